What follows belongs to an exercise in optimizing a design on an open flow for small area, a short achievable clock period and few clock cycles; a production flow would make more cautious choices.
At most, simulation tests tie the RTL to the original design; equivalence was not proved.
Order is by start time. A run may have started before the one above it ended, and the first run may already hold edits.
Some runs may be left out. An edit can pass the tests and still lose a function that they never use.
Function not checked in runs 3 to 6: the RTL went through the layout flow alone.

==> design.v <==
package rv_core_pkg;
    typedef enum logic [6:0] {
        OP_ARITH_R = 7'b0110011,
        OP_ARITH_I = 7'b0010011,
        OP_BRANCH  = 7'b1100011,
        OP_JAL     = 7'b1101111,
        OP_JALR    = 7'b1100111,
        OP_LOAD    = 7'b0000011,
        OP_STORE   = 7'b0100011,
        OP_LUI     = 7'b0110111,
        OP_AUIPC   = 7'b0010111
    } opcode_e;
    typedef enum logic [2:0] {
        F3_ADD_SUB = 3'b000,
        F3_SLL     = 3'b001,
        F3_SLT     = 3'b010,
        F3_SLTU    = 3'b011,
        F3_XOR     = 3'b100,
        F3_SRL_SRA = 3'b101,
        F3_OR      = 3'b110,
        F3_AND     = 3'b111
    } funct3_arith_e;
    typedef enum logic [2:0] {
        F3_BEQ  = 3'b000,
        F3_BNE  = 3'b001,
        F3_BLT  = 3'b100,
        F3_BGE  = 3'b101,
        F3_BLTU = 3'b110,
        F3_BGEU = 3'b111
    } funct3_branch_e;
    typedef enum logic [3:0] {
        ST_FETCH      = 4'b0001,
        ST_WAIT_FETCH = 4'b0010,
        ST_EXECUTE    = 4'b0100,
        ST_WAIT_MEM   = 4'b1000
    } core_state_e;
    typedef struct packed {
        logic [6:0] funct7;
        logic [4:0] rs2;
        logic [4:0] rs1;
        logic [2:0] funct3;
        logic [4:0] rd;
        logic [6:0] opcode;
    } instr_r_t;
    typedef struct packed {
        logic [11:0] imm;
        logic [4:0]  rs1;
        logic [2:0]  funct3;
        logic [4:0]  rd;
        logic [6:0]  opcode;
    } instr_i_t;
    typedef union packed {
        instr_r_t r;
        instr_i_t i;
    } instr_word_u;
    typedef struct packed {
        logic             arith_reg;
        logic             arith_imm;
        logic             branch;
        logic             jal;
        logic             jalr;
        logic             lui;
        logic             auipc;
        logic             load;
        logic             store;
        logic [4:0]       rd;
        logic [4:0]       rs1;
        logic [4:0]       rs2;
        logic [2:0]       funct3;
        logic             alt;
        logic [32-1:0] imm;
    } decoded_instr_t;
    typedef struct packed {
        logic [32-1:0] alu_result;
        logic [32-1:0] next_pc;
        logic [32-1:0] data_addr;
    } exec_result_t;
    typedef enum logic [1:0] {
        BUS_NONE  = 2'b00,
        BUS_LOAD  = 2'b01,
        BUS_STORE = 2'b10
    } bus_cmd_e;
    typedef struct packed {
        bus_cmd_e         cmd;
        logic [32-1:0] addr;
        logic [32-1:0] wdata;
    } bus_req_t;
endpackage
`timescale 1ns/1ps
module instr_decode (
    input  rv_core_pkg::instr_word_u    instruction,
    output rv_core_pkg::decoded_instr_t decoded
);
    rv_core_pkg::opcode_e opcode;
    logic                 sign;
    logic [32-1:0]     imm_i;
    logic [32-1:0]     imm_s;
    logic [32-1:0]     imm_b;
    logic [32-1:0]     imm_u;
    logic [32-1:0]     imm_j;
    assign opcode = rv_core_pkg::opcode_e'(instruction.r.opcode);
    assign sign   = instruction.r.funct7[6];
    assign imm_i = {{(32-12){instruction.i.imm[11]}}, instruction.i.imm};
    assign imm_s = {{(32-12){sign}}, instruction.r.funct7, instruction.r.rd};
    assign imm_b = {{(32-12){sign}}, instruction.r.rd[0], instruction.r.funct7[5:0],
                    instruction.r.rd[4:1], 1'b0};
    assign imm_u = {instruction.r.funct7, instruction.r.rs2, instruction.r.rs1,
                    instruction.r.funct3, 12'h000};
    assign imm_j = {{(32-20){sign}}, instruction.r.rs1, instruction.r.funct3,
                    instruction.r.rs2[0], instruction.r.funct7[5:0],
                    instruction.r.rs2[4:1], 1'b0};
    always_comb begin
        decoded.arith_reg = (opcode == rv_core_pkg::OP_ARITH_R);
        decoded.arith_imm = (opcode == rv_core_pkg::OP_ARITH_I);
        decoded.branch    = (opcode == rv_core_pkg::OP_BRANCH);
        decoded.jal       = (opcode == rv_core_pkg::OP_JAL);
        decoded.jalr      = (opcode == rv_core_pkg::OP_JALR);
        decoded.lui       = (opcode == rv_core_pkg::OP_LUI);
        decoded.auipc     = (opcode == rv_core_pkg::OP_AUIPC);
        decoded.load      = (opcode == rv_core_pkg::OP_LOAD);
        decoded.store     = (opcode == rv_core_pkg::OP_STORE);
        decoded.rd        = instruction.r.rd;
        decoded.rs1       = instruction.r.rs1;
        decoded.rs2       = instruction.r.rs2;
        decoded.funct3    = instruction.r.funct3;
        decoded.alt       = instruction.r.funct7[5];
        if (decoded.store) begin
            decoded.imm = imm_s;
        end else if (decoded.branch) begin
            decoded.imm = imm_b;
        end else if (decoded.lui || decoded.auipc) begin
            decoded.imm = imm_u;
        end else if (decoded.jal) begin
            decoded.imm = imm_j;
        end else begin
            decoded.imm = imm_i;
        end
    end
endmodule
`timescale 1ns/1ps
module alu_execute (
    input  rv_core_pkg::decoded_instr_t decoded,
    input  logic [32-1:0]            pc,
    input  logic [32-1:0]            rs1_data,
    input  logic [32-1:0]            rs2_data,
    output rv_core_pkg::exec_result_t   exec
);
    rv_core_pkg::funct3_arith_e  arith_op;
    rv_core_pkg::funct3_branch_e branch_op;
    logic [32-1:0]            operand_b;
    logic [32-1:0]            sum;
    logic [32-1:0]            diff;
    logic                        borrow;
    logic                        zero;
    logic                        overflow;
    logic                        less_signed;
    logic [4:0]                  shamt;
    logic                        branch_taken;
    assign arith_op  = rv_core_pkg::funct3_arith_e'(decoded.funct3);
    assign branch_op = rv_core_pkg::funct3_branch_e'(decoded.funct3);
    assign operand_b = (decoded.arith_reg || decoded.branch) ? rs2_data : decoded.imm;
    assign shamt     = operand_b[4:0];
    assign sum = rs1_data + operand_b;
    assign {borrow, diff} = {1'b0, rs1_data} - {1'b0, operand_b};
    assign zero        = (diff == '0);
    assign overflow    = (rs1_data[32-1] != operand_b[32-1]) &&
                         (diff[32-1] != rs1_data[32-1]);
    assign less_signed = diff[32-1] ^ overflow;
    always_comb begin
        case (arith_op)
            rv_core_pkg::F3_ADD_SUB: exec.alu_result = (decoded.arith_reg && decoded.alt) ? diff : sum;
            rv_core_pkg::F3_SLL:     exec.alu_result = rs1_data << shamt;
            rv_core_pkg::F3_SLT:     exec.alu_result = {{(32-1){1'b0}}, less_signed};
            rv_core_pkg::F3_SLTU:    exec.alu_result = {{(32-1){1'b0}}, borrow};
            rv_core_pkg::F3_XOR:     exec.alu_result = rs1_data ^ operand_b;
            rv_core_pkg::F3_SRL_SRA: begin
                if (decoded.alt) begin
                    exec.alu_result = $signed(rs1_data) >>> shamt;
                end else begin
                    exec.alu_result = rs1_data >> shamt;
                end
            end
            rv_core_pkg::F3_OR:      exec.alu_result = rs1_data | operand_b;
            default:                 exec.alu_result = rs1_data & operand_b;
        endcase
    end
    always_comb begin
        case (branch_op)
            rv_core_pkg::F3_BEQ:  branch_taken = zero;
            rv_core_pkg::F3_BNE:  branch_taken = ~zero;
            rv_core_pkg::F3_BLT:  branch_taken = less_signed;
            rv_core_pkg::F3_BGE:  branch_taken = ~less_signed;
            rv_core_pkg::F3_BLTU: branch_taken = borrow;
            rv_core_pkg::F3_BGEU: branch_taken = ~borrow;
            default:              branch_taken = 1'b0;
        endcase
    end
    always_comb begin
        if (decoded.jal || (decoded.branch && branch_taken)) begin
            exec.next_pc = pc + decoded.imm;
        end else if (decoded.jalr) begin
            exec.next_pc = sum;
        end else begin
            exec.next_pc = pc + 32'(4);
        end
    end
    assign exec.data_addr = sum;
endmodule
`timescale 1ns/1ps
module result_writeback (
    input  logic                        clk_in,
    input  rv_core_pkg::decoded_instr_t decoded,
    input  rv_core_pkg::exec_result_t   exec,
    input  logic [32-1:0]            pc,
    input  logic [32-1:0]            load_data,
    input  logic                        wb_enable,
    input  logic [4:0]                  rd_rs1_index,
    input  logic [4:0]                  rd_rs2_index,
    output logic [32-1:0]            rs1_read,
    output logic [32-1:0]            rs2_read
);
    logic [32-1:0] regs [32];
    logic [32-1:0] wb_value;
    always_comb begin
        if (decoded.lui) begin
            wb_value = decoded.imm;
        end else if (decoded.auipc) begin
            wb_value = pc + decoded.imm;
        end else if (decoded.jal || decoded.jalr) begin
            wb_value = pc + 32'(4);
        end else if (decoded.load) begin
            wb_value = load_data;
        end else begin
            wb_value = exec.alu_result;
        end
    end
    always_ff @(posedge clk_in) begin
        if (wb_enable && (decoded.rd != '0)) begin
            regs[decoded.rd] <= wb_value;
        end
    end
    assign rs1_read = (rd_rs1_index == '0) ? '0 : regs[rd_rs1_index];
    assign rs2_read = (rd_rs2_index == '0) ? '0 : regs[rd_rs2_index];
endmodule
`timescale 1ns/1ps
module wb_bus_master (
    input  logic                  clk_in,
    input  logic                  reset_in,
    input  rv_core_pkg::bus_req_t req,
    output logic                  busy,
    output logic [32-1:0]      rdata,
    output logic                  wb_we,
    output logic                  wb_stb,
    output logic                  wb_cyc,
    output logic [32-1:0]      wb_addr,
    output logic [32-1:0]      wb_wdata,
    input  logic                  wb_ack,
    input  logic [32-1:0]      wb_rdata
);
    logic active;
    assign wb_cyc = active;
    assign wb_stb = active;
    assign busy   = active;
    always_ff @(posedge clk_in) begin
        if (!reset_in) begin
            active <= 1'b0;
            wb_we  <= 1'b0;
        end else if (req.cmd != rv_core_pkg::BUS_NONE) begin
            active <= 1'b1;
            wb_we  <= (req.cmd == rv_core_pkg::BUS_STORE);
        end else if (active && wb_ack) begin
            active <= 1'b0;
            wb_we  <= 1'b0;
        end
    end
    always_ff @(posedge clk_in) begin
        if (req.cmd != rv_core_pkg::BUS_NONE) begin
            wb_addr  <= {req.addr[32-1:2], 2'b00};
            wb_wdata <= req.wdata;
        end
        if (active && wb_ack) begin
            rdata <= wb_rdata;
        end
    end
endmodule
`timescale 1ns/1ps
module core_control (
    input  logic                        clk_in,
    input  logic                        reset_in,
    input  rv_core_pkg::decoded_instr_t decoded,
    input  rv_core_pkg::exec_result_t   exec,
    input  logic                        busy,
    input  logic [32-1:0]            rdata,
    input  logic [32-1:0]            rs1_read,
    input  logic [32-1:0]            rs2_read,
    output rv_core_pkg::instr_word_u    instruction,
    output logic [32-1:0]            pc,
    output logic [32-1:0]            rs1_data,
    output logic [32-1:0]            rs2_data,
    output rv_core_pkg::bus_req_t       bus_req,
    output logic                        wb_enable
);
    rv_core_pkg::core_state_e state;
    logic                     writes_rd;
    logic                     mem_op;
    assign writes_rd = decoded.arith_reg | decoded.arith_imm | decoded.lui | decoded.auipc |
                       decoded.jal | decoded.jalr;
    assign mem_op    = decoded.load | decoded.store;
    assign wb_enable = ((state == rv_core_pkg::ST_EXECUTE) && writes_rd) ||
                       ((state == rv_core_pkg::ST_WAIT_MEM) && decoded.load && !busy);
    always_comb begin
        bus_req.cmd   = rv_core_pkg::BUS_NONE;
        bus_req.addr  = pc;
        bus_req.wdata = rs2_data;
        if (state == rv_core_pkg::ST_FETCH) begin
            bus_req.cmd = rv_core_pkg::BUS_LOAD;
        end else if ((state == rv_core_pkg::ST_EXECUTE) && mem_op) begin
            bus_req.addr = exec.data_addr;
            bus_req.cmd  = decoded.load ? rv_core_pkg::BUS_LOAD : rv_core_pkg::BUS_STORE;
        end
    end
    always_ff @(posedge clk_in) begin
        if (!reset_in) begin
            state <= rv_core_pkg::ST_FETCH;
            pc    <= 32'h0000_0000;
        end else begin
            case (state)
                rv_core_pkg::ST_FETCH: state <= rv_core_pkg::ST_WAIT_FETCH;
                rv_core_pkg::ST_WAIT_FETCH: begin
                    if (!busy) begin
                        state <= rv_core_pkg::ST_EXECUTE;
                    end
                end
                rv_core_pkg::ST_EXECUTE: begin
                    if (mem_op) begin
                        state <= rv_core_pkg::ST_WAIT_MEM;
                    end else begin
                        state <= rv_core_pkg::ST_FETCH;
                        pc    <= exec.next_pc;
                    end
                end
                default: begin
                    if (!busy) begin
                        state <= rv_core_pkg::ST_FETCH;
                        pc    <= exec.next_pc;
                    end
                end
            endcase
        end
    end
    always_ff @(posedge clk_in) begin
        if ((state == rv_core_pkg::ST_WAIT_FETCH) && !busy) begin
            instruction <= rdata;
            rs1_data    <= rs1_read;
            rs2_data    <= rs2_read;
        end
    end
endmodule
`timescale 1ns/1ps
module rv_core (
    input  logic             clk_in,
    input  logic             reset_in,
    output logic             wb_we,
    output logic             wb_stb,
    output logic             wb_cyc,
    output logic [32-1:0] wb_wdata,
    output logic [32-1:0] wb_addr,
    input  logic             wb_ack,
    input  logic [32-1:0] wb_rdata
);
    rv_core_pkg::instr_word_u    instruction;
    rv_core_pkg::decoded_instr_t decoded;
    rv_core_pkg::exec_result_t   exec;
    rv_core_pkg::bus_req_t       bus_req;
    logic [32-1:0]            pc;
    logic [32-1:0]            rs1_data;
    logic [32-1:0]            rs2_data;
    logic [32-1:0]            rs1_read;
    logic [32-1:0]            rs2_read;
    logic [32-1:0]            bus_rdata;
    logic                        bus_busy;
    logic                        wb_enable;
    core_control u_control (
        .clk_in(clk_in), .reset_in(reset_in), .decoded(decoded), .exec(exec),
        .busy(bus_busy), .rdata(bus_rdata), .rs1_read(rs1_read), .rs2_read(rs2_read),
        .instruction(instruction), .pc(pc), .rs1_data(rs1_data), .rs2_data(rs2_data),
        .bus_req(bus_req), .wb_enable(wb_enable)
    );
    instr_decode u_decode (.instruction(instruction), .decoded(decoded));
    alu_execute u_execute (
        .decoded(decoded), .pc(pc), .rs1_data(rs1_data), .rs2_data(rs2_data), .exec(exec)
    );
    result_writeback u_writeback (
        .clk_in(clk_in), .decoded(decoded), .exec(exec), .pc(pc), .load_data(bus_rdata),
        .wb_enable(wb_enable), .rd_rs1_index(bus_rdata[19:15]),
        .rd_rs2_index(bus_rdata[24:20]), .rs1_read(rs1_read), .rs2_read(rs2_read)
    );
    wb_bus_master u_bus (
        .clk_in(clk_in), .reset_in(reset_in), .req(bus_req), .busy(bus_busy),
        .rdata(bus_rdata), .wb_we(wb_we), .wb_stb(wb_stb), .wb_cyc(wb_cyc),
        .wb_addr(wb_addr), .wb_wdata(wb_wdata), .wb_ack(wb_ack), .wb_rdata(wb_rdata)
    );
endmodule
==> run.sh <==
#!/bin/bash
# synth_recipe.tcl (not shown) runs the flow's synth.tcl, then flattens the netlist and writes it again
# the make line also repeats each setting of config.mk as NAME=value (left out here)
make -C /OpenROAD-flow-scripts/flow DESIGN_CONFIG=/design/flow/config.mk WORK_HOME=/design/flow/orfs CLKGATE_MAP_FILE= SYNTH_SCRIPT=/design/flow/synth_recipe.tcl finish
==> config.mk <==
export PLATFORM = sky130hd
export DESIGN_NAME = rv_core
export DESIGN_NICKNAME = rv_core
export VERILOG_FILES = /design/flow/design.v
export SDC_FILE = /design/flow/constraint.sdc
export NUM_CORES = 4
export LEC_CHECK = 0
export CAP_MARGIN = 20
export CORE_MARGIN = 2
export CORE_UTILIZATION = 40
export PLACE_DENSITY = 0.6
export SLEW_MARGIN = 20
==> constraint.sdc <==
create_clock -name core_clock -period 10.0 [get_ports {clk_in}]
set_input_delay 2.0000 -clock core_clock [delete_from_list [all_inputs] [get_ports {clk_in}]]
set_output_delay 2.0000 -clock core_clock [all_outputs]
set_load 0.01 [all_outputs]
==> impl_metrics.csv, run 1 <==
group,metric,value,unit
sta,slew_viol_final,0,
sta,rsz0062_at_grt,"no",
worst_setup_path,worst-setup-path-type,"flop to flop",
detailed_routing,drt_iter0_drc,7181,
worst_setup_path,cp_slowest_stage_delay,700,ps
clock_network,cts.htree.levels,4,
floorplanning,dieArea,0.175,mm2
detailed_routing,wl,255000,um
yosys,ys_types,102,
sta,worstMarginPinSlew,1160,ps
yosys,seq_area_frac_synth,0.543,
detailed_routing,drc,0,
yosys,synth_area_per_cell,14.5,um2
yosys,syn_area,0.0685,mm2
cells_and_area,drive_above_1_share,0.231,
worst_setup_path,crit_fanout,29,
placed_design,place_ws,1200,ps
sta,slew_headroom,0.222,
yosys,yosys_warnings,6,
sta,finClkSkew,49.0,ps
job,cap_violations,0,
global_route,antenna_found_initial,11,
sta,max_clock_freq,110,MHz
sta,timing.hold.ws,510,ps
detailed_routing,vias,47300,
sta,setup_violations,0,
yosys,synthTopCellsByArea,"edfxtp_1 53%, mux4_2 21%, mux2i_1 2.4%",
clock_network,worstSkewPairLatency,820,ps
yosys,synth_flop_cell,"edfxtp_1",
worst_setup_path,cp.required,10670,ps
worst_hold_path,hold_path_class,"flop to flop",
clock_network,clockBufferDepth,3,
sta,finalCritPeriodShare,0.908,
worst_setup_path,slowest_stage,"o31ai_4",
floorplanning,start_util,0.404,
worst_setup_path,reg2reg_setup_slack,920,ps
detailed_routing,via_per_inst,6.64,
placed_design,dp.final_hpwl,168000,um
worst_hold_path,hp-start,"u_control.rs2_data[4]",
detailed_routing,dr.pass1.iters,6,
worst_hold_path,holdPathStages,0,
clock_network,ctsHoldBuffers,0,
cells_and_area,nFillCells,14800,
cells_and_area,nets,4959,
clock_network,numCtsBuffers,137,
yosys,netlist.top_cell.by_area,"edfxtp_1",
clock_network,cts_setup_buffers,0,
cells_and_area,syn_to_final_growth,13.1,%
worst_setup_path,ff2ff_path_depth,32,
clock_network,cts_resized,0,
sta,hold_viol_final,0,
floorplanning,io_pins,102,
floorplanning,coreArea,0.170,mm2
worst_setup_path,endpoint_kind,"flop",
worst_hold_path,holdPathEnd,"u_bus.wb_wdata[4]",
detailed_routing,wl_per_cell,35.8,um
floorplanning,die_x,418,um
placed_design,numPortBuffers,99,
yosys,yosys_register_bits,1252,
clock_network,tritoncts,"built",
yosys,synth_async_sr_flop_share,0,
yosys,synth.top_cell.area_share,0.532,
worst_setup_path,r2r_end,"u_control.pc[26]",
placed_design,dpl-instance-area,0.0727,mm2
sta,fin_crit,9080,ps
global_route,grt_overflow,0,
clock_network,cts.sinks,1252,
clock_network,path_clk_slew,60,ps
floorplanning,num_rows,151,
worst_setup_path,cp_common_cell,"a21oi_1",
global_route,grt_max_degree,118,
worst_setup_path,crit_arrival,9750,ps
yosys,syn_inst,4733,
global_route,grt_pass1_wl,359000,um
global_route,grtUsageTotal,0.291,
placed_design,gp_congestion,1.04,
detailed_routing,drtAntennaViolNets,0,
floorplanning,die_h,418,um
clock_network,cts-root-buf,"clkbuf_16",
sta,worst_slack,918,ps
cells_and_area,stdcell_area,0.0774,mm2
sta,tns,0,ps
worst_setup_path,critPathLaunchType,"flop",
yosys,synth_edf_count,1214,
run_status,outcome,"timing/DRC/antenna clean",
worst_setup_path,r2r_start,"u_control.instruction[3]",
global_route,grt_pass1_vias,46500,
flip-flops by register name, summed over array words and instances (netlist names), 30 cells and up:
signal / flops
u_writeback.regs: 1024
u_bus.rdata: 32
u_bus.wb_wdata: 32
u_control.instruction: 32
u_control.pc: 32
u_control.rs1_data: 32
u_control.rs2_data: 32
u_bus.wb_addr: 30
logic make-up (layout without fill, tap and decap cells):
| family | after synthesis | after routing | share of synthesized area |
|---|---|---|---|
| flops | 1252 | 1252 | 0.543 |
| simple gates | 986 | 986 | 0.0655 |
| compound gates | 933 | 933 | 0.0864 |
| mux | 833 | 833 | 0.240 |
| buf+inv | 492 | 635 | 0.0278 |
| fa+ha+maj | 125 | 125 | 0.0229 |
| xor+xnor | 111 | 111 | 0.0143 |
| other cells | 1 | 37 | 0.0000548 |
worst max-delay path: cells and delay by family, from the launching register on:
| kind | cells | cell delay, ps |
|---|---|---|
| adder cells (fa/ha/maj) | 2 | 800 |
| AO/OA/AOI/OAI | 12 | 2670 |
| buffers and inverters | 5 | 1320 |
| AND/OR/NAND/NOR | 13 | 3550 |
| flip-flops | 1 | 550 |
metal layers:
layer,share of wire,track usage
met1,0.38,0.391
met2,0.46,0.454
met3,0.096,0.0548
met5,0.00017,0
met4,0.059,0.148
cells in the mapped netlist (all sizes together), types with 13 or more instances:
cell	count
o21ai	212
xnor2	81
inv	132
xor2	30
nand2	311
nand2b	21
nor4	27
a211o	16
dfxtp	38
o21bai	15
o21a	35
and3	31
a211oi	50
a221oi	16
ha	120
o311ai	14
a21o	25
nor3	67
a31oi	35
a21oi	316
edfxtp	1214
o22ai	18
mux2	25
nor2	343
or3	19
mux4	642
buf	104
nand3	65
mux2i	166
nand4	25
a22oi	13
nor2b	15
o211ai	32
o31ai	19
o221ai	22
and2	24
clkbuf	251
placed cells by master, fill, tap and decap left out, types with 16 or more instances in the layout:
| cell type | n |
|---|---|
| nor3_1 | 65 |
| clkdlybuf4s50_1 | 99 |
| o211ai_1 | 32 |
| dfxtp_1 | 38 |
| and3_1 | 29 |
| nor2_1 | 305 |
| conb_1 | 34 |
| clkinv_1 | 30 |
| clkbuf_16 | 142 |
| mux4_2 | 642 |
| a211oi_1 | 49 |
| a211o_1 | 16 |
| a21o_1 | 25 |
| o21ai_0 | 198 |
| mux2i_1 | 166 |
| nand2_1 | 308 |
| and2_1 | 23 |
| o21a_1 | 32 |
| nand2b_1 | 21 |
| clkinv_2 | 21 |
| o31ai_1 | 18 |
| nor4_1 | 23 |
| nand3_1 | 62 |
| mux2_2 | 23 |
| a31oi_1 | 32 |
| nand4_1 | 25 |
| xor2_1 | 30 |
| clkbuf_1 | 18 |
| or3_1 | 19 |
| ha_1 | 120 |
| edfxtp_1 | 1214 |
| inv_1 | 130 |
| o221ai_1 | 16 |
| nor2_4 | 35 |
| xnor2_1 | 80 |
| bufinv_16 | 19 |
| buf_4 | 141 |
| a21oi_1 | 311 |
stage by stage:
stage,cells,util
after floorplan,4766,-
after global placement,6879,0.429
after detailed placement,6881,0.429
after CTS,7127,0.456
after global routing,7127,0.456
final,7130,0.456
layout make-up:
type / instances / area (um2) / share of cell area
diodes: 3 / 7.51 / 0.0000969
well taps: 2218 / 2780 / 0.0358
clock inverters: 85 / 1040 / 0.0134
clock buffers: 161 / 3630 / 0.0469
inverters: 137 / 514 / 0.00664
multi-input cells: 3022 / 30000 / 0.387
flip-flops and latches: 1252 / 37200 / 0.481
repair buffers: 252 / 2280 / 0.0294
worst max path at each step:
stage / startpoint / endpoint / slack (ps) / cells past startpoint
2_1_floorplan: u_control.instruction[1] / u_control.pc[6] / 2360 / 32
3_3_place_gp: u_control.instruction[6] / u_control.pc[26] / 1330 / 32
3_5_place_dp: u_control.instruction[3] / u_control.pc[22] / 1200 / 32
4_1_cts: u_control.instruction[3] / u_control.pc[26] / 1130 / 32
5_1_grt: u_control.instruction[6] / u_control.pc[31] / 320 / 32
6_report: u_control.instruction[3] / u_control.pc[26] / 920 / 32
Testbench counts, summed over its fixed seeds: cycles 48,186.
Power of run 1 is not shown: the default activity estimate is doubtful for this run.
==> inputs of run 2 (changes only) <==
==> design.v (replaced) <==
package rv_core_pkg;
    typedef enum logic [6:0] {
        OP_ARITH_R = 7'b0110011,
        OP_ARITH_I = 7'b0010011,
        OP_BRANCH  = 7'b1100011,
        OP_JAL     = 7'b1101111,
        OP_JALR    = 7'b1100111,
        OP_LOAD    = 7'b0000011,
        OP_STORE   = 7'b0100011,
        OP_LUI     = 7'b0110111,
        OP_AUIPC   = 7'b0010111
    } opcode_e;
    typedef enum logic [2:0] {
        F3_ADD_SUB = 3'b000,
        F3_SLL     = 3'b001,
        F3_SLT     = 3'b010,
        F3_SLTU    = 3'b011,
        F3_XOR     = 3'b100,
        F3_SRL_SRA = 3'b101,
        F3_OR      = 3'b110,
        F3_AND     = 3'b111
    } funct3_arith_e;
    typedef enum logic [2:0] {
        F3_BEQ  = 3'b000,
        F3_BNE  = 3'b001,
        F3_BLT  = 3'b100,
        F3_BGE  = 3'b101,
        F3_BLTU = 3'b110,
        F3_BGEU = 3'b111
    } funct3_branch_e;
    typedef enum logic [3:0] {
        ST_FETCH      = 4'b0001,
        ST_WAIT_FETCH = 4'b0010,
        ST_EXECUTE    = 4'b0100,
        ST_WAIT_MEM   = 4'b1000
    } core_state_e;
    typedef struct packed {
        logic [6:0] funct7;
        logic [4:0] rs2;
        logic [4:0] rs1;
        logic [2:0] funct3;
        logic [4:0] rd;
        logic [6:0] opcode;
    } instr_r_t;
    typedef struct packed {
        logic [11:0] imm;
        logic [4:0]  rs1;
        logic [2:0]  funct3;
        logic [4:0]  rd;
        logic [6:0]  opcode;
    } instr_i_t;
    typedef union packed {
        instr_r_t r;
        instr_i_t i;
    } instr_word_u;
    typedef struct packed {
        logic             arith_reg;
        logic             arith_imm;
        logic             branch;
        logic             jal;
        logic             jalr;
        logic             lui;
        logic             auipc;
        logic             load;
        logic             store;
        logic [4:0]       rd;
        logic [4:0]       rs1;
        logic [4:0]       rs2;
        logic [2:0]       funct3;
        logic             alt;
        logic [32-1:0] imm;
    } decoded_instr_t;
    typedef struct packed {
        logic [32-1:0] alu_result;
        logic [32-1:0] next_pc;
        logic [32-1:0] data_addr;
    } exec_result_t;
    typedef enum logic [1:0] {
        BUS_NONE  = 2'b00,
        BUS_LOAD  = 2'b01,
        BUS_STORE = 2'b10
    } bus_cmd_e;
    typedef struct packed {
        bus_cmd_e         cmd;
        logic [32-1:0] addr;
        logic [32-1:0] wdata;
    } bus_req_t;
endpackage
`timescale 1ns/1ps
module rv_core (
    input  logic             clk_in,
    input  logic             reset_in,
    output logic             wb_we,
    output logic             wb_stb,
    output logic             wb_cyc,
    output logic [32-1:0] wb_wdata,
    output logic [32-1:0] wb_addr,
    input  logic             wb_ack,
    input  logic [32-1:0] wb_rdata
);
    logic        run_q;       
    logic        mem_q;       
    logic        we_q;
    logic [29:0] addr_q;      
    logic [31:0] wdata_q;
    logic        ld_q;        
    logic [4:0]  ld_rd_q;
    assign wb_stb   = run_q;
    assign wb_cyc   = run_q;
    assign wb_we    = we_q;
    assign wb_addr  = {addr_q, 2'b00};
    assign wb_wdata = wdata_q;
    logic adv;
    assign adv = run_q & wb_ack;
    logic        x_valid;
    logic [29:0] x_pc;
    logic [31:0] x_rs1;
    logic [31:0] x_rs2;
    logic [31:0] x_imm;
    logic [4:0]  x_rd;
    logic [4:0]  x_rs1_idx;
    logic [4:0]  x_rs2_idx;
    logic [2:0]  x_f3;
    logic        x_alt;        
    logic        x_op;         
    logic        x_opimm;      
    logic        x_lui;
    logic        x_auipc;
    logic        x_jal;
    logic        x_jalr;
    logic        x_branch;
    logic        x_load;
    logic        x_store;
    logic        x_wr;         
    logic [31:0] regs [1:31];
    logic [31:0] opb;
    logic        sub;
    logic [32:0] sum33;
    logic [31:0] sum;
    logic        lt_u;
    logic        lt_s;
    logic        eq;
    logic        taken;
    logic [29:0] tgt;
    logic [29:0] link;
    logic [31:0] shin;
    logic [31:0] shrev;
    logic [32:0] shx;
    logic [31:0] shr;
    logic [31:0] shl;
    logic [31:0] alu;
    logic [31:0] result;
    logic        redirect;
    logic        ex_go;
    assign opb = (x_op | x_branch) ? x_rs2 : x_imm;
    assign sub = x_branch | ((x_op | x_opimm) & ((x_f3 == 3'd2) | (x_f3 == 3'd3))) |
                 (x_op & (x_f3 == 3'd0) & x_alt);
    assign sum33 = {1'b0, x_rs1} + {1'b0, opb ^ {32{sub}}} + {32'd0, sub};
    assign sum   = sum33[31:0];
    assign lt_u  = ~sum33[32];
    assign lt_s  = (x_rs1[31] ^ opb[31]) ? x_rs1[31] : sum[31];
    assign eq    = (x_rs1 == x_rs2);
    always_comb begin
        case (x_f3)
            3'd0:    taken = eq;
            3'd1:    taken = ~eq;
            3'd4:    taken = lt_s;
            3'd5:    taken = ~lt_s;
            3'd6:    taken = lt_u;
            3'd7:    taken = ~lt_u;
            default: taken = 1'b0;
        endcase
    end
    assign tgt  = x_pc + x_imm[31:2];
    assign link = x_pc + 30'd1;
    always_comb begin
        for (int i = 0; i < 32; i++) begin
            shrev[i] = x_rs1[31-i];
        end
    end
    assign shin = (x_f3 == 3'd1) ? shrev : x_rs1;
    assign shx  = $signed({x_alt & (x_f3 == 3'd5) & x_rs1[31], shin}) >>> opb[4:0];
    assign shr  = shx[31:0];
    always_comb begin
        for (int i = 0; i < 32; i++) begin
            shl[i] = shr[31-i];
        end
    end
    always_comb begin
        case (x_f3)
            3'd0:    alu = sum;
            3'd1:    alu = shl;
            3'd2:    alu = {31'd0, lt_s};
            3'd3:    alu = {31'd0, lt_u};
            3'd4:    alu = x_rs1 ^ opb;
            3'd5:    alu = shr;
            3'd6:    alu = x_rs1 | opb;
            default: alu = x_rs1 & opb;
        endcase
    end
    always_comb begin
        if (x_lui) begin
            result = x_imm;
        end else if (x_auipc) begin
            result = {tgt, 2'b00};
        end else if (x_jal | x_jalr) begin
            result = {link, 2'b00};
        end else begin
            result = alu;
        end
    end
    assign ex_go    = adv & ~mem_q & x_valid;
    assign redirect = x_jal | x_jalr | (x_branch & taken);
    logic [31:0] w;
    logic [6:0]  w_opc;
    logic        w_op, w_opimm, w_lui, w_auipc, w_jal, w_jalr, w_branch, w_load, w_store;
    logic [31:0] w_imm;
    logic [4:0]  w_rs1, w_rs2, w_rd;
    logic [31:0] w_rv1, w_rv2;
    logic        fwd_ok;
    assign w       = wb_rdata;
    assign w_opc   = w[6:0];
    assign w_op    = (w_opc == 7'b0110011);
    assign w_opimm = (w_opc == 7'b0010011);
    assign w_lui   = (w_opc == 7'b0110111);
    assign w_auipc = (w_opc == 7'b0010111);
    assign w_jal   = (w_opc == 7'b1101111);
    assign w_jalr  = (w_opc == 7'b1100111);
    assign w_branch= (w_opc == 7'b1100011);
    assign w_load  = (w_opc == 7'b0000011);
    assign w_store = (w_opc == 7'b0100011);
    assign w_rs1   = w[19:15];
    assign w_rs2   = w[24:20];
    assign w_rd    = w[11:7];
    always_comb begin
        if (w_store) begin
            w_imm = {{20{w[31]}}, w[31:25], w[11:7]};
        end else if (w_branch) begin
            w_imm = {{20{w[31]}}, w[7], w[30:25], w[11:8], 1'b0};
        end else if (w_lui | w_auipc) begin
            w_imm = {w[31:12], 12'h000};
        end else if (w_jal) begin
            w_imm = {{12{w[31]}}, w[19:12], w[20], w[30:21], 1'b0};
        end else begin
            w_imm = {{20{w[31]}}, w[31:20]};
        end
    end
    assign fwd_ok = ex_go & x_wr;
    assign w_rv1 = (fwd_ok && (w_rs1 == x_rd)) ? result :
                   (w_rs1 == 5'd0) ? 32'd0 : regs[w_rs1];
    assign w_rv2 = (fwd_ok && (w_rs2 == x_rd)) ? result :
                   (w_rs2 == 5'd0) ? 32'd0 : regs[w_rs2];
    logic        rf_we;
    logic [4:0]  rf_wa;
    logic [31:0] rf_wd;
    assign rf_we = mem_q ? (adv & ld_q) : (ex_go & x_wr);
    assign rf_wa = mem_q ? ld_rd_q : x_rd;
    assign rf_wd = mem_q ? wb_rdata : result;
    always_ff @(posedge clk_in) begin
        if (rf_we) begin
            regs[rf_wa] <= rf_wd;
        end
    end
    logic accept;      
    assign accept = adv & ~mem_q & ~(x_valid & redirect);
    always_ff @(posedge clk_in) begin
        if (!reset_in) begin
            run_q   <= 1'b0;
            mem_q   <= 1'b0;
            we_q    <= 1'b0;
            addr_q  <= 30'd0;
            x_valid <= 1'b0;
        end else begin
            run_q <= 1'b1;
            if (adv) begin
                if (mem_q) begin
                    mem_q  <= 1'b0;
                    we_q   <= 1'b0;
                    addr_q <= link;
                end else if (x_valid & (x_load | x_store)) begin
                    mem_q   <= 1'b1;
                    we_q    <= x_store;
                    addr_q  <= sum[31:2];
                    x_valid <= 1'b1;
                end else if (x_valid & redirect) begin
                    addr_q  <= x_jalr ? sum[31:2] : tgt;
                    x_valid <= 1'b0;
                end else begin
                    addr_q  <= addr_q + 30'd1;
                    x_valid <= 1'b1;
                end
            end
        end
    end
    always_ff @(posedge clk_in) begin
        if (ex_go) begin
            wdata_q <= x_rs2;
            ld_q    <= x_load & (x_rd != 5'd0);
            ld_rd_q <= x_rd;
        end
    end
    always_ff @(posedge clk_in) begin
        if (accept) begin
            x_pc      <= addr_q;
            x_rs1     <= w_rv1;
            x_rs2     <= w_rv2;
            x_imm     <= w_imm;
            x_rd      <= w_rd;
            x_rs1_idx <= w_rs1;
            x_rs2_idx <= w_rs2;
            x_f3      <= w[14:12];
            x_alt     <= w[30];
            x_op      <= w_op;
            x_opimm   <= w_opimm;
            x_lui     <= w_lui;
            x_auipc   <= w_auipc;
            x_jal     <= w_jal;
            x_jalr    <= w_jalr;
            x_branch  <= w_branch;
            x_load    <= w_load;
            x_store   <= w_store;
            x_wr      <= (w_op | w_opimm | w_lui | w_auipc | w_jal | w_jalr) &
                         (w_rd != 5'd0);
        end else if (adv & mem_q & ld_q) begin
            if (x_rs1_idx == ld_rd_q) begin
                x_rs1 <= wb_rdata;
            end
            if (x_rs2_idx == ld_rd_q) begin
                x_rs2 <= wb_rdata;
            end
        end
    end
endmodule
==> run 2 against run 1 <==
Against the previous run:
- sequential cell count decreased by 33
- die area down 1.7%
- via count grew 1.0%
- count of clock-buffer cells in the layout up 4
- cell area down 2.1%
- hold slack got worse by 13 ps
- utilization fell by 0.31 points
- non-clock buffer count increased by 3
- sequential share of layout area fell by 0.21 points
- synthesized cell count is 2.8% higher
- first-iteration DRC count decreased by 7.9%
- clock skew rose by 14 ps
- highest routed layer unchanged
==> impl_metrics.csv, run 2 <==
group,metric,value,unit
run_status,outcome,"timing/DRC/antenna clean",
cells_and_area,multi_input_area,0.0296,mm2
global_route,grtUsageTotal,0.300,
sta,rsz0062_at_grt,"no",
yosys,synth_flop_cell,"edfxtp_1",
global_route,grt_overflow,0,
yosys,yosysMostFrequentCell,"edfxtp_1",
clock_network,clockBufferDepth,3,
yosys,syn_area,0.0673,mm2
detailed_routing,drtAntennaViolNets,0,
worst_setup_path,cp_slowest_stage_delay,700,ps
clock_network,cts_setup_buffers,0,
cells_and_area,largest_reg_flops,992,
clock_network,cts_resized,0,
floorplanning,start_util,0.403,
placed_design,dp.final_hpwl,169000,um
worst_setup_path,crit_arrival,8360,ps
job,cap_violations,0,
worst_setup_path,ff2ff_path_depth,21,
worst_hold_path,hold_path_class,"flop to flop",
placed_design,numPortBuffers,99,
cells_and_area,drive_above_1_share,0.197,
yosys,netlist.top_cell.by_area,"edfxtp_1",
clock_network,numCtsBuffers,137,
global_route,met1_usage,0.374,
global_route,grt_pass1_vias,46600,
detailed_routing,drt_iter0_drc,6616,
sta,finClkSkew,62.6,ps
detailed_routing,dr.pass1.iters,6,
worst_setup_path,endpoint_kind,"flop",
floorplanning,io_pins,102,
yosys,yosys_register_bits,1219,
yosys,yosys_warnings,1,
yosys,seq_area_frac_synth,0.539,
worst_setup_path,cp_cell_sequence,"buf_4 > or3_1 > o221ai_4 > buf_4 > xnor2_1 > ha_1 > o21ai_0 > o21ai_0 > a41oi_1 > a2111oi_0 > a21boi_1 > o31ai_1 > a221oi_1 > o21ai_2 > buf_4 > nand2_2 > nand2_2 > inv_6 > buf_4 > o221ai_1 > o21a_1",
worst_setup_path,critPathLaunchType,"flop",
cells_and_area,nFillCells,14700,
global_route,use_met2,0.484,
clock_network,worstSkewPairLatency,810,ps
clock_network,path_clk_slew,60,ps
yosys,synth.top_cell.area_share,0.529,
cells_and_area,final-seq-area,0.0363,mm2
yosys,synth_common_cells,"1185 x edfxtp_1, 465 x mux4_2, 367 x mux2i_1",
floorplanning,coreArea,0.167,mm2
detailed_routing,wl,262000,um
yosys,syn_inst,4864,
sta,slew_viol_final,0,
yosys,ys_types,98,
cells_and_area,regMostFlops,"regs",
placed_design,gp_congestion,0.995,
sta,worstMarginPinSlew,1250,ps
cells_and_area,syn_to_final_growth,12.6,%
cells_and_area,nets,5065,
clock_network,cts.htree.levels,4,
global_route,grt-busiest-layer,"met2",
worst_setup_path,cp.required,10540,ps
worst_setup_path,crit_fanout,110,
worst_setup_path,slowest_stage,"o221ai_4",
floorplanning,die_h,414,um
detailed_routing,via_per_inst,6.62,
sta,setup_violations,0,
global_route,grt_pass1_wl,364000,um
sta,slew_headroom,0.168,
worst_hold_path,holdPathStages,2,
clock_network,cts.sinks,1219,
detailed_routing,wl_per_cell,36.3,um
clock_network,cts-root-buf,"clkbuf_16",
sta,hold_viol_final,0,
sta,fin_crit,7820,ps
yosys,synth_edf_count,1185,
detailed_routing,drc,0,
yosys,synth_area_per_cell,13.8,um2
worst_setup_path,cp_common_cell,"buf_4",
worst_setup_path,worst-setup-path-type,"flop to flop",
clock_network,ctsHoldBuffers,0,
global_route,grt_max_degree,112,
floorplanning,die_x,414,um
detailed_routing,vias,47800,
sta,max_clock_freq,128,MHz
sta,tns,0,ps
cells_and_area,final_common_cell,"edfxtp_1",
yosys,synth_async_sr_flop_share,0,
global_route,grtUsageMet3,0.0588,
cells_and_area,final_cell_mix,"1185 x edfxtp_1, 465 x mux4_2, 353 x mux2i_1",
yosys,synthTopCellsByArea,"edfxtp_1 53%, mux4_2 16%, mux2i_1 5.5%",
floorplanning,dieArea,0.172,mm2
sta,finalCritPeriodShare,0.782,
global_route,antenna_found_initial,14,
floorplanning,num_rows,150,
clock_network,tritoncts,"built",
==> run 2: cell count changes in the layout (fill, tap and decap cells not counted), sizes merged, moves of 19 or more <==
cell | previous run | this run
nor2 | 343 | 303
mux4 | 642 | 465
a21oi | 316 | 285
o21a | 35 | 16
edfxtp | 1214 | 1185
xor2 | 30 | 71
mux2i | 166 | 367
o22ai | 18 | 43
xnor2 | 81 | 122
o221ai | 22 | 55
a221oi | 16 | 75
conb | 34 | 2
==> run 2: per-stage QoR <==
| step | area [um2] | utilization | worst slack [ps] | hold WS (ps) | instances |
|---|---|---|---|---|---|
| floorplan | 67300 | - | 3820 | 424 | 4865 |
| global placement | 71300 | 0.426 | 2330 | 495 | 6965 |
| detailed placement | 71300 | 0.427 | 2370 | 493 | 6967 |
| CTS | 75800 | 0.453 | 2330 | 502 | 7214 |
| global route | 75800 | 0.453 | 1770 | 550 | 7218 |
| finish | 75800 | 0.453 | 2180 | 498 | 7222 |
==> run 2: kinds of logic after synthesis <==
logic type,after synthesis,synth area share
XOR/XNOR,193,0.0251
buffers and inverters,475,0.0288
other,1,0.0000557
flip-flops,1219,0.539
multiplexers,858,0.215
adder cells (fa/ha/maj),128,0.0240
AO/OA/AOI/OAI,1067,0.106
AND/OR/NAND/NOR,923,0.0623
==> run 2: critical path: cells and delay by family, from the launching register on <==
| kind | cells | cell delay, ps |
|---|---|---|
| fa+ha+maj | 1 | 430 |
| simple gates | 3 | 1190 |
| buf+inv | 5 | 2130 |
| compound gates | 11 | 3190 |
| flops | 1 | 350 |
| xor+xnor | 1 | 130 |
==> run 2: area by class of cell <==
type	instances	share of cell area
Sequential cell	1219	0.478
Multi-Input combinational cell	3171	0.390
Clock buffer	165	0.0481
Tap cell	2204	0.0364
Timing Repair Buffer	255	0.0299
Clock inverter	82	0.0107
Inverter	118	0.00597
Antenna cell	8	0.000264
==> run 2: path summary, 6_finish.rpt <==
check,from,slack [ps],end
worst max-delay path,x_f3[0],2180,x_rs1[27]
worst min-delay path,we_q,500,we_q
worst max register to register,x_f3[0],2180,x_rs1[27]
worst min register to register,we_q,500,we_q
==> run 2: metal layers <==
| metal | vias to the layer above | wire length (um) |
|---|---|---|
| met5 | - | 29 |
| met4 | 4 | 18200 |
| met3 | 746 | 23800 |
| met2 | 2918 | 124000 |
| met1 | 24500 | 96400 |
| li1 | 19700 | - |
Testbench counts for the RTL of run 2, summed over its fixed seeds: cycles 14,862.
Power of run 2 is not shown: the default activity estimate is doubtful for this run.
==> inputs of run 3 (changes only) <==
--- a/design.v
+++ b/design.v
@@ -246,10 +246,20 @@
         end
     end
     assign fwd_ok = ex_go & x_wr;
-    assign w_rv1 = (fwd_ok && (w_rs1 == x_rd)) ? result :
-                   (w_rs1 == 5'd0) ? 32'd0 : regs[w_rs1];
-    assign w_rv2 = (fwd_ok && (w_rs2 == x_rd)) ? result :
-                   (w_rs2 == 5'd0) ? 32'd0 : regs[w_rs2];
+    logic [31:1] sel1, sel2;
+    logic [31:0] rd1, rd2;
+    always_comb begin
+        rd1 = 32'd0;
+        rd2 = 32'd0;
+        for (int r = 1; r < 32; r++) begin
+            sel1[r] = (w_rs1 == 5'(r));
+            sel2[r] = (w_rs2 == 5'(r));
+            rd1 = rd1 | (regs[r] & {32{sel1[r]}});
+            rd2 = rd2 | (regs[r] & {32{sel2[r]}});
+        end
+    end
+    assign w_rv1 = (fwd_ok && (w_rs1 == x_rd)) ? result : rd1;
+    assign w_rv2 = (fwd_ok && (w_rs2 == x_rd)) ? result : rd2;
     logic        rf_we;
     logic [4:0]  rf_wa;
     logic [31:0] rf_wd;
@@ -262,7 +272,7 @@
         end
     end
     logic accept;      
-    assign accept = adv & ~mem_q & ~(x_valid & redirect);
+    assign accept = adv & ~mem_q;
     always_ff @(posedge clk_in) begin
         if (!reset_in) begin
             run_q   <= 1'b0;
--- a/config.mk
+++ b/config.mk
@@ -5,8 +5,10 @@
 export SDC_FILE = /design/flow/constraint.sdc
 export NUM_CORES = 4
 export LEC_CHECK = 0
+export ABC_CLOCK_PERIOD_IN_PS = 5000
 export CAP_MARGIN = 20
 export CORE_MARGIN = 2
 export CORE_UTILIZATION = 40
 export PLACE_DENSITY = 0.6
+export SETUP_SLACK_MARGIN = 5
 export SLEW_MARGIN = 20
==> run 3 against run 2 <==
Against the previous run:
- critical endpoint is now addr_q[7]
- fmax up 48%
- count of clock-buffer cells in the layout down 10
- routed wire length up 31%
- clock skew shrank 11 ps
- critical path depth increased by 1
- cell count up 2.5%
- hold slack gained 19 ps
- sequential cell count unchanged
- register-to-register slack better by 2500 ps
- still clean on timing, DRC and antenna
- cell area about the same
- via count rose by 21%
==> impl_metrics.csv, run 3 <==
group,metric,value,unit
yosys,yosysMostFrequentCell,"edfxtp_1",
yosys,synth-compound-area-share,0.213,
clock_network,cts.htree.levels,4,
detailed_routing,wl_per_cell,46.3,um
placed_design,dp.final_hpwl,201000,um
yosys,synth_async_sr_flop_share,0,
worst_hold_path,hold_path_class,"flop to flop",
floorplanning,die_h,396,um
yosys,netlist.top_cell.by_area,"edfxtp_1",
clock_network,numCtsBuffers,133,
yosys,synthTopCellsByArea,"edfxtp_1 58%, a221oi_1 4.7%, a22o_1 4.3%",
floorplanning,dieArea,0.157,mm2
global_route,grt_max_degree,61,
worst_setup_path,crit_arrival,6010,ps
clock_network,cts.sinks,1219,
detailed_routing,via_per_inst,7.81,
cells_and_area,final_common_cell,"edfxtp_1",
cells_and_area,regMostFlops,"regs",
placed_design,placed_cells,6877,
clock_network,ctsHoldBuffers,0,
worst_setup_path,endpoint_kind,"flop",
floorplanning,io_pins,102,
sta,hold_viol_final,0,
sta,worstMarginPinSlew,1280,ps
global_route,grt_pass1_wl,447000,um
floorplanning,num_rows,143,
yosys,synthAdderAreaFrac,0.0263,
worst_setup_path,crit_fanout,6,
floorplanning,die_x,396,um
yosys,synth_edf_count,1185,
sta,tns,0,ps
cells_and_area,fin_cells,7402,
detailed_routing,wl,343000,um
detailed_routing,dr.pass1.iters,14,
yosys,synth_area_per_cell,12.5,um2
global_route,grt_pass1_vias,52400,
yosys,synth_xor_area_frac,0.0285,
global_route,antenna_found_initial,24,
cells_and_area,stdcell_area,0.0758,mm2
yosys,yosys.area_share.simple,0.0787,
placed_design,gp_congestion,1.11,
clock_network,cts-root-buf,"clkbuf_16",
placed_design,dpl-instance-area,0.0660,mm2
detailed_routing,drtAntennaViolNets,0,
yosys,synth_flop_cell,"edfxtp_1",
detailed_routing,drc,0,
yosys,seq_area_frac_synth,0.590,
sta,rsz0062_at_grt,"yes",
cells_and_area,final_cell_mix,"1185 x edfxtp_1, 328 x buf_4, 321 x a221oi_1",
placed_design,numPortBuffers,99,
sta,slew_viol_final,0,
sta,finalCritPeriodShare,0.530,
clock_network,clockBufferDepth,3,
sta,fin_crit,5300,ps
sta,setup_violations,0,
yosys,ys_types,96,
clock_network,path_clk_slew,60,ps
yosys,yosys_register_bits,1219,
job,cap_violations,0,
yosys,yosys_warnings,1,
detailed_routing,drt_iter0_drc,13800,
cells_and_area,nets,5422,
global_route,grt_overflow,0,
yosys,synth_common_cells,"1185 x edfxtp_1, 333 x a221oi_1, 305 x a22o_1",
worst_setup_path,worst-setup-path-type,"flop to flop",
detailed_routing,vias,57800,
yosys,synth_mux_area_frac,0.0339,
worst_setup_path,critPathLaunchType,"flop",
floorplanning,coreArea,0.152,mm2
yosys,synth.top_cell.area_share,0.579,
run_status,outcome,"timing/DRC/antenna clean",
sta,finClkSkew,51.9,ps
worst_setup_path,cp.required,10710,ps
clock_network,worstSkewPairLatency,820,ps
sta,max_clock_freq,189,MHz
cells_and_area,largest_reg_flops,992,
cells_and_area,drive_above_1_share,0.209,
sta,slew_headroom,0.145,
floorplanning,start_util,0.404,
yosys,syn_inst,4900,
yosys,synth_comb_area_leader,"compound AO/OA/AOI/OAI gates",
cells_and_area,syn_to_final_growth,23.3,%
clock_network,tritoncts,"built",
sta,timing.hold.ws,517,ps
yosys,syn_area,0.0615,mm2
global_route,grtUsageTotal,0.416,
[run 3: cell types whose count changed in the layout (fill, tap and decap cells not counted), sizes merged, moves of 34 or more]
cell    before  now
a21oi      285  211
a221oi      75  334
a222oi       0   64
a22o        10  305
a22oi       25  304
buf        166  449
mux2i      367  167
mux4       465    4
nand2      293  207
nand3       81  117
nand4       26  159
nor2       303  269
o21ai      213  159
[run 3: final cells by class]
type / count / area, um2
repair buffers: 557 / 5470
diodes: 14 / 35.0
multi-input cells: 3242 / 26600
flip-flops and latches: 1219 / 36300
clock inverters: 79 / 930
clock buffers: 155 / 3500
well taps: 2030 / 2540
fillers: 13000 / 76500
inverters: 106 / 420
[run 3: final timing paths]
kind	slack, ps	endpoint	depth (start not counted)	startpoint
setup / recovery	4700	addr_q[7]	22	x_op
hold / removal	520	we_q	2	we_q
setup reg to reg	4700	addr_q[7]	22	x_op
hold reg to reg	520	we_q	2	we_q
[run 3: routing by layer]
metal  part of all wire  global-route usage  wire (um)  vias to the layer above
li1                   -                   -          -                    21000
met2               0.38               0.562     132000                     6775
met5             0.0028              0.0252        957                        -
met1               0.34               0.518     117000                    28000
met3               0.18               0.203      61200                     1998
met4              0.094               0.278      32100                       38
[run 3: logic make-up after synthesis]
| logic type | count (synthesis) |
|---|---|
| fa+ha+maj | 128 |
| buf+inv | 459 |
| simple gates | 993 |
| mux | 198 |
| xor+xnor | 199 |
| compound gates | 1703 |
| other cells | 1 |
| flops | 1219 |
[run 3: critical path: stages (launching register included)]
cell       delay, ps
edfxtp_1         450
or2_4            270
a31oi_4          200
nand2_4          150
buf_12           170
buf_12           150
xnor2_4          220
ha_4             250
a21oi_1          140
nor2b_1           80
o41a_1           470
nand3_4          170
nand3_4          130
a2111o_1         440
nand4_1          300
o221a_4          360
o21ai_4          110
buf_12           180
buf_12           130
buf_16           140
or4b_1           460
o2111ai_1        100
a21oi_1           90
[run 3: what timing repair did]
item,in CTS,in global routing
gates cloned,23,17
setup endpoints to repair,1868,1604
gates resized for setup,310,236
setup buffers,147,90
pin swaps,84,109
[run 3: stage by stage]
stage | setup WS, ps | util
4_1_cts | 4840 | 0.484
3_5_place_dp | 2570 | 0.434
2_1_floorplan | 5010 | -
5_1_grt | 4640 | 0.498
3_3_place_gp | 2560 | 0.433
6_report | 4700 | 0.498
Power of run 3 is not shown: the default activity estimate is doubtful for this run.
==> inputs of run 4 (changes only) <==
--- a/config.mk
+++ b/config.mk
@@ -5,10 +5,8 @@
 export SDC_FILE = /design/flow/constraint.sdc
 export NUM_CORES = 4
 export LEC_CHECK = 0
-export ABC_CLOCK_PERIOD_IN_PS = 5000
 export CAP_MARGIN = 20
 export CORE_MARGIN = 2
 export CORE_UTILIZATION = 40
 export PLACE_DENSITY = 0.6
-export SETUP_SLACK_MARGIN = 5
 export SLEW_MARGIN = 20
==> run 4 against run 3 <==
Against the previous run:
- still clean
- synthesized cell count did not move
- sequential share of layout area grew 3.7 points
- cell count decreased by 4.0%
- clock skew shrank 17 ps
- count of clock-buffer cells in the layout is 1 higher
==> impl_metrics.csv, run 4 <==
group,metric,value,unit
run_status,outcome,"timing/DRC/antenna clean",
floorplanning,die_x,396,um
clock_network,cts-root-buf,"clkbuf_16",
detailed_routing,dr.pass1.iters,12,
worst_setup_path,critPathLaunchType,"flop",
detailed_routing,vias,54500,
yosys,synth_common_cells,"1185 x edfxtp_1, 333 x a221oi_1, 305 x a22o_1",
global_route,grt-busiest-layer,"met2",
global_route,grt_pass1_vias,50000,
sta,rsz0062_at_grt,"no",
cells_and_area,syn_to_final_growth,14.5,%
sta,hold_viol_final,0,
clock_network,clockBufferDepth,3,
global_route,grt_max_degree,60,
yosys,synthTopCellsByArea,"edfxtp_1 58%, a221oi_1 4.7%, a22o_1 4.3%",
sta,worst_slack,2730,ps
yosys,seq_area_frac_synth,0.590,
yosys,yosysMostFrequentCell,"edfxtp_1",
worst_setup_path,endpoint_kind,"flop",
detailed_routing,drc,0,
sta,setup_violations,0,
sta,slew_viol_final,0,
worst_hold_path,hold_path_class,"flop to flop",
yosys,ys_types,96,
clock_network,cts.sinks,1219,
cells_and_area,drive_above_1_share,0.115,
yosys,synth_edf_count,1185,
floorplanning,die_h,396,um
yosys,synth_flop_cell,"edfxtp_1",
sta,fin_crit,7270,ps
worst_setup_path,crit_fanout,41,
global_route,met1_usage,0.505,
detailed_routing,drt_iter0_drc,13200,
detailed_routing,wl,324000,um
yosys,synth_async_sr_flop_share,0,
sta,finClkSkew,35.3,ps
cells_and_area,nets,5132,
cells_and_area,regMostFlops,"regs",
worst_setup_path,worst-setup-path-type,"flop to flop",
global_route,use_met2,0.559,
clock_network,ctsHoldBuffers,0,
placed_design,gp_congestion,1.06,
floorplanning,num_rows,143,
detailed_routing,drtAntennaViolNets,0,
cells_and_area,utilization,0.462,
global_route,grtUsageMet3,0.176,
clock_network,cts.htree.levels,4,
job,cap_violations,0,
clock_network,numCtsBuffers,131,
floorplanning,start_util,0.404,
placed_design,dp.final_hpwl,202000,um
worst_setup_path,cp.required,10470,ps
placed_design,numPortBuffers,99,
detailed_routing,wl_per_cell,45.7,um
cells_and_area,final_common_cell,"edfxtp_1",
yosys,yosys_warnings,1,
worst_setup_path,crit_arrival,7740,ps
cells_and_area,final-seq-area,0.0363,mm2
yosys,syn_area,0.0615,mm2
global_route,grt_overflow,0,
clock_network,cts_resized,0,
placed_design,place_ws,2580,ps
global_route,antenna_found_initial,13,
global_route,grt_pass1_wl,430000,um
floorplanning,coreArea,0.152,mm2
sta,finalCritPeriodShare,0.727,
yosys,synth_area_per_cell,12.5,um2
yosys,syn_inst,4900,
floorplanning,io_pins,102,
clock_network,path_clk_slew,60,ps
cells_and_area,multi_input_area,0.0244,mm2
clock_network,worstSkewPairLatency,790,ps
sta,tns,0,ps
cells_and_area,final_cell_mix,"1185 x edfxtp_1, 332 x a221oi_1, 305 x a22o_1",
detailed_routing,via_per_inst,7.67,
sta,worstMarginPinSlew,1280,ps
yosys,netlist.top_cell.by_area,"edfxtp_1",
sta,slew_headroom,0.143,
cells_and_area,largest_reg_flops,992,
clock_network,tritoncts,"built",
sta,max_clock_freq,138,MHz
global_route,grtUsageTotal,0.400,
yosys,yosys_register_bits,1219,
yosys,synth.top_cell.area_share,0.579,
floorplanning,dieArea,0.157,mm2
clock_network,cts_setup_buffers,0,
cells_and_area,nFillCells,13500,
[run 4: critical path, stage by stage, from the launching register on]
cell and delay [ps]:
edfxtp_1 320, buf_4 460, clkinv_1 810, a31oi_1 560
nand2_2 70, buf_4 320, xnor2_1 290, inv_1 80
fa_1 410, nand2b_1 190, a211oi_1 340, o41a_1 290
nand3_1 160, a211oi_1 380, o22ai_1 240, o311a_1 350
xnor2_1 290, a211oi_1 130, nor4_1 460, nor3_1 160
a21oi_4 610
[run 4: layout make-up]
type,instances,share of cell area
flip-flops and latches,1219,0.515
multi-input cells,3223,0.346
clock buffers,156,0.0499
well taps,2030,0.0361
repair buffers,288,0.0349
clock inverters,80,0.0118
inverters,106,0.00569
diodes,3,0.000107
[run 4: metrics by stage]
stage	hold WS, ps	instance area (um2)	std cells
2_1_floorplan	424	61500	4901
3_3_place_gp	480	65800	6861
5_1_grt	535	70400	7102
6_report	495	70400	7105
3_5_place_dp	480	65900	6862
4_1_cts	498	70200	7098
[run 4: logic make-up (layout without fill, tap and decap cells)]
group	Yosys count	in the layout	synth area share
muxes	198	198	0.0339
DFF	1219	1219	0.590
and+or+nand+nor	993	993	0.0787
buffers and inverters	459	630	0.0294
AOI/OAI and AO/OA	1703	1703	0.213
xor gates and xnor gates	199	199	0.0285
other	1	5	0.0000610
adders and majority gates	128	128	0.0263
[run 4: final timing paths]
| kind | to | cells after the start | slack [ps] | startpoint |
|---|---|---|---|---|
| worst min register to register | we_q | 2 | 490 | we_q |
| worst max-delay path | regs[25][26] | 20 | 2730 | x_f3[2] |
| worst min-delay path | we_q | 2 | 490 | we_q |
| worst max register to register | regs[25][26] | 20 | 2730 | x_f3[2] |
[run 4: layer usage]
metal / part of all wire / wire length (um)
met4: 0.082 / 26800
met2: 0.40 / 129000
met3: 0.17 / 56400
met5: 0.00085 / 276
met1: 0.35 / 112000
Power of run 4 is not shown: the default activity estimate is doubtful for this run.
==> inputs of run 5 (changes only) <==
==> design.v (replaced) <==
package rv_core_pkg;
    typedef enum logic [6:0] {
        OP_ARITH_R = 7'b0110011,
        OP_ARITH_I = 7'b0010011,
        OP_BRANCH  = 7'b1100011,
        OP_JAL     = 7'b1101111,
        OP_JALR    = 7'b1100111,
        OP_LOAD    = 7'b0000011,
        OP_STORE   = 7'b0100011,
        OP_LUI     = 7'b0110111,
        OP_AUIPC   = 7'b0010111
    } opcode_e;
    typedef enum logic [2:0] {
        F3_ADD_SUB = 3'b000,
        F3_SLL     = 3'b001,
        F3_SLT     = 3'b010,
        F3_SLTU    = 3'b011,
        F3_XOR     = 3'b100,
        F3_SRL_SRA = 3'b101,
        F3_OR      = 3'b110,
        F3_AND     = 3'b111
    } funct3_arith_e;
    typedef enum logic [2:0] {
        F3_BEQ  = 3'b000,
        F3_BNE  = 3'b001,
        F3_BLT  = 3'b100,
        F3_BGE  = 3'b101,
        F3_BLTU = 3'b110,
        F3_BGEU = 3'b111
    } funct3_branch_e;
    typedef enum logic [3:0] {
        ST_FETCH      = 4'b0001,
        ST_WAIT_FETCH = 4'b0010,
        ST_EXECUTE    = 4'b0100,
        ST_WAIT_MEM   = 4'b1000
    } core_state_e;
    typedef struct packed {
        logic [6:0] funct7;
        logic [4:0] rs2;
        logic [4:0] rs1;
        logic [2:0] funct3;
        logic [4:0] rd;
        logic [6:0] opcode;
    } instr_r_t;
    typedef struct packed {
        logic [11:0] imm;
        logic [4:0]  rs1;
        logic [2:0]  funct3;
        logic [4:0]  rd;
        logic [6:0]  opcode;
    } instr_i_t;
    typedef union packed {
        instr_r_t r;
        instr_i_t i;
    } instr_word_u;
    typedef struct packed {
        logic             arith_reg;
        logic             arith_imm;
        logic             branch;
        logic             jal;
        logic             jalr;
        logic             lui;
        logic             auipc;
        logic             load;
        logic             store;
        logic [4:0]       rd;
        logic [4:0]       rs1;
        logic [4:0]       rs2;
        logic [2:0]       funct3;
        logic             alt;
        logic [32-1:0] imm;
    } decoded_instr_t;
    typedef struct packed {
        logic [32-1:0] alu_result;
        logic [32-1:0] next_pc;
        logic [32-1:0] data_addr;
    } exec_result_t;
    typedef enum logic [1:0] {
        BUS_NONE  = 2'b00,
        BUS_LOAD  = 2'b01,
        BUS_STORE = 2'b10
    } bus_cmd_e;
    typedef struct packed {
        bus_cmd_e         cmd;
        logic [32-1:0] addr;
        logic [32-1:0] wdata;
    } bus_req_t;
endpackage
`timescale 1ns/1ps
module rv_core (
    input  logic             clk_in,
    input  logic             reset_in,
    output logic             wb_we,
    output logic             wb_stb,
    output logic             wb_cyc,
    output logic [32-1:0] wb_wdata,
    output logic [32-1:0] wb_addr,
    input  logic             wb_ack,
    input  logic [32-1:0] wb_rdata
);
    logic        run_q;       
    logic        mem_q;       
    logic        we_q;
    logic [29:0] addr_q;      
    logic [31:0] wdata_q;
    logic        ld_q;        
    logic [4:0]  ld_rd_q;
    assign wb_stb   = run_q;
    assign wb_cyc   = run_q;
    assign wb_we    = we_q;
    assign wb_addr  = {addr_q, 2'b00};
    assign wb_wdata = wdata_q;
    logic adv;
    assign adv = run_q & wb_ack;
    logic        x_valid;
    logic [29:0] x_pc;
    logic [31:0] x_rs1;
    logic [31:0] x_opb;        
    logic [12:0] x_imm;        
    logic [4:0]  x_rd;
    logic        x_ld1;        
    logic        x_ld2;        
    logic        x_pred;       
    logic        x_opb_rs2;    
    logic        x_sub;        
    logic        x_sleft;      
    logic        x_sra;        
    logic        x_r_add, x_r_sll, x_r_slt, x_r_sltu, x_r_xor, x_r_sr, x_r_or, x_r_and;
    logic        x_r_link;
    logic        x_beq, x_bne, x_blt, x_bge, x_bltu, x_bgeu;
    logic        x_branch;
    logic        x_jalr;
    logic        x_use_sum;    
    logic        x_mem;        
    logic        x_store;
    logic        x_ld_wr;      
    logic        x_wr;         
    logic [31:0] regs [1:31];
    logic [32:0] sum33;
    logic [31:0] sum;
    logic        lt_u;
    logic        lt_s;
    logic        eq;
    logic        taken;
    logic [31:0] tgt_base;
    logic [31:0] tgt_off;
    logic [31:0] tgt32;
    logic [29:0] tgt;
    logic [29:0] link;
    logic [31:0] shrev;
    logic [31:0] shin;
    logic [32:0] shx;
    logic [31:0] shr;
    logic [31:0] shl;
    logic [31:0] result;
    logic        redirect;
    logic        ex_go;
    assign sum33 = {1'b0, x_rs1} + {1'b0, x_opb ^ {32{x_sub}}} + {32'd0, x_sub};
    assign sum   = sum33[31:0];
    assign lt_u  = ~sum33[32];
    assign lt_s  = (x_rs1[31] ^ x_opb[31]) ? x_rs1[31] : sum[31];
    assign eq    = (x_rs1 == x_opb);
    assign taken = (x_beq & eq) | (x_bne & ~eq) | (x_blt & lt_s) | (x_bge & ~lt_s) |
                   (x_bltu & lt_u) | (x_bgeu & ~lt_u);
    assign tgt_base = x_store ? x_rs1 : {x_pc, 2'b00};
    assign tgt_off  = x_opb_rs2 ? {{19{x_imm[12]}}, x_imm} : x_opb;
    assign tgt32    = tgt_base + tgt_off;
    assign tgt      = tgt32[31:2];
    assign link     = x_pc + 30'd1;
    always_comb begin
        for (int i = 0; i < 32; i++) begin
            shrev[i] = x_rs1[31-i];
        end
    end
    assign shin = x_sleft ? shrev : x_rs1;
    assign shx  = $signed({x_sra & x_rs1[31], shin}) >>> x_opb[4:0];
    assign shr  = shx[31:0];
    always_comb begin
        for (int i = 0; i < 32; i++) begin
            shl[i] = shr[31-i];
        end
    end
    assign result = ({32{x_r_add}}  & sum) |
                    ({32{x_r_sll}}  & shl) |
                    ({32{x_r_slt}}  & {31'd0, lt_s}) |
                    ({32{x_r_sltu}} & {31'd0, lt_u}) |
                    ({32{x_r_xor}}  & (x_rs1 ^ x_opb)) |
                    ({32{x_r_sr}}   & shr) |
                    ({32{x_r_or}}   & (x_rs1 | x_opb)) |
                    ({32{x_r_and}}  & (x_rs1 & x_opb)) |
                    ({32{x_r_link}} & {link, 2'b00});
    assign ex_go    = adv & ~mem_q & x_valid;
    assign redirect = x_jalr | (x_branch & (taken ^ x_pred));
    logic [31:0] w;
    logic [6:0]  w_opc;
    logic [2:0]  w_f3;
    logic        w_op, w_opimm, w_lui, w_auipc, w_jal, w_jalr, w_branch, w_load, w_store;
    logic        w_alu;
    logic        w_use_rs2;
    logic        w_upper;
    logic [31:0] w_imm;
    logic [4:0]  w_rs1, w_rs2, w_rd;
    logic        fwd_ok;
    logic        fwd1, fwd2;
    assign w         = wb_rdata;
    assign w_opc     = w[6:0];
    assign w_f3      = w[14:12];
    assign w_op      = (w_opc == 7'b0110011);
    assign w_opimm   = (w_opc == 7'b0010011);
    assign w_lui     = (w_opc == 7'b0110111);
    assign w_auipc   = (w_opc == 7'b0010111);
    assign w_jal     = (w_opc == 7'b1101111);
    assign w_jalr    = (w_opc == 7'b1100111);
    assign w_branch  = (w_opc == 7'b1100011);
    assign w_load    = (w_opc == 7'b0000011);
    assign w_store   = (w_opc == 7'b0100011);
    assign w_alu     = w_op | w_opimm;
    assign w_use_rs2 = w_op | w_branch | w_store;
    assign w_upper   = w_lui | w_auipc;
    assign w_rs1     = w[19:15];
    assign w_rs2     = w[24:20];
    assign w_rd      = w[11:7];
    always_comb begin
        if (w_store) begin
            w_imm = {{20{w[31]}}, w[31:25], w[11:7]};
        end else if (w_branch) begin
            w_imm = {{20{w[31]}}, w[7], w[30:25], w[11:8], 1'b0};
        end else if (w_lui | w_auipc) begin
            w_imm = {w[31:12], 12'h000};
        end else if (w_jal) begin
            w_imm = {{12{w[31]}}, w[19:12], w[20], w[30:21], 1'b0};
        end else begin
            w_imm = {{20{w[31]}}, w[31:20]};
        end
    end
    logic [31:1] sel1, sel2;
    logic [31:0] rd1, rd2;
    always_comb begin
        rd1 = w_auipc ? {addr_q, 2'b00} : 32'd0;
        rd2 = w_use_rs2 ? 32'd0 : w_imm;
        for (int r = 1; r < 32; r++) begin
            sel1[r] = (w_rs1 == 5'(r)) & ~w_upper;
            sel2[r] = (w_rs2 == 5'(r)) & w_use_rs2;
            rd1 = rd1 | (regs[r] & {32{sel1[r]}});
            rd2 = rd2 | (regs[r] & {32{sel2[r]}});
        end
    end
    assign fwd_ok = ex_go & x_wr;
    assign fwd1   = fwd_ok & (w_rs1 == x_rd) & ~w_upper;
    assign fwd2   = fwd_ok & (w_rs2 == x_rd) & w_use_rs2;
    logic        w_pred;
    logic [29:0] w_off;
    logic [29:0] w_tgt;
    assign w_pred = w_jal | (w_branch & w[31]);
    assign w_off  = w_jal ? {{12{w[31]}}, w[19:12], w[20], w[30:22]} :
                            {{20{w[31]}}, w[7], w[30:25], w[11:9]};
    assign w_tgt  = addr_q + w_off;
    logic        rf_we;
    logic [4:0]  rf_wa;
    logic [31:0] rf_wd;
    assign rf_we = mem_q ? (adv & ld_q) : (ex_go & x_wr);
    assign rf_wa = mem_q ? ld_rd_q : x_rd;
    assign rf_wd = mem_q ? wb_rdata : result;
    always_ff @(posedge clk_in) begin
        if (rf_we) begin
            regs[rf_wa] <= rf_wd;
        end
    end
    logic accept;      
    assign accept = adv & ~mem_q;
    always_ff @(posedge clk_in) begin
        if (!reset_in) begin
            run_q   <= 1'b0;
            mem_q   <= 1'b0;
            we_q    <= 1'b0;
            addr_q  <= 30'd0;
            x_valid <= 1'b0;
        end else begin
            run_q <= 1'b1;
            if (adv) begin
                if (mem_q) begin
                    mem_q  <= 1'b0;
                    we_q   <= 1'b0;
                    addr_q <= x_pred ? tgt : link;
                end else if (x_valid & x_mem) begin
                    mem_q   <= 1'b1;
                    we_q    <= x_store;
                    addr_q  <= x_use_sum ? sum[31:2] : tgt;
                    x_valid <= 1'b1;
                end else if (x_valid & redirect) begin
                    addr_q  <= x_jalr ? sum[31:2] : (x_pred ? link : tgt);
                    x_valid <= 1'b0;
                end else begin
                    addr_q  <= w_pred ? w_tgt : addr_q + 30'd1;
                    x_valid <= 1'b1;
                end
            end
        end
    end
    always_ff @(posedge clk_in) begin
        if (ex_go) begin
            wdata_q <= x_opb;
            ld_q    <= x_ld_wr;
            ld_rd_q <= x_rd;
        end
    end
    always_ff @(posedge clk_in) begin
        if (accept) begin
            x_pc      <= addr_q;
            x_rs1     <= fwd1 ? result : rd1;
            x_opb     <= fwd2 ? result : rd2;
            x_imm     <= w_imm[12:0];
            x_rd      <= w_rd;
            x_ld1     <= x_ld_wr & (w_rs1 == x_rd) & ~w_upper;
            x_ld2     <= x_ld_wr & (w_rs2 == x_rd) & w_use_rs2;
            x_pred    <= w_pred;
            x_opb_rs2 <= w_use_rs2;
            x_sub     <= w_branch | (w_alu & (w_f3[2:1] == 2'b01)) |
                         (w_op & (w_f3 == 3'd0) & w[30]);
            x_sleft   <= (w_f3 == 3'd1);
            x_sra     <= (w_f3 == 3'd5) & w[30];
            x_r_add   <= (w_alu & (w_f3 == 3'd0)) | w_upper;
            x_r_sll   <= w_alu & (w_f3 == 3'd1);
            x_r_slt   <= w_alu & (w_f3 == 3'd2);
            x_r_sltu  <= w_alu & (w_f3 == 3'd3);
            x_r_xor   <= w_alu & (w_f3 == 3'd4);
            x_r_sr    <= w_alu & (w_f3 == 3'd5);
            x_r_or    <= w_alu & (w_f3 == 3'd6);
            x_r_and   <= w_alu & (w_f3 == 3'd7);
            x_r_link  <= w_jal | w_jalr;
            x_beq     <= w_branch & (w_f3 == 3'd0);
            x_bne     <= w_branch & (w_f3 == 3'd1);
            x_blt     <= w_branch & (w_f3 == 3'd4);
            x_bge     <= w_branch & (w_f3 == 3'd5);
            x_bltu    <= w_branch & (w_f3 == 3'd6);
            x_bgeu    <= w_branch & (w_f3 == 3'd7);
            x_branch  <= w_branch;
            x_jalr    <= w_jalr;
            x_use_sum <= w_jalr | w_load;
            x_mem     <= w_load | w_store;
            x_store   <= w_store;
            x_ld_wr   <= w_load & (w_rd != 5'd0);
            x_wr      <= (w_alu | w_lui | w_auipc | w_jal | w_jalr) & (w_rd != 5'd0);
        end else if (adv & mem_q & ld_q) begin
            if (x_ld1) begin
                x_rs1 <= wb_rdata;
            end
            if (x_ld2) begin
                x_opb <= wb_rdata;
            end
        end
    end
endmodule
--- a/config.mk
+++ b/config.mk
@@ -5,8 +5,10 @@
 export SDC_FILE = /design/flow/constraint.sdc
 export NUM_CORES = 4
 export LEC_CHECK = 0
+export ABC_CLOCK_PERIOD_IN_PS = 5000
 export CAP_MARGIN = 20
 export CORE_MARGIN = 2
-export CORE_UTILIZATION = 40
-export PLACE_DENSITY = 0.6
+export CORE_UTILIZATION = 35
+export PLACE_DENSITY = 0.5
+export SETUP_SLACK_MARGIN = 5
 export SLEW_MARGIN = 20
==> run 5 against run 4 <==
Against the previous run:
- utilization fell by 4.4 points
- cell count rose by 12%
- synthesized area rose by 2.1%
- highest routed layer unchanged
- synthesized cell count up 7.3%
- non-clock buffer count rose by 159
- first-iteration DRC count is 13% lower
- worst setup slack gained 1900 ps
- register-to-register slack gained 2200 ps
- largest cell class unchanged
==> impl_metrics.csv, run 5 <==
group,metric,value,unit
global_route,grt_pass1_vias,53500,
yosys,seq_area_frac_synth,0.571,
sta,finClkSkew,71.7,ps
yosys,yosysMostFrequentCell,"edfxtp_1",
floorplanning,die_h,427,um
cells_and_area,nets,5670,
detailed_routing,wl_met2,152000,um
detailed_routing,wl,365000,um
yosys,synth_comb_area_leader,"compound AO/OA/AOI/OAI gates",
worst_hold_path,hold_path_class,"flop to flop",
yosys,yosys.area_share.simple,0.0895,
yosys,syn_area,0.0628,mm2
sta,hold_viol_final,0,
yosys,synth-compound-area-share,0.218,
global_route,antenna_found_initial,44,
global_route,grtUsageTotal,0.388,
yosys,synth_xor_area_frac,0.0209,
yosys,synth_common_cells,"1171 x edfxtp_1, 460 x a22oi_1, 375 x nand2_1",
yosys,yosys_warnings,1,
cells_and_area,largest_reg_flops,992,
clock_network,tritoncts,"built",
worst_setup_path,ff2ff_path_depth,12,
global_route,grt_overflow,0,
sta,slew_headroom,0.119,
sta,fin_crit,5410,ps
detailed_routing,drc,0,
worst_setup_path,critPathLaunchType,"input port",
detailed_routing,highest_layer,"met5",
cells_and_area,syn_to_final_growth,18.8,%
floorplanning,coreArea,0.178,mm2
global_route,grt_pass1_wl,478000,um
cells_and_area,drive_above_1_share,0.164,
worst_setup_path,cp.required,10540,ps
detailed_routing,drtAntennaViolNets,0,
floorplanning,die_x,427,um
sta,max_clock_freq,185,MHz
yosys,synthTopCellsByArea,"edfxtp_1 56%, a22oi_1 5.5%, a221oi_1 3.5%",
placed_design,gp_congestion,1.02,
yosys,ys_types,92,
cells_and_area,nFillCells,16500,
job,cap_violations,0,
sta,tns,0,ps
floorplanning,start_util,0.352,
yosys,synth_edf_count,1171,
worst_setup_path,crit_fanout,16,
cells_and_area,final_common_cell,"edfxtp_1",
global_route,grt_max_degree,67,
detailed_routing,vias,58100,
detailed_routing,drt_iter0_drc,11500,
floorplanning,dieArea,0.183,mm2
detailed_routing,drt-met1-wl,125000,um
sta,finalCritPeriodShare,0.541,
sta,setup_violations,0,
clock_network,path_clk_slew,60,ps
cells_and_area,final_cell_mix,"1171 x edfxtp_1, 459 x a22oi_1, 372 x nand2_1",
cells_and_area,regMostFlops,"regs",
worst_setup_path,reg2reg_setup_slack,4970,ps
sta,rsz0062_at_grt,"yes",
detailed_routing,dr.pass1.iters,12,
floorplanning,io_pins,102,
floorplanning,num_rows,155,
clock_network,ctsHoldBuffers,0,
worst_setup_path,worst-setup-path-type,"input port to flop",
detailed_routing,route.met3.wl,53100,um
detailed_routing,via_per_inst,7.30,
yosys,synth_async_sr_flop_share,0,
yosys,synth_area_per_cell,11.9,um2
clock_network,cts.sinks,1205,
run_status,outcome,"timing/DRC/antenna clean",
clock_network,cts.htree.levels,4,
yosys,netlist.top_cell.by_area,"edfxtp_1",
yosys,synth_flop_cell,"edfxtp_1",
yosys,synthAdderAreaFrac,0.0315,
placed_design,dp.final_hpwl,229000,um
worst_hold_path,holdPathStages,0,
detailed_routing,wl_per_cell,45.9,um
sta,timing.hold.ws,496,ps
placed_design,numPortBuffers,99,
clock_network,worstSkewPairLatency,850,ps
sta,worstMarginPinSlew,1320,ps
yosys,synth.top_cell.area_share,0.560,
yosys,synth_mux_area_frac,0.0387,
clock_network,cts-root-buf,"clkbuf_16",
clock_network,numCtsBuffers,140,
worst_setup_path,crit_arrival,5950,ps
worst_setup_path,endpoint_kind,"flop",
yosys,yosys_register_bits,1205,
sta,slew_viol_final,0,
yosys,syn_inst,5259,
clock_network,clockBufferDepth,3,
-- run 5: cell count changes after synthesis, sizes merged, moves of 70 or more --
cell	previous run	this run
xnor2	137	65
mux2i	167	97
nand2	207	376
o21ai	156	288
a22oi	304	460
a22o	305	175
a221oi	334	254
-- run 5: layer usage --
layer,vias up,global-route usage
li1,21900,-
met1,28600,0.454
met2,5790,0.563
met3,1832,0.163
met4,30,0.295
met5,-,0.00741
-- run 5: layout make-up --
class | count | area [um2] | share of cell area
timing repair inverter | 2 | 13.8 | 0.000185
tap | 2355 | 2950 | 0.0395
timing repair buffer | 447 | 3920 | 0.0526
clock inverter | 84 | 1130 | 0.0152
inverter | 110 | 438 | 0.00587
antenna | 26 | 65.1 | 0.000872
multi-input combinational | 3572 | 26600 | 0.356
sequential | 1205 | 35800 | 0.481
clock buffer | 168 | 3650 | 0.0490
-- run 5: worst paths after layout --
path,startpoint,to
max,wb_rdata[15],x_rs1[27]
min,x_ld_wr,ld_q
max reg2reg,x_opb[12],x_rs1[27]
min reg2reg,x_ld_wr,ld_q
-- run 5: what timing repair did --
| item | CTS | global route |
|---|---|---|
| setup buffers | 64 | 16 |
| resized for setup | 118 | 61 |
| endpoints found under the setup margin | 495 | 414 |
| pin swaps | 33 | 17 |
| cloned | 5 | 4 |
-- run 5: kinds of logic (layout without fill, tap and decap cells) --
family | Yosys count | count (layout)
AO/OA/AOI/OAI | 1880 | 1882
XOR/XNOR | 150 | 150
adder cells (fa/ha/maj) | 157 | 157
buffers and inverters | 488 | 811
flip-flops | 1205 | 1205
multiplexers | 195 | 195
other | 1 | 28
AND/OR/NAND/NOR | 1183 | 1186
-- run 5: metrics by stage --
stage | instances | utilization | setup slack, ps | cell area (um2)
after floorplan | 5260 | - | 4500 | 62900
after global placement | 7598 | 0.382 | 2330 | 68100
after detailed placement | 7602 | 0.383 | 2380 | 68300
after CTS | 7923 | 0.415 | 4960 | 74000
after global routing | 7952 | 0.418 | 4880 | 74500
final | 7969 | 0.418 | 4590 | 74600
-- run 5: critical path, stage by stage --
cell and delay, ps:
buf_4 230, buf_4 310, nor2_2 140, buf_4 380, nand4_1 210, buf_6 270
nor2_2 690, buf_4 420, a22o_1 190, a221oi_1 60, nand4_1 130, o21ai_0 120
o21ai_0 670
Power of run 5 is not shown: the default activity estimate is doubtful for this run.
==> inputs of run 6 (changes only) <==
--- a/config.mk
+++ b/config.mk
@@ -9,6 +9,8 @@
 export CAP_MARGIN = 20
 export CORE_MARGIN = 2
 export CORE_UTILIZATION = 35
+export CTS_BUF_LIST = sky130_fd_sc_hd__clkbuf_8
+export CTS_CLUSTER_SIZE = 30
 export PLACE_DENSITY = 0.5
 export SETUP_SLACK_MARGIN = 5
 export SLEW_MARGIN = 20
==> run 6 against run 5 <==
Against the previous run:
- still clean
- die area did not move
- critical path depth fell by 2
- synthesized cell count did not move
- sequential share of layout area rose by 0.68 points
- via count rose by 0.41%
- register-to-register slack barely moved
- critical path type unchanged
==> impl_metrics.csv, run 6 <==
group,metric,value,unit
detailed_routing,highest_layer,"met5",
worst_setup_path,worst-setup-path-type,"input port to flop",
run_status,outcome,"timing/DRC/antenna clean",
clock_network,path_clk_slew,60,ps
cells_and_area,largest_reg_flops,992,
worst_hold_path,holdPathEnd,"ld_q",
detailed_routing,dr.pass1.iters,13,
placed_design,numPortBuffers,99,
global_route,grt_pass1_vias,53800,
detailed_routing,vias,58400,
cells_and_area,drive_above_1_share,0.168,
yosys,yosys_register_bits,1205,
cells_and_area,final_cell_mix,"1171 x edfxtp_1, 458 x a22oi_1, 372 x nand2_1",
job,cap_violations,0,
sta,finClkSkew,98.7,ps
sta,fin_crit,5560,ps
yosys,yosys.area_share.simple,0.0895,
yosys,synth.top_cell.area_share,0.560,
yosys,yosysMostFrequentCell,"edfxtp_1",
detailed_routing,drt_iter0_drc,11600,
global_route,grtUsageTotal,0.387,
detailed_routing,drc,0,
floorplanning,start_util,0.352,
sta,setup_violations,0,
sta,worst_slack,4440,ps
clock_network,worstSkewPairLatency,1030,ps
floorplanning,num_rows,155,
sta,rsz0062_at_grt,"yes",
sta,finalCritPeriodShare,0.556,
worst_hold_path,holdPathStages,0,
worst_setup_path,critPathLaunchType,"input port",
worst_setup_path,path_buf_inv,3,
placed_design,dpl-instance-area,0.0683,mm2
yosys,synth_flop_cell,"edfxtp_1",
worst_setup_path,crit_family,"simple AND/OR/NAND/NOR gates",
yosys,synth_comb_area_leader,"compound AO/OA/AOI/OAI gates",
yosys,netlist.top_cell.by_area,"edfxtp_1",
yosys,synth_xor_area_frac,0.0209,
detailed_routing,wl_met2,153000,um
yosys,synth_edf_count,1171,
detailed_routing,drt-met1-wl,125000,um
detailed_routing,wl_per_cell,45.2,um
global_route,grt_max_degree,67,
cells_and_area,stdcell_area,0.0735,mm2
global_route,grt_overflow,0,
floorplanning,die_h,427,um
clock_network,cts.htree.levels,4,
yosys,synthAdderAreaFrac,0.0315,
clock_network,numCtsBuffers,206,
cells_and_area,syn_to_final_growth,17.2,%
global_route,antenna_found_initial,45,
detailed_routing,route.met3.wl,54000,um
yosys,seq_area_frac_synth,0.571,
sta,worstMarginPinSlew,1380,ps
cells_and_area,nets,5720,
yosys,yosys_warnings,1,
yosys,syn_area,0.0628,mm2
worst_setup_path,r2r_start,"x_opb[2]",
worst_setup_path,crit_arrival,6370,ps
clock_network,clockBufferDepth,3,
yosys,synthTopCellsByArea,"edfxtp_1 56%, a22oi_1 5.5%, a221oi_1 3.5%",
worst_setup_path,crit_fanout,17,
floorplanning,die_x,427,um
detailed_routing,via_per_inst,7.23,
global_route,grt_pass1_wl,477000,um
sta,slew_viol_final,0,
worst_hold_path,hold_path_class,"flop to flop",
cells_and_area,final_common_cell,"edfxtp_1",
worst_setup_path,endpoint_kind,"flop",
placed_design,gp_congestion,1.02,
yosys,synth_common_cells,"1171 x edfxtp_1, 460 x a22oi_1, 375 x nand2_1",
sta,tns,0,ps
floorplanning,dieArea,0.183,mm2
worst_setup_path,r2r_end,"regs[3][20]",
worst_setup_path,cp_cell_sequence,"dlygate4sd2_1 > nand2b_1 > or3_4 > nand4b_1 > buf_4 > nor2_2 > buf_4 > a22o_1 > a221oi_1 > a31oi_1 > a22o_1",
worst_setup_path,reg2reg_setup_slack,4970,ps
placed_design,dp.final_hpwl,229000,um
clock_network,cts-root-buf,"clkbuf_8",
yosys,syn_inst,5259,
worst_setup_path,slowest_stage,"a31oi_1",
worst_setup_path,cp.required,10810,ps
detailed_routing,drtAntennaViolNets,0,
yosys,synth_async_sr_flop_share,0,
yosys,synth_mux_area_frac,0.0387,
sta,max_clock_freq,180,MHz
yosys,synth-compound-area-share,0.218,
clock_network,ctsHoldBuffers,0,
cells_and_area,regMostFlops,"regs",
yosys,ys_types,92,
floorplanning,io_pins,102,
clock_network,tritoncts,"built",
detailed_routing,wl,365000,um
worst_setup_path,cp_slowest_stage_delay,940,ps
worst_setup_path,ff2ff_path_depth,14,
worst_hold_path,hp-start,"x_ld_wr",
placed_design,place_ws,2380,ps
sta,hold_viol_final,0,
yosys,synth_area_per_cell,11.9,um2
floorplanning,coreArea,0.178,mm2
clock_network,cts.sinks,1205,
sta,slew_headroom,0.0793,
-- run 6: cells by family (layout without fill, tap and decap cells) --
kind of cell / count (synthesis) / count (layout)
buf+inv: 488 / 914
fa+ha+maj: 157 / 157
flops: 1205 / 1205
other cells: 1 / 35
simple gates: 1183 / 1185
compound gates: 1880 / 1883
mux: 195 / 195
xor+xnor: 150 / 150
-- run 6: worst max-delay path by stage --
stage | startpoint | endpoint | slack (ps) | depth (start not counted)
final | wb_rdata[6] | x_rs1[0] | 4440 | 11
after global routing | wb_rdata[6] | x_rs1[0] | 4750 | 11
after CTS | x_opb[2] | regs[31][12] | 4910 | 13
after detailed placement | wb_rdata[0] | x_opb[0] | 2380 | 13
after global placement | wb_rdata[0] | x_opb[0] | 2330 | 13
after floorplan | wb_rdata[0] | addr_q[29] | 4500 | 17
-- run 6: stage by stage --
stage / hold WS [ps] / utilization / cells
detailed placement: 475 / 0.383 / 7602
CTS: 499 / 0.410 / 8030
floorplan: 424 / - / 5260
global placement: 472 / 0.382 / 7598
finish: 497 / 0.413 / 8079
global route: 511 / 0.412 / 8061
-- run 6: layout make-up --
class | count | area (um2)
diodes | 33 | 82.6
repair inverters | 2 | 13.8
clock buffers | 208 | 2860
well taps | 2355 | 2950
flip-flops and latches | 1205 | 35800
multi-input cells | 3572 | 26500
inverters | 110 | 438
clock inverters | 163 | 1120
repair buffers | 431 | 3720
fillers | 16700 | 105000
-- run 6: routing by layer --
metal / global-route usage / vias up
met1: 0.451 / 28700
met4: 0.287 / 34
li1: - / 22000
met5: 0.0116 / -
met3: 0.165 / 1799
met2: 0.563 / 5826
-- run 6: what timing repair did --
action,4_1_cts,5_1_grt
endpoints found under the setup margin,477,424
cloned,5,4
pin swaps,23,9
hold endpoints to repair,0,0
setup buffers,52,12
resized for setup,87,57
Power of run 6 is not shown: the default activity estimate is doubtful for this run.
==> inputs of run 7 (changes only) <==
--- a/design.v
+++ b/design.v
@@ -120,7 +120,6 @@
     logic [4:0]  x_rd;
     logic        x_ld1;        
     logic        x_ld2;        
-    logic        x_pred;       
     logic        x_opb_rs2;    
     logic        x_sub;        
     logic        x_sleft;      
@@ -130,6 +129,7 @@
     logic        x_beq, x_bne, x_blt, x_bge, x_bltu, x_bgeu;
     logic        x_branch;
     logic        x_jalr;
+    logic        x_jal;
     logic        x_use_sum;    
     logic        x_mem;        
     logic        x_store;
@@ -190,7 +190,7 @@
                     ({32{x_r_and}}  & (x_rs1 & x_opb)) |
                     ({32{x_r_link}} & {link, 2'b00});
     assign ex_go    = adv & ~mem_q & x_valid;
-    assign redirect = x_jalr | (x_branch & (taken ^ x_pred));
+    assign redirect = x_jal | x_jalr | (x_branch & taken);
     logic [31:0] w;
     logic [6:0]  w_opc;
     logic [2:0]  w_f3;
@@ -236,34 +236,39 @@
     logic [31:1] sel1, sel2;
     logic [31:0] rd1, rd2;
     always_comb begin
-        rd1 = w_auipc ? {addr_q, 2'b00} : 32'd0;
-        rd2 = w_use_rs2 ? 32'd0 : w_imm;
+        rd1 = 32'd0;
+        rd2 = 32'd0;
         for (int r = 1; r < 32; r++) begin
-            sel1[r] = (w_rs1 == 5'(r)) & ~w_upper;
-            sel2[r] = (w_rs2 == 5'(r)) & w_use_rs2;
+            sel1[r] = (w_rs1 == 5'(r));
+            sel2[r] = (w_rs2 == 5'(r));
             rd1 = rd1 | (regs[r] & {32{sel1[r]}});
             rd2 = rd2 | (regs[r] & {32{sel2[r]}});
         end
     end
     assign fwd_ok = ex_go & x_wr;
-    assign fwd1   = fwd_ok & (w_rs1 == x_rd) & ~w_upper;
-    assign fwd2   = fwd_ok & (w_rs2 == x_rd) & w_use_rs2;
-    logic        w_pred;
-    logic [29:0] w_off;
-    logic [29:0] w_tgt;
-    assign w_pred = w_jal | (w_branch & w[31]);
-    assign w_off  = w_jal ? {{12{w[31]}}, w[19:12], w[20], w[30:22]} :
-                            {{20{w[31]}}, w[7], w[30:25], w[11:9]};
-    assign w_tgt  = addr_q + w_off;
+    assign fwd1   = fwd_ok & (w_rs1 == x_rd);
+    assign fwd2   = fwd_ok & (w_rs2 == x_rd);
+    logic [31:0] w_a;
+    logic [31:0] w_b;
+    assign w_a = w_upper ? (w_auipc ? {addr_q, 2'b00} : 32'd0) : (fwd1 ? result : rd1);
+    assign w_b = w_use_rs2 ? (fwd2 ? result : rd2) : w_imm;
     logic        rf_we;
     logic [4:0]  rf_wa;
     logic [31:0] rf_wd;
-    assign rf_we = mem_q ? (adv & ld_q) : (ex_go & x_wr);
+    logic [31:1] rf_sel;
+    assign rf_we = mem_q ? ld_q : (x_valid & x_wr);
     assign rf_wa = mem_q ? ld_rd_q : x_rd;
     assign rf_wd = mem_q ? wb_rdata : result;
+    always_comb begin
+        for (int r = 1; r < 32; r++) begin
+            rf_sel[r] = rf_we & (rf_wa == 5'(r));
+        end
+    end
     always_ff @(posedge clk_in) begin
-        if (rf_we) begin
-            regs[rf_wa] <= rf_wd;
+        for (int r = 1; r < 32; r++) begin
+            if (adv & rf_sel[r]) begin
+                regs[r] <= rf_wd;
+            end
         end
     end
     logic accept;      
@@ -281,17 +286,17 @@
                 if (mem_q) begin
                     mem_q  <= 1'b0;
                     we_q   <= 1'b0;
-                    addr_q <= x_pred ? tgt : link;
+                    addr_q <= link;
                 end else if (x_valid & x_mem) begin
                     mem_q   <= 1'b1;
                     we_q    <= x_store;
                     addr_q  <= x_use_sum ? sum[31:2] : tgt;
                     x_valid <= 1'b1;
                 end else if (x_valid & redirect) begin
-                    addr_q  <= x_jalr ? sum[31:2] : (x_pred ? link : tgt);
+                    addr_q  <= x_jalr ? sum[31:2] : tgt;
                     x_valid <= 1'b0;
                 end else begin
-                    addr_q  <= w_pred ? w_tgt : addr_q + 30'd1;
+                    addr_q  <= addr_q + 30'd1;
                     x_valid <= 1'b1;
                 end
             end
@@ -307,13 +312,12 @@
     always_ff @(posedge clk_in) begin
         if (accept) begin
             x_pc      <= addr_q;
-            x_rs1     <= fwd1 ? result : rd1;
-            x_opb     <= fwd2 ? result : rd2;
+            x_rs1     <= w_a;
+            x_opb     <= w_b;
             x_imm     <= w_imm[12:0];
             x_rd      <= w_rd;
             x_ld1     <= x_ld_wr & (w_rs1 == x_rd) & ~w_upper;
             x_ld2     <= x_ld_wr & (w_rs2 == x_rd) & w_use_rs2;
-            x_pred    <= w_pred;
             x_opb_rs2 <= w_use_rs2;
             x_sub     <= w_branch | (w_alu & (w_f3[2:1] == 2'b01)) |
                          (w_op & (w_f3 == 3'd0) & w[30]);
@@ -336,6 +340,7 @@
             x_bgeu    <= w_branch & (w_f3 == 3'd7);
             x_branch  <= w_branch;
             x_jalr    <= w_jalr;
+            x_jal     <= w_jal;
             x_use_sum <= w_jalr | w_load;
             x_mem     <= w_load | w_store;
             x_store   <= w_store;
==> flow/run.sh (new file) <==
#!/bin/bash
# The standard layout (standard.sh, unchanged synthesis), with the
# setup repair told to aim 6 ns below the 10 ns clock, so that it keeps
# sizing the critical paths past the point where the clock is just met.
set -o pipefail
export SETUP_SLACK_MARGIN=6
bash standard.sh > standard.log 2>&1
==> standard.sh (new file) <==
#!/bin/bash
# synth_recipe.tcl (not shown) runs the flow's synth.tcl, then flattens the netlist and writes it again
# the make line also repeats each setting of config.mk as NAME=value (left out here)
make -C /OpenROAD-flow-scripts/flow DESIGN_CONFIG=/design/flow/config.mk WORK_HOME=/design/flow/orfs CLKGATE_MAP_FILE= SYNTH_SCRIPT=/design/flow/synth_recipe.tcl "${@:-finish}"
--- a/config.mk
+++ b/config.mk
@@ -9,8 +9,8 @@
 export CAP_MARGIN = 20
 export CORE_MARGIN = 2
 export CORE_UTILIZATION = 35
-export CTS_BUF_LIST = sky130_fd_sc_hd__clkbuf_8
-export CTS_CLUSTER_SIZE = 30
+export CTS_BUF_LIST = sky130_fd_sc_hd__clkbuf_16
+export CTS_CLUSTER_DIAMETER = 100
+export CTS_CLUSTER_SIZE = 20
 export PLACE_DENSITY = 0.5
-export SETUP_SLACK_MARGIN = 5
 export SLEW_MARGIN = 20
removed: run.sh
==> run 7 against run 6 <==
Against the previous run:
- still clean
- clock skew fell by 64 ps
- cell area rose by 0.63%
- sequential cell count did not move
- synthesized cell count fell by 1.2%
- cell count fell by 3.1%
- via count fell by 3.6%
- fmax rose by 35%
- hold slack got worse by 6.0 ps
- die area fell by 1.6%
- critical path depth fell by 2
- worst setup slack improved by 1400 ps
- synthesized area fell by 1.7%
- critical path type is now flop to flop
- largest cell class unchanged
==> impl_metrics.csv, run 7 <==
group,metric,value,unit
run_status,outcome,"timing/DRC/antenna clean",
yosys,synthTopCellsByArea,"edfxtp_1 57%, a22oi_1 9.8%, nand2_1 2.9%",
clock_network,cts.htree.levels,3,
worst_setup_path,cp_slowest_stage_delay,710,ps
worst_setup_path,worst-setup-path-type,"flop to flop",
worst_setup_path,endpoint_kind,"flop",
cells_and_area,syn_to_final_growth,19.9,%
floorplanning,num_rows,154,
global_route,grt_pass1_wl,463000,um
floorplanning,start_util,0.351,
cells_and_area,nFillCells,16300,
floorplanning,die_h,424,um
yosys,netlist.top_cell.by_area,"edfxtp_1",
detailed_routing,vias,56300,
global_route,grt_max_degree,55,
worst_setup_path,cp.required,10370,ps
yosys,synth_area_per_cell,11.9,um2
clock_network,ctsHoldBuffers,0,
global_route,antenna_found_initial,25,
yosys,synth_common_cells,"1171 x edfxtp_1, 809 x a22oi_1, 471 x nand2_1",
placed_design,place_ws,3680,ps
detailed_routing,dr.pass1.iters,13,
placed_design,dp.final_hpwl,207000,um
placed_design,gp_congestion,0.994,
cells_and_area,final_common_cell,"edfxtp_1",
detailed_routing,drtAntennaViolNets,0,
detailed_routing,via_per_inst,7.19,
sta,slew_headroom,0.190,
sta,worst_slack,5890,ps
cells_and_area,largest_reg_flops,992,
yosys,yosys_warnings,2,
global_route,grt_pass1_vias,51900,
worst_setup_path,cp_common_cell,"mux2_2",
sta,fin_crit,4110,ps
job,cap_violations,0,
floorplanning,dieArea,0.180,mm2
clock_network,cts-root-buf,"clkbuf_16",
yosys,seq_area_frac_synth,0.581,
clock_network,worstSkewPairLatency,740,ps
cells_and_area,final_cell_mix,"1171 x edfxtp_1, 809 x a22oi_1, 454 x nand2_1",
floorplanning,die_x,424,um
yosys,yosys_register_bits,1205,
sta,timing.hold.ws,491,ps
detailed_routing,drt_iter0_drc,12100,
yosys,syn_area,0.0617,mm2
sta,finalCritPeriodShare,0.411,
worst_hold_path,hold_path_class,"flop to flop",
worst_setup_path,slowest_stage,"edfxtp_1",
detailed_routing,wl_per_cell,45.7,um
sta,max_clock_freq,243,MHz
yosys,synth_flop_cell,"edfxtp_1",
placed_design,numPortBuffers,99,
yosys,ys_types,89,
detailed_routing,drc,0,
clock_network,tritoncts,"built",
sta,hold_viol_final,0,
yosys,synth.top_cell.area_share,0.570,
clock_network,clockBufferDepth,3,
clock_network,numCtsBuffers,73,
worst_setup_path,critPathLaunchType,"flop",
detailed_routing,wl,358000,um
cells_and_area,drive_above_1_share,0.196,
yosys,synth_edf_count,1171,
sta,worstMarginPinSlew,1210,ps
sta,finClkSkew,34.5,ps
sta,tns,0,ps
yosys,syn_inst,5196,
yosys,synth_async_sr_flop_share,0,
clock_network,path_clk_slew,90,ps
worst_setup_path,cp_cell_sequence,"mux4_2 > mux2_2 > mux2i_1 > nor2_1 > nor3_1 > a21oi_1 > nand2_1 > nand4_1 > mux2_2",
floorplanning,coreArea,0.176,mm2
yosys,yosysMostFrequentCell,"edfxtp_1",
sta,rsz0062_at_grt,"yes",
worst_setup_path,crit_arrival,4480,ps
worst_setup_path,crit_fanout,31,
global_route,grt_overflow,0,
sta,setup_violations,0,
global_route,grtUsageTotal,0.379,
sta,slew_viol_final,0,
clock_network,cts.sinks,1205,
floorplanning,io_pins,102,
cells_and_area,nets,5620,
cells_and_area,regMostFlops,"regs",
==> run 7: changes by cell type after synthesis, moves of 57 or more <==
cell	delta
a21oi_1	-57
a221oi_1	-212
a22o_1	-126
a22oi_1	+349
nand2_1	+96
nand3_1	+83
nand4_1	-57
o21ai_0	-119
==> run 7: cell type report <==
cell class                 count  area (um2)  share of cell area
sequential                  1205       35900               0.485
tap                         2340        2930              0.0396
clock buffer                  73        1830              0.0247
multi-input combinational   3525       26900               0.364
clock inverter                22         204             0.00276
inverter                     126         497             0.00671
timing repair buffer         526        5710              0.0771
antenna                       12        30.0            0.000406
==> run 7: final timing paths <==
path	start	to	slack, ps	cells after the start
min reg2reg	x_ld_wr	ld_q	490	0
max	x_rs1[12]	regs[29][4]	5890	9
max reg2reg	x_rs1[12]	regs[29][4]	5890	9
min	x_ld_wr	ld_q	490	0
==> run 7: cell families after synthesis <==
kind of cell	share of synthesized area
AO/OA/AOI/OAI	0.201
XOR/XNOR	0.0200
adder cells (fa/ha/maj)	0.0261
buffers and inverters	0.0309
flip-flops	0.581
multiplexers	0.0407
other	0.0000608
AND/OR/NAND/NOR	0.101
==> run 7: stage by stage <==
stage / util / cells / instance area, um2
floorplan: - / 5197 / 62100
global placement: 0.378 / 7446 / 66300
detailed placement: 0.378 / 7446 / 66400
CTS: 0.410 / 7728 / 72100
global route: 0.421 / 7820 / 74000
finish: 0.421 / 7829 / 74000
==> run 7: critical path: cells and delay by family, from the launching register on <==
kind,cells,cell delay (ps)
DFF,1,710
AOI/OAI and AO/OA,1,130
muxes,4,1920
and+or+nand+nor,4,920
==> run 7: repair_timing <==
action,CTS,global route
cloned,20,20
setup buffers,167,68
endpoints found under the setup margin,2112,892
resized for setup,471,213
pin swaps,75,65
==> run 7: routing by layer <==
| layer | global-route usage | wire length [um] |
|---|---|---|
| met5 | 0.00188 | 194 |
| met2 | 0.568 | 153000 |
| met3 | 0.129 | 49900 |
| met4 | 0.262 | 31900 |
| met1 | 0.457 | 123000 |
Testbench counts for the RTL of run 7, summed over its fixed seeds: cycles 14,862.
Power of run 7 is not shown: the default activity estimate is doubtful for this run.
==> inputs of run 8 (changes only) <==
==> run.sh (new file) <==
#!/bin/bash
# synth_recipe.tcl (not shown) runs the flow's synth.tcl, then flattens the netlist and writes it again
# the make line also repeats each setting of config.mk as NAME=value (left out here)
make -C /OpenROAD-flow-scripts/flow DESIGN_CONFIG=/design/flow/config.mk WORK_HOME=/design/flow/orfs CLKGATE_MAP_FILE= SYNTH_SCRIPT=/design/flow/synth_recipe.tcl finish
--- a/config.mk
+++ b/config.mk
@@ -13,4 +13,5 @@
 export CTS_CLUSTER_DIAMETER = 100
 export CTS_CLUSTER_SIZE = 20
 export PLACE_DENSITY = 0.5
+export SETUP_SLACK_MARGIN = 5
 export SLEW_MARGIN = 20
removed: flow/run.sh
removed: standard.sh
==> run 8 against run 7 <==
Against the previous run:
- still clean on timing, DRC and antenna
- utilization is 2.7 points lower
- via count fell by 3.0%
- synthesized cell count unchanged
- cell area is 6.4% lower
- global-route usage shrank 0.50 points
- highest routed layer unchanged
==> impl_metrics.csv, run 8 <==
group,metric,value,unit
run_status,outcome,"timing/DRC/antenna clean",
global_route,grt-busiest-layer,"met2",
worst_setup_path,cp_slowest_stage_delay,500,ps
global_route,use_met2,0.575,
clock_network,tritoncts,"built",
clock_network,worstSkewPairLatency,750,ps
global_route,grtUsageMet3,0.117,
floorplanning,start_util,0.351,
sta,fin_crit,5090,ps
global_route,antenna_found_initial,20,
yosys,synth_async_sr_flop_share,0,
sta,tns,0,ps
yosys,yosysMostFrequentCell,"edfxtp_1",
worst_setup_path,reg2reg_setup_slack,5030,ps
sta,rsz0062_at_grt,"yes",
cells_and_area,final-seq-area,0.0358,mm2
floorplanning,die_x,424,um
cells_and_area,nFillCells,16700,
detailed_routing,drc,0,
worst_setup_path,endpoint_kind,"flop",
floorplanning,io_pins,102,
cells_and_area,largest_reg_flops,992,
global_route,grt_max_degree,52,
job,cap_violations,0,
worst_setup_path,crit_family,"buffers and inverters",
sta,worst_slack,4910,ps
floorplanning,dieArea,0.180,mm2
yosys,synth.top_cell.area_share,0.570,
yosys,syn_inst,5196,
global_route,grtUsageTotal,0.374,
detailed_routing,wl,346000,um
yosys,synth_common_cells,"1171 x edfxtp_1, 809 x a22oi_1, 471 x nand2_1",
yosys,yosys_warnings,2,
floorplanning,num_rows,154,
sta,finClkSkew,35.4,ps
worst_setup_path,cp_common_cell,"buf_4",
sta,finalCritPeriodShare,0.509,
placed_design,dp.final_hpwl,210000,um
sta,slew_headroom,0.184,
floorplanning,coreArea,0.176,mm2
yosys,yosys_register_bits,1205,
detailed_routing,vias,54600,
clock_network,ctsHoldBuffers,0,
detailed_routing,dr.pass1.iters,12,
detailed_routing,wl_per_cell,45.5,um
global_route,met1_usage,0.453,
cells_and_area,drive_above_1_share,0.120,
placed_design,numPortBuffers,99,
worst_setup_path,cp_cell_sequence,"clkdlybuf4s50_1 > buf_4 > or3_1 > nor2_4 > buf_4 > buf_4 > a22o_1 > a221o_1 > nor3_1 > nand3_1 > o21ai_0 > o21ai_0",
detailed_routing,drtAntennaViolNets,0,
global_route,grt_overflow,0,
worst_setup_path,critPathLaunchType,"input port",
worst_setup_path,cp.required,10470,ps
yosys,netlist.top_cell.by_area,"edfxtp_1",
cells_and_area,final_common_cell,"edfxtp_1",
sta,max_clock_freq,197,MHz
worst_setup_path,crit_fanout,18,
global_route,grt_pass1_wl,458000,um
yosys,seq_area_frac_synth,0.581,
worst_hold_path,holdPathEnd,"we_q",
cells_and_area,syn_to_final_growth,12.2,%
worst_setup_path,worst-setup-path-type,"input port to flop",
clock_network,cts.htree.levels,3,
sta,slew_viol_final,0,
clock_network,path_clk_slew,90,ps
yosys,synth_flop_cell,"edfxtp_1",
cells_and_area,final_cell_mix,"1171 x edfxtp_1, 809 x a22oi_1, 467 x nand2_1",
worst_setup_path,path_buf_inv,4,
sta,hold_viol_final,0,
worst_setup_path,slowest_stage,"nor3_1",
detailed_routing,via_per_inst,7.18,
cells_and_area,regMostFlops,"regs",
clock_network,cts.sinks,1205,
global_route,grt_pass1_vias,51100,
worst_setup_path,ff2ff_path_depth,10,
detailed_routing,drt_iter0_drc,10900,
worst_setup_path,r2r_start,"x_rs1[10]",
worst_hold_path,hold_path_class,"flop to flop",
yosys,ys_types,89,
clock_network,cts-root-buf,"clkbuf_16",
worst_hold_path,holdPathStages,2,
cells_and_area,multi_input_area,0.0251,mm2
worst_hold_path,hp-start,"we_q",
clock_network,clockBufferDepth,3,
placed_design,gp_congestion,1.01,
cells_and_area,nets,5400,
floorplanning,die_h,424,um
placed_design,place_ws,3650,ps
sta,setup_violations,0,
worst_setup_path,crit_arrival,5550,ps
worst_setup_path,r2r_end,"regs[30][31]",
yosys,synth_area_per_cell,11.9,um2
yosys,synthTopCellsByArea,"edfxtp_1 57%, a22oi_1 9.8%, nand2_1 2.9%",
yosys,syn_area,0.0617,mm2
yosys,synth_edf_count,1171,
sta,worstMarginPinSlew,1220,ps
clock_network,numCtsBuffers,73,
worst_setup_path,startpoint,"wb_rdata[21]",
run 8: cell type report:
class	count	area share
clock inverters	17	0.00331
flip-flops and latches	1205	0.518
well taps	2340	0.0423
clock buffers	74	0.0267
multi-input cells	3504	0.362
repair buffers	327	0.0400
diodes	12	0.000434
inverters	126	0.00694
run 8: worst max path at each step:
stage / depth (start not counted) / end
6_report: 12 / x_opb[28]
3_5_place_dp: 10 / x_opb[15]
2_1_floorplan: 7 / regs[16][0]
3_3_place_gp: 12 / x_rs1[15]
4_1_cts: 12 / regs[11][27]
5_1_grt: 12 / regs[12][20]
run 8: stage by stage:
| step | hold WS (ps) | utilization | instance area [um2] | cells |
|---|---|---|---|---|
| after global routing | 565 | 0.394 | 69200 | 7594 |
| after floorplan | 424 | - | 61700 | 5197 |
| final | 500 | 0.394 | 69200 | 7605 |
| after CTS | 510 | 0.392 | 68800 | 7570 |
| after detailed placement | 494 | 0.378 | 66400 | 7454 |
| after global placement | 479 | 0.378 | 66400 | 7454 |
run 8: repair_timing:
item | 4_1_cts | 5_1_grt
gates resized for setup | 38 | 40
endpoints found under the setup margin | 489 | 573
setup buffers | 25 | 20
cloned | 0 | 2
pin swaps | 16 | 11
run 8: worst reg2reg max path, cell delays in order, from the launching register on:
cell and delay [ps]:
edfxtp_1 920, ha_1 540, and4_1 310, a21o_1 210, a211oi_1 340, o21ai_2 200, a31oi_1 210, nand2_1 120
xnor2_2 290, o221ai_1 710, mux2_2 780
run 8: logic make-up (layout without fill, tap and decap cells):
kind of cell | Yosys count | count (layout) | share of synthesized area
AOI/OAI and AO/OA | 1702 | 1704 | 0.201
and+or+nand+nor | 1343 | 1343 | 0.101
DFF | 1205 | 1205 | 0.581
buffers and inverters | 490 | 544 | 0.0309
muxes | 186 | 186 | 0.0407
xor gates and xnor gates | 141 | 141 | 0.0200
adders and majority gates | 128 | 128 | 0.0261
other | 1 | 14 | 0.0000608
run 8: per-layer routing:
metal,vias up,routed length [um]
li1,20800,-
met1,27100,119000
met2,5125,150000
met3,1496,46100
met4,16,29800
met5,-,145
Power of run 8 is not shown: the default activity estimate is doubtful for this run.
==> inputs of run 9 (changes only) <==
==> flow/run.sh (new file) <==
#!/bin/bash
# The standard layout (standard.sh, unchanged synthesis), with the
# setup repair told to aim 6 ns below the 10 ns clock, so that it keeps
# sizing the critical paths past the point where the clock is just met.
set -o pipefail
export SETUP_SLACK_MARGIN=6
bash standard.sh > standard.log 2>&1
==> standard.sh (new file) <==
#!/bin/bash
# synth_recipe.tcl (not shown) runs the flow's synth.tcl, then flattens the netlist and writes it again
# the make line also repeats each setting of config.mk as NAME=value (left out here)
make -C /OpenROAD-flow-scripts/flow DESIGN_CONFIG=/design/flow/config.mk WORK_HOME=/design/flow/orfs CLKGATE_MAP_FILE= SYNTH_SCRIPT=/design/flow/synth_recipe.tcl "${@:-finish}"
--- a/config.mk
+++ b/config.mk
@@ -8,10 +8,9 @@
 export ABC_CLOCK_PERIOD_IN_PS = 5000
 export CAP_MARGIN = 20
 export CORE_MARGIN = 2
-export CORE_UTILIZATION = 35
+export CORE_UTILIZATION = 50
 export CTS_BUF_LIST = sky130_fd_sc_hd__clkbuf_16
 export CTS_CLUSTER_DIAMETER = 100
 export CTS_CLUSTER_SIZE = 20
-export PLACE_DENSITY = 0.5
-export SETUP_SLACK_MARGIN = 5
+export PLACE_DENSITY = 0.65
 export SLEW_MARGIN = 20
removed: run.sh
==> run 9 against run 8 <==
Against the previous run:
- non-clock buffer count increased by 111
- via count rose by 4.5%
- utilization rose by 19 points
==> impl_metrics.csv, run 9 <==
group,metric,value,unit
yosys,synth_async_sr_flop_share,0,
placed_design,dp.final_hpwl,192000,um
worst_setup_path,worst-setup-path-type,"input port to flop",
placed_design,numPortBuffers,99,
worst_setup_path,crit_arrival,4880,ps
yosys,synth_common_cells,"1171 x edfxtp_1, 809 x a22oi_1, 471 x nand2_1",
sta,fin_crit,4260,ps
worst_setup_path,endpoint_kind,"flop",
cells_and_area,regMostFlops,"regs",
worst_setup_path,slowest_stage,"buf_4",
clock_network,cts.sinks,1205,
detailed_routing,wl_per_cell,46.9,um
detailed_routing,via_per_inst,8.11,
clock_network,worstSkewPairLatency,750,ps
job,cap_violations,0,
global_route,antenna_found_initial,21,
placed_design,gp_congestion,1.08,
cells_and_area,largest_reg_flops,992,
clock_network,numCtsBuffers,74,
worst_setup_path,cp_cell_sequence,"buf_2 > nand3_2 > nor2_4 > buf_4 > a22oi_1 > nand4_1 > nor2_1 > nand3_1 > o21ai_1 > o21ai_1",
yosys,seq_area_frac_synth,0.581,
detailed_routing,wl,329000,um
yosys,synth_edf_count,1171,
yosys,syn_area,0.0617,mm2
clock_network,ctsHoldBuffers,0,
cells_and_area,final_cell_mix,"1171 x edfxtp_1, 805 x a22oi_1, 455 x nand2_1",
sta,rsz0062_at_grt,"yes",
global_route,grt_max_degree,68,
cells_and_area,drive_above_1_share,0.175,
yosys,ys_types,89,
floorplanning,die_x,355,um
floorplanning,coreArea,0.122,mm2
sta,finalCritPeriodShare,0.426,
worst_setup_path,crit_family,"buffers and inverters",
global_route,grt_pass1_wl,434000,um
worst_setup_path,cp.required,10610,ps
yosys,yosysMostFrequentCell,"edfxtp_1",
clock_network,cts-root-buf,"clkbuf_16",
yosys,syn_inst,5196,
yosys,synth_area_per_cell,11.9,um2
worst_hold_path,holdPathStages,2,
yosys,yosys_warnings,2,
global_route,grt_pass1_vias,52300,
worst_setup_path,path_buf_inv,2,
yosys,synth.top_cell.area_share,0.570,
yosys,yosys_register_bits,1205,
floorplanning,start_util,0.505,
detailed_routing,dr.pass1.iters,13,
yosys,synth_flop_cell,"edfxtp_1",
detailed_routing,vias,57000,
clock_network,path_clk_slew,100,ps
global_route,grt_overflow,0,
sta,max_clock_freq,235,MHz
sta,slew_viol_final,0,
worst_hold_path,hold_path_class,"flop to flop",
worst_setup_path,critPathLaunchType,"input port",
detailed_routing,drc,0,
sta,setup_violations,0,
floorplanning,die_h,355,um
cells_and_area,final-seq-area,0.0359,mm2
sta,tns,0,ps
sta,timing.hold.ws,503,ps
worst_setup_path,cp_slowest_stage_delay,740,ps
yosys,synthTopCellsByArea,"edfxtp_1 57%, a22oi_1 9.8%, nand2_1 2.9%",
floorplanning,num_rows,128,
worst_setup_path,cp_common_cell,"o21ai_1",
cells_and_area,syn_to_final_growth,16.3,%
yosys,netlist.top_cell.by_area,"edfxtp_1",
detailed_routing,drtAntennaViolNets,0,
floorplanning,dieArea,0.126,mm2
floorplanning,io_pins,102,
placed_design,place_ws,3660,ps
worst_setup_path,crit_fanout,32,
global_route,grtUsageTotal,0.503,
clock_network,tritoncts,"built",
worst_setup_path,crit_cells,10,
sta,slew_headroom,0.0850,
sta,worst_slack,5740,ps
sta,worstMarginPinSlew,1370,ps
run_status,outcome,"timing/DRC/antenna clean",
worst_setup_path,ff2ff_path_depth,12,
cells_and_area,multi_input_area,0.0265,mm2
clock_network,cts.htree.levels,3,
sta,finClkSkew,31.4,ps
cells_and_area,nFillCells,9851,
cells_and_area,final_common_cell,"edfxtp_1",
detailed_routing,drt_iter0_drc,13900,
clock_network,clockBufferDepth,3,
sta,hold_viol_final,0,
cells_and_area,nets,5526,
run 9: final cells by class:
cell class              count  area share
flip-flops and latches   1205       0.500
multi-input cells        3516       0.369
repair buffers            438      0.0656
well taps                1625      0.0283
clock buffers              76      0.0265
inverters                 126     0.00704
clock inverters            23     0.00362
diodes                     17    0.000592
repair inverters            2    0.000244
run 9: stage by stage:
step	util	instances	instance area, um2
global placement	0.535	6727	65400
detailed placement	0.535	6727	65400
global route	0.587	7015	71800
CTS	0.576	6948	70400
floorplan	-	5197	62100
finish	0.588	7028	71800
run 9: cells by family (layout without fill, tap and decap cells):
| family | count (synthesis) | after routing | share of synthesized area |
|---|---|---|---|
| flops | 1205 | 1205 | 0.581 |
| other cells | 1 | 19 | 0.0000608 |
| fa+ha+maj | 128 | 128 | 0.0261 |
| simple gates | 1343 | 1343 | 0.101 |
| buf+inv | 490 | 665 | 0.0309 |
| compound gates | 1702 | 1704 | 0.201 |
| xor+xnor | 141 | 141 | 0.0200 |
| mux | 186 | 198 | 0.0407 |
run 9: worst paths after layout:
| path | startpoint | slack, ps | endpoint |
|---|---|---|---|
| max | wb_rdata[17] | 5740 | x_rs1[21] |
| min | we_q | 500 | we_q |
| max reg2reg | x_opb[15] | 5850 | addr_q[21] |
| min reg2reg | we_q | 500 | we_q |
run 9: metal layers:
layer / vias to the layer above / part of all wire / global-route usage
li1: 21100 / - / -
met1: 27100 / 0.31 / 0.572
met2: 6479 / 0.41 / 0.727
met3: 2292 / 0.16 / 0.212
met4: 18 / 0.12 / 0.441
met5: - / 0.00073 / 0.000377
run 9: repair_timing:
action	in CTS	in global routing
cloned	16	12
gates resized for setup	391	200
pin swaps	50	28
endpoints found under the setup margin	1923	1289
hold endpoints to repair	0	0
setup buffers	106	51
run 9: worst register-to-register path, stage by stage (launching register included):
cell	delay, ps
edfxtp_1	560
inv_1	250
o21ai_1	570
ha_2	370
and3_1	240
or3b_2	510
nor3_4	230
a2111oi_4	120
nor2_2	180
mux2_2	380
a2111oi_4	270
a211oi_1	100
o221a_1	250
Power of run 9 is not shown: the default activity estimate is doubtful for this run.
==> inputs of run 10 (changes only) <==
--- a/config.mk
+++ b/config.mk
@@ -8,9 +8,9 @@
 export ABC_CLOCK_PERIOD_IN_PS = 5000
 export CAP_MARGIN = 20
 export CORE_MARGIN = 2
-export CORE_UTILIZATION = 50
+export CORE_UTILIZATION = 30
 export CTS_BUF_LIST = sky130_fd_sc_hd__clkbuf_16
 export CTS_CLUSTER_DIAMETER = 100
 export CTS_CLUSTER_SIZE = 20
-export PLACE_DENSITY = 0.65
+export PLACE_DENSITY = 0.45
 export SLEW_MARGIN = 20
==> run 10 against run 9 <==
Against the previous run:
- register-to-register slack better by 20 ps
- die area grew 66%
- via count decreased by 0.88%
- utilization decreased by 22 points
- synthesized cell count unchanged
==> impl_metrics.csv, run 10 <==
group,metric,value,unit
yosys,synth_common_cells,"1171 x edfxtp_1, 809 x a22oi_1, 471 x nand2_1",
detailed_routing,highest_layer,"met5",
yosys,synth_async_sr_flop_share,0,
cells_and_area,syn_to_final_growth,21.8,%
run_status,outcome,"timing/DRC/antenna clean",
worst_setup_path,r2r_start,"x_opb[20]",
worst_setup_path,endpoint_kind,"flop",
yosys,ys_types,89,
global_route,grt_pass1_wl,479000,um
yosys,synth_area_per_cell,11.9,um2
clock_network,tritoncts,"built",
cells_and_area,fin_cells,8222,
sta,slew_headroom,0.0781,
worst_setup_path,reg2reg_setup_slack,5870,ps
worst_setup_path,crit_fanout,4,
clock_network,path_clk_slew,100,ps
floorplanning,die_h,458,um
clock_network,cts.sinks,1205,
worst_setup_path,cp.required,10610,ps
cells_and_area,nFillCells,19700,
detailed_routing,drt_iter0_drc,10600,
clock_network,cts-root-buf,"clkbuf_16",
floorplanning,die_x,458,um
detailed_routing,drtAntennaViolNets,0,
sta,max_clock_freq,242,MHz
clock_network,cts.htree.levels,3,
sta,finalCritPeriodShare,0.413,
worst_hold_path,holdPathEnd,"ld_q",
yosys,yosys_register_bits,1205,
placed_design,placed_cells,7817,
worst_setup_path,cp_slowest_stage_delay,770,ps
detailed_routing,dr.pass1.iters,15,
detailed_routing,vias,56500,
detailed_routing,drc,0,
detailed_routing,via_per_inst,6.87,
placed_design,dp.final_hpwl,222000,um
worst_setup_path,cp_cell_sequence,"inv_1 > ha_1 > nor4_1 > nand4_1 > nor2_2 > mux2i_1 > o2111a_1 > nand3_2 > buf_12 > o21ai_4 > buf_4 > clkbuf_16 > mux2i_1 > a21boi_1",
sta,tns,0,ps
job,cap_violations,0,
yosys,synth_edf_count,1171,
worst_setup_path,r2r_end,"addr_q[17]",
sta,rsz0062_at_grt,"yes",
clock_network,worstSkewPairLatency,780,ps
yosys,synthTopCellsByArea,"edfxtp_1 57%, a22oi_1 9.8%, nand2_1 2.9%",
cells_and_area,final-seq-area,0.0359,mm2
floorplanning,start_util,0.302,
worst_setup_path,worst-setup-path-type,"flop to flop",
detailed_routing,drt-met1-wl,130000,um
sta,slew_viol_final,0,
cells_and_area,largest_reg_flops,992,
clock_network,numCtsBuffers,74,
yosys,synth_flop_cell,"edfxtp_1",
cells_and_area,final_common_cell,"edfxtp_1",
global_route,antenna_found_initial,35,
yosys,netlist.top_cell.by_area,"edfxtp_1",
floorplanning,dieArea,0.209,mm2
global_route,grt_max_degree,64,
cells_and_area,drive_above_1_share,0.209,
placed_design,numPortBuffers,99,
sta,finClkSkew,50.8,ps
cells_and_area,utilization,0.367,
clock_network,clockBufferDepth,3,
cells_and_area,final_cell_mix,"1171 x edfxtp_1, 809 x a22oi_1, 450 x nand2_1",
global_route,grtUsageTotal,0.337,
cells_and_area,nets,5668,
worst_setup_path,crit_arrival,4740,ps
sta,setup_violations,0,
worst_hold_path,hp-start,"x_ld_wr",
yosys,syn_inst,5196,
worst_setup_path,critPathLaunchType,"flop",
clock_network,ctsHoldBuffers,0,
detailed_routing,route.met3.wl,48200,um
worst_setup_path,ff2ff_path_depth,14,
sta,fin_crit,4130,ps
floorplanning,io_pins,102,
sta,hold_viol_final,0,
floorplanning,num_rows,166,
worst_setup_path,slowest_stage,"edfxtp_1",
detailed_routing,wl_per_cell,45.1,um
yosys,seq_area_frac_synth,0.581,
global_route,grt_overflow,0,
yosys,synth.top_cell.area_share,0.570,
yosys,syn_area,0.0617,mm2
sta,worstMarginPinSlew,1380,ps
detailed_routing,wl,371000,um
placed_design,gp_congestion,0.981,
detailed_routing,wl_met2,160000,um
worst_hold_path,hold_path_class,"flop to flop",
sta,timing.hold.ws,484,ps
yosys,yosys_warnings,2,
floorplanning,coreArea,0.205,mm2
global_route,grt_pass1_vias,52300,
worst_hold_path,holdPathStages,0,
cells_and_area,regMostFlops,"regs",
cells_and_area,multi_input_area,0.0272,mm2
yosys,yosysMostFrequentCell,"edfxtp_1",
worst_setup_path,cp_common_cell,"mux2i_1",
## run 10: changes by cell type in the layout (fill, tap and decap cells not counted), sizes merged, moves of 4 or more
cell,change
mux2,+13
diode,-6
inv,-9
buf,+132
dlygate4sd2,+6
clkdlybuf4s50,-7
clkinv,+4
clkbuf,-4
## run 10: cell families (layout without fill, tap and decap cells)
group,after synthesis,count (layout),synth area share
AOI/OAI and AO/OA,1702,1704,0.201
other,1,13,0.0000608
adders and majority gates,128,128,0.0261
DFF,1205,1205,0.581
and+or+nand+nor,1343,1344,0.101
muxes,186,211,0.0407
buffers and inverters,490,788,0.0309
xor gates and xnor gates,141,141,0.0200
## run 10: layer usage
metal  up-vias  global-route usage
met3      1546               0.102
met1     28200               0.409
met2      5307               0.514
li1      21400                   -
met4        26               0.228
met5         -                   0
## run 10: how the worst max path moves through the flow
stage / from / end / depth (start not counted)
after floorplan: wb_ack / x_opb[0] / 4
after global placement: wb_rdata[16] / x_rs1[15] / 12
after detailed placement: wb_rdata[24] / x_opb[30] / 11
after CTS: x_sub / addr_q[21] / 16
after global routing: x_sub / addr_q[5] / 19
final: x_opb[20] / addr_q[17] / 14
## run 10: final cells by class
cell class	instances	share of cell area
Antenna cell	11	0.000366
Tap cell	2688	0.0447
Clock inverter	20	0.00326
Multi-Input combinational cell	3530	0.361
Timing Repair Buffer	568	0.0814
Inverter	126	0.00678
Sequential cell	1205	0.477
Clock buffer	74	0.0246
## run 10: worst max-delay path, delay by kind of cell, from the launching register on
kind,cells,cell delay (ps)
AO/OA/AOI/OAI,3,530
adder cells (fa/ha/maj),1,350
buffers and inverters,4,710
flip-flops,1,770
multiplexers,2,400
AND/OR/NAND/NOR,4,1200
## run 10: metrics by stage
step | area, um2 | worst slack, ps
floorplan | 62100 | 5480
global placement | 66900 | 3440
detailed placement | 67000 | 3550
CTS | 72500 | 5950
global route | 75100 | 5750
finish | 75200 | 5870
## run 10: timing repair
item | in CTS | in global routing
gates cloned | 22 | 23
endpoints found under the hold margin | 0 | 0
pin swaps | 76 | 78
setup buffers | 151 | 104
endpoints found under the setup margin | 2118 | 986
resized for setup | 479 | 279
Power of run 10 is not shown: the default activity estimate is doubtful for this run.
==> inputs of run 11 (changes only) <==
--- a/design.v
+++ b/design.v
@@ -180,15 +180,18 @@
             shl[i] = shr[31-i];
         end
     end
-    assign result = ({32{x_r_add}}  & sum) |
-                    ({32{x_r_sll}}  & shl) |
-                    ({32{x_r_slt}}  & {31'd0, lt_s}) |
-                    ({32{x_r_sltu}} & {31'd0, lt_u}) |
-                    ({32{x_r_xor}}  & (x_rs1 ^ x_opb)) |
-                    ({32{x_r_sr}}   & shr) |
-                    ({32{x_r_or}}   & (x_rs1 | x_opb)) |
-                    ({32{x_r_and}}  & (x_rs1 & x_opb)) |
-                    ({32{x_r_link}} & {link, 2'b00});
+    logic ex_sel;
+    assign ex_sel = ~mem_q;
+    assign result = ({32{x_r_add  & ex_sel}} & sum) |
+                    ({32{x_r_sll  & ex_sel}} & shl) |
+                    ({32{x_r_slt  & ex_sel}} & {31'd0, lt_s}) |
+                    ({32{x_r_sltu & ex_sel}} & {31'd0, lt_u}) |
+                    ({32{x_r_xor  & ex_sel}} & (x_rs1 ^ x_opb)) |
+                    ({32{x_r_sr   & ex_sel}} & shr) |
+                    ({32{x_r_or   & ex_sel}} & (x_rs1 | x_opb)) |
+                    ({32{x_r_and  & ex_sel}} & (x_rs1 & x_opb)) |
+                    ({32{x_r_link & ex_sel}} & {link, 2'b00}) |
+                    ({32{mem_q}}             & wb_rdata);
     assign ex_go    = adv & ~mem_q & x_valid;
     assign redirect = x_jal | x_jalr | (x_branch & taken);
     logic [31:0] w;
@@ -250,15 +253,16 @@
     assign fwd2   = fwd_ok & (w_rs2 == x_rd);
     logic [31:0] w_a;
     logic [31:0] w_b;
-    assign w_a = w_upper ? (w_auipc ? {addr_q, 2'b00} : 32'd0) : (fwd1 ? result : rd1);
-    assign w_b = w_use_rs2 ? (fwd2 ? result : rd2) : w_imm;
+    assign w_a = (mem_q | (~w_upper & fwd1)) ? result :
+                 w_upper ? (w_auipc ? {addr_q, 2'b00} : 32'd0) : rd1;
+    assign w_b = (mem_q | (w_use_rs2 & fwd2)) ? result : w_use_rs2 ? rd2 : w_imm;
     logic        rf_we;
     logic [4:0]  rf_wa;
     logic [31:0] rf_wd;
     logic [31:1] rf_sel;
     assign rf_we = mem_q ? ld_q : (x_valid & x_wr);
     assign rf_wa = mem_q ? ld_rd_q : x_rd;
-    assign rf_wd = mem_q ? wb_rdata : result;
+    assign rf_wd = result;
     always_comb begin
         for (int r = 1; r < 32; r++) begin
             rf_sel[r] = rf_we & (rf_wa == 5'(r));
@@ -312,8 +316,6 @@
     always_ff @(posedge clk_in) begin
         if (accept) begin
             x_pc      <= addr_q;
-            x_rs1     <= w_a;
-            x_opb     <= w_b;
             x_imm     <= w_imm[12:0];
             x_rd      <= w_rd;
             x_ld1     <= x_ld_wr & (w_rs1 == x_rd) & ~w_upper;
@@ -346,13 +348,14 @@
             x_store   <= w_store;
             x_ld_wr   <= w_load & (w_rd != 5'd0);
             x_wr      <= (w_alu | w_lui | w_auipc | w_jal | w_jalr) & (w_rd != 5'd0);
-        end else if (adv & mem_q & ld_q) begin
-            if (x_ld1) begin
-                x_rs1 <= wb_rdata;
-            end
-            if (x_ld2) begin
-                x_opb <= wb_rdata;
-            end
+        end
+    end
+    always_ff @(posedge clk_in) begin
+        if (accept | (adv & mem_q & ld_q & x_ld1)) begin
+            x_rs1 <= w_a;
+        end
+        if (accept | (adv & mem_q & ld_q & x_ld2)) begin
+            x_opb <= w_b;
         end
     end
 endmodule
--- a/config.mk
+++ b/config.mk
@@ -8,9 +8,9 @@
 export ABC_CLOCK_PERIOD_IN_PS = 5000
 export CAP_MARGIN = 20
 export CORE_MARGIN = 2
-export CORE_UTILIZATION = 30
+export CORE_UTILIZATION = 35
 export CTS_BUF_LIST = sky130_fd_sc_hd__clkbuf_16
 export CTS_CLUSTER_DIAMETER = 100
 export CTS_CLUSTER_SIZE = 20
-export PLACE_DENSITY = 0.45
+export PLACE_DENSITY = 0.5
 export SLEW_MARGIN = 20
==> run 11 against run 10 <==
Against the previous run:
- cell area fell by 1.2%
- critical path depth is 3 lower
- sequential share of layout area grew 0.59 points
- sequential cell count did not move
- die area down 16%
- via count about the same
- cell count shrank 7.8%
- count of clock-buffer cells in the layout rose by 1
- fmax is 0.63% higher
- highest routed layer unchanged
==> impl_metrics.csv, run 11 <==
group,metric,value,unit
clock_network,path_clk_slew,90,ps
detailed_routing,wl,361000,um
placed_design,gp_congestion,1.06,
sta,tns,0,ps
worst_setup_path,startpoint,"x_rs1[26]",
clock_network,ctsHoldBuffers,0,
yosys,synth_area_per_cell,12.5,um2
worst_setup_path,reg2reg_setup_slack,5900,ps
yosys,seq_area_frac_synth,0.591,
placed_design,numPortBuffers,99,
detailed_routing,wl_per_cell,47.6,um
floorplanning,dieArea,0.177,mm2
clock_network,cts.sinks,1205,
yosys,syn_area,0.0606,mm2
sta,worstMarginPinSlew,1200,ps
global_route,grt_pass1_vias,51100,
worst_setup_path,ff2ff_path_depth,11,
floorplanning,start_util,0.353,
job,cap_violations,0,
worst_setup_path,crit_path_end,"x_rs1[18]",
placed_design,dp.final_hpwl,205000,um
yosys,synth_edf_count,1171,
cells_and_area,largest_reg_flops,992,
yosys,synth_async_sr_flop_share,0,
sta,rsz0062_at_grt,"yes",
detailed_routing,drt_iter0_drc,12800,
yosys,synth_common_cells,"1171 x edfxtp_1, 496 x a22oi_1, 302 x nand2_1",
global_route,grt_pass1_wl,463000,um
yosys,netlist.top_cell.by_area,"edfxtp_1",
sta,max_clock_freq,244,MHz
floorplanning,coreArea,0.172,mm2
worst_setup_path,crit_arrival,4610,ps
yosys,yosysMostFrequentCell,"edfxtp_1",
clock_network,numCtsBuffers,74,
detailed_routing,vias,56600,
cells_and_area,final_cell_mix,"1171 x edfxtp_1, 493 x a22oi_1, 355 x buf_4",
detailed_routing,drtAntennaViolNets,0,
worst_setup_path,crit_fanout,6,
cells_and_area,regMostFlops,"regs",
cells_and_area,stdcell_area,0.0743,mm2
cells_and_area,syn_to_final_growth,22.5,%
cells_and_area,final_common_cell,"edfxtp_1",
yosys,syn_inst,4844,
yosys,synth.top_cell.area_share,0.580,
clock_network,worstSkewPairLatency,770,ps
worst_setup_path,endpoint_kind,"flop",
cells_and_area,drive_above_1_share,0.230,
sta,slew_viol_final,0,
detailed_routing,dr.pass1.iters,15,
sta,finClkSkew,88.6,ps
worst_setup_path,r2r_start,"x_rs1[26]",
global_route,grt_max_degree,46,
clock_network,cts.htree.levels,3,
clock_network,tritoncts,"built",
worst_setup_path,r2r_end,"x_rs1[18]",
sta,setup_violations,0,
placed_design,dpl-instance-area,0.0657,mm2
sta,finalCritPeriodShare,0.410,
floorplanning,die_h,420,um
worst_setup_path,cp.required,10510,ps
worst_setup_path,worst-setup-path-type,"flop to flop",
worst_hold_path,hold_path_class,"flop to flop",
floorplanning,num_rows,152,
yosys,synthTopCellsByArea,"edfxtp_1 58%, a22oi_1 6.1%, a22o_1 3.1%",
detailed_routing,drc,0,
yosys,ys_types,107,
global_route,antenna_found_initial,33,
sta,hold_viol_final,0,
yosys,yosys_register_bits,1205,
yosys,yosys_warnings,2,
clock_network,clockBufferDepth,3,
global_route,grt_overflow,0,
worst_setup_path,critPathLaunchType,"flop",
clock_network,cts-root-buf,"clkbuf_16",
floorplanning,io_pins,102,
sta,slew_headroom,0.195,
detailed_routing,via_per_inst,7.46,
cells_and_area,nets,5395,
floorplanning,die_x,420,um
yosys,synth_flop_cell,"edfxtp_1",
sta,fin_crit,4100,ps
run_status,outcome,"timing/DRC/antenna clean",
global_route,grtUsageTotal,0.390,
[run 11: cell count changes after synthesis, moves of 18 or more]
cell,delta
a221o_1,+22
a221oi_1,+140
a22o_1,+165
a22oi_1,-313
clkbuf_1,-20
inv_1,-21
mux2_2,-18
nand2_1,-169
nand3_1,-42
nor3_1,-45
o21ai_1,-28
[run 11: cell type report]
| cell class | count | area, um2 |
|---|---|---|
| repair inverters | 7 | 53.8 |
| clock buffers | 75 | 1880 |
| diodes | 23 | 57.6 |
| flip-flops and latches | 1205 | 35900 |
| fillers | 15700 | 97700 |
| repair buffers | 644 | 7040 |
| clock inverters | 19 | 274 |
| well taps | 2310 | 2890 |
| inverters | 108 | 450 |
| multi-input cells | 3192 | 25700 |
[run 11: what timing repair did]
| action | in CTS | in global routing |
|---|---|---|
| setup endpoints to repair | 1823 | 788 |
| pin swaps | 81 | 83 |
| setup buffers | 191 | 120 |
| cloned | 19 | 23 |
| resized for setup | 505 | 234 |
[run 11: kinds of logic (layout without fill, tap and decap cells)]
logic type               after synthesis  in the layout  share of synthesized area
AO/OA/AOI/OAI                       1677           1680                      0.212
flip-flops                          1205           1205                      0.591
AND/OR/NAND/NOR                     1072           1075                     0.0846
buffers and inverters                454            853                     0.0296
multiplexers                         159            159                     0.0346
XOR/XNOR                             148            148                     0.0214
adder cells (fa/ha/maj)              128            128                     0.0265
other                                  1             25                  0.0000618
[run 11: critical path, cell delays in order (launching register included)]
cell	delay, ps
edfxtp_1	510
buf_4	230
buf_4	220
mux4_2	490
nand2_1	80
nand2_1	70
o21ai_0	330
mux2i_1	180
o21ai_1	440
nor2_1	420
or3_4	520
a221o_1	330
[run 11: metrics by stage]
| stage | hold slack, ps | setup slack (ps) | util | std cells |
|---|---|---|---|---|
| after floorplan | 424 | 5530 | - | 4845 |
| after global placement | 466 | 3530 | 0.382 | 7110 |
| after detailed placement | 469 | 3480 | 0.382 | 7112 |
| after CTS | 490 | 5910 | 0.417 | 7416 |
| after global routing | 508 | 5840 | 0.432 | 7560 |
| final | 491 | 5900 | 0.432 | 7583 |
[run 11: layer usage]
metal	wire, um	share of wire	track usage
met1	122000	0.34	0.469
met2	146000	0.41	0.554
met3	55900	0.16	0.158
met4	36400	0.10	0.302
met5	394	0.0011	0.00750
[run 11: worst min path at each step]
| stage | cells past startpoint | end | slack (ps) | start |
|---|---|---|---|---|
| 4_1_cts | 0 | ld_q | 490 | x_ld_wr |
| 5_1_grt | 0 | ld_q | 510 | x_ld_wr |
| 2_1_floorplan | 0 | ld_rd_q[1] | 420 | x_rd[1] |
| 6_report | 2 | we_q | 490 | we_q |
| 3_3_place_gp | 0 | ld_q | 470 | x_ld_wr |
| 3_5_place_dp | 0 | ld_q | 470 | x_ld_wr |
Testbench counts for the RTL of run 11, summed over its fixed seeds: cycles 14,862.
Power of run 11 is not shown: the default activity estimate is doubtful for this run.
==> inputs of run 12 (changes only) <==
==> design.v: back to that of run 7 <==
--- a/config.mk
+++ b/config.mk
@@ -8,9 +8,9 @@
 export ABC_CLOCK_PERIOD_IN_PS = 5000
 export CAP_MARGIN = 20
 export CORE_MARGIN = 2
-export CORE_UTILIZATION = 35
+export CORE_UTILIZATION = 40
 export CTS_BUF_LIST = sky130_fd_sc_hd__clkbuf_16
 export CTS_CLUSTER_DIAMETER = 100
 export CTS_CLUSTER_SIZE = 20
-export PLACE_DENSITY = 0.5
+export PLACE_DENSITY = 0.55
 export SLEW_MARGIN = 20
==> run 12 against run 11 <==
Against the previous run:
- still clean on timing, DRC and antenna
- cell count decreased by 1.0%
- synthesized area increased by 1.8%
- count of clock-buffer cells in the layout decreased by 2
==> impl_metrics.csv, run 12 <==
group,metric,value,unit
run_status,outcome,"timing/DRC/antenna clean",
floorplanning,coreArea,0.154,mm2
floorplanning,io_pins,102,
detailed_routing,via_per_inst,7.63,
global_route,antenna_found_initial,24,
yosys,netlist.top_cell.by_area,"edfxtp_1",
global_route,grt_overflow,0,
clock_network,ctsHoldBuffers,0,
detailed_routing,drtAntennaViolNets,0,
clock_network,cts.sinks,1205,
detailed_routing,drc,0,
floorplanning,start_util,0.402,
cells_and_area,final-seq-area,0.0359,mm2
placed_design,numPortBuffers,99,
sta,setup_violations,0,
sta,rsz0062_at_grt,"yes",
worst_setup_path,crit_fanout,19,
job,cap_violations,0,
yosys,ys_types,89,
sta,finalCritPeriodShare,0.414,
clock_network,worstSkewPairLatency,750,ps
yosys,seq_area_frac_synth,0.581,
sta,hold_viol_final,0,
detailed_routing,vias,57300,
cells_and_area,nFillCells,13600,
clock_network,clockBufferDepth,3,
yosys,yosys_warnings,2,
yosys,synth.top_cell.area_share,0.570,
global_route,grtUsageTotal,0.428,
sta,tns,0,ps
worst_setup_path,worst-setup-path-type,"input port to flop",
worst_hold_path,hold_path_class,"flop to flop",
yosys,yosysMostFrequentCell,"edfxtp_1",
global_route,grt_pass1_vias,52200,
floorplanning,die_x,397,um
yosys,yosys_register_bits,1205,
worst_setup_path,r2r_start,"x_sub",
sta,finClkSkew,52.1,ps
floorplanning,num_rows,144,
yosys,synthTopCellsByArea,"edfxtp_1 57%, a22oi_1 9.8%, nand2_1 2.9%",
placed_design,gp_congestion,1.06,
floorplanning,die_h,397,um
yosys,synth_edf_count,1171,
yosys,synth_async_sr_flop_share,0,
yosys,synth_common_cells,"1171 x edfxtp_1, 809 x a22oi_1, 471 x nand2_1",
placed_design,dp.final_hpwl,208000,um
floorplanning,dieArea,0.157,mm2
worst_setup_path,crit_arrival,4730,ps
worst_setup_path,critPathLaunchType,"input port",
cells_and_area,regMostFlops,"regs",
cells_and_area,largest_reg_flops,992,
cells_and_area,nets,5591,
cells_and_area,final_cell_mix,"1171 x edfxtp_1, 809 x a22oi_1, 451 x nand2_1",
cells_and_area,syn_to_final_growth,18.6,%
sta,fin_crit,4140,ps
detailed_routing,wl_per_cell,46.9,um
clock_network,path_clk_slew,90,ps
yosys,syn_area,0.0617,mm2
sta,slew_headroom,0.156,
yosys,synth_area_per_cell,11.9,um2
worst_setup_path,cp.required,10580,ps
worst_setup_path,startpoint,"wb_rdata[17]",
worst_hold_path,hp-start,"x_ld_wr",
cells_and_area,multi_input_area,0.0270,mm2
yosys,syn_inst,5196,
sta,worstMarginPinSlew,1260,ps
detailed_routing,wl,352000,um
sta,slew_viol_final,0,
clock_network,numCtsBuffers,73,
global_route,grt_max_degree,73,
clock_network,cts.htree.levels,3,
cells_and_area,drive_above_1_share,0.192,
detailed_routing,dr.pass1.iters,13,
detailed_routing,drt_iter0_drc,13400,
cells_and_area,final_common_cell,"edfxtp_1",
worst_setup_path,endpoint_kind,"flop",
clock_network,cts-root-buf,"clkbuf_16",
clock_network,tritoncts,"built",
yosys,synth_flop_cell,"edfxtp_1",
global_route,grt_pass1_wl,457000,um
sta,max_clock_freq,241,MHz
==> run 12: cell types whose count changed after synthesis, moves of 18 or more <==
| cell | delta |
|---|---|
| o21ai_1 | +28 |
| a221o_1 | -22 |
| nand2_1 | +169 |
| inv_1 | +21 |
| nor3_1 | +45 |
| a22o_1 | -165 |
| a221oi_1 | -140 |
| nand3_1 | +42 |
| clkbuf_1 | +20 |
| mux2_2 | +18 |
| a22oi_1 | +313 |
==> run 12: repair_timing <==
item	in CTS	in global routing
endpoints found under the setup margin	2031	993
resized for setup	393	244
setup buffers	135	69
cloned	18	21
pin swaps	65	70
==> run 12: per-stage QoR <==
stage	cells	util	cell area, um2	hold WS, ps	setup slack, ps
after floorplan	5197	-	62100	424	5480
after global placement	7152	0.430	66000	472	3790
after detailed placement	7153	0.430	66100	470	3860
after CTS	7400	0.462	71000	505	5920
after global routing	7495	0.476	73200	532	5880
final	7504	0.476	73200	527	5860
==> run 12: path summary, 6_finish.rpt <==
check,end,slack [ps],cells past startpoint
setup / recovery,x_rs1[3],5860,11
hold reg to reg,ld_q,530,0
setup reg to reg,addr_q[21],5910,14
hold / removal,ld_q,530,0
==> run 12: per-layer routing <==
layer  up-vias  wire length (um)  track usage
met2      6177            146000        0.629
met3      1942             53400        0.158
met4        22             38200        0.346
li1      21300                 -            -
met1     27900            113000        0.500
met5         -               221            0
==> run 12: final cells by class <==
cell class,count,share of cell area
Clock buffer,73,0.0250
Antenna cell,13,0.000445
Tap cell,2044,0.0349
Clock inverter,21,0.00410
Timing Repair inverter,2,0.000239
Inverter,126,0.00684
Timing Repair Buffer,493,0.0699
Sequential cell,1205,0.490
Multi-Input combinational cell,3527,0.368
==> run 12: cell families (layout without fill, tap and decap cells) <==
logic type	after synthesis	after routing	synth area share
AO/OA/AOI/OAI	1702	1705	0.201
AND/OR/NAND/NOR	1343	1345	0.101
flip-flops	1205	1205	0.581
buffers and inverters	490	715	0.0309
multiplexers	186	206	0.0407
XOR/XNOR	141	141	0.0200
adder cells (fa/ha/maj)	128	128	0.0261
other	1	15	0.0000608
==> run 12: critical path, cell delays in order <==
cell and delay, ps:
clkbuf_4 240, nand3b_1 360, buf_4 230, nor2_4 200
buf_4 530, a22oi_1 210, nand4_1 170, nor3_1 60
nand3_1 380, o211ai_1 160, a21oi_1 160
Testbench counts for the RTL of run 12, summed over its fixed seeds: cycles 14,862.
Power of run 12 is not shown: the default activity estimate is doubtful for this run.
==> inputs of run 13 (changes only) <==
--- a/design.v
+++ b/design.v
@@ -180,15 +180,18 @@
             shl[i] = shr[31-i];
         end
     end
-    assign result = ({32{x_r_add}}  & sum) |
-                    ({32{x_r_sll}}  & shl) |
-                    ({32{x_r_slt}}  & {31'd0, lt_s}) |
-                    ({32{x_r_sltu}} & {31'd0, lt_u}) |
-                    ({32{x_r_xor}}  & (x_rs1 ^ x_opb)) |
-                    ({32{x_r_sr}}   & shr) |
-                    ({32{x_r_or}}   & (x_rs1 | x_opb)) |
-                    ({32{x_r_and}}  & (x_rs1 & x_opb)) |
-                    ({32{x_r_link}} & {link, 2'b00});
+    logic ex_sel;
+    assign ex_sel = ~mem_q;
+    assign result = ({32{x_r_add  & ex_sel}} & sum) |
+                    ({32{x_r_sll  & ex_sel}} & shl) |
+                    ({32{x_r_slt  & ex_sel}} & {31'd0, lt_s}) |
+                    ({32{x_r_sltu & ex_sel}} & {31'd0, lt_u}) |
+                    ({32{x_r_xor  & ex_sel}} & (x_rs1 ^ x_opb)) |
+                    ({32{x_r_sr   & ex_sel}} & shr) |
+                    ({32{x_r_or   & ex_sel}} & (x_rs1 | x_opb)) |
+                    ({32{x_r_and  & ex_sel}} & (x_rs1 & x_opb)) |
+                    ({32{x_r_link & ex_sel}} & {link, 2'b00}) |
+                    ({32{mem_q}}             & wb_rdata);
     assign ex_go    = adv & ~mem_q & x_valid;
     assign redirect = x_jal | x_jalr | (x_branch & taken);
     logic [31:0] w;
@@ -250,15 +253,16 @@
     assign fwd2   = fwd_ok & (w_rs2 == x_rd);
     logic [31:0] w_a;
     logic [31:0] w_b;
-    assign w_a = w_upper ? (w_auipc ? {addr_q, 2'b00} : 32'd0) : (fwd1 ? result : rd1);
-    assign w_b = w_use_rs2 ? (fwd2 ? result : rd2) : w_imm;
+    assign w_a = (mem_q | (~w_upper & fwd1)) ? result :
+                 w_upper ? (w_auipc ? {addr_q, 2'b00} : 32'd0) : rd1;
+    assign w_b = (mem_q | (w_use_rs2 & fwd2)) ? result : w_use_rs2 ? rd2 : w_imm;
     logic        rf_we;
     logic [4:0]  rf_wa;
     logic [31:0] rf_wd;
     logic [31:1] rf_sel;
     assign rf_we = mem_q ? ld_q : (x_valid & x_wr);
     assign rf_wa = mem_q ? ld_rd_q : x_rd;
-    assign rf_wd = mem_q ? wb_rdata : result;
+    assign rf_wd = result;
     always_comb begin
         for (int r = 1; r < 32; r++) begin
             rf_sel[r] = rf_we & (rf_wa == 5'(r));
@@ -266,7 +270,7 @@
     end
     always_ff @(posedge clk_in) begin
         for (int r = 1; r < 32; r++) begin
-            if (adv & rf_sel[r]) begin
+            if (rf_sel[r]) begin
                 regs[r] <= rf_wd;
             end
         end
@@ -312,8 +316,6 @@
     always_ff @(posedge clk_in) begin
         if (accept) begin
             x_pc      <= addr_q;
-            x_rs1     <= w_a;
-            x_opb     <= w_b;
             x_imm     <= w_imm[12:0];
             x_rd      <= w_rd;
             x_ld1     <= x_ld_wr & (w_rs1 == x_rd) & ~w_upper;
@@ -346,13 +348,14 @@
             x_store   <= w_store;
             x_ld_wr   <= w_load & (w_rd != 5'd0);
             x_wr      <= (w_alu | w_lui | w_auipc | w_jal | w_jalr) & (w_rd != 5'd0);
-        end else if (adv & mem_q & ld_q) begin
-            if (x_ld1) begin
-                x_rs1 <= wb_rdata;
-            end
-            if (x_ld2) begin
-                x_opb <= wb_rdata;
-            end
+        end
+    end
+    always_ff @(posedge clk_in) begin
+        if (accept | (adv & mem_q & ld_q & x_ld1)) begin
+            x_rs1 <= w_a;
+        end
+        if (accept | (adv & mem_q & ld_q & x_ld2)) begin
+            x_opb <= w_b;
         end
     end
 endmodule
--- a/config.mk
+++ b/config.mk
@@ -8,9 +8,9 @@
 export ABC_CLOCK_PERIOD_IN_PS = 5000
 export CAP_MARGIN = 20
 export CORE_MARGIN = 2
-export CORE_UTILIZATION = 40
+export CORE_UTILIZATION = 35
 export CTS_BUF_LIST = sky130_fd_sc_hd__clkbuf_16
 export CTS_CLUSTER_DIAMETER = 100
 export CTS_CLUSTER_SIZE = 20
-export PLACE_DENSITY = 0.55
+export PLACE_DENSITY = 0.5
 export SLEW_MARGIN = 20
==> run 13 against run 12 <==
Against the previous run:
- global-route usage fell by 6.5 points
- largest cell class unchanged
- sequential cell count did not move
- die area rose by 11%
- still clean on timing, DRC and antenna
==> impl_metrics.csv, run 13 <==
group,metric,value,unit
placed_design,numPortBuffers,99,
yosys,synth_comb_area_leader,"compound AO/OA/AOI/OAI gates",
sta,finClkSkew,57.4,ps
detailed_routing,wl,331000,um
global_route,grt_pass1_wl,433000,um
yosys,netlist.top_cell.by_area,"edfxtp_1",
floorplanning,dieArea,0.174,mm2
yosys,ys_types,85,
sta,slew_viol_final,0,
detailed_routing,drc,0,
floorplanning,num_rows,151,
global_route,grt_pass1_vias,49300,
floorplanning,coreArea,0.170,mm2
clock_network,clockBufferDepth,3,
yosys,yosysMostFrequentCell,"edfxtp_1",
yosys,synth_edf_count,1171,
sta,finalCritPeriodShare,0.429,
sta,setup_violations,0,
cells_and_area,regMostFlops,"regs",
detailed_routing,drtAntennaViolNets,0,
global_route,antenna_found_initial,12,
yosys,synthTopCellsByArea,"edfxtp_1 59%, a221oi_1 5.1%, a22o_1 4.7%",
worst_setup_path,cp.required,10490,ps
yosys,synth-compound-area-share,0.213,
clock_network,path_clk_slew,90,ps
cells_and_area,nets,5155,
placed_design,dp.final_hpwl,186000,um
clock_network,tritoncts,"built",
worst_setup_path,crit_fanout,8,
global_route,grtUsageTotal,0.363,
yosys,syn_area,0.0598,mm2
yosys,seq_area_frac_synth,0.599,
sta,worstMarginPinSlew,1190,ps
run_status,outcome,"timing/DRC/antenna clean",
detailed_routing,dr.pass1.iters,17,
worst_setup_path,critPathLaunchType,"flop",
cells_and_area,largest_reg_flops,992,
floorplanning,start_util,0.353,
global_route,grt_max_degree,63,
yosys,yosys.area_share.simple,0.0786,
yosys,synth_mux_area_frac,0.0317,
worst_hold_path,hold_path_class,"flop to flop",
global_route,use_met2,0.524,
yosys,synth_area_per_cell,12.7,um2
cells_and_area,drive_above_1_share,0.190,
yosys,synth_flop_cell,"edfxtp_1",
placed_design,gp_congestion,1.01,
sta,tns,0,ps
detailed_routing,wl_per_cell,45.8,um
cells_and_area,syn_to_final_growth,20.4,%
sta,hold_viol_final,0,
global_route,grt-busiest-layer,"met2",
yosys,yosys_register_bits,1205,
sta,timing.hold.ws,491,ps
clock_network,cts.htree.levels,3,
worst_setup_path,endpoint_kind,"flop",
global_route,grt_overflow,0,
clock_network,worstSkewPairLatency,750,ps
yosys,syn_inst,4723,
global_route,met1_usage,0.450,
sta,slew_headroom,0.210,
worst_setup_path,worst-setup-path-type,"flop to flop",
cells_and_area,nFillCells,15600,
sta,rsz0062_at_grt,"yes",
floorplanning,die_h,417,um
job,cap_violations,0,
detailed_routing,via_per_inst,7.42,
floorplanning,die_x,417,um
clock_network,cts.sinks,1205,
placed_design,dpl-instance-area,0.0647,mm2
yosys,synthAdderAreaFrac,0.0269,
worst_setup_path,crit_arrival,4780,ps
yosys,synth_async_sr_flop_share,0,
clock_network,cts-root-buf,"clkbuf_16",
worst_setup_path,reg2reg_setup_slack,5710,ps
yosys,synth_common_cells,"1171 x edfxtp_1, 349 x a221oi_1, 320 x a22o_1",
yosys,yosys_warnings,2,
cells_and_area,stdcell_area,0.0720,mm2
yosys,synth_xor_area_frac,0.0221,
cells_and_area,final_cell_mix,"1171 x edfxtp_1, 336 x a221oi_1, 319 x a22o_1",
detailed_routing,drt_iter0_drc,11800,
sta,max_clock_freq,233,MHz
floorplanning,io_pins,102,
clock_network,numCtsBuffers,74,
cells_and_area,final_common_cell,"edfxtp_1",
detailed_routing,vias,53700,
yosys,synth.top_cell.area_share,0.588,
sta,fin_crit,4290,ps
global_route,grtUsageMet3,0.146,
==> run 13: cell types whose count changed after synthesis, moves of 35 or more <==
cell      before  now
o21ai_1       51    1
nand2_1      471  252
o21ai_0      165  212
nor3_1       121   51
a22oi_1      809  287
a221oi_1      42  349
nand3_1      193  137
a22o_1        49  320
inv_1        121   86
a221o_1       69   34
==> run 13: final timing paths <==
| path | to | startpoint | cells after the start |
|---|---|---|---|
| setup / recovery | regs[4][0] | x_sub | 16 |
| setup reg to reg | regs[4][0] | x_sub | 16 |
| hold / removal | we_q | we_q | 2 |
| hold reg to reg | we_q | we_q | 2 |
==> run 13: metal layers <==
metal  part of all wire  vias up
met2               0.41     5598
li1                   -    20000
met4              0.087       16
met3               0.15     1646
met1               0.35    26500
met5            0.00037        -
==> run 13: layout make-up <==
cell class / count / area [um2] / share of cell area
Antenna cell: 14 / 35.0 / 0.000486
Timing Repair inverter: 5 / 37.5 / 0.000521
Multi-Input combinational cell: 3092 / 24700 / 0.343
Clock buffer: 74 / 1850 / 0.0257
Inverter: 92 / 387 / 0.00537
Tap cell: 2218 / 2780 / 0.0385
Timing Repair Buffer: 522 / 6070 / 0.0843
Sequential cell: 1205 / 35900 / 0.498
Clock inverter: 19 / 292 / 0.00405
==> run 13: timing repair <==
item,4_1_cts,5_1_grt
pin swaps,65,76
setup endpoints to repair,947,399
setup buffers,133,49
resized for setup,441,184
cloned,33,16
hold buffers,0,0
==> run 13: worst max-delay path, cell delays in order (launching register included) <==
cell	delay (ps)
edfxtp_1	450
buf_6	170
buf_12	150
xor2_4	160
ha_4	290
a211oi_2	260
nor2_2	70
or4b_4	590
o21ai_4	250
nand4b_4	130
buf_4	160
nand3b_4	120
o21ai_1	100
a222oi_1	340
o21a_4	340
clkinvlp_4	240
clkbuf_16	210
==> run 13: metrics by stage <==
| stage | utilization | worst slack (ps) | cells |
|---|---|---|---|
| 6_report | 0.424 | 5710 | 7241 |
| 5_1_grt | 0.424 | 5580 | 7228 |
| 4_1_cts | 0.416 | 5850 | 7161 |
| 3_5_place_dp | 0.381 | 3620 | 6902 |
| 3_3_place_gp | 0.381 | 3650 | 6902 |
| 2_1_floorplan | - | 5490 | 4724 |
==> run 13: cell families (layout without fill, tap and decap cells) <==
kind of cell,after synthesis,in the layout
AOI/OAI and AO/OA,1658,1663
xor gates and xnor gates,151,151
muxes,160,160
adders and majority gates,128,128
DFF,1205,1205
buffers and inverters,434,712
other,1,16
and+or+nand+nor,986,988
Testbench counts for the RTL of run 13, summed over its fixed seeds: cycles 14,862.
Power of run 13 is not shown: the default activity estimate is doubtful for this run.
==> inputs of run 14 (changes only) <==
--- a/config.mk
+++ b/config.mk
@@ -8,9 +8,9 @@
 export ABC_CLOCK_PERIOD_IN_PS = 5000
 export CAP_MARGIN = 20
 export CORE_MARGIN = 2
-export CORE_UTILIZATION = 35
+export CORE_UTILIZATION = 40
 export CTS_BUF_LIST = sky130_fd_sc_hd__clkbuf_16
 export CTS_CLUSTER_DIAMETER = 100
 export CTS_CLUSTER_SIZE = 20
-export PLACE_DENSITY = 0.5
+export PLACE_DENSITY = 0.55
 export SLEW_MARGIN = 20
==> run 14 against run 13 <==
Against the previous run:
- via count increased by 3.5%
- critical path depth down 2
- count of clock-buffer cells in the layout increased by 2
- clock skew fell by 9.3 ps
- synthesized area unchanged
- register-to-register slack lost 30 ps
- die area fell by 12%
- critical endpoint is now regs[8][0]
==> impl_metrics.csv, run 14 <==
group,metric,value,unit
run_status,outcome,"timing/DRC/antenna clean",
yosys,syn_inst,4723,
worst_setup_path,r2r_end,"regs[8][0]",
global_route,grt_max_degree,63,
worst_setup_path,crit_family,"compound AO/OA/AOI/OAI gates",
sta,setup_violations,0,
worst_hold_path,hold_path_class,"flop to flop",
yosys,ys_types,85,
clock_network,cts.htree.levels,3,
floorplanning,dieArea,0.153,mm2
cells_and_area,utilization,0.498,
yosys,synth_common_cells,"1171 x edfxtp_1, 349 x a221oi_1, 320 x a22o_1",
worst_setup_path,cp_slowest_stage_delay,620,ps
cells_and_area,final_common_cell,"edfxtp_1",
worst_setup_path,cp.required,10400,ps
worst_setup_path,r2r_start,"x_sub",
yosys,synth_comb_area_leader,"compound AO/OA/AOI/OAI gates",
yosys,synth-compound-area-share,0.213,
clock_network,cts-root-buf,"clkbuf_16",
placed_design,numPortBuffers,99,
sta,tns,0,ps
floorplanning,start_util,0.404,
worst_setup_path,startpoint,"x_sub",
yosys,synth_edf_count,1171,
yosys,synth_area_per_cell,12.7,um2
global_route,antenna_found_initial,17,
floorplanning,coreArea,0.148,mm2
sta,timing.hold.ws,494,ps
sta,fin_crit,4320,ps
cells_and_area,largest_reg_flops,992,
clock_network,cts.sinks,1205,
detailed_routing,drc,0,
yosys,yosysMostFrequentCell,"edfxtp_1",
cells_and_area,regMostFlops,"regs",
worst_setup_path,worst-setup-path-type,"flop to flop",
worst_setup_path,crit_path_end,"regs[8][0]",
detailed_routing,drtAntennaViolNets,0,
yosys,yosys.area_share.simple,0.0786,
worst_setup_path,reg2reg_setup_slack,5680,ps
detailed_routing,drt_iter0_drc,12600,
worst_setup_path,cp_common_cell,"o21a_4",
sta,slew_viol_final,0,
yosys,synth_flop_cell,"edfxtp_1",
detailed_routing,dr.pass1.iters,14,
yosys,syn_area,0.0598,mm2
sta,finClkSkew,48.1,ps
worst_setup_path,slowest_stage,"a222oi_1",
cells_and_area,nets,5271,
yosys,yosys_register_bits,1205,
floorplanning,num_rows,141,
global_route,grt_pass1_wl,430000,um
worst_setup_path,path_buf_inv,3,
global_route,grt_pass1_vias,50500,
detailed_routing,vias,55600,
yosys,synthAdderAreaFrac,0.0269,
placed_design,dp.final_hpwl,184000,um
sta,slew_headroom,0.148,
floorplanning,io_pins,102,
clock_network,path_clk_slew,90,ps
worst_setup_path,critPathLaunchType,"flop",
yosys,synthTopCellsByArea,"edfxtp_1 59%, a221oi_1 5.1%, a22o_1 4.7%",
yosys,synth_mux_area_frac,0.0317,
worst_hold_path,hp-start,"we_q",
sta,max_clock_freq,231,MHz
global_route,grt_overflow,0,
detailed_routing,wl_per_cell,46.8,um
worst_setup_path,cp_cell_sequence,"buf_6 > buf_16 > xor2_1 > ha_2 > nand2_1 > a211o_1 > a21oi_4 > o21a_4 > o21bai_4 > a21o_1 > and2_4 > a222oi_1 > o21a_4 > clkinvlp_4",
worst_setup_path,endpoint_kind,"flop",
sta,hold_viol_final,0,
yosys,synth_xor_area_frac,0.0221,
clock_network,worstSkewPairLatency,730,ps
sta,rsz0062_at_grt,"yes",
yosys,seq_area_frac_synth,0.599,
job,cap_violations,0,
yosys,synth.top_cell.area_share,0.588,
sta,worstMarginPinSlew,1270,ps
global_route,grtUsageTotal,0.411,
worst_setup_path,ff2ff_path_depth,14,
worst_setup_path,crit_fanout,8,
sta,finalCritPeriodShare,0.432,
floorplanning,die_h,391,um
clock_network,numCtsBuffers,74,
yosys,netlist.top_cell.by_area,"edfxtp_1",
yosys,yosys_warnings,2,
detailed_routing,wl,331000,um
clock_network,clockBufferDepth,3,
placed_design,gp_congestion,1.00,
detailed_routing,via_per_inst,7.86,
worst_setup_path,crit_cells,14,
yosys,synth_async_sr_flop_share,0,
cells_and_area,syn_to_final_growth,23.3,%
clock_network,tritoncts,"built",
cells_and_area,drive_above_1_share,0.224,
cells_and_area,final_cell_mix,"1171 x edfxtp_1, 320 x a22o_1, 308 x buf_4",
floorplanning,die_x,391,um
worst_setup_path,crit_arrival,4720,ps
-- run 14: cell types whose count changed in the layout (fill, tap and decap cells not counted), sizes merged, moves of 3 or more --
cell and change:
buf +103, clkbuf +13, diode +3, dlymetal6s2s +3
inv +3
-- run 14: through the flow --
stage	std cells	setup slack (ps)	area [um2]
after floorplan	4724	5490	59900
after global placement	6615	3920	64300
after detailed placement	6615	3850	64300
after CTS	6954	5800	71300
after global routing	7061	5720	73700
final	7077	5680	73800
-- run 14: worst reg2reg max path, stage by stage, from the launching register on --
cell and delay (ps):
edfxtp_1 410, buf_6 160, buf_16 160, xor2_1 160, ha_2 380, nand2_1 160
a211o_1 340, a21oi_4 270, o21a_4 210, o21bai_4 60, a21o_1 180, and2_4 190
a222oi_1 620, o21a_4 390, clkinvlp_4 290
-- run 14: worst min path at each step --
stage / slack (ps) / depth (start not counted) / to
2_1_floorplan: 420 / 0 / ld_rd_q[3]
3_3_place_gp: 470 / 2 / we_q
3_5_place_dp: 490 / 2 / we_q
4_1_cts: 500 / 2 / we_q
5_1_grt: 540 / 2 / we_q
6_report: 490 / 2 / we_q
-- run 14: cell type report --
cell class,count,area [um2]
fill,12600,74300
sequential,1205,35900
timing repair buffer,638,7630
antenna,17,42.5
tap,1930,2410
timing repair inverter,5,35.0
clock buffer,76,1900
multi-input combinational,3092,25300
inverter,92,372
clock inverter,22,190
-- run 14: what timing repair did --
action / CTS / global route
gates resized for setup: 543 / 253
pin swaps: 114 / 139
hold buffers: 0 / 0
cloned: 31 / 24
setup buffers: 210 / 81
setup endpoints to repair: 916 / 485
-- run 14: cells by family (layout without fill, tap and decap cells) --
| kind of cell | count (synthesis) | in the layout |
|---|---|---|
| flops | 1205 | 1205 |
| buf+inv | 434 | 833 |
| fa+ha+maj | 128 | 128 |
| other cells | 1 | 19 |
| xor+xnor | 151 | 151 |
| mux | 160 | 160 |
| simple gates | 986 | 987 |
| compound gates | 1658 | 1664 |
-- run 14: routing by layer --
layer | track usage | up-vias | part of all wire
met5 | 0.00670 | - | 0.0013
met4 | 0.295 | 25 | 0.10
met3 | 0.180 | 2130 | 0.16
met2 | 0.581 | 6317 | 0.40
met1 | 0.497 | 26900 | 0.33
li1 | - | 20300 | -
Power of run 14 is not shown: the default activity estimate is doubtful for this run.
==> inputs of run 15 (changes only) <==
==> design.v: back to that of run 7 <==
==> flow/run.sh (replaced) <==
#!/bin/bash
# The standard layout (standard.sh, unchanged synthesis), with the
# setup repair told to aim 6.15 ns below the 10 ns clock, so that it keeps
# sizing the critical paths past the point where the clock is just met.
set -o pipefail
export SETUP_SLACK_MARGIN=6.15
bash standard.sh > standard.log 2>&1
--- a/config.mk
+++ b/config.mk
@@ -8,9 +8,9 @@
 export ABC_CLOCK_PERIOD_IN_PS = 5000
 export CAP_MARGIN = 20
 export CORE_MARGIN = 2
-export CORE_UTILIZATION = 40
+export CORE_UTILIZATION = 35
 export CTS_BUF_LIST = sky130_fd_sc_hd__clkbuf_16
 export CTS_CLUSTER_DIAMETER = 100
 export CTS_CLUSTER_SIZE = 20
-export PLACE_DENSITY = 0.55
+export PLACE_DENSITY = 0.5
 export SLEW_MARGIN = 20
==> run 15 against run 14 <==
Against the previous run:
- still clean
- fmax grew 5.6%
- sequential cell count is the same
- worst setup slack gained 230 ps
- synthesized area grew 3.2%
- die area grew 18%
- via count grew 3.2%
- non-clock buffer count shrank 30
- critical path depth shrank 2
- synthesized cell count grew 10%
- critical endpoint is now regs[1][21]
==> impl_metrics.csv, run 15 <==
group,metric,value,unit
cells_and_area,multi_input_area,0.0274,mm2
cells_and_area,stdcell_area,0.0760,mm2
cells_and_area,regMostFlops,"regs",
clock_network,numCtsBuffers,72,
yosys,netlist.top_cell.by_area,"edfxtp_1",
detailed_routing,drt_iter0_drc,12500,
global_route,grt_max_degree,76,
worst_setup_path,endpoint_kind,"flop",
worst_hold_path,hp-start,"x_ld_wr",
yosys,yosys_warnings,2,
cells_and_area,syn_to_final_growth,23.1,%
yosys,yosys_register_bits,1205,
worst_hold_path,holdPathEnd,"ld_q",
yosys,synth_edf_count,1171,
detailed_routing,dr.pass1.iters,13,
run_status,outcome,"timing/DRC/antenna clean",
worst_setup_path,crit_arrival,4540,ps
detailed_routing,wl,361000,um
detailed_routing,vias,57400,
cells_and_area,drive_above_1_share,0.218,
global_route,grt_overflow,0,
worst_setup_path,reg2reg_setup_slack,5910,ps
sta,finClkSkew,54.9,ps
sta,finalCritPeriodShare,0.409,
global_route,grt_pass1_vias,53300,
sta,rsz0062_at_grt,"yes",
yosys,synth_flop_cell,"edfxtp_1",
floorplanning,die_x,424,um
yosys,syn_inst,5196,
job,cap_violations,0,
yosys,seq_area_frac_synth,0.581,
detailed_routing,wl_per_cell,45.5,um
cells_and_area,final_common_cell,"edfxtp_1",
cells_and_area,final_cell_mix,"1171 x edfxtp_1, 802 x a22oi_1, 450 x nand2_1",
worst_setup_path,r2r_start,"x_sub",
floorplanning,start_util,0.351,
cells_and_area,nets,5723,
yosys,synth_async_sr_flop_share,0,
cells_and_area,nFillCells,16200,
detailed_routing,drc,0,
yosys,ys_types,89,
global_route,grt_pass1_wl,472000,um
clock_network,tritoncts,"built",
floorplanning,io_pins,102,
yosys,synth.top_cell.area_share,0.570,
floorplanning,die_h,424,um
sta,max_clock_freq,244,MHz
clock_network,cts-root-buf,"clkbuf_16",
cells_and_area,largest_reg_flops,992,
sta,fin_crit,4090,ps
sta,worstMarginPinSlew,1270,ps
floorplanning,num_rows,154,
placed_design,dpl-instance-area,0.0665,mm2
detailed_routing,via_per_inst,7.23,
placed_design,numPortBuffers,99,
global_route,grtUsageTotal,0.385,
floorplanning,coreArea,0.176,mm2
worst_setup_path,cp.required,10450,ps
clock_network,clockBufferDepth,3,
yosys,synth_area_per_cell,11.9,um2
global_route,antenna_found_initial,18,
placed_design,gp_congestion,1.02,
worst_setup_path,ff2ff_path_depth,12,
detailed_routing,drtAntennaViolNets,0,
clock_network,path_clk_slew,90,ps
yosys,syn_area,0.0617,mm2
placed_design,dp.final_hpwl,207000,um
floorplanning,dieArea,0.180,mm2
yosys,yosysMostFrequentCell,"edfxtp_1",
clock_network,worstSkewPairLatency,760,ps
sta,hold_viol_final,0,
worst_setup_path,r2r_end,"regs[1][21]",
sta,tns,0,ps
sta,slew_viol_final,0,
worst_setup_path,crit_fanout,15,
sta,setup_violations,0,
yosys,synthTopCellsByArea,"edfxtp_1 57%, a22oi_1 9.8%, nand2_1 2.9%",
yosys,synth_common_cells,"1171 x edfxtp_1, 809 x a22oi_1, 471 x nand2_1",
worst_setup_path,worst-setup-path-type,"flop to flop",
sta,slew_headroom,0.152,
worst_hold_path,hold_path_class,"flop to flop",
cells_and_area,final-seq-area,0.0359,mm2
clock_network,cts.htree.levels,3,
worst_hold_path,holdPathStages,0,
worst_setup_path,critPathLaunchType,"flop",
clock_network,cts.sinks,1205,
[run 15: cell count changes in the layout (fill, tap and decap cells not counted), moves of 45 or more]
cell / previous run / this run
a221oi_1: 291 / 37
nor3_1: 18 / 98
mux2_4: 1 / 46
a221oi_2: 55 / 5
nand2_1: 232 / 450
a22oi_1: 287 / 802
a22o_1: 320 / 49
[run 15: layout make-up]
| type | instances | share of cell area |
|---|---|---|
| Antenna cell | 11 | 0.000362 |
| Clock buffer | 74 | 0.0244 |
| Clock inverter | 19 | 0.00278 |
| Inverter | 126 | 0.00695 |
| Multi-Input combinational cell | 3545 | 0.361 |
| Sequential cell | 1205 | 0.473 |
| Tap cell | 2340 | 0.0385 |
| Timing Repair Buffer | 608 | 0.0933 |
| Timing Repair inverter | 2 | 0.000231 |
[run 15: routing by layer]
metal,global-route usage,wire [um],up-vias,part of all wire
met4,0.288,35900,22,0.099
li1,-,-,21600,-
met3,0.159,54400,1850,0.15
met5,0.00645,308,-,0.00085
met2,0.566,150000,5876,0.41
met1,0.449,121000,28000,0.33
[run 15: worst max path at each step]
stage                        end  slack [ps]          from
global route        regs[26][12]        5810         x_sub
global placement       x_rs1[15]        3750  wb_rdata[16]
floorplan               x_opb[0]        5480        wb_ack
finish               regs[1][21]        5910         x_sub
CTS                    x_rs1[25]        5990         x_sub
detailed placement     x_rs1[15]        3810  wb_rdata[16]
[run 15: kinds of logic (layout without fill, tap and decap cells)]
logic type,count (synthesis),count (layout),share of synthesized area
XOR/XNOR,141,141,0.0200
AO/OA/AOI/OAI,1702,1706,0.201
adder cells (fa/ha/maj),128,128,0.0261
flip-flops,1205,1205,0.581
buffers and inverters,490,829,0.0309
multiplexers,186,224,0.0407
AND/OR/NAND/NOR,1343,1344,0.101
other,1,13,0.0000608
[run 15: critical path, stage by stage (launching register included)]
cell       delay [ps]
edfxtp_1          420
buf_12            210
xor2_1            200
ha_2              390
a21o_1            250
a21o_1            250
a211oi_4          300
o21ai_4           160
a2111oi_2         370
a311oi_2           60
buf_4             200
a221o_4           510
mux2_4            410
[run 15: per-stage QoR]
| stage | setup slack, ps | hold WS, ps | std cells | utilization |
|---|---|---|---|---|
| 2_1_floorplan | 5480 | 424 | 5197 | - |
| 3_3_place_gp | 3750 | 475 | 7450 | 0.378 |
| 3_5_place_dp | 3810 | 467 | 7450 | 0.378 |
| 4_1_cts | 5990 | 487 | 7843 | 0.424 |
| 5_1_grt | 5810 | 523 | 7923 | 0.432 |
| 6_report | 5910 | 493 | 7930 | 0.432 |
[run 15: repair_timing]
action	CTS	global route
pin swaps	114	50
gates resized for setup	652	156
hold buffers	0	0
setup buffers	248	59
gates cloned	52	16
setup endpoints to repair	2143	1440
Testbench counts for the RTL of run 15, summed over its fixed seeds: cycles 14,862.
Power of run 15 is not shown: the default activity estimate is doubtful for this run.

[afterwards: timing with drivers on the ports]
The results above use ideal ports. As a check the final layouts listed here were re-extracted and re-timed, cells and wires unchanged. Step 1 (the two cells are an assumption about what drives the block):
set clk [get_ports {clk_in}]
set_driving_cell -lib_cell sky130_fd_sc_hd__clkbuf_16 $clk
set_driving_cell -lib_cell sky130_fd_sc_hd__buf_2 [delete_from_list [all_inputs] $clk]
Step 2, shift: input delay + t, output delay - t, t = (earliest + latest rising clock arrival at the registers) / 2. This alone moves slack from input paths to output paths. Three values: ideal ports, drivers, drivers and shift; two values: the first two.
| run | t (ns) | setup slack, ns | worst register clock-pin slew, ns |
|---|---|---|---|
| run 1 | 0.875 | 0.918 / 0.918 / 0.918 | 0.08 / 0.08 |
| run 2 | 0.862 | 2.177 / 2.177 / 2.177 | 0.06 / 0.06 |
| run 3 | 0.872 | 4.703 / 4.703 / 4.023 | 0.08 / 0.08 |
| run 4 | 0.855 | 2.731 / 2.731 / 2.731 | 0.07 / 0.07 |
| run 5 | 0.909 | 4.591 / 4.661 / 3.752 | 0.07 / 0.07 |
| run 6 | 1.071 | 4.439 / 4.377 / 3.307 | 0.07 / 0.07 |
| run 7 | 0.815 | 5.887 / 5.887 / 5.074 | 0.10 / 0.10 |
| run 8 | 0.819 | 4.911 / 4.879 / 4.060 | 0.10 / 0.10 |
| run 9 | 0.815 | 5.738 / 5.789 / 4.975 | 0.10 / 0.10 |
| run 10 | 0.844 | 5.874 / 5.874 / 5.042 | 0.11 / 0.11 |
| run 11 | 0.825 | 5.899 / 5.875 / 5.143 | 0.10 / 0.10 |
| run 12 | 0.804 | 5.856 / 5.873 / 5.069 | 0.10 / 0.10 |
| run 13 | 0.808 | 5.712 / 5.712 / 5.011 | 0.10 / 0.10 |
| run 14 | 0.788 | 5.678 / 5.678 / 5.136 | 0.10 / 0.10 |
| run 15 | 0.830 | 5.907 / 5.907 / 5.210 | 0.10 / 0.10 |
After both steps setup and hold are still met in every run listed. For run 6, which loses most, drivers alone change the setup slack by -0.062 ns; drivers and shift together by -1.132 ns.
